This design comes from an exercise in tuning for small area, a short achievable clock period and few clock cycles on the open sky130 flow, not from production work.
Where RTL was checked, it was by simulation tests only, not by an equivalence proof against the original.
Runs are listed by start time; runs that overlapped did not see each other's results, and the first one shown may already differ from the original design.
The series may have gaps, and a smaller design here may also do less where the tests do not look.
Only the layout flow was run in runs 1, 2, 4 to 6, 14 and 22; the RTL was not checked for function there.
Power figures rest on the tool's default switching activity, not on a simulated workload.

$ cat flow/design.v
`timescale 1ns/1ps
`default_nettype none
module ex_decode (
    input  wire logic [6:0] i_opcode,
    input  wire logic [2:0] i_funct3,
    output logic            o_is_op,
    output logic            o_is_opimm,
    output logic            o_is_lui,
    output logic            o_is_auipc,
    output logic            o_is_jal,
    output logic            o_is_jalr,
    output logic            o_is_br,      
    output logic            o_illegal
);
    logic br_opc;
    assign o_is_op    = (i_opcode == 7'b0110011);
    assign o_is_opimm = (i_opcode == 7'b0010011);
    assign o_is_lui   = (i_opcode == 7'b0110111);
    assign o_is_auipc = (i_opcode == 7'b0010111);
    assign o_is_jal   = (i_opcode == 7'b1101111);
    assign o_is_jalr  = (i_opcode == 7'b1100111);
    assign br_opc     = (i_opcode == 7'b1100011);
    assign o_is_br    = br_opc && (i_funct3[2:1] != 2'b01);
    assign o_illegal  = !(o_is_op || o_is_opimm || o_is_lui || o_is_auipc ||
                          o_is_jal || o_is_jalr || o_is_br);
endmodule
`default_nettype wire
`timescale 1ns/1ps
`default_nettype none
module ex_alu (
    input  wire logic             i_is_op,
    input  wire logic             i_is_opimm,
    input  wire logic             i_is_jalr,
    input  wire logic [2:0]       i_funct3,
    input  wire logic             i_funct7_b5,
    input  wire logic [32-1:0] i_rs1_val,
    input  wire logic [32-1:0] i_rs2_val,
    input  wire logic [32-1:0] i_pc,
    input  wire logic [32-1:0] i_imm,
    output logic [32-1:0]      o_sum,       
    output logic [32-1:0]      o_alu_out,   
    output logic                  o_cond       
);
    logic [32-1:0] a;
    logic [32-1:0] b;
    logic             sub;
    logic [32-1:0] cb;
    logic             ltu;
    logic             lt;
    logic             eq;
    logic             left;
    logic [32-1:0] sh_in;
    logic [32-1:0] sh_out;
    logic             fill;
    logic [32-1:0] logic_out;
    assign a   = (i_is_op || i_is_opimm || i_is_jalr) ? i_rs1_val : i_pc;
    assign b   = i_is_op ? i_rs2_val : i_imm;
    assign sub = i_is_op && i_funct7_b5 && (i_funct3 == 3'b000);
    assign o_sum = a + (sub ? ~b : b) + 32'(sub);
    assign cb  = i_is_opimm ? i_imm : i_rs2_val;
    assign ltu = (i_rs1_val < cb);
    assign lt  = ltu ^ i_rs1_val[32-1] ^ cb[32-1];
    assign eq  = (i_rs1_val == cb);
    always_comb begin
        case (i_funct3[2:1])
            2'b00:   o_cond = eq ^ i_funct3[0];
            2'b01:   o_cond = i_funct3[0] ? ltu : lt;
            2'b10:   o_cond = lt ^ i_funct3[0];
            default: o_cond = ltu ^ i_funct3[0];
        endcase
    end
    always_comb begin
        left = !i_funct3[2];
        for (int i = 0; i < 32; i++)
            sh_in[i] = left ? i_rs1_val[32-1-i] : i_rs1_val[i];
    end
    assign fill = i_funct7_b5 && i_rs1_val[32-1] && !left;
    ex_shr u_shr (
        .i_val  (sh_in),
        .i_shamt(b[5-1:0]),
        .i_fill (fill),
        .o_val  (sh_out)
    );
    always_comb begin
        case (i_funct3[1:0])
            2'b00:   logic_out = i_rs1_val ^ b;
            2'b10:   logic_out = i_rs1_val | b;
            default: logic_out = i_rs1_val & b;
        endcase
    end
    always_comb begin
        o_alu_out = '0;
        case (i_funct3)
            3'b000: o_alu_out = o_sum;
            3'b001: for (int i = 0; i < 32; i++) o_alu_out[i] = sh_out[32-1-i];
            3'b101: o_alu_out = sh_out;
            3'b010, 3'b011: o_alu_out = {{(32-1){1'b0}}, o_cond};
            default: o_alu_out = logic_out;
        endcase
    end
endmodule
module ex_shr (
    input  wire logic [32-1:0]    i_val,
    input  wire logic [5-1:0] i_shamt,
    input  wire logic                i_fill,
    output logic [32-1:0]         o_val
);
    logic [2*32-1:0] ext;
    assign ext   = {{32{i_fill}}, i_val};
    assign o_val = ext[i_shamt +: 32];
endmodule
`default_nettype wire
`timescale 1ns/1ps
`default_nettype none
module ex_branch (
    input  wire logic             i_is_jal,
    input  wire logic             i_is_jalr,
    input  wire logic             i_is_br,
    input  wire logic             i_cond,
    input  wire logic [32-1:0] i_sum,       
    input  wire logic [32-1:0] i_rs1_val,
    input  wire logic [32-1:0] i_pc,
    input  wire logic [32-1:0] i_imm,
    input  wire logic [32-1:0] i_pred_addr,
    output logic [32-1:0]      o_pc_plus4,
    output logic [32-1:0]      o_next_pc,
    output logic                  o_mispredict
);
    logic [32-1:0] base;
    logic             taken;
    logic             ne_target;
    logic             ne_plus4;
    assign base       = i_is_jalr ? i_rs1_val : i_pc;
    assign o_pc_plus4 = i_pc + 32'(4);
    assign taken = i_is_jal || i_is_jalr || (i_is_br && i_cond);
    ex_sum_ne u_ne_target (.i_x(base), .i_y(i_imm),     .i_p(i_pred_addr), .o_ne(ne_target));
    ex_sum_ne u_ne_plus4  (.i_x(i_pc), .i_y(32'(4)), .i_p(i_pred_addr), .o_ne(ne_plus4));
    assign o_next_pc    = taken ? i_sum : o_pc_plus4;
    assign o_mispredict = taken ? ne_target : ne_plus4;
endmodule
module ex_sum_ne (
    input  wire logic [32-1:0] i_x,
    input  wire logic [32-1:0] i_y,
    input  wire logic [32-1:0] i_p,
    output logic                  o_ne
);
    logic [32-1:0] c;
    logic [32-1:0] bad;
    always_comb begin
        c      = i_x ^ i_y ^ i_p;
        bad[0] = c[0];
        for (int i = 1; i < 32; i++)
            bad[i] = c[i] ^ ((i_x[i-1] ^ i_y[i-1]) ? !i_p[i-1] : i_x[i-1]);
    end
    assign o_ne = |bad;
endmodule
`default_nettype wire
`timescale 1ns/1ps
`default_nettype none
module ex_result (
    input  wire logic             i_clk,
    input  wire logic             i_resetn,
    input  wire logic             i_req,
    input  wire logic [32-1:0] i_result,
    input  wire logic             i_rd_we,
    input  wire logic             i_illegal,
    input  wire logic [32-1:0] i_next_pc,
    input  wire logic             i_mispredict,
    output logic                  o_ack,
    output logic [32-1:0]      o_result,
    output logic                  o_rd_we,
    output logic [32-1:0]      o_next_pc,
    output logic                  o_mispredict,
    output logic                  o_illegal
);
    logic             ack_q;
    logic [32-1:0] result_q;
    logic             rd_we_q;
    logic [32-1:0] next_pc_q;
    logic             mispredict_q;
    logic             illegal_q;
    always_ff @(posedge i_clk) begin
        if (!i_resetn) ack_q <= 1'b0;
        else           ack_q <= i_req;
    end
    always_ff @(posedge i_clk) begin
        if (!ack_q) begin
            result_q     <= i_result;
            rd_we_q      <= i_rd_we;
            next_pc_q    <= i_next_pc;
            mispredict_q <= i_mispredict;
            illegal_q    <= i_illegal;
        end
    end
    assign o_ack        = ack_q;
    assign o_result     = result_q;
    assign o_rd_we      = rd_we_q;
    assign o_next_pc    = next_pc_q;
    assign o_mispredict = mispredict_q;
    assign o_illegal    = illegal_q;
endmodule
`default_nettype wire
`timescale 1ns/1ps
`default_nettype none
module ex_unit (
    input  wire logic             i_clk,
    input  wire logic             i_resetn,
    input  wire logic             i_req,
    input  wire logic [6:0]       i_opcode,
    input  wire logic [2:0]       i_funct3,
    input  wire logic             i_funct7_b5,
    input  wire logic [32-1:0] i_rs1_val,
    input  wire logic [32-1:0] i_rs2_val,
    input  wire logic [32-1:0] i_pc,
    input  wire logic [32-1:0] i_imm,
    input  wire logic [32-1:0] i_pred_addr,
    output wire logic             o_ack,
    output wire logic [32-1:0] o_result,
    output wire logic             o_rd_we,
    output wire logic [32-1:0] o_next_pc,
    output wire logic             o_mispredict,
    output wire logic             o_illegal
);
    logic             is_op;
    logic             is_opimm;
    logic             is_lui;
    logic             is_auipc;
    logic             is_jal;
    logic             is_jalr;
    logic             is_br;
    logic             illegal;
    logic [32-1:0] alu_out;
    logic             cond;
    logic [32-1:0] sum;
    logic [32-1:0] pc_plus4;
    logic [32-1:0] next_pc;
    logic             mispredict;
    logic [32-1:0] result;
    ex_decode u_decode (
        .i_opcode  (i_opcode),
        .i_funct3  (i_funct3),
        .o_is_op   (is_op),
        .o_is_opimm(is_opimm),
        .o_is_lui  (is_lui),
        .o_is_auipc(is_auipc),
        .o_is_jal  (is_jal),
        .o_is_jalr (is_jalr),
        .o_is_br   (is_br),
        .o_illegal (illegal)
    );
    ex_alu u_alu (
        .i_is_op    (is_op),
        .i_is_opimm (is_opimm),
        .i_is_jalr  (is_jalr),
        .i_funct3   (i_funct3),
        .i_funct7_b5(i_funct7_b5),
        .i_rs1_val  (i_rs1_val),
        .i_rs2_val  (i_rs2_val),
        .i_pc       (i_pc),
        .i_imm      (i_imm),
        .o_sum      (sum),
        .o_alu_out  (alu_out),
        .o_cond     (cond)
    );
    ex_branch u_branch (
        .i_is_jal    (is_jal),
        .i_is_jalr   (is_jalr),
        .i_is_br     (is_br),
        .i_cond      (cond),
        .i_sum       (sum),
        .i_rs1_val   (i_rs1_val),
        .i_pc        (i_pc),
        .i_imm       (i_imm),
        .i_pred_addr (i_pred_addr),
        .o_pc_plus4  (pc_plus4),
        .o_next_pc   (next_pc),
        .o_mispredict(mispredict)
    );
    always_comb begin
        result = '0;
        if (is_op || is_opimm) result = alu_out;
        if (is_lui)            result = i_imm;
        if (is_auipc)          result = sum;
        if (is_jal || is_jalr) result = pc_plus4;
        if (is_br)             result = {{(32-1){1'b0}}, cond};
    end
    ex_result u_result (
        .i_clk       (i_clk),
        .i_resetn    (i_resetn),
        .i_req       (i_req),
        .i_result    (result),
        .i_rd_we     (!illegal && !is_br),
        .i_illegal   (illegal),
        .i_next_pc   (next_pc),
        .i_mispredict(mispredict),
        .o_ack       (o_ack),
        .o_result    (o_result),
        .o_rd_we     (o_rd_we),
        .o_next_pc   (o_next_pc),
        .o_mispredict(o_mispredict),
        .o_illegal   (o_illegal)
    );
endmodule
`default_nettype wire
$ cat flow/run.sh
#!/bin/bash
# synth_recipe.tcl (not shown) runs the flow's synth.tcl, then flattens the netlist and writes it again
# the make line also repeats each setting of config.mk as NAME=value (left out here)
make -C /OpenROAD-flow-scripts/flow DESIGN_CONFIG=/design/flow/config.mk WORK_HOME=/design/flow/orfs CLKGATE_MAP_FILE= SYNTH_SCRIPT=/design/flow/synth_recipe.tcl finish
$ cat flow/config.mk
export PLATFORM = sky130hd
export DESIGN_NAME = ex_unit
export DESIGN_NICKNAME = ex_unit
export VERILOG_FILES = /design/flow/design.v
export SDC_FILE = /design/flow/constraint.sdc
export NUM_CORES = 4
export LEC_CHECK = 0
export CAP_MARGIN = 20
export CORE_MARGIN = 2
export CORE_UTILIZATION = 40
export SETUP_SLACK_MARGIN = 3
export SLEW_MARGIN = 20
$ cat flow/constraint.sdc
create_clock -name core_clock -period 7.0 [get_ports {i_clk}]
set_input_delay 1.4000 -clock core_clock [delete_from_list [all_inputs] [get_ports {i_clk}]]
set_output_delay 1.4000 -clock core_clock [all_outputs]
set_load 0.01 [all_outputs]
==> impl_metrics.csv, run 1 <==
group,metric,value,unit
run_status,outcome,"no timing/DRC/antenna violations",
drt,vias_per_cell,6.60,
timing,finalHoldViolations,0,
setup_path,critPathSlowestCell,"sky130_fd_sc_hd__or3_4",
clock_tree,clock_tree.root_cell,"sky130_fd_sc_hd__clkbuf_16",
timing,final.min_clock_period,5.23,ns
cells_and_area,layout.cell_area.non_filler,21700,um2
drt,postRouteAntennaNets,0,
synth,ffs_latches_synth,68,
placed_design,routabilityCongestion,1.02,
synth,most_frequently_used_flop_master_after_synthesis,"sky130_fd_sc_hd__edfxtp_1",
timing,report.final.setup_viol,0,
clock_tree,worst_setup_hold_path_clk_slew,0.06,ns
synth,post_synth_inst_count,2034,
clock_tree,clock_tree_from_tritoncts,"built",
cells_and_area,share_of_layout_cells_above_drive_strength_1,20.3,%
power,worst_vdd_drop,0.102,mV
clock_tree,number_of_clock_sinks_seen_by_cts,68,
placed_design,post-dp-hpwl,68000,um
clock_tree,tritoncts.num_buffers,9,
setup_path,timing.critical_path.cells,"buf_8 > and4bb_4 > nand2_4 > nor2_4 > buf_12 > mux2i_1 > ha_1 > nand4_1 > or3_4 > a31o_4 > o211ai_1 > a21oi_2 > or3_1 > nand3_2 > mux2i_2 > nand2b_4 > buf_4 > buf_16 > mux2i_4",
placed_design,dpl_cell_area,18700,um2
setup_path,crit_required,7.17,ns
global_route,via_count_of_the_first_global_routing_pass,17400,
timing,final.period_utilization,74.7,%
timing,hold_slack,1.02,ns
global_route,grt_max_degree,68,
timing,clock_skew,0.00494,ns
hold_path,worstHoldPathType,"reg -> reg",
global_route,antenna_found_initial,4,
drt,num_vias,19000,
die,initial_core_utilization,40.4,%
placed_design,dpl_worst_slack,0.570,ns
setup_path,cpPeakStageDelay,0.41,ns
die,core_area,37600,um2
cells_and_area,stdcell_count,2885,
synth,mapped_avg_cell_area,7.47,um2
timing,setup_ws,1.77,ns
setup_path,critPathMaxFanout,7,
drt,drt_first_iter_violations,2935,
global_route,global_route_wire_length_before_repair,122000,um
die,rows,71,
drt,postRouteWirelength,88200,um
timing,worstMarginPinSlew,1.10,ns
drt,drt_first_pass_iters,6,
global_route,grt.overflow.total,0,
flow_run,max_cap_violations,0,
cells_and_area,final_nets,2701,
setup_path,crit_type,"in -> reg",
timing,max_clock_freq,191,MHz
timing,timing.final.max_slew_violations,0,
die,dieWidth,199,um
synth,count_of_flip_flops_with_a_built_in_enable_after_synthesis,67,
clock_tree,clock_insertion_delay_worst_skew,0.33,ns
die,die_area,39600,um2
synth,postSynth.asyncResetShare,0,%
power,power_leakage,8.76,nW
placed_design,dp_cells,2740,
power,power.density,118,nW/um2
timing,relSlewSlack,25.8,%
setup_path,worst-endpoint-arrival,5.39,ns
clock_tree,htreeDepth,3,
synth,mappedNetlistArea,15200,um2
timing,totalNegativeSetupSlack,0,ns
cells_and_area,layout.core_utilization,57.8,%
setup_path,timing.critical_path.from_type,"input pin",
synth,synth_cell_types,85,
die,fp.dieH,199,um
synth,synth_sequential_area_ratio,13.4,%
placed_design,io_buffers,241,
drt,post-route-drc-count,0,
global_route,grt_usage,43.4,%
clock_tree,hold_buffers,0,
power,totalPowerFinal,2.57,mW
setup_path,crit_path_end_kind,"register",
clock_tree,clockBufferDepth,2,
die,top_level_port_count,242,
cells_and_area,synthToLayoutAreaGrowth,43.0,%
synth,yosys_warnings,4,
synth,synth_fp_nets,2367,
drt,wl_per_cell,30.6,um
timing,grt_setup_unrepaired,"yes",
[critical path: cells and delay by family]
family / cells / cell delay, ns
simple gates: 8 / 1.91
mux: 3 / 0.62
buf+inv: 4 / 0.59
compound gates: 3 / 0.49
fa+ha+maj: 1 / 0.36
[registers in the layout (all words and copies together) (netlist names)]
signal / count
u_result.next_pc_q: 32
u_result.illegal_q: 1
u_result.ack_q: 1
u_result.result_q: 32
u_result.rd_we_q: 1
u_result.mispredict_q: 1
[placed cells by master (no fill, tap or decap), types with 19 or more instances in the layout]
master	n
sky130_fd_sc_hd__clkdlybuf4s50_1	222
sky130_fd_sc_hd__nand2_1	197
sky130_fd_sc_hd__ha_1	143
sky130_fd_sc_hd__buf_4	143
sky130_fd_sc_hd__o21ai_0	142
sky130_fd_sc_hd__inv_1	135
sky130_fd_sc_hd__mux2i_1	127
sky130_fd_sc_hd__a21oi_1	121
sky130_fd_sc_hd__nor2_1	117
sky130_fd_sc_hd__xor2_1	87
sky130_fd_sc_hd__xnor2_1	78
sky130_fd_sc_hd__nand3_1	68
sky130_fd_sc_hd__edfxtp_1	67
sky130_fd_sc_hd__nor3_1	38
sky130_fd_sc_hd__a21oi_2	30
sky130_fd_sc_hd__o22ai_1	27
sky130_fd_sc_hd__a211oi_1	26
sky130_fd_sc_hd__o21ai_1	24
sky130_fd_sc_hd__a21o_1	23
sky130_fd_sc_hd__mux2_2	19
sky130_fd_sc_hd__o211ai_1	19
sky130_fd_sc_hd__maj3_1	19
[cell usage after synthesis, drive strengths merged (23+ instances only)]
master / number / area [um2]
xor2: 102 / 893
a21o: 23 / 173
nand3: 73 / 378
buf: 32 / 149
xnor2: 96 / 841
edfxtp: 67 / 2010
nand2: 204 / 776
clkbuf: 73 / 274
mux2i: 158 / 1580
a21oi: 154 / 771
nor3: 43 / 215
nor2: 130 / 488
o21ai: 182 / 922
o22ai: 27 / 169
mux2: 25 / 282
ha: 158 / 1980
inv: 141 / 529
a211oi: 33 / 248
[report_power, final]
part,switching (mW),internal [mW]
Sequential,0.00631,0.470
Clock,0.171,0.310
Combinational,0.962,0.652
[repair_timing]
| item | in CTS | in global routing |
|---|---|---|
| setup buffers | 95 | 22 |
| pin swaps | 57 | 69 |
| gates cloned | 10 | 1 |
| gates resized for setup | 246 | 109 |
| endpoints found under the setup margin | 65 | 65 |
[final timing paths]
path,from,end,slack (ns),cells past startpoint
worst max-delay path,i_opcode[3],u_result.next_pc_q[8],1.77,19
worst max register to register,u_result.ack_q,u_result.result_q[24],5.53,2
worst min register to register,u_result.ack_q,u_result.result_q[3],1.02,2
worst min-delay path,u_result.ack_q,u_result.result_q[3],1.02,2
[area by class of cell]
type                       count  area, um2
multi-input combinational   1720      13900
inverter                     141        548
sequential                    68       2030
clock inverter                 5       76.3
clock buffer                  11        233
antenna                        1       2.50
fill                        3438      15800
tap                          511        639
timing repair buffer         428       4320
[cell families after synthesis]
group	count (synthesis)	share of synthesized area, %
compound gates	593	24.5
simple gates	564	17.2
buf+inv	246	6.27
xor+xnor	198	11.4
mux	187	12.9
fa+ha+maj	178	14.4
flops	68	13.4
[metal layers]
metal | GRT usage, % | share of wire (%) | routed length [um]
met5 | 0 | 0.031 | 27
met4 | 24.0 | 6.9 | 6100
met3 | 10.9 | 14 | 12200
met2 | 60.7 | 39 | 34500
met1 | 60.3 | 40 | 35400
==> inputs of run 2 (changes only) <==
==> flow/flow/run.sh (new file) <==
#!/bin/bash
# The standard layout, with the port buffers made of the smallest
# buffer cell (sky130_fd_sc_hd__buf_1) instead of the one buffer_ports
# picks by itself; every input and output port still gets its buffer.
set -euo pipefail
export BUFFER_PORTS_ARGS="-buffer_cell sky130_fd_sc_hd__buf_1"
bash standard.sh > standard_flow.log 2>&1
==> flow/standard.sh (new file) <==
#!/bin/bash
# synth_recipe.tcl (not shown) runs the flow's synth.tcl, then flattens the netlist and writes it again
# the make line also repeats each setting of config.mk as NAME=value (left out here)
make -C /OpenROAD-flow-scripts/flow DESIGN_CONFIG=/design/flow/config.mk WORK_HOME=/design/flow/orfs CLKGATE_MAP_FILE= SYNTH_SCRIPT=/design/flow/synth_recipe.tcl "${@:-finish}"
--- a/flow/config.mk
+++ b/flow/config.mk
@@ -7,2 +7,3 @@
 export LEC_CHECK = 0
+export ABC_AREA = 1
 export CAP_MARGIN = 20
@@ -10,3 +11,3 @@
 export CORE_UTILIZATION = 40
-export SETUP_SLACK_MARGIN = 3
+export SETUP_SLACK_MARGIN = 2.2
 export SLEW_MARGIN = 20
removed: flow/run.sh
==> impl_metrics.csv, run 2 <==
group,metric,value,unit
synth,synth_cell_types,44,
global_route,global_route_wire_length_before_repair,119000,um
placed_design,dpl_worst_slack,0.967,ns
placed_design,routabilityCongestion,1.01,
clock_tree,clock_tree_from_tritoncts,"built",
clock_tree,htreeDepth,3,
synth,synth_sequential_area_ratio,13.5,%
cells_and_area,top_regs,"u_result.next_pc_q: 32 flops, u_result.result_q: 32 flops",
timing,grt_setup_unrepaired,"yes",
drt,vias_per_cell,6.05,
die,dieWidth,198,um
placed_design,post-dp-hpwl,66800,um
timing,relSlewSlack,26.8,%
global_route,grt.overflow.total,0,
synth,mappedNetlistArea,15100,um2
die,fp.dieH,198,um
synth,yosys-top-cells-count,"741 x sky130_fd_sc_hd__nand2_1, 349 x sky130_fd_sc_hd__nand3_1, 265 x sky130_fd_sc_hd__inv_1, 186 x sky130_fd_sc_hd__o21ai_0, 158 x sky130_fd_sc_hd__ha_1",
synth,synth.most_common_cell,"sky130_fd_sc_hd__nand2_1",
cells_and_area,final_cell_mix,"726 x sky130_fd_sc_hd__nand2_1, 346 x sky130_fd_sc_hd__nand3_1, 260 x sky130_fd_sc_hd__inv_1",
global_route,grt_usage,41.9,%
cells_and_area,synthToLayoutAreaGrowth,19.4,%
setup_path,timing.critical_path.from_type,"input pin",
timing,setup_ws,2.15,ns
die,top_level_port_count,242,
drt,wl_per_cell,27.2,um
synth,compound_gate_portion_of_the_synthesized_area,14.8,%
timing,worstMarginPinSlew,1.10,ns
synth,yosys_warnings,4,
timing,final.period_utilization,69.2,%
setup_path,crit_required,7.22,ns
synth,synth_fp_nets,2838,
setup_path,worst-endpoint-arrival,5.07,ns
clock_tree,number_of_clock_sinks_seen_by_cts,68,
setup_path,crit_type,"in -> reg",
drt,num_vias,19600,
power,power_leakage,8.47,nW
drt,drt_first_iter_violations,2379,
timing,timing.final.max_slew_violations,0,
placed_design,io_buffers,241,
clock_tree,hold_buffers,0,
synth,mapped_avg_cell_area,6.01,um2
timing,clock_skew,0.00550,ns
timing,max_clock_freq,206,MHz
synth,synth_largest_area_cell,"sky130_fd_sc_hd__nand2_1",
clock_tree,worst_setup_hold_path_clk_slew,0.07,ns
cells_and_area,final_nets,3054,
synth,postSynth.asyncResetShare,0,%
clock_tree,clock_tree.root_cell,"sky130_fd_sc_hd__clkbuf_16",
synth,synth_comb_area_leader,"simple AND/OR/NAND/NOR gates",
synth,post_synth_inst_count,2505,
synth,ffs_latches_synth,68,
drt,postRouteWirelength,88200,um
synth,post-synth-top-area-fraction,18.5,%
drt,drt_first_pass_iters,6,
timing,final.min_clock_period,4.85,ns
run_status,outcome,"no timing/DRC/antenna violations",
clock_tree,tritoncts.num_buffers,9,
clock_tree,clockBufferDepth,2,
cells_and_area,filler_cell_count,4084,
die,die_area,39200,um2
synth,count_of_flip_flops_with_a_built_in_enable_after_synthesis,67,
hold_path,worstHoldPathType,"reg -> reg",
power,worst_vdd_drop,0.120,mV
timing,totalNegativeSetupSlack,0,ns
die,rows,71,
cells_and_area,layout.cells.most_common,"sky130_fd_sc_hd__nand2_1",
global_route,grt_max_degree,82,
die,core_area,37400,um2
timing,report.final.setup_viol,0,
global_route,via_count_of_the_first_global_routing_pass,17900,
cells_and_area,seqCellArea,2030,um2
synth,post_synthesis_share_of_cell_area_spent_on_and_or_nand_and_nor_gates,37.7,%
timing,finalHoldViolations,0,
clock_tree,clock_insertion_delay_worst_skew,0.36,ns
synth,post_synth_main_area_contributors,"sky130_fd_sc_hd__nand2_1 18%, sky130_fd_sc_hd__edfxtp_1 13%, sky130_fd_sc_hd__ha_1 13%, sky130_fd_sc_hd__nand3_1 12%, sky130_fd_sc_hd__xor2_1 6.8%",
setup_path,critPathMaxFanout,16,
setup_path,crit_path_end_kind,"register",
drt,post-route-drc-count,0,
power,totalPowerFinal,2.21,mW
power,power.density,123,nW/um2
synth,post_synth_xor_area_fraction,9.71,%
die,initial_core_utilization,40.3,%
cells_and_area,area_of_the_multi_input_gates,12200,um2
cells_and_area,share_of_layout_cells_above_drive_strength_1,8.66,%
global_route,antenna_found_initial,7,
flow_run,max_cap_violations,0,
drt,postRouteAntennaNets,0,
synth,most_frequently_used_flop_master_after_synthesis,"sky130_fd_sc_hd__edfxtp_1",
synth,post_synth_mux_area_share,0,%
synth,yosys.area_share.adder,14.5,%
==> run 2: changes by cell type after synthesis, sizes merged, moves of 24 or more <==
cell    change
nand2     +540
nand3     +277
mux2i     -158
inv       +128
a21oi      -54
xnor2      -46
nand4      +34
a211oi     -33
o21ai      +31
mux2       -25
o22ai      -24
==> run 2: timing repair <==
item | in CTS | in global routing
gates cloned | 0 | 15
setup buffers | 1 | 30
pin swaps | 1 | 27
endpoints found under the setup margin | 65 | 60
resized for setup | 51 | 147
endpoints found under the hold margin | 0 | 0
==> run 2: worst max-delay path, stage by stage <==
cell and delay, ns:
sky130_fd_sc_hd__clkbuf_4 0.18, sky130_fd_sc_hd__nand2_1 0.11, sky130_fd_sc_hd__nor2_4 0.17, sky130_fd_sc_hd__buf_4 0.15, sky130_fd_sc_hd__nand4_1 0.18, sky130_fd_sc_hd__buf_4 0.22
sky130_fd_sc_hd__buf_8 0.20, sky130_fd_sc_hd__xnor2_2 0.18, sky130_fd_sc_hd__ha_1 0.37, sky130_fd_sc_hd__a21oi_1 0.27, sky130_fd_sc_hd__o21ai_1 0.16, sky130_fd_sc_hd__a21oi_1 0.22
sky130_fd_sc_hd__nand2_1 0.19, sky130_fd_sc_hd__xor2_1 0.41, sky130_fd_sc_hd__nand2_1 0.22, sky130_fd_sc_hd__nand3_1 0.25, sky130_fd_sc_hd__nand2_1 0.08, sky130_fd_sc_hd__nand4_1 0.09
==> run 2: path summary, 6_finish.rpt <==
| check | depth (start not counted) | end | slack (ns) | startpoint |
|---|---|---|---|---|
| hold / removal | 2 | u_result.next_pc_q[11] | 1.07 | u_result.ack_q |
| setup / recovery | 18 | u_result.result_q[15] | 2.15 | i_opcode[5] |
| hold reg to reg | 2 | u_result.next_pc_q[11] | 1.07 | u_result.ack_q |
| setup reg to reg | 2 | u_result.next_pc_q[28] | 5.46 | u_result.ack_q |
==> run 2: layout make-up <==
type	instances	share of cell area, %
diodes	3	0.0417
clock buffers	9	1.25
clock inverters	7	0.466
inverters	269	5.70
multi-input cells	2059	67.8
flip-flops and latches	68	11.3
well taps	511	3.55
repair buffers	313	9.88
repair inverters	1	0.0417
==> run 2: layer usage <==
| metal | vias to the layer above | routed length (um) | GRT usage, % | part of all wire (%) |
|---|---|---|---|---|
| met5 | - | 32 | 0 | 0.036 |
| met4 | 4 | 7060 | 27.3 | 8.0 |
| met3 | 332 | 9510 | 6.92 | 11 |
| met2 | 1286 | 38200 | 67.5 | 43 |
| met1 | 9153 | 33400 | 51.7 | 38 |
| li1 | 8828 | - | - | - |
==> run 2: through the flow <==
stage | hold slack, ns | utilization, % | cells | instance area [um2]
after floorplan | 1.49 | - | 2505 | 15100
after global placement | 1.04 | 43.9 | 3175 | 16400
after detailed placement | 1.06 | 43.9 | 3175 | 16400
after CTS | 1.08 | 45.2 | 3192 | 16900
after global routing | 1.14 | 48.1 | 3238 | 18000
final | 1.07 | 48.1 | 3240 | 18000
==> run 2: power by group <==
group          internal [mW]  total, mW  leakage [nW]  switching, mW
registers              0.470      0.480         0.751        0.00978
logic                  0.371       1.21          7.57          0.840
clock network          0.284      0.523         0.149          0.239
==> run 2: cell families after synthesis <==
| kind of cell | after synthesis |
|---|---|
| simple gates | 1319 |
| compound gates | 391 |
| buf+inv | 382 |
| fa+ha+maj | 178 |
| xor+xnor | 167 |
| flops | 68 |
==> inputs of run 3 (changes only) <==
--- a/flow/design.v
+++ b/flow/design.v
@@ -5,2 +5,3 @@
     input  wire logic [2:0] i_funct3,
+    input  wire logic       i_funct7_b5,
     output logic            o_is_op,
@@ -12,3 +13,7 @@
     output logic            o_is_br,      
-    output logic            o_illegal
+    output logic            o_illegal,
+    output logic            o_a_rs1,      
+    output logic            o_b_rs2,      
+    output logic            o_sub,        
+    output logic            o_cmp_imm     
 );
@@ -25,2 +30,6 @@
                           o_is_jal || o_is_jalr || o_is_br);
+    assign o_a_rs1   = !i_opcode[3] && (i_opcode[2] == i_opcode[6]);
+    assign o_b_rs2   = i_opcode[5] && !i_opcode[6];
+    assign o_sub     = o_b_rs2 && i_funct7_b5;     
+    assign o_cmp_imm = !i_opcode[5];
 endmodule
@@ -30,5 +39,6 @@
 module ex_alu (
-    input  wire logic             i_is_op,
-    input  wire logic             i_is_opimm,
-    input  wire logic             i_is_jalr,
+    input  wire logic             i_a_rs1,
+    input  wire logic             i_b_rs2,
+    input  wire logic             i_sub,
+    input  wire logic             i_cmp_imm,
     input  wire logic [2:0]       i_funct3,
@@ -40,3 +50,4 @@
     output logic [32-1:0]      o_sum,       
-    output logic [32-1:0]      o_alu_out,   
+    output logic [32-1:0]      o_shr,       
+    output logic [32-1:0]      o_logic,     
     output logic                  o_cond       
@@ -45,3 +56,2 @@
     logic [32-1:0] b;
-    logic             sub;
     logic [32-1:0] cb;
@@ -52,10 +62,7 @@
     logic [32-1:0] sh_in;
-    logic [32-1:0] sh_out;
     logic             fill;
-    logic [32-1:0] logic_out;
-    assign a   = (i_is_op || i_is_opimm || i_is_jalr) ? i_rs1_val : i_pc;
-    assign b   = i_is_op ? i_rs2_val : i_imm;
-    assign sub = i_is_op && i_funct7_b5 && (i_funct3 == 3'b000);
-    assign o_sum = a + (sub ? ~b : b) + 32'(sub);
-    assign cb  = i_is_opimm ? i_imm : i_rs2_val;
+    assign a = i_a_rs1 ? i_rs1_val : i_pc;
+    assign b = i_b_rs2 ? i_rs2_val : i_imm;
+    assign o_sum = a + (i_sub ? ~b : b) + 32'(i_sub);
+    assign cb  = i_cmp_imm ? i_imm : i_rs2_val;
     assign ltu = (i_rs1_val < cb);
@@ -81,3 +88,3 @@
         .i_fill (fill),
-        .o_val  (sh_out)
+        .o_val  (o_shr)
     );
@@ -85,15 +92,5 @@
         case (i_funct3[1:0])
-            2'b00:   logic_out = i_rs1_val ^ b;
-            2'b10:   logic_out = i_rs1_val | b;
-            default: logic_out = i_rs1_val & b;
-        endcase
-    end
-    always_comb begin
-        o_alu_out = '0;
-        case (i_funct3)
-            3'b000: o_alu_out = o_sum;
-            3'b001: for (int i = 0; i < 32; i++) o_alu_out[i] = sh_out[32-1-i];
-            3'b101: o_alu_out = sh_out;
-            3'b010, 3'b011: o_alu_out = {{(32-1){1'b0}}, o_cond};
-            default: o_alu_out = logic_out;
+            2'b00:   o_logic = i_rs1_val ^ b;
+            2'b10:   o_logic = i_rs1_val | b;
+            default: o_logic = i_rs1_val & b;
         endcase
@@ -115,10 +112,5 @@
 module ex_branch (
-    input  wire logic             i_is_jal,
-    input  wire logic             i_is_jalr,
-    input  wire logic             i_is_br,
-    input  wire logic             i_cond,
-    input  wire logic [32-1:0] i_sum,       
-    input  wire logic [32-1:0] i_rs1_val,
+    input  wire logic             i_taken,
+    input  wire logic [32-1:0] i_target,    
     input  wire logic [32-1:0] i_pc,
-    input  wire logic [32-1:0] i_imm,
     input  wire logic [32-1:0] i_pred_addr,
@@ -128,29 +120,5 @@
 );
-    logic [32-1:0] base;
-    logic             taken;
-    logic             ne_target;
-    logic             ne_plus4;
-    assign base       = i_is_jalr ? i_rs1_val : i_pc;
     assign o_pc_plus4 = i_pc + 32'(4);
-    assign taken = i_is_jal || i_is_jalr || (i_is_br && i_cond);
-    ex_sum_ne u_ne_target (.i_x(base), .i_y(i_imm),     .i_p(i_pred_addr), .o_ne(ne_target));
-    ex_sum_ne u_ne_plus4  (.i_x(i_pc), .i_y(32'(4)), .i_p(i_pred_addr), .o_ne(ne_plus4));
-    assign o_next_pc    = taken ? i_sum : o_pc_plus4;
-    assign o_mispredict = taken ? ne_target : ne_plus4;
-endmodule
-module ex_sum_ne (
-    input  wire logic [32-1:0] i_x,
-    input  wire logic [32-1:0] i_y,
-    input  wire logic [32-1:0] i_p,
-    output logic                  o_ne
-);
-    logic [32-1:0] c;
-    logic [32-1:0] bad;
-    always_comb begin
-        c      = i_x ^ i_y ^ i_p;
-        bad[0] = c[0];
-        for (int i = 1; i < 32; i++)
-            bad[i] = c[i] ^ ((i_x[i-1] ^ i_y[i-1]) ? !i_p[i-1] : i_x[i-1]);
-    end
-    assign o_ne = |bad;
+    assign o_next_pc    = i_taken ? i_target : o_pc_plus4;
+    assign o_mispredict = i_taken ? (i_target != i_pred_addr) : (o_pc_plus4 != i_pred_addr);
 endmodule
@@ -231,5 +199,11 @@
     logic             illegal;
-    logic [32-1:0] alu_out;
+    logic             a_rs1;
+    logic             b_rs2;
+    logic             sub;
+    logic             cmp_imm;
+    logic [32-1:0] sum;
+    logic [32-1:0] shr;
+    logic [32-1:0] logic_out;
     logic             cond;
-    logic [32-1:0] sum;
+    logic             taken;
     logic [32-1:0] pc_plus4;
@@ -237,19 +211,31 @@
     logic             mispredict;
+    logic             alu;
+    logic             sel_sum;
+    logic             sel_sll;
+    logic             sel_srl;
+    logic             sel_logic;
+    logic             sel_cond;
     logic [32-1:0] result;
     ex_decode u_decode (
-        .i_opcode  (i_opcode),
-        .i_funct3  (i_funct3),
-        .o_is_op   (is_op),
-        .o_is_opimm(is_opimm),
-        .o_is_lui  (is_lui),
-        .o_is_auipc(is_auipc),
-        .o_is_jal  (is_jal),
-        .o_is_jalr (is_jalr),
-        .o_is_br   (is_br),
-        .o_illegal (illegal)
+        .i_opcode   (i_opcode),
+        .i_funct3   (i_funct3),
+        .i_funct7_b5(i_funct7_b5),
+        .o_is_op    (is_op),
+        .o_is_opimm (is_opimm),
+        .o_is_lui   (is_lui),
+        .o_is_auipc (is_auipc),
+        .o_is_jal   (is_jal),
+        .o_is_jalr  (is_jalr),
+        .o_is_br    (is_br),
+        .o_illegal  (illegal),
+        .o_a_rs1    (a_rs1),
+        .o_b_rs2    (b_rs2),
+        .o_sub      (sub),
+        .o_cmp_imm  (cmp_imm)
     );
     ex_alu u_alu (
-        .i_is_op    (is_op),
-        .i_is_opimm (is_opimm),
-        .i_is_jalr  (is_jalr),
+        .i_a_rs1    (a_rs1),
+        .i_b_rs2    (b_rs2),
+        .i_sub      (sub),
+        .i_cmp_imm  (cmp_imm),
         .i_funct3   (i_funct3),
@@ -261,14 +247,11 @@
         .o_sum      (sum),
-        .o_alu_out  (alu_out),
+        .o_shr      (shr),
+        .o_logic    (logic_out),
         .o_cond     (cond)
     );
+    assign taken = is_jal || is_jalr || (is_br && cond);
     ex_branch u_branch (
-        .i_is_jal    (is_jal),
-        .i_is_jalr   (is_jalr),
-        .i_is_br     (is_br),
-        .i_cond      (cond),
-        .i_sum       (sum),
-        .i_rs1_val   (i_rs1_val),
+        .i_taken     (taken),
+        .i_target    (sum),
         .i_pc        (i_pc),
-        .i_imm       (i_imm),
         .i_pred_addr (i_pred_addr),
@@ -278,9 +261,17 @@
     );
-    always_comb begin
-        result = '0;
-        if (is_op || is_opimm) result = alu_out;
-        if (is_lui)            result = i_imm;
-        if (is_auipc)          result = sum;
-        if (is_jal || is_jalr) result = pc_plus4;
-        if (is_br)             result = {{(32-1){1'b0}}, cond};
+    assign alu       = is_op || is_opimm;
+    assign sel_sum   = (alu && i_funct3 == 3'b000) || is_auipc;
+    assign sel_sll   = alu && i_funct3 == 3'b001;
+    assign sel_srl   = alu && i_funct3 == 3'b101;
+    assign sel_logic = alu && i_funct3[2] && i_funct3 != 3'b101;
+    assign sel_cond  = (alu && i_funct3[2:1] == 2'b01) || is_br;
+    always_comb begin
+        for (int i = 0; i < 32; i++)
+            result[i] = (sel_sum   && sum[i])            ||
+                        (sel_sll   && shr[32-1-i])    ||
+                        (sel_srl   && shr[i])            ||
+                        (sel_logic && logic_out[i])      ||
+                        (is_lui    && i_imm[i])          ||
+                        ((is_jal || is_jalr) && pc_plus4[i]);
+        result[0] = result[0] || (sel_cond && cond);
     end
--- a/flow/config.mk
+++ b/flow/config.mk
@@ -11,3 +11,3 @@
 export CORE_UTILIZATION = 40
-export SETUP_SLACK_MARGIN = 2.2
+export SETUP_SLACK_MARGIN = 2
 export SLEW_MARGIN = 20
==> impl_metrics.csv, run 3 <==
group,metric,value,unit
setup_path,timing.critical_path.from_type,"input pin",
synth,post-synth-top-area-fraction,17.8,%
timing,setup_ws,2.01,ns
setup_path,critPathSlowestCell,"sky130_fd_sc_hd__a211oi_1",
timing,final.min_clock_period,4.99,ns
cells_and_area,final_cell_mix,"578 x sky130_fd_sc_hd__nand2_1, 258 x sky130_fd_sc_hd__inv_1, 238 x sky130_fd_sc_hd__buf_1",
synth,mapped_avg_cell_area,6.14,um2
synth,synth.most_common_cell,"sky130_fd_sc_hd__nand2_1",
cells_and_area,stdcell_count,2659,
clock_tree,clock_insertion_delay_worst_skew,0.34,ns
synth,compound_gate_portion_of_the_synthesized_area,24.6,%
power,power_leakage,7.10,nW
setup_path,crit_type,"in -> reg",
die,initial_core_utilization,40.8,%
setup_path,ff2ff_path_depth,2,
cells_and_area,layout.core_utilization,48.6,%
cells_and_area,final_nets,2560,
global_route,grt.overflow.total,0,
drt,maxUsedRoutingLayer,"met5",
timing,clock_skew,0.00896,ns
clock_tree,tritoncts.num_buffers,9,
clock_tree,number_of_clock_sinks_seen_by_cts,68,
power,power.density,151,nW/um2
synth,yosys_warnings,3,
drt,vias_per_cell,5.93,
setup_path,cpLargestDelayFamily,"compound AO/OA/AOI/OAI gates",
die,dieWidth,181,um
placed_design,post-dp-hpwl,54400,um
setup_path,crit_required,7.00,ns
drt,drt_first_iter_violations,2279,
timing,grt_setup_unrepaired,"yes",
cells_and_area,insertedDiodeCount,0,
cells_and_area,top_regs,"u_result.next_pc_q: 32 flops, u_result.result_q: 32 flops",
die,fp.dieH,181,um
drt,wl_met1,28800,um
synth,post_synthesis_share_of_cell_area_spent_on_and_or_nand_and_nor_gates,30.0,%
timing,max_clock_freq,200,MHz
hold_path,worstHoldPathType,"reg -> reg",
timing,timing.final.max_slew_violations,0,
drt,postRouteAntennaNets,0,
placed_design,dpl_cell_area,13800,um2
setup_path,crit_path_frequent_cell,"sky130_fd_sc_hd__o21ai_0",
synth,synth_largest_area_cell,"sky130_fd_sc_hd__nand2_1",
cells_and_area,layout.cells.most_common,"sky130_fd_sc_hd__nand2_1",
synth,mappedNetlistArea,12500,um2
setup_path,crit_path_end_kind,"register",
timing,report.final.setup_viol,0,
drt,postRouteWirelength,66200,um
timing,finalHoldViolations,0,
timing,totalNegativeSetupSlack,0,ns
synth,most_frequently_used_flop_master_after_synthesis,"sky130_fd_sc_hd__edfxtp_1",
global_route,grt_usage,38.9,%
setup_path,crit_buf_inv,5,
synth,postSynth.asyncResetShare,0,%
cells_and_area,filler_cell_count,3314,
synth,post_synth_main_area_contributors,"sky130_fd_sc_hd__nand2_1 18%, sky130_fd_sc_hd__edfxtp_1 16%, sky130_fd_sc_hd__ha_1 13%, sky130_fd_sc_hd__o21ai_0 9.1%, sky130_fd_sc_hd__inv_1 7.9%",
timing,final.period_utilization,71.3,%
clock_tree,clockBufferDepth,2,
placed_design,dpl_worst_slack,0.901,ns
placed_design,io_buffers,241,
synth,post_synth_xor_area_fraction,4.19,%
global_route,via_count_of_the_first_global_routing_pass,14500,
clock_tree,clock_tree.root_cell,"sky130_fd_sc_hd__clkbuf_16",
power,worst_vdd_drop,0.116,mV
cells_and_area,layout.cell_area.non_filler,14900,um2
timing,relSlewSlack,34.8,%
drt,wl_per_cell,24.9,um
synth,ffs_latches_synth,68,
setup_path,worst-endpoint-arrival,4.99,ns
clock_tree,htreeDepth,3,
global_route,grt_max_degree,68,
synth,post_synth_inst_count,2037,
setup_path,critPathMaxFanout,44,
clock_tree,worst_setup_hold_path_clk_slew,0.06,ns
drt,post-route-drc-count,0,
cells_and_area,synthToLayoutAreaGrowth,19.3,%
synth,synth_sequential_area_ratio,16.3,%
setup_path,worstReg2RegEnd,"u_result.next_pc_q[30]",
drt,num_vias,15800,
setup_path,critical_path_cell_count,17,
drt,routed-wl-met2,27100,um
clock_tree,clock_tree_from_tritoncts,"built",
drt,drt_first_pass_iters,6,
synth,synth_fp_nets,2339,
synth,synth_comb_area_leader,"simple AND/OR/NAND/NOR gates",
hold_path,min_delay_path_depth,2,
synth,synth_cell_types,69,
placed_design,dp_cells,2613,
die,core_area,30700,um2
global_route,antenna_found_initial,1,
die,top_level_port_count,242,
synth,post_synth_mux_area_share,0.721,%
die,die_area,32700,um2
setup_path,ff2ff_setup_slack,5.56,ns
global_route,global_route_wire_length_before_repair,94600,um
placed_design,routabilityCongestion,1.01,
synth,yosys.area_share.adder,12.9,%
setup_path,cpPeakStageDelay,0.45,ns
cells_and_area,share_of_layout_cells_above_drive_strength_1,8.79,%
setup_path,regToRegStartpoint,"u_result.ack_q",
synth,yosys-top-cells-count,"592 x sky130_fd_sc_hd__nand2_1, 263 x sky130_fd_sc_hd__inv_1, 227 x sky130_fd_sc_hd__o21ai_0, 127 x sky130_fd_sc_hd__ha_1, 111 x sky130_fd_sc_hd__nor2_1",
timing,worstMarginPinSlew,0.977,ns
setup_path,timing.critical_path.cells,"clkbuf_4 > inv_4 > nand2_8 > buf_12 > buf_8 > nand2_1 > nand2_2 > buf_4 > o21ai_0 > nand2_1 > o21ai_0 > mux2i_1 > o21ai_1 > o21ai_0 > nor2_1 > a211oi_1 > o21ai_0",
setup_path,endpoint,"u_result.result_q[15]",
flow_run,max_cap_violations,0,
synth,count_of_flip_flops_with_a_built_in_enable_after_synthesis,67,
run_status,outcome,"no timing/DRC/antenna violations",
drt,met3_wirelength,6770,um
die,rows,64,
setup_path,critPathLaunch,"i_opcode[6]",
-- run 3: cell types whose count changed after synthesis, moves of 27 or more --
cell | previous run | this run
sky130_fd_sc_hd__nand4_1 | 51 | 15
sky130_fd_sc_hd__nand2_1 | 741 | 592
sky130_fd_sc_hd__o21ai_0 | 186 | 227
sky130_fd_sc_hd__nand3_1 | 349 | 82
sky130_fd_sc_hd__xor2_1 | 117 | 48
sky130_fd_sc_hd__xnor2_1 | 50 | 10
sky130_fd_sc_hd__ha_1 | 158 | 127
sky130_fd_sc_hd__o21ai_1 | 20 | 53
sky130_fd_sc_hd__o22ai_1 | 3 | 30
-- run 3: how the worst min path moves through the flow --
stage                   start            endpoint  slack, ns
6_report       u_result.ack_q  u_result.illegal_q       1.02
5_1_grt        u_result.ack_q  u_result.illegal_q       1.08
4_1_cts        u_result.ack_q  u_result.illegal_q       1.05
3_5_place_dp   u_result.ack_q  u_result.illegal_q       1.03
3_3_place_gp   u_result.ack_q    u_result.rd_we_q       1.02
2_1_floorplan           i_req      u_result.ack_q       1.49
-- run 3: cell type report --
type	instances	area [um2]	share of cell area [%]
Tap cell	396	495	3.32
Clock inverter	7	75.1	0.503
Multi-Input combinational cell	1605	9490	63.6
Clock buffer	9	225	1.51
Inverter	277	1060	7.09
Timing Repair Buffer	297	1550	10.4
Sequential cell	68	2030	13.6
-- run 3: cells by family after synthesis --
| kind of cell | count (synthesis) |
|---|---|
| AO/OA/AOI/OAI | 528 |
| XOR/XNOR | 59 |
| adder cells (fa/ha/maj) | 128 |
| buffers and inverters | 367 |
| flip-flops | 68 |
| multiplexers | 9 |
| AND/OR/NAND/NOR | 878 |
-- run 3: worst reg2reg max path: cells and delay by family (launching register included) --
kind                   cells  cell delay [ns]
flip-flops                 1             0.32
buffers and inverters      2             0.70
-- run 3: through the flow --
stage	hold WS [ns]	power [mW]
after detailed placement	1.03	1.62
final	1.02	2.25
after floorplan	1.49	1.17
after global routing	1.08	2.36
after global placement	1.02	1.63
after CTS	1.05	2.13
-- run 3: timing repair --
action / in CTS / in global routing
setup buffers: 12 / 11
hold buffers: 0 / 0
setup endpoints to repair: 38 / 10
pin swaps: 12 / 15
cloned: 6 / 1
gates resized for setup: 44 / 80
-- run 3: power by group --
part	total, mW	leakage (nW)	internal (mW)	switching [mW]
clock network	0.457	0.150	0.277	0.180
registers	0.476	0.751	0.470	0.00571
logic	1.32	6.19	0.399	0.916
-- run 3: metal layers --
layer | GRT usage (%) | vias to the layer above
met4 | 18.2 | 2
met1 | 55.6 | 7303
li1 | - | 7304
met3 | 5.28 | 150
met2 | 57.7 | 1018
met5 | 0 | -
Testbench counts for the RTL of run 3, summed over its fixed seeds: cycles 48,000.
==> inputs of run 4 (changes only) <==
--- a/flow/design.v
+++ b/flow/design.v
@@ -15,2 +15,3 @@
     output logic            o_a_rs1,      
+    output logic            o_a_pc,       
     output logic            o_b_rs2,      
@@ -31,4 +32,6 @@
     assign o_a_rs1   = !i_opcode[3] && (i_opcode[2] == i_opcode[6]);
-    assign o_b_rs2   = i_opcode[5] && !i_opcode[6];
-    assign o_sub     = o_b_rs2 && i_funct7_b5;     
+    assign o_a_pc    = ((i_opcode[2] != i_opcode[6]) || i_opcode[3]) &&
+                       !(i_opcode[5] && !i_opcode[6]);
+    assign o_b_rs2   = i_opcode[5] && !i_opcode[6] && !i_opcode[2];
+    assign o_sub     = o_b_rs2 && i_funct7_b5 && (i_funct3 == 3'b000);
     assign o_cmp_imm = !i_opcode[5];
@@ -40,2 +43,3 @@
     input  wire logic             i_a_rs1,
+    input  wire logic             i_a_pc,
     input  wire logic             i_b_rs2,
@@ -49,5 +53,8 @@
     input  wire logic [32-1:0] i_imm,
+    input  wire logic [32-1:0] i_pred_addr,
     output logic [32-1:0]      o_sum,       
+    output logic [32-1:0]      o_p,         
+    output logic [32-1:0]      o_g,         
+    output logic                  o_sum_ne,    
     output logic [32-1:0]      o_shr,       
-    output logic [32-1:0]      o_logic,     
     output logic                  o_cond       
@@ -56,3 +63,5 @@
     logic [32-1:0] b;
+    logic [32-1:0] ne_bits;
     logic [32-1:0] cb;
+    logic             geu;
     logic             ltu;
@@ -63,9 +72,27 @@
     logic             fill;
-    assign a = i_a_rs1 ? i_rs1_val : i_pc;
+    assign a = ({32{i_a_rs1}} & i_rs1_val) | ({32{i_a_pc}} & i_pc);
     assign b = i_b_rs2 ? i_rs2_val : i_imm;
-    assign o_sum = a + (i_sub ? ~b : b) + 32'(i_sub);
-    assign cb  = i_cmp_imm ? i_imm : i_rs2_val;
-    assign ltu = (i_rs1_val < cb);
+    ex_add u_add (
+        .i_a  (a),
+        .i_b  (i_sub ? ~b : b),
+        .i_cin(i_sub),
+        .o_p  (o_p),
+        .o_g  (o_g),
+        .o_sum(o_sum)
+    );
+    always_comb begin
+        ne_bits[0] = o_p[0] ^ i_pred_addr[0];
+        for (int i = 1; i < 32; i++)
+            ne_bits[i] = o_p[i] ^ i_pred_addr[i] ^ (o_g[i-1] || (o_p[i-1] && !i_pred_addr[i-1]));
+    end
+    assign o_sum_ne = |ne_bits;
+    assign cb = i_cmp_imm ? i_imm : i_rs2_val;
+    ex_cmp u_cmp (
+        .i_x  (i_rs1_val),
+        .i_y  (cb),
+        .o_geu(geu),
+        .o_eq (eq)
+    );
+    assign ltu = !geu;
     assign lt  = ltu ^ i_rs1_val[32-1] ^ cb[32-1];
-    assign eq  = (i_rs1_val == cb);
     always_comb begin
@@ -90,8 +117,58 @@
     );
+endmodule
+module ex_add (
+    input  wire logic [32-1:0] i_a,
+    input  wire logic [32-1:0] i_b,
+    input  wire logic             i_cin,
+    output logic [32-1:0]      o_p,       
+    output logic [32-1:0]      o_g,       
+    output logic [32-1:0]      o_sum
+);
+    localparam int L = $clog2(32);
+    logic [32-1:0] g [0:L];
+    logic [32-1:0] t [0:L];
     always_comb begin
-        case (i_funct3[1:0])
-            2'b00:   o_logic = i_rs1_val ^ b;
-            2'b10:   o_logic = i_rs1_val | b;
-            default: o_logic = i_rs1_val & b;
-        endcase
+        o_p  = i_a ^ i_b;
+        o_g  = i_a & i_b;
+        g[0] = o_g;
+        t[0] = o_p;
+        g[0][0] = o_g[0] | (o_p[0] & i_cin);
+        for (int l = 0; l < L; l++) begin
+            for (int i = 0; i < 32; i++) begin
+                if (i[l]) begin
+                    g[l+1][i] = g[l][i] | (t[l][i] & g[l][((i >> l) << l) - 1]);
+                    t[l+1][i] = t[l][i] & t[l][((i >> l) << l) - 1];
+                end else begin
+                    g[l+1][i] = g[l][i];
+                    t[l+1][i] = t[l][i];
+                end
+            end
+        end
+        o_sum = o_p ^ {g[L][32-2:0], i_cin};
+    end
+endmodule
+module ex_cmp (
+    input  wire logic [32-1:0] i_x,
+    input  wire logic [32-1:0] i_y,
+    output logic                  o_geu,
+    output logic                  o_eq
+);
+    localparam int L = $clog2(32);
+    logic [32-1:0] gt [0:L];
+    logic [32-1:0] e  [0:L];
+    always_comb begin
+        gt[0] = i_x & ~i_y;
+        e[0]  = ~(i_x ^ i_y);
+        for (int l = 0; l < L; l++) begin
+            for (int i = 0; i < (32 >> (l + 1)); i++) begin
+                gt[l+1][i] = gt[l][2*i+1] | (e[l][2*i+1] & gt[l][2*i]);
+                e[l+1][i]  = e[l][2*i+1] & e[l][2*i];
+            end
+            for (int i = (32 >> (l + 1)); i < 32; i++) begin
+                gt[l+1][i] = 1'b0;
+                e[l+1][i]  = 1'b0;
+            end
+        end
+        o_geu = gt[L][0] | e[L][0];
+        o_eq  = e[L][0];
     end
@@ -113,3 +190,4 @@
     input  wire logic             i_taken,
-    input  wire logic [32-1:0] i_target,    
+    input  wire logic [32-1:0] i_target,     
+    input  wire logic             i_target_ne,  
     input  wire logic [32-1:0] i_pc,
@@ -120,5 +198,15 @@
 );
-    assign o_pc_plus4 = i_pc + 32'(4);
+    localparam int N = 32 - 2;
+    localparam int L = $clog2(N);
+    logic [N-1:0] all [0:L];
+    always_comb begin
+        all[0] = i_pc[32-1:2];
+        for (int l = 0; l < L; l++)
+            for (int i = 0; i < N; i++)
+                all[l+1][i] = (i[l] && ((i >> l) << l) >= 1) ?
+                              all[l][i] & all[l][((i >> l) << l) - 1] : all[l][i];
+        o_pc_plus4 = {i_pc[32-1:2] ^ {all[L][N-2:0], 1'b1}, i_pc[1:0]};
+    end
     assign o_next_pc    = i_taken ? i_target : o_pc_plus4;
-    assign o_mispredict = i_taken ? (i_target != i_pred_addr) : (o_pc_plus4 != i_pred_addr);
+    assign o_mispredict = i_taken ? i_target_ne : (o_pc_plus4 != i_pred_addr);
 endmodule
@@ -200,2 +288,3 @@
     logic             a_rs1;
+    logic             a_pc;
     logic             b_rs2;
@@ -204,4 +293,6 @@
     logic [32-1:0] sum;
+    logic             sum_ne;
     logic [32-1:0] shr;
-    logic [32-1:0] logic_out;
+    logic [32-1:0] p;
+    logic [32-1:0] g;
     logic             cond;
@@ -215,3 +306,4 @@
     logic             sel_srl;
-    logic             sel_logic;
+    logic             sel_p;
+    logic             sel_g;
     logic             sel_cond;
@@ -231,2 +323,3 @@
         .o_a_rs1    (a_rs1),
+        .o_a_pc     (a_pc),
         .o_b_rs2    (b_rs2),
@@ -237,2 +330,3 @@
         .i_a_rs1    (a_rs1),
+        .i_a_pc     (a_pc),
         .i_b_rs2    (b_rs2),
@@ -246,5 +340,8 @@
         .i_imm      (i_imm),
+        .i_pred_addr(i_pred_addr),
         .o_sum      (sum),
+        .o_p        (p),
+        .o_g        (g),
+        .o_sum_ne   (sum_ne),
         .o_shr      (shr),
-        .o_logic    (logic_out),
         .o_cond     (cond)
@@ -255,2 +352,3 @@
         .i_target    (sum),
+        .i_target_ne (sum_ne),
         .i_pc        (i_pc),
@@ -262,6 +360,7 @@
     assign alu       = is_op || is_opimm;
-    assign sel_sum   = (alu && i_funct3 == 3'b000) || is_auipc;
+    assign sel_sum   = (alu && i_funct3 == 3'b000) || is_auipc || is_lui;
     assign sel_sll   = alu && i_funct3 == 3'b001;
     assign sel_srl   = alu && i_funct3 == 3'b101;
-    assign sel_logic = alu && i_funct3[2] && i_funct3 != 3'b101;
+    assign sel_p     = alu && i_funct3[2] && !i_funct3[0];
+    assign sel_g     = alu && i_funct3[2] && i_funct3[1];
     assign sel_cond  = (alu && i_funct3[2:1] == 2'b01) || is_br;
@@ -272,4 +371,4 @@
                         (sel_srl   && shr[i])            ||
-                        (sel_logic && logic_out[i])      ||
-                        (is_lui    && i_imm[i])          ||
+                        (sel_p     && p[i])              ||
+                        (sel_g     && g[i])              ||
                         ((is_jal || is_jalr) && pc_plus4[i]);
--- a/flow/config.mk
+++ b/flow/config.mk
@@ -10,4 +10,4 @@
 export CORE_MARGIN = 2
-export CORE_UTILIZATION = 40
-export SETUP_SLACK_MARGIN = 2
+export CORE_UTILIZATION = 70
+export SETUP_SLACK_MARGIN = 2.6
 export SLEW_MARGIN = 20
==> impl_metrics.csv, run 4 <==
group,metric,value,unit
clock_tree,clockBufferDepth,2,
placed_design,dp_cells,2243,
clock_tree,htreeDepth,3,
run_status,error_line,"[ERROR GRT-0232] Routing congestion too high. Check the congestion heatmap in the GUI.",
placed_design,io_buffers,241,
clock_tree,tritoncts.num_buffers,9,
synth,post-synth-top-area-fraction,17.9,%
die,dieWidth,132,um
placed_design,routabilityCongestion,1.20,
clock_tree,clock_tree.root_cell,"sky130_fd_sc_hd__clkbuf_16",
synth,count_of_flip_flops_with_a_built_in_enable_after_synthesis,67,
die,top_level_port_count,242,
synth,ffs_latches_synth,68,
global_route,grt_usage,66.2,%
synth,yosys_warnings,11,
synth,synth_largest_area_cell,"sky130_fd_sc_hd__nand2_1",
timing,grt_repair_worst_endpoint,"u_result.result_q[16]$_DFFE_PN_/D",
die,initial_core_utilization,71.9,%
run_status,outcome,"did not finish",
synth,yosys-top-cells-count,"548 x sky130_fd_sc_hd__nand2_1, 244 x sky130_fd_sc_hd__inv_1, 215 x sky130_fd_sc_hd__o21ai_0, 132 x sky130_fd_sc_hd__nand3_1, 94 x sky130_fd_sc_hd__nor2_1",
die,fp.dieH,132,um
global_route,grt_max_degree,70,
synth,synth.most_common_cell,"sky130_fd_sc_hd__nand2_1",
timing,worst_endpoint_kind,"sequential cell input",
die,rows,46,
placed_design,dpl_cell_area,12500,um2
synth,synth_cell_types,55,
synth,synth_sequential_area_ratio,17.7,%
synth,post_synth_main_area_contributors,"sky130_fd_sc_hd__nand2_1 18%, sky130_fd_sc_hd__edfxtp_1 17%, sky130_fd_sc_hd__o21ai_0 9.3%, sky130_fd_sc_hd__inv_1 8.0%, sky130_fd_sc_hd__ha_1 7.5%",
synth,mapped_avg_cell_area,6.22,um2
synth,post_synth_inst_count,1851,
run_status,lastStage,"global routing",
placed_design,post-dp-hpwl,37500,um
global_route,grt.overflow.total,9,
synth,most_frequently_used_flop_master_after_synthesis,"sky130_fd_sc_hd__edfxtp_1",
synth,postSynth.asyncResetShare,0,%
synth,mappedNetlistArea,11500,um2
synth,synth_fp_nets,2130,
clock_tree,number_of_clock_sinks_seen_by_cts,68,
run 4: cell count changes after synthesis, moves of 11 or more:
cell,previous run,this run
sky130_fd_sc_hd__fa_1,1,36
sky130_fd_sc_hd__o221ai_1,16,5
sky130_fd_sc_hd__nand4_1,15,39
sky130_fd_sc_hd__inv_1,263,244
sky130_fd_sc_hd__nand2_1,592,548
sky130_fd_sc_hd__nor2_1,111,94
sky130_fd_sc_hd__clkbuf_1,63,52
sky130_fd_sc_hd__ha_1,127,69
sky130_fd_sc_hd__xor2_1,48,34
sky130_fd_sc_hd__nand3_1,82,132
sky130_fd_sc_hd__a21oi_1,93,56
sky130_fd_sc_hd__nand3b_1,21,2
sky130_fd_sc_hd__o21ai_0,227,215
run 4: logic make-up after synthesis:
| logic type | Yosys count | synth area share (%) |
|---|---|---|
| muxes | 6 | 0.522 |
| and+or+nand+nor | 858 | 31.3 |
| DFF | 68 | 17.7 |
| adders and majority gates | 105 | 13.8 |
| xor gates and xnor gates | 49 | 3.85 |
| buffers and inverters | 332 | 11.5 |
| AOI/OAI and AO/OA | 433 | 21.3 |
run 4: power groups by stage:
stage	combinational, mW	clock, mW	sequential [mW]
CTS	0.984	0.461	0.478
detailed placement	0.925	0	0.486
global placement	0.897	0	0.484
floorplan	0.631	0	0.496
run 4: worst max-delay path by stage:
| stage | start | endpoint | slack [ns] | cells past startpoint |
|---|---|---|---|---|
| 2_1_floorplan | i_opcode[6] | u_result.result_q[16] | 2.29 | 25 |
| 3_3_place_gp | i_opcode[5] | u_result.result_q[16] | 1.05 | 21 |
| 3_5_place_dp | i_opcode[5] | u_result.next_pc_q[21] | 0.88 | 16 |
| 4_1_cts | i_opcode[6] | u_result.result_q[16] | 2.54 | 22 |
run 4: metal layers:
metal / overflow / global-route usage [%]
met3: 0 / 41.9
met2: 6 / 86.1
met4: 3 / 60.7
met5: 0 / 10.6
met1: 0 / 72.0
run 4: stage by stage:
step	setup slack (ns)	hold slack [ns]	util [%]
floorplan	2.29	1.49	-
global placement	1.05	0.985	78.4
detailed placement	0.877	0.995	78.4
CTS	2.54	1.01	83.8
run 4: repair_timing:
action,CTS
gates cloned,8
hold buffers,0
setup buffers,18
endpoints found under the setup margin,65
gates resized for setup,71
pin swaps,15
==> inputs of run 5 (changes only) <==
--- a/flow/config.mk
+++ b/flow/config.mk
@@ -10,3 +10,3 @@
 export CORE_MARGIN = 2
-export CORE_UTILIZATION = 70
+export CORE_UTILIZATION = 55
 export SETUP_SLACK_MARGIN = 2.6
==> impl_metrics.csv, run 5 <==
group,metric,value,unit
synth,most_frequently_used_flop_master_after_synthesis,"sky130_fd_sc_hd__edfxtp_1",
power,power.density,146,nW/um2
setup_path,cpLargestDelayFamily,"compound AO/OA/AOI/OAI gates",
placed_design,dpl_cell_area,12600,um2
clock_tree,clock_insertion_delay_worst_skew,0.34,ns
synth,post-synth-top-area-fraction,17.9,%
die,core_area,20400,um2
placed_design,post-dp-hpwl,41400,um
cells_and_area,stdcell_count,2413,
hold_path,hold_end,"u_result.result_q[26]",
timing,finalHoldViolations,0,
setup_path,crit_path_frequent_cell,"sky130_fd_sc_hd__buf_12",
global_route,grt_max_degree,70,
drt,post-route-drc-count,0,
clock_tree,tritoncts.num_buffers,9,
cells_and_area,filler_cell_count,1628,
global_route,grt.overflow.total,0,
cells_and_area,synthToLayoutAreaGrowth,29.6,%
synth,post_synth_inst_count,1851,
drt,drt_first_pass_iters,15,
timing,worstMarginPinSlew,1.22,ns
setup_path,critPathMaxFanout,5,
synth,yosys_warnings,11,
power,sequentialPowerShare,21.9,%
global_route,global_route_wire_length_before_repair,79800,um
setup_path,ff2ff_setup_slack,5.58,ns
die,initial_core_utilization,56.5,%
synth,count_of_flip_flops_with_a_built_in_enable_after_synthesis,67,
die,fp.dieH,149,um
placed_design,dp_cells,2296,
setup_path,ff2ff_path_depth,2,
placed_design,routabilityCongestion,1.07,
synth,postSynth.asyncResetShare,0,%
cells_and_area,layout.cell_area.non_filler,14900,um2
clock_tree,number_of_clock_sinks_seen_by_cts,68,
setup_path,crit_required,7.06,ns
synth,compound_gate_portion_of_the_synthesized_area,21.3,%
cells_and_area,layout.cells.most_common,"sky130_fd_sc_hd__nand2_1",
cells_and_area,seqCellArea,2030,um2
setup_path,worst-endpoint-arrival,4.66,ns
timing,final.min_clock_period,4.60,ns
setup_path,timing.critical_path.cells,"buf_12 > clkinv_8 > a21oi_4 > o21ai_4 > buf_12 > buf_12 > o22ai_4 > o21ai_2 > inv_1 > fa_2 > a21oi_2 > o21ai_2 > nand2_1 > nand2_2 > nand2_4 > a21oi_4 > nand3_2 > nand2_4 > inv_2 > fa_1 > inv_2 > a221oi_2 > nand4_1",
synth,post_synthesis_share_of_cell_area_spent_on_and_or_nand_and_nor_gates,31.3,%
hold_path,worstHoldPathType,"reg -> reg",
clock_tree,clockBufferDepth,2,
cells_and_area,share_of_layout_cells_above_drive_strength_1,13.4,%
global_route,grt_usage,48.3,%
clock_tree,htreeDepth,3,
power,net-switching-power,0.977,mW
placed_design,io_buffers,241,
drt,postRouteAntennaNets,0,
run_status,outcome,"no timing/DRC/antenna violations",
drt,drt_first_iter_violations,2724,
synth,post_synth_xor_area_fraction,3.85,%
clock_tree,hold_buffers,0,
clock_tree,clock_tree.root_cell,"sky130_fd_sc_hd__clkbuf_16",
die,die_area,22100,um2
setup_path,worstReg2RegEnd,"u_result.next_pc_q[6]",
hold_path,worstHoldStart,"u_result.ack_q",
clock_tree,clock_tree_from_tritoncts,"built",
setup_path,crit_type,"in -> reg",
synth,ffs_latches_synth,68,
power,power_leakage,6.94,nW
drt,postRouteWirelength,57300,um
cells_and_area,final_nets,2416,
global_route,via_count_of_the_first_global_routing_pass,13500,
setup_path,regToRegStartpoint,"u_result.ack_q",
flow_run,max_cap_violations,0,
synth,synth_fp_nets,2130,
setup_path,timing.critical_path.from_type,"input pin",
synth,synth_cell_types,55,
setup_path,crit_buf_inv,7,
synth,synth_largest_area_cell,"sky130_fd_sc_hd__nand2_1",
setup_path,cpPeakStageDelay,0.50,ns
cells_and_area,area_of_the_multi_input_gates,8990,um2
synth,post_synth_mux_area_share,0.522,%
power,swShare,44.8,%
timing,final.period_utilization,65.8,%
die,dieWidth,149,um
hold_path,min_delay_path_depth,2,
synth,synth_sequential_area_ratio,17.7,%
timing,hold_slack,1.01,ns
synth,mapped_avg_cell_area,6.22,um2
cells_and_area,top_regs,"u_result.next_pc_q: 32 flops, u_result.result_q: 32 flops",
power,clock_power_share,21.2,%
drt,num_vias,15700,
timing,grt_setup_unrepaired,"yes",
power,power_frac_comb,56.9,%
power,cellInternalPower,1.20,mW
die,top_level_port_count,242,
synth,synth_comb_area_leader,"simple AND/OR/NAND/NOR gates",
power,worst_vdd_drop,0.152,mV
synth,synth.most_common_cell,"sky130_fd_sc_hd__nand2_1",
timing,totalNegativeSetupSlack,0,ns
drt,wl_per_cell,23.7,um
synth,yosys.area_share.adder,13.8,%
clock_tree,worst_setup_hold_path_clk_slew,0.06,ns
timing,relSlewSlack,18.2,%
timing,timing.final.max_slew_violations,0,
setup_path,critPathSlowestCell,"sky130_fd_sc_hd__fa_1",
synth,mappedNetlistArea,11500,um2
drt,vias_per_cell,6.52,
timing,clock_skew,0.00996,ns
synth,post_synth_main_area_contributors,"sky130_fd_sc_hd__nand2_1 18%, sky130_fd_sc_hd__edfxtp_1 17%, sky130_fd_sc_hd__o21ai_0 9.3%, sky130_fd_sc_hd__inv_1 8.0%, sky130_fd_sc_hd__ha_1 7.5%",
die,rows,52,
setup_path,crit_path_end_kind,"register",
cells_and_area,final_cell_mix,"529 x sky130_fd_sc_hd__nand2_1, 237 x sky130_fd_sc_hd__inv_1, 232 x sky130_fd_sc_hd__buf_1",
timing,report.final.setup_viol,0,
global_route,antenna_found_initial,2,
synth,yosys-top-cells-count,"548 x sky130_fd_sc_hd__nand2_1, 244 x sky130_fd_sc_hd__inv_1, 215 x sky130_fd_sc_hd__o21ai_0, 132 x sky130_fd_sc_hd__nand3_1, 94 x sky130_fd_sc_hd__nor2_1",
timing,max_clock_freq,217,MHz
run 5: cell families (layout without fill, tap and decap cells):
family                   Yosys count  after routing
AO/OA/AOI/OAI                    433            433
AND/OR/NAND/NOR                  858            863
buffers and inverters            332            618
flip-flops                        68             68
other                              0              1
adder cells (fa/ha/maj)          105            105
XOR/XNOR                          49             49
multiplexers                       6              6
run 5: repair_timing:
action	in CTS	in global routing
setup buffers	43	38
gates resized for setup	133	125
pin swaps	34	57
setup endpoints to repair	65	59
cloned	16	3
run 5: worst min-delay path, cell delays in order (launching register included):
cell and delay (ns):
sky130_fd_sc_hd__dfxtp_1 0.34, sky130_fd_sc_hd__inv_2 0.04, sky130_fd_sc_hd__buf_4 0.36
run 5: how the worst max path moves through the flow:
| stage | to | cells past startpoint | startpoint |
|---|---|---|---|
| after global routing | u_result.next_pc_q[15] | 25 | i_opcode[2] |
| after detailed placement | u_result.next_pc_q[8] | 21 | i_opcode[5] |
| after CTS | u_result.result_q[16] | 23 | i_opcode[2] |
| final | u_result.result_q[16] | 23 | i_opcode[2] |
| after floorplan | u_result.result_q[16] | 25 | i_opcode[6] |
| after global placement | u_result.next_pc_q[28] | 21 | i_opcode[5] |
run 5: layout make-up:
class,count,area share [%]
tap,270,2.26
sequential,68,13.6
clock buffer,9,1.51
timing repair inverter,3,0.176
multi-input combinational,1456,60.3
clock inverter,7,0.545
antenna,1,0.0168
inverter,247,6.49
timing repair buffer,352,15.1
run 5: per-stage QoR:
step                total power, mW  setup WS [ns]  utilization, %
CTS                            2.00           2.60            69.4
floorplan                      1.13           2.29               -
global placement               1.42          0.882            61.9
finish                         2.18           2.40            73.2
detailed placement             1.43          0.835            61.9
global route                   2.26           2.26            73.2
run 5: power by group through the flow:
stage                     registers [mW]  logic, mW  clock network [mW]
after floorplan                    0.496      0.631                   0
after global placement             0.484      0.937                   0
after detailed placement           0.485      0.943                   0
after CTS                          0.478       1.06               0.460
after global routing               0.479       1.31               0.478
final                              0.477       1.24               0.463
run 5: metal layers:
metal | GRT usage, % | share of wire, % | vias up
li1 | - | - | 6777
met4 | 30.3 | 9.5 | 2
met5 | 0 | 0.026 | -
met2 | 70.0 | 39 | 1664
met3 | 13.3 | 16 | 402
met1 | 63.5 | 35 | 6887
==> inputs of run 6 (changes only) <==
--- a/flow/config.mk
+++ b/flow/config.mk
@@ -10,4 +10,4 @@
 export CORE_MARGIN = 2
-export CORE_UTILIZATION = 55
-export SETUP_SLACK_MARGIN = 2.6
+export CORE_UTILIZATION = 45
+export SETUP_SLACK_MARGIN = 2.3
 export SLEW_MARGIN = 20
==> impl_metrics.csv, run 6 <==
group,metric,value,unit
run_status,outcome,"no timing/DRC/antenna violations",
setup_path,crit_buf_inv,6,
clock_tree,htreeDepth,3,
setup_path,timing.critical_path.cells,"buf_2 > inv_4 > nand3_4 > nor3_4 > buf_12 > buf_12 > xnor2_2 > ha_1 > a21oi_2 > o21ai_2 > nand2_1 > nand2_2 > nand2_2 > a21oi_4 > nand3_2 > nand2_4 > inv_2 > fa_1 > inv_1 > a221oi_2 > nand4_1",
die,initial_core_utilization,45.7,%
timing,finalHoldViolations,0,
synth,post_synth_main_area_contributors,"sky130_fd_sc_hd__nand2_1 18%, sky130_fd_sc_hd__edfxtp_1 17%, sky130_fd_sc_hd__o21ai_0 9.3%, sky130_fd_sc_hd__inv_1 8.0%, sky130_fd_sc_hd__ha_1 7.5%",
synth,most_frequently_used_flop_master_after_synthesis,"sky130_fd_sc_hd__edfxtp_1",
global_route,grt.busiest_layer,"met2",
cells_and_area,synthToLayoutAreaGrowth,20.8,%
cells_and_area,layout.cell_area.non_filler,13900,um2
drt,postRouteWirelength,54100,um
global_route,grt.met3_usage,5.81,%
timing,grt_setup_unrepaired,"yes",
global_route,antenna_found_initial,1,
setup_path,critical_path_cell_count,21,
timing,worstMarginPinSlew,1.21,ns
setup_path,critPathMaxFanout,6,
drt,drt_first_pass_iters,7,
synth,synth_sequential_area_ratio,17.7,%
setup_path,cpPeakStageDelay,0.47,ns
drt,post-route-drc-count,0,
synth,post-synth-top-area-fraction,17.9,%
cells_and_area,final_cell_mix,"540 x sky130_fd_sc_hd__nand2_1, 239 x sky130_fd_sc_hd__inv_1, 237 x sky130_fd_sc_hd__buf_1",
synth,count_of_flip_flops_with_a_built_in_enable_after_synthesis,67,
setup_path,timing.critical_path.from_type,"input pin",
clock_tree,clock_tree_from_tritoncts,"built",
timing,max_clock_freq,215,MHz
global_route,grt_max_degree,70,
cells_and_area,share_of_layout_cells_above_drive_strength_1,7.65,%
clock_tree,clock_tree.root_cell,"sky130_fd_sc_hd__clkbuf_16",
drt,num_vias,14300,
die,core_area,25200,um2
drt,drt_first_iter_violations,1726,
setup_path,crit_required,7.07,ns
timing,final.period_utilization,66.4,%
timing,clock_skew,0.00869,ns
global_route,groute.layer.met2.usage,59.1,%
placed_design,routabilityCongestion,1.01,
die,die_area,26900,um2
timing,setup_ws,2.35,ns
clock_tree,tritoncts.num_buffers,9,
synth,synth_cell_types,55,
timing,final.min_clock_period,4.65,ns
setup_path,crit_type,"in -> reg",
timing,timing.final.max_slew_violations,0,
timing,relSlewSlack,18.9,%
global_route,via_count_of_the_first_global_routing_pass,12300,
drt,postRouteAntennaNets,0,
synth,yosys-top-cells-count,"548 x sky130_fd_sc_hd__nand2_1, 244 x sky130_fd_sc_hd__inv_1, 215 x sky130_fd_sc_hd__o21ai_0, 132 x sky130_fd_sc_hd__nand3_1, 94 x sky130_fd_sc_hd__nor2_1",
flow_run,max_cap_violations,0,
synth,synth_fp_nets,2130,
setup_path,critPathLaunch,"i_opcode[2]",
cells_and_area,insertedDiodeCount,0,
synth,synth.most_common_cell,"sky130_fd_sc_hd__nand2_1",
timing,hold_slack,1.03,ns
die,rows,58,
clock_tree,worst_setup_hold_path_clk_slew,0.07,ns
cells_and_area,filler_cell_count,2607,
hold_path,min_delay_path_depth,2,
placed_design,post-dp-hpwl,43800,um
setup_path,worst-endpoint-arrival,4.72,ns
clock_tree,number_of_clock_sinks_seen_by_cts,68,
die,fp.dieH,164,um
setup_path,cpLargestDelayFamily,"simple AND/OR/NAND/NOR gates",
cells_and_area,layout.cells.most_common,"sky130_fd_sc_hd__nand2_1",
cells_and_area,top_regs,"u_result.next_pc_q: 32 flops, u_result.result_q: 32 flops",
timing,report.final.setup_viol,0,
drt,wl_per_cell,22.3,um
cells_and_area,final_nets,2365,
synth,postSynth.asyncResetShare,0,%
global_route,grt_usage,38.9,%
clock_tree,clockBufferDepth,2,
placed_design,dpl_worst_slack,1.17,ns
power,power_leakage,6.49,nW
setup_path,regToRegStartpoint,"u_result.ack_q",
synth,yosys_warnings,11,
hold_path,worstHoldPathType,"reg -> reg",
setup_path,ff2ff_path_depth,2,
global_route,grt.met1_usage,56.2,%
synth,ffs_latches_synth,68,
global_route,grt.overflow.total,0,
timing,totalNegativeSetupSlack,0,ns
setup_path,critPathSlowestCell,"sky130_fd_sc_hd__fa_1",
synth,mapped_avg_cell_area,6.22,um2
power,power.density,145,nW/um2
synth,synth_largest_area_cell,"sky130_fd_sc_hd__nand2_1",
drt,vias_per_cell,5.91,
synth,mappedNetlistArea,11500,um2
hold_path,worstHoldStart,"u_result.ack_q",
power,worst_vdd_drop,0.139,mV
clock_tree,clock_insertion_delay_worst_skew,0.33,ns
die,dieWidth,164,um
global_route,global_route_wire_length_before_repair,76400,um
placed_design,dpl_cell_area,12700,um2
placed_design,io_buffers,241,
synth,post_synth_inst_count,1851,
clock_tree,hold_buffers,0,
setup_path,crit_path_end_kind,"register",
die,top_level_port_count,242,
[run 6: cell counts after synthesis]
No cell type changed its count.
[run 6: worst min-delay path: cells and delay by family, from the launching register on]
family,cells,cell delay [ns]
buffers and inverters,2,0.40
flip-flops,1,0.35
[run 6: stage by stage]
| stage | utilization [%] | total power, mW | cells |
|---|---|---|---|
| floorplan | - | 1.13 | 1851 |
| global route | 55.2 | 2.14 | 2421 |
| CTS | 52.8 | 1.93 | 2383 |
| finish | 55.2 | 2.02 | 2421 |
| detailed placement | 50.4 | 1.44 | 2360 |
| global placement | 50.4 | 1.44 | 2360 |
[run 6: metal layers]
layer / part of all wire (%) / vias to the layer above
met1: 42 / 6564
met3: 11 / 105
met4: 4.0 / 2
met2: 42 / 958
li1: - / 6680
met5: 0.030 / -
[run 6: layout make-up]
type	count	area [um2]	share of cell area (%)
multi-input cells	1452	8470	60.9
flip-flops and latches	68	2030	14.6
repair buffers	308	1740	12.5
inverters	247	945	6.79
well taps	330	413	2.97
clock buffers	9	225	1.62
clock inverters	7	80.1	0.576
[run 6: power by group]
| part | switching (mW) | internal (mW) |
|---|---|---|
| Combinational | 0.711 | 0.367 |
| Clock | 0.187 | 0.281 |
| Sequential | 0.00574 | 0.470 |
[run 6: what timing repair did]
action / 4_1_cts / 5_1_grt
resized for setup: 46 / 50
cloned: 3 / 7
setup buffers: 4 / 31
setup endpoints to repair: 61 / 52
pin swaps: 4 / 13
[run 6: worst paths after layout]
path	endpoint	slack (ns)
max	u_result.result_q[16]	2.35
min	u_result.next_pc_q[14]	1.03
max reg2reg	u_result.next_pc_q[2]	5.55
min reg2reg	u_result.next_pc_q[14]	1.03
[run 6: kinds of logic (layout without fill, tap and decap cells)]
logic type	Yosys count	count (layout)	synth area share, %
buffers and inverters	332	571	11.5
multiplexers	6	6	0.522
adder cells (fa/ha/maj)	105	105	13.8
flip-flops	68	68	17.7
AND/OR/NAND/NOR	858	859	31.3
XOR/XNOR	49	49	3.85
AO/OA/AOI/OAI	433	433	21.3
==> inputs of run 7 (changes only) <==
--- a/flow/design.v
+++ b/flow/design.v
@@ -126,3 +126,3 @@
 );
-    localparam int L = $clog2(32);
+    localparam int L = 5;     
     logic [32-1:0] g [0:L];
@@ -155,3 +155,3 @@
 );
-    localparam int L = $clog2(32);
+    localparam int L = 5;     
     logic [32-1:0] gt [0:L];
@@ -199,3 +199,3 @@
     localparam int N = 32 - 2;
-    localparam int L = $clog2(N);
+    localparam int L = 5;     
     logic [N-1:0] all [0:L];
--- a/flow/config.mk
+++ b/flow/config.mk
@@ -10,4 +10,4 @@
 export CORE_MARGIN = 2
-export CORE_UTILIZATION = 45
-export SETUP_SLACK_MARGIN = 2.3
+export CORE_UTILIZATION = 55
+export SETUP_SLACK_MARGIN = 2.6
 export SLEW_MARGIN = 20
==> impl_metrics.csv, run 7 <==
group,metric,value,unit
drt,num_vias,15700,
die,top_level_port_count,242,
clock_tree,number_of_clock_sinks_seen_by_cts,68,
timing,finalHoldViolations,0,
cells_and_area,seqCellArea,2030,um2
timing,hold_slack,1.01,ns
synth,synth_largest_area_cell,"sky130_fd_sc_hd__nand2_1",
run_status,outcome,"no timing/DRC/antenna violations",
synth,post_synthesis_share_of_cell_area_spent_on_and_or_nand_and_nor_gates,31.3,%
setup_path,timing.critical_path.from_type,"input pin",
global_route,grt_max_degree,70,
timing,report.final.setup_viol,0,
timing,worstMarginPinSlew,1.22,ns
synth,synth_sequential_area_ratio,17.7,%
synth,post_synth_main_area_contributors,"sky130_fd_sc_hd__nand2_1 18%, sky130_fd_sc_hd__edfxtp_1 17%, sky130_fd_sc_hd__o21ai_0 9.3%, sky130_fd_sc_hd__inv_1 8.0%, sky130_fd_sc_hd__ha_1 7.5%",
clock_tree,tritoncts.num_buffers,9,
cells_and_area,final_cell_mix,"529 x sky130_fd_sc_hd__nand2_1, 237 x sky130_fd_sc_hd__inv_1, 232 x sky130_fd_sc_hd__buf_1",
global_route,grt_usage,48.3,%
synth,synth.most_common_cell,"sky130_fd_sc_hd__nand2_1",
die,rows,52,
placed_design,post-dp-hpwl,41400,um
setup_path,crit_type,"in -> reg",
cells_and_area,filler_cell_count,1628,
power,worst_vdd_drop,0.152,mV
drt,drt_first_pass_iters,15,
timing,relSlewSlack,18.2,%
cells_and_area,area_of_the_multi_input_gates,8990,um2
synth,synth_cell_types,55,
synth,yosys_warnings,11,
setup_path,cpLargestDelayFamily,"compound AO/OA/AOI/OAI gates",
synth,mappedNetlistArea,11500,um2
synth,compound_gate_portion_of_the_synthesized_area,21.3,%
timing,setup_ws,2.40,ns
timing,max_clock_freq,217,MHz
cells_and_area,top_regs,"u_result.next_pc_q: 32 flops, u_result.result_q: 32 flops",
setup_path,crit_required,7.06,ns
global_route,global_route_wire_length_before_repair,79800,um
placed_design,routabilityCongestion,1.07,
drt,wl_per_cell,23.7,um
global_route,grt.overflow.total,0,
setup_path,crit_path_frequent_cell,"sky130_fd_sc_hd__buf_12",
synth,post_synth_xor_area_fraction,3.85,%
timing,clock_skew,0.00996,ns
cells_and_area,layout.cells.most_common,"sky130_fd_sc_hd__nand2_1",
setup_path,crit_path_end_kind,"register",
synth,count_of_flip_flops_with_a_built_in_enable_after_synthesis,67,
drt,postRouteWirelength,57300,um
placed_design,io_buffers,241,
synth,ffs_latches_synth,68,
cells_and_area,synthToLayoutAreaGrowth,29.6,%
timing,final.period_utilization,65.8,%
clock_tree,worst_setup_hold_path_clk_slew,0.06,ns
power,power_leakage,6.94,nW
synth,synth_fp_nets,2130,
global_route,antenna_found_initial,2,
global_route,via_count_of_the_first_global_routing_pass,13500,
drt,drt_first_iter_violations,2724,
clock_tree,hold_buffers,0,
power,power.density,146,nW/um2
synth,postSynth.asyncResetShare,0,%
die,dieWidth,149,um
setup_path,critPathMaxFanout,5,
clock_tree,clockBufferDepth,2,
flow_run,max_cap_violations,0,
setup_path,cpPeakStageDelay,0.50,ns
timing,timing.final.max_slew_violations,0,
die,die_area,22100,um2
die,initial_core_utilization,56.5,%
setup_path,worst-endpoint-arrival,4.66,ns
clock_tree,clock_tree_from_tritoncts,"built",
timing,totalNegativeSetupSlack,0,ns
setup_path,crit_buf_inv,7,
hold_path,worstHoldPathType,"reg -> reg",
placed_design,dpl_worst_slack,0.835,ns
synth,post-synth-top-area-fraction,17.9,%
timing,final.min_clock_period,4.60,ns
setup_path,timing.critical_path.cells,"buf_12 > clkinv_8 > a21oi_4 > o21ai_4 > buf_12 > buf_12 > o22ai_4 > o21ai_2 > inv_1 > fa_2 > a21oi_2 > o21ai_2 > nand2_1 > nand2_2 > nand2_4 > a21oi_4 > nand3_2 > nand2_4 > inv_2 > fa_1 > inv_2 > a221oi_2 > nand4_1",
clock_tree,clock_insertion_delay_worst_skew,0.34,ns
cells_and_area,share_of_layout_cells_above_drive_strength_1,13.4,%
timing,grt_setup_unrepaired,"yes",
setup_path,critPathSlowestCell,"sky130_fd_sc_hd__fa_1",
synth,yosys.area_share.adder,13.8,%
cells_and_area,final_nets,2416,
die,fp.dieH,149,um
synth,post_synth_mux_area_share,0.522,%
drt,vias_per_cell,6.52,
synth,yosys-top-cells-count,"548 x sky130_fd_sc_hd__nand2_1, 244 x sky130_fd_sc_hd__inv_1, 215 x sky130_fd_sc_hd__o21ai_0, 132 x sky130_fd_sc_hd__nand3_1, 94 x sky130_fd_sc_hd__nor2_1",
clock_tree,clock_tree.root_cell,"sky130_fd_sc_hd__clkbuf_16",
drt,postRouteAntennaNets,0,
synth,synth_comb_area_leader,"simple AND/OR/NAND/NOR gates",
clock_tree,htreeDepth,3,
drt,post-route-drc-count,0,
synth,most_frequently_used_flop_master_after_synthesis,"sky130_fd_sc_hd__edfxtp_1",
synth,post_synth_inst_count,1851,
synth,mapped_avg_cell_area,6.22,um2
die,core_area,20400,um2
## run 7: cell counts after synthesis
Identical to the previous run, type by type.
## run 7: layer usage
layer  wire length, um  track usage [%]  part of all wire, %
met1             19900             63.5                   35
met2             22500             70.0                   39
met3              9420             13.3                   16
met4              5440             30.3                  9.5
met5                15                0                0.026
## run 7: stage by stage
stage / utilization (%) / cell area (um2) / total power, mW / instances
floorplan: - / 11700 / 1.13 / 1851
global placement: 61.9 / 12600 / 1.42 / 2296
detailed placement: 61.9 / 12600 / 1.43 / 2296
CTS: 69.4 / 14100 / 2.00 / 2371
global route: 73.2 / 14900 / 2.26 / 2412
finish: 73.2 / 14900 / 2.18 / 2413
## run 7: power by group
part           leakage (nW)  switching (mW)  internal, mW
registers             0.751         0.00679         0.471
clock network         0.147           0.183         0.281
logic                  6.04           0.787         0.452
total                  6.94           0.977          1.20
## run 7: cell families (layout without fill, tap and decap cells)
| logic type | after synthesis | after routing |
|---|---|---|
| adders and majority gates | 105 | 105 |
| muxes | 6 | 6 |
| xor gates and xnor gates | 49 | 49 |
| DFF | 68 | 68 |
| other | 0 | 1 |
| buffers and inverters | 332 | 618 |
| and+or+nand+nor | 858 | 863 |
| AOI/OAI and AO/OA | 433 | 433 |
## run 7: path summary, 6_finish.rpt
path	start	end	slack, ns	depth (start not counted)
worst max-delay path	i_opcode[2]	u_result.result_q[16]	2.40	23
worst min-delay path	u_result.ack_q	u_result.result_q[26]	1.01	2
worst max register to register	u_result.ack_q	u_result.next_pc_q[6]	5.58	2
worst min register to register	u_result.ack_q	u_result.result_q[26]	1.01	2
## run 7: worst min-delay path, delay by kind of cell, from the launching register on
family,cells,cell delay (ns)
buffers and inverters,2,0.40
flip-flops,1,0.34
## run 7: layout make-up
cell class / count / area share, %
flip-flops and latches: 68 / 13.6
multi-input cells: 1456 / 60.3
diodes: 1 / 0.0168
clock inverters: 7 / 0.545
repair inverters: 3 / 0.176
inverters: 247 / 6.49
well taps: 270 / 2.26
clock buffers: 9 / 1.51
repair buffers: 352 / 15.1
## run 7: repair_timing
item	in CTS	in global routing
hold endpoints to repair	0	0
cloned	16	3
pin swaps	34	57
gates resized for setup	133	125
endpoints found under the setup margin	65	59
setup buffers	43	38
Testbench counts for the RTL of run 7, summed over its fixed seeds: cycles 48,000.
==> inputs of run 8 (changes only) <==
--- a/flow/design.v
+++ b/flow/design.v
@@ -17,4 +17,3 @@
     output logic            o_b_rs2,      
-    output logic            o_sub,        
-    output logic            o_cmp_imm     
+    output logic            o_sub         
 );
@@ -35,4 +34,5 @@
     assign o_b_rs2   = i_opcode[5] && !i_opcode[6] && !i_opcode[2];
-    assign o_sub     = o_b_rs2 && i_funct7_b5 && (i_funct3 == 3'b000);
-    assign o_cmp_imm = !i_opcode[5];
+    assign o_sub     = !i_opcode[6] && !i_opcode[2] &&
+                       ((i_opcode[5] && i_funct7_b5 && (i_funct3 == 3'b000)) ||
+                        (i_funct3[2:1] == 2'b01));
 endmodule
@@ -46,3 +46,2 @@
     input  wire logic             i_sub,
-    input  wire logic             i_cmp_imm,
     input  wire logic [2:0]       i_funct3,
@@ -59,3 +58,4 @@
     output logic [32-1:0]      o_shr,       
-    output logic                  o_cond       
+    output logic                  o_slt,       
+    output logic                  o_br_cond    
 );
@@ -64,3 +64,3 @@
     logic [32-1:0] ne_bits;
-    logic [32-1:0] cb;
+    logic             cout;
     logic             geu;
@@ -80,4 +80,6 @@
         .o_g  (o_g),
-        .o_sum(o_sum)
+        .o_sum(o_sum),
+        .o_cout(cout)
     );
+    assign o_slt = i_funct3[0] ? !cout : (!cout ^ a[32-1] ^ b[32-1]);
     always_comb begin
@@ -88,6 +90,5 @@
     assign o_sum_ne = |ne_bits;
-    assign cb = i_cmp_imm ? i_imm : i_rs2_val;
     ex_cmp u_cmp (
         .i_x  (i_rs1_val),
-        .i_y  (cb),
+        .i_y  (i_rs2_val),
         .o_geu(geu),
@@ -96,9 +97,8 @@
     assign ltu = !geu;
-    assign lt  = ltu ^ i_rs1_val[32-1] ^ cb[32-1];
+    assign lt  = ltu ^ i_rs1_val[32-1] ^ i_rs2_val[32-1];
     always_comb begin
         case (i_funct3[2:1])
-            2'b00:   o_cond = eq ^ i_funct3[0];
-            2'b01:   o_cond = i_funct3[0] ? ltu : lt;
-            2'b10:   o_cond = lt ^ i_funct3[0];
-            default: o_cond = ltu ^ i_funct3[0];
+            2'b00:   o_br_cond = eq ^ i_funct3[0];
+            2'b10:   o_br_cond = lt ^ i_funct3[0];
+            default: o_br_cond = ltu ^ i_funct3[0];
         endcase
@@ -124,3 +124,4 @@
     output logic [32-1:0]      o_g,       
-    output logic [32-1:0]      o_sum
+    output logic [32-1:0]      o_sum,
+    output logic                  o_cout
 );
@@ -146,3 +147,4 @@
         end
-        o_sum = o_p ^ {g[L][32-2:0], i_cin};
+        o_sum  = o_p ^ {g[L][32-2:0], i_cin};
+        o_cout = g[L][32-1];
     end
@@ -291,3 +293,2 @@
     logic             sub;
-    logic             cmp_imm;
     logic [32-1:0] sum;
@@ -298,2 +299,3 @@
     logic             cond;
+    logic             slt;
     logic             taken;
@@ -308,3 +310,3 @@
     logic             sel_g;
-    logic             sel_cond;
+    logic             sel_slt;
     logic [32-1:0] result;
@@ -325,4 +327,3 @@
         .o_b_rs2    (b_rs2),
-        .o_sub      (sub),
-        .o_cmp_imm  (cmp_imm)
+        .o_sub      (sub)
     );
@@ -333,3 +334,2 @@
         .i_sub      (sub),
-        .i_cmp_imm  (cmp_imm),
         .i_funct3   (i_funct3),
@@ -346,3 +346,4 @@
         .o_shr      (shr),
-        .o_cond     (cond)
+        .o_slt      (slt),
+        .o_br_cond  (cond)
     );
@@ -365,3 +366,3 @@
     assign sel_g     = alu && i_funct3[2] && i_funct3[1];
-    assign sel_cond  = (alu && i_funct3[2:1] == 2'b01) || is_br;
+    assign sel_slt   = alu && i_funct3[2:1] == 2'b01;
     always_comb begin
@@ -374,3 +375,3 @@
                         ((is_jal || is_jalr) && pc_plus4[i]);
-        result[0] = result[0] || (sel_cond && cond);
+        result[0] = result[0] || (sel_slt && slt) || (is_br && cond);
     end
==> flow/flow/run.sh (replaced) <==
#!/bin/bash
# The standard layout in two calls:
#  - up to clock tree synthesis, timing repair aims for 2.6 ns of setup
#    slack (SETUP_SLACK_MARGIN), which sets how hard the placement-stage
#    repairs size and buffer the logic;
#  - the rest (global route, detailed route, finish) repairs only real
#    violations, so the routed-stage repair adds no cells to chase the
#    margin again.
# The port buffers are the smallest buffer cell (sky130_fd_sc_hd__buf_1)
# instead of the one buffer_ports picks by itself; every input and output
# port still gets its buffer. Each call's full output goes to its own log.
set -euo pipefail
export BUFFER_PORTS_ARGS="-buffer_cell sky130_fd_sc_hd__buf_1"
bash standard.sh SETUP_SLACK_MARGIN=2.6 cts > standard_to_cts.log 2>&1
bash standard.sh SETUP_SLACK_MARGIN=0 finish > standard_finish.log 2>&1
--- a/flow/config.mk
+++ b/flow/config.mk
@@ -10,4 +10,3 @@
 export CORE_MARGIN = 2
-export CORE_UTILIZATION = 55
-export SETUP_SLACK_MARGIN = 2.6
+export CORE_UTILIZATION = 45
 export SLEW_MARGIN = 20
==> impl_metrics.csv, run 8 <==
group,metric,value,unit
global_route,via_count_of_the_first_global_routing_pass,13000,
synth,post_synth_main_area_contributors,"sky130_fd_sc_hd__edfxtp_1 17%, sky130_fd_sc_hd__nand2_1 16%, sky130_fd_sc_hd__nand3_1 8.8%, sky130_fd_sc_hd__inv_1 8.1%, sky130_fd_sc_hd__ha_1 7.5%",
synth,postSynth.asyncResetShare,0,%
setup_path,cpPeakStageDelay,0.40,ns
power,totalPowerFinal,2.19,mW
synth,synth_fp_nets,2108,
global_route,grt_usage,40.0,%
drt,postRouteAntennaNets,0,
cells_and_area,layout.cell_area.non_filler,14400,um2
setup_path,critPathSlowestCell,"sky130_fd_sc_hd__fa_1",
synth,synth_sequential_area_ratio,17.5,%
cells_and_area,synthToLayoutAreaGrowth,23.7,%
timing,final.period_utilization,64.3,%
timing,finalHoldViolations,0,
cells_and_area,stdcell_count,2419,
clock_tree,htreeDepth,3,
setup_path,worstReg2RegEnd,"u_result.next_pc_q[3]",
placed_design,routabilityCongestion,1.05,
timing,setup_ws,2.50,ns
die,fp.dieH,165,um
timing,timing.final.max_slew_violations,0,
hold_path,hold_end,"u_result.result_q[25]",
placed_design,dp_cells,2335,
die,rows,58,
die,core_area,25300,um2
timing,final.min_clock_period,4.50,ns
drt,vias_per_cell,5.86,
global_route,antenna_found_initial,0,
synth,post-synth-top-area-fraction,17.3,%
placed_design,post-dp-hpwl,44600,um
timing,max_clock_freq,222,MHz
hold_path,worstHoldPathType,"reg -> reg",
drt,post-route-drc-count,0,
synth,count_of_flip_flops_with_a_built_in_enable_after_synthesis,67,
setup_path,critPathMaxFanout,6,
timing,hold_slack,1.01,ns
power,worst_vdd_drop,0.155,mV
setup_path,cpLargestDelayFamily,"compound AO/OA/AOI/OAI gates",
cells_and_area,top_regs,"u_result.next_pc_q: 32 flops, u_result.result_q: 32 flops",
cells_and_area,final_cell_mix,"486 x sky130_fd_sc_hd__nand2_1, 243 x sky130_fd_sc_hd__inv_1, 236 x sky130_fd_sc_hd__buf_1",
timing,totalNegativeSetupSlack,0,ns
synth,mappedNetlistArea,11600,um2
cells_and_area,layout.core_utilization,57.0,%
clock_tree,worst_setup_hold_path_clk_slew,0.06,ns
run_status,outcome,"no timing/DRC/antenna violations",
cells_and_area,insertedDiodeCount,0,
timing,worstMarginPinSlew,1.06,ns
cells_and_area,layout.cells.most_common,"sky130_fd_sc_hd__nand2_1",
setup_path,crit_path_end_kind,"register",
timing,grt_setup_unrepaired,"no",
cells_and_area,final_nets,2364,
clock_tree,clock_tree_from_tritoncts,"built",
clock_tree,number_of_clock_sinks_seen_by_cts,68,
drt,drt_first_iter_violations,2194,
drt,postRouteWirelength,54400,um
synth,mapped_avg_cell_area,6.37,um2
setup_path,crit_path_frequent_cell,"sky130_fd_sc_hd__xor2_1",
cells_and_area,share_of_layout_cells_above_drive_strength_1,11.1,%
synth,ffs_latches_synth,68,
setup_path,crit_buf_inv,5,
setup_path,crit_type,"in -> reg",
flow_run,max_cap_violations,0,
power,power_leakage,6.52,nW
synth,most_frequently_used_flop_master_after_synthesis,"sky130_fd_sc_hd__edfxtp_1",
global_route,grt_max_degree,68,
clock_tree,hold_buffers,0,
placed_design,io_buffers,241,
hold_path,min_delay_path_depth,2,
clock_tree,clock_tree.root_cell,"sky130_fd_sc_hd__clkbuf_16",
die,top_level_port_count,242,
drt,wl_per_cell,22.5,um
synth,synth_cell_types,57,
setup_path,timing.critical_path.from_type,"input pin",
clock_tree,tritoncts.num_buffers,9,
clock_tree,clockBufferDepth,2,
global_route,grt.overflow.total,0,
synth,synth_largest_area_cell,"sky130_fd_sc_hd__edfxtp_1",
timing,report.final.setup_viol,0,
drt,num_vias,14200,
synth,post_synth_inst_count,1828,
die,dieWidth,165,um
timing,clock_skew,0.00893,ns
placed_design,dpl_worst_slack,1.18,ns
synth,yosys_warnings,11,
global_route,global_route_wire_length_before_repair,79300,um
placed_design,dpl_cell_area,12800,um2
setup_path,timing.critical_path.cells,"buf_2 > inv_2 > nand3_4 > nor3_4 > o21ai_4 > buf_12 > buf_8 > xor2_1 > ha_1 > buf_4 > a31oi_1 > o21ai_2 > fa_1 > xor2_1 > o2bb2ai_1 > a221oi_2 > nand3_1",
setup_path,ff2ff_setup_slack,5.59,ns
synth,yosys-top-cells-count,"487 x sky130_fd_sc_hd__nand2_1, 251 x sky130_fd_sc_hd__inv_1, 204 x sky130_fd_sc_hd__nand3_1, 135 x sky130_fd_sc_hd__o21ai_0, 79 x sky130_fd_sc_hd__nor2_1",
die,initial_core_utilization,46.1,%
synth,synth.most_common_cell,"sky130_fd_sc_hd__nand2_1",
drt,drt_first_pass_iters,7,
power,power.density,152,nW/um2
setup_path,crit_required,7.06,ns
hold_path,worstHoldStart,"u_result.ack_q",
clock_tree,clock_insertion_delay_worst_skew,0.33,ns
setup_path,worst-endpoint-arrival,4.56,ns
die,die_area,27200,um2
setup_path,regToRegStartpoint,"u_result.ack_q",
timing,relSlewSlack,28.8,%
setup_path,ff2ff_path_depth,2,
==> run 8: cell count changes in the layout (fill, tap and decap cells not counted), sizes merged, moves of 11 or more <==
cell and delta:
buf -22, nand3 +74, inv +11, nand2 -59, xor2 +21, o21ai -72, or2 +21
==> run 8: cell type report <==
type	instances	area, um2
Tap cell	330	413
Sequential cell	68	2030
Timing Repair Buffer	321	1770
Multi-Input combinational cell	1424	8880
Clock buffer	10	239
Inverter	260	988
Clock inverter	6	70.1
Fill cell	2637	10900
==> run 8: logic make-up (layout without fill, tap and decap cells) <==
logic type	count (synthesis)	in the layout	share of synthesized area (%)
buffers and inverters	340	597	11.8
multiplexers	4	4	0.344
adder cells (fa/ha/maj)	106	106	13.7
AND/OR/NAND/NOR	892	896	34.1
XOR/XNOR	62	62	4.67
AO/OA/AOI/OAI	356	356	17.9
flip-flops	68	68	17.5
==> run 8: power breakdown <==
part           switching [mW]  internal [mW]  total, mW
logic                   0.800          0.449       1.25
registers             0.00654          0.471      0.478
clock network           0.175          0.288      0.464
total                   0.981           1.21       2.19
==> run 8: worst max-delay path by stage <==
stage / slack [ns] / cells after the start / start / end
4_1_cts: 2.61 / 19 / i_opcode[6] / u_result.result_q[16]
3_3_place_gp: 1.24 / 18 / i_opcode[5] / u_result.result_q[16]
5_1_grt: 2.31 / 19 / i_opcode[6] / u_result.result_q[31]
6_report: 2.50 / 17 / i_funct3[1] / u_result.result_q[9]
2_1_floorplan: 2.21 / 19 / i_opcode[2] / u_result.result_q[16]
3_5_place_dp: 1.18 / 18 / i_opcode[5] / u_result.result_q[16]
==> run 8: worst reg2reg max path, stage by stage, from the launching register on <==
cell                      delay (ns)
sky130_fd_sc_hd__dfxtp_1        0.32
sky130_fd_sc_hd__inv_2          0.04
sky130_fd_sc_hd__buf_4          0.63
==> run 8: layer usage <==
layer | up-vias | routed length (um) | global-route usage, %
li1 | 6619 | - | -
met1 | 6472 | 22800 | 56.5
met2 | 947 | 22600 | 60.6
met3 | 134 | 5860 | 4.72
met4 | 0 | 3120 | 19.6
met5 | - | 0 | 0
==> run 8: timing repair <==
action / in CTS / in global routing
endpoints found under the hold margin: 0 / 0
setup buffers: 60 / 0
gates resized for setup: 120 / 0
endpoints found under the setup margin: 60 / 0
Testbench counts for the RTL of run 8, summed over its fixed seeds: cycles 48,000.
==> inputs of run 9 (changes only) <==
==> flow/design.v: back to that of run 7 <==
==> impl_metrics.csv, run 9 <==
group,metric,value,unit
drt,vias_per_cell,5.87,
synth,post_synth_inst_count,1851,
synth,synth_fp_nets,2130,
synth,mappedNetlistArea,11500,um2
timing,totalNegativeSetupSlack,0,ns
setup_path,crit_path_end_kind,"register",
die,initial_core_utilization,45.7,%
global_route,antenna_found_initial,0,
synth,most_frequently_used_flop_master_after_synthesis,"sky130_fd_sc_hd__edfxtp_1",
drt,postRouteAntennaNets,0,
die,rows,58,
synth,postSynth.asyncResetShare,0,%
synth,ffs_latches_synth,68,
synth,yosys-top-cells-count,"548 x sky130_fd_sc_hd__nand2_1, 244 x sky130_fd_sc_hd__inv_1, 215 x sky130_fd_sc_hd__o21ai_0, 132 x sky130_fd_sc_hd__nand3_1, 94 x sky130_fd_sc_hd__nor2_1",
hold_path,worstHoldPathType,"reg -> reg",
placed_design,routabilityCongestion,1.02,
setup_path,ff2ff_path_depth,2,
setup_path,worst-endpoint-arrival,4.57,ns
cells_and_area,final_cell_mix,"541 x sky130_fd_sc_hd__nand2_1, 240 x sky130_fd_sc_hd__inv_1, 235 x sky130_fd_sc_hd__buf_1",
synth,synth_largest_area_cell,"sky130_fd_sc_hd__nand2_1",
drt,postRouteWirelength,52600,um
setup_path,critPathSlowestCell,"sky130_fd_sc_hd__ha_1",
power,net-switching-power,0.900,mW
power,totalPowerFinal,2.00,mW
cells_and_area,top_regs,"u_result.next_pc_q: 32 flops, u_result.result_q: 32 flops",
setup_path,cpPeakStageDelay,0.30,ns
synth,post_synth_main_area_contributors,"sky130_fd_sc_hd__nand2_1 18%, sky130_fd_sc_hd__edfxtp_1 17%, sky130_fd_sc_hd__o21ai_0 9.3%, sky130_fd_sc_hd__inv_1 8.0%, sky130_fd_sc_hd__ha_1 7.5%",
cells_and_area,synthToLayoutAreaGrowth,18.3,%
drt,drt_first_pass_iters,6,
power,worst_vdd_drop,0.154,mV
power,clock_power_share,23.5,%
clock_tree,clock_tree.root_cell,"sky130_fd_sc_hd__clkbuf_16",
timing,finalHoldViolations,0,
placed_design,io_buffers,241,
synth,mapped_avg_cell_area,6.22,um2
setup_path,crit_path_frequent_cell,"sky130_fd_sc_hd__nand2_1",
drt,num_vias,14100,
cells_and_area,seqCellArea,2030,um2
flow_run,max_cap_violations,0,
setup_path,critPathMaxFanout,40,
synth,post-synth-top-area-fraction,17.9,%
cells_and_area,layout.core_utilization,54.1,%
synth,synth.most_common_cell,"sky130_fd_sc_hd__nand2_1",
clock_tree,clock_tree_from_tritoncts,"built",
power,cellInternalPower,1.10,mW
drt,wl_per_cell,21.9,um
synth,count_of_flip_flops_with_a_built_in_enable_after_synthesis,67,
die,dieWidth,164,um
clock_tree,htreeDepth,3,
cells_and_area,area_of_the_multi_input_gates,8540,um2
cells_and_area,insertedDiodeCount,0,
setup_path,crit_type,"in -> reg",
global_route,grt_usage,38.8,%
setup_path,timing.critical_path.from_type,"input pin",
placed_design,post-dp-hpwl,43300,um
clock_tree,clock_insertion_delay_worst_skew,0.34,ns
timing,report.final.setup_viol,0,
power,swShare,45.0,%
clock_tree,worst_setup_hold_path_clk_slew,0.07,ns
drt,drt_first_iter_violations,1888,
global_route,via_count_of_the_first_global_routing_pass,12400,
cells_and_area,layout.cells.most_common,"sky130_fd_sc_hd__nand2_1",
global_route,grt.overflow.total,0,
clock_tree,clockBufferDepth,2,
synth,synth_cell_types,55,
timing,clock_skew,0.0102,ns
setup_path,timing.critical_path.cells,"clkbuf_16 > buf_4 > o21ai_0 > ha_1 > nand2_1 > nor2_1 > nand4_1 > nor2_1 > nand2_1 > nand2_1 > nor2_1 > nand2_1 > a21boi_0 > nand3_1 > nand3_1 > nand3_4 > nand2_8 > buf_4 > o21ai_0",
power,power_leakage,6.31,nW
power,power.density,147,nW/um2
cells_and_area,layout.cell_area.non_filler,13600,um2
timing,relSlewSlack,19.0,%
die,die_area,26900,um2
timing,grt_setup_unrepaired,"no",
cells_and_area,filler_cell_count,2680,
clock_tree,hold_buffers,0,
timing,max_clock_freq,221,MHz
global_route,global_route_wire_length_before_repair,76500,um
clock_tree,tritoncts.num_buffers,9,
cells_and_area,final_nets,2349,
hold_path,min_delay_path_depth,2,
synth,synth_sequential_area_ratio,17.7,%
synth,yosys_warnings,11,
clock_tree,number_of_clock_sinks_seen_by_cts,68,
die,top_level_port_count,242,
placed_design,dpl_cell_area,12700,um2
drt,post-route-drc-count,0,
timing,worstMarginPinSlew,1.21,ns
timing,final.period_utilization,64.8,%
setup_path,crit_required,7.03,ns
die,core_area,25200,um2
global_route,grt_max_degree,70,
cells_and_area,share_of_layout_cells_above_drive_strength_1,7.28,%
die,fp.dieH,164,um
power,power_frac_comb,52.7,%
run_status,outcome,"no timing/DRC/antenna violations",
power,sequentialPowerShare,23.8,%
timing,timing.final.max_slew_violations,0,
timing,final.min_clock_period,4.53,ns
[run 9: cell type report]
cell class,instances,share of cell area [%]
clock inverter,7,0.606
timing repair inverter,3,0.193
clock buffer,9,1.65
timing repair buffer,286,9.78
sequential,68,14.9
multi-input combinational,1455,62.7
tap,330,3.03
inverter,247,7.13
[run 9: cells by family after synthesis]
logic type,after synthesis,synth area share [%]
xor gates and xnor gates,49,3.85
buffers and inverters,332,11.5
AOI/OAI and AO/OA,433,21.3
adders and majority gates,105,13.8
DFF,68,17.7
and+or+nand+nor,858,31.3
muxes,6,0.522
[run 9: path summary, 6_finish.rpt]
kind                  start                     end  slack [ns]
max             i_opcode[5]  u_result.next_pc_q[19]        2.47
min          u_result.ack_q   u_result.result_q[26]        1.01
max reg2reg  u_result.ack_q   u_result.next_pc_q[7]        5.58
min reg2reg  u_result.ack_q   u_result.result_q[26]        1.01
[run 9: what timing repair did]
item | in CTS | in global routing
endpoints found under the setup margin | 64 | 0
setup buffers | 22 | 0
gates resized for setup | 88 | 0
[run 9: power groups by stage]
stage / clock (mW) / sequential, mW / combinational, mW
floorplan: 0 / 0.496 / 0.631
global placement: 0 / 0.484 / 0.956
detailed placement: 0 / 0.485 / 0.957
CTS: 0.472 / 0.477 / 1.02
global route: 0.489 / 0.478 / 1.15
finish: 0.470 / 0.476 / 1.06
[run 9: through the flow]
stage / hold WS (ns) / setup slack [ns] / cells
floorplan: 1.49 / 2.29 / 1851
global placement: 1.01 / 1.19 / 2360
detailed placement: 1.01 / 1.15 / 2360
CTS: 1.02 / 2.60 / 2405
global route: 1.08 / 2.11 / 2405
finish: 1.01 / 2.47 / 2405
[run 9: per-layer routing]
layer	GRT usage, %	vias to the layer above	routed length (um)	share of wire [%]
li1	-	6646	-	-
met4	16.3	0	2430	4.6
met1	55.2	6428	22300	42
met5	0	-	0	0
met3	6.72	104	5970	11
met2	57.8	945	21900	42
[run 9: critical path, delay by kind of cell]
| kind | cells | cell delay, ns |
|---|---|---|
| and+or+nand+nor | 12 | 1.53 |
| AOI/OAI and AO/OA | 3 | 0.66 |
| buffers and inverters | 3 | 0.63 |
| adders and majority gates | 1 | 0.30 |
Testbench counts for the RTL of run 9, summed over its fixed seeds: cycles 48,000.
==> inputs of run 10 (changes only) <==
--- a/flow/config.mk
+++ b/flow/config.mk
@@ -10,3 +10,3 @@
 export CORE_MARGIN = 2
-export CORE_UTILIZATION = 45
+export CORE_UTILIZATION = 50
 export SLEW_MARGIN = 20
==> impl_metrics.csv, run 10 <==
group,metric,value,unit
setup_path,cpPeakStageDelay,0.57,ns
synth,post_synth_inst_count,1851,
cells_and_area,top_regs,"u_result.next_pc_q: 32 flops, u_result.result_q: 32 flops",
timing,worstMarginPinSlew,1.00,ns
synth,post-synth-top-area-fraction,17.9,%
timing,clock_skew,0.00992,ns
global_route,antenna_found_initial,0,
die,rows,55,
drt,drt_first_iter_violations,1984,
global_route,via_count_of_the_first_global_routing_pass,12400,
drt,post-route-drc-count,0,
global_route,grt_usage,41.8,%
timing,report.final.setup_viol,0,
synth,synth_fp_nets,2130,
power,worst_vdd_drop,0.140,mV
clock_tree,clock_tree_from_tritoncts,"built",
run_status,outcome,"no timing/DRC/antenna violations",
timing,final.min_clock_period,4.59,ns
timing,finalHoldViolations,0,
clock_tree,htreeDepth,3,
die,core_area,22600,um2
drt,num_vias,14100,
die,die_area,24300,um2
power,power.density,146,nW/um2
setup_path,cpLargestDelayFamily,"compound AO/OA/AOI/OAI gates",
clock_tree,number_of_clock_sinks_seen_by_cts,68,
timing,grt_setup_unrepaired,"no",
die,initial_core_utilization,50.8,%
global_route,global_route_wire_length_before_repair,75400,um
drt,postRouteAntennaNets,0,
clock_tree,clock_tree.root_cell,"sky130_fd_sc_hd__clkbuf_16",
synth,most_frequently_used_flop_master_after_synthesis,"sky130_fd_sc_hd__edfxtp_1",
synth,synth_cell_types,55,
timing,setup_ws,2.41,ns
placed_design,dpl_worst_slack,1.01,ns
clock_tree,clockBufferDepth,2,
drt,vias_per_cell,5.96,
drt,drt_first_pass_iters,6,
synth,ffs_latches_synth,68,
cells_and_area,seqCellArea,2030,um2
timing,max_clock_freq,218,MHz
timing,final.period_utilization,65.5,%
placed_design,routabilityCongestion,1.07,
setup_path,crit_buf_inv,3,
flow_run,max_cap_violations,0,
setup_path,ff2ff_path_depth,2,
cells_and_area,synthToLayoutAreaGrowth,20.5,%
timing,relSlewSlack,33.1,%
cells_and_area,filler_cell_count,2236,
synth,post_synth_main_area_contributors,"sky130_fd_sc_hd__nand2_1 18%, sky130_fd_sc_hd__edfxtp_1 17%, sky130_fd_sc_hd__o21ai_0 9.3%, sky130_fd_sc_hd__inv_1 8.0%, sky130_fd_sc_hd__ha_1 7.5%",
setup_path,timing.critical_path.from_type,"input pin",
hold_path,min_delay_path_depth,2,
synth,synth.most_common_cell,"sky130_fd_sc_hd__nand2_1",
cells_and_area,insertedDiodeCount,0,
clock_tree,tritoncts.num_buffers,9,
drt,postRouteWirelength,51200,um
drt,wl_per_cell,21.7,um
synth,count_of_flip_flops_with_a_built_in_enable_after_synthesis,67,
synth,postSynth.asyncResetShare,0,%
timing,timing.final.max_slew_violations,0,
synth,yosys_warnings,11,
setup_path,critical_path_cell_count,19,
synth,mappedNetlistArea,11500,um2
synth,yosys-top-cells-count,"548 x sky130_fd_sc_hd__nand2_1, 244 x sky130_fd_sc_hd__inv_1, 215 x sky130_fd_sc_hd__o21ai_0, 132 x sky130_fd_sc_hd__nand3_1, 94 x sky130_fd_sc_hd__nor2_1",
setup_path,crit_path_end_kind,"register",
die,top_level_port_count,242,
setup_path,critPathMaxFanout,26,
cells_and_area,final_cell_mix,"540 x sky130_fd_sc_hd__nand2_1, 240 x sky130_fd_sc_hd__inv_1, 237 x sky130_fd_sc_hd__buf_1",
setup_path,crit_path_frequent_cell,"sky130_fd_sc_hd__nand2_1",
timing,hold_slack,1.01,ns
hold_path,worstHoldPathType,"reg -> reg",
power,power_leakage,6.49,nW
die,dieWidth,156,um
synth,synth_largest_area_cell,"sky130_fd_sc_hd__nand2_1",
setup_path,critPathSlowestCell,"sky130_fd_sc_hd__o21ai_0",
placed_design,io_buffers,241,
cells_and_area,share_of_layout_cells_above_drive_strength_1,7.16,%
cells_and_area,area_of_the_multi_input_gates,8500,um2
global_route,grt.overflow.total,0,
global_route,grt_max_degree,70,
synth,mapped_avg_cell_area,6.22,um2
die,fp.dieH,156,um
setup_path,crit_required,7.08,ns
setup_path,worst-endpoint-arrival,4.67,ns
synth,synth_sequential_area_ratio,17.7,%
placed_design,post-dp-hpwl,41400,um
setup_path,timing.critical_path.cells,"buf_1 > inv_1 > nand2_2 > nor3_4 > bufinv_16 > o21ai_0 > ha_1 > a21o_1 > nand2_1 > nand2_1 > a21oi_1 > o21bai_1 > nand2_1 > nand2_1 > nor2_1 > nand3_1 > and2_1 > nand2_1 > o21ai_0",
setup_path,crit_type,"in -> reg",
cells_and_area,final_nets,2354,
clock_tree,clock_insertion_delay_worst_skew,0.34,ns
clock_tree,worst_setup_hold_path_clk_slew,0.07,ns
timing,totalNegativeSetupSlack,0,ns
cells_and_area,layout.cells.most_common,"sky130_fd_sc_hd__nand2_1",
==> run 10: layer usage <==
layer,wire length [um],GRT usage [%]
met1,21200,60.6
met2,20900,61.5
met3,6550,6.67
met4,2620,17.8
met5,0,0
==> run 10: path summary, 6_finish.rpt <==
check | from | slack (ns) | endpoint
min | u_result.ack_q | 1.01 | u_result.next_pc_q[27]
max reg2reg | u_result.ack_q | 5.57 | u_result.result_q[1]
min reg2reg | u_result.ack_q | 1.01 | u_result.next_pc_q[27]
max | i_funct3[0] | 2.41 | u_result.next_pc_q[31]
==> run 10: layout make-up <==
type,count,area share [%]
multi-input cells,1453,61.3
flip-flops and latches,68,14.7
repair buffers,295,12.2
inverters,247,7.00
well taps,285,2.57
clock buffers,9,1.62
clock inverters,7,0.605
repair inverters,1,0.0632
==> run 10: per-stage QoR <==
step	cells	instance area [um2]	total power [mW]	util [%]
after global routing	2365	13900	2.13	61.2
final	2365	13900	2.02	61.2
after global placement	2313	12600	1.42	55.8
after floorplan	1851	11700	1.13	-
after CTS	2365	13900	1.98	61.2
after detailed placement	2313	12600	1.42	55.8
==> run 10: repair_timing <==
action | CTS | global route
endpoints found under the setup margin | 65 | 0
hold buffers | 0 | 0
setup buffers | 24 | 0
resized for setup | 101 | 0
hold endpoints to repair | 0 | 0
==> run 10: worst reg2reg max path: cells and delay by family, from the launching register on <==
family                 cells  cell delay (ns)
buffers and inverters      2             0.69
DFF                        1             0.32
==> run 10: report_power, final <==
part	total [mW]	internal [mW]	switching (mW)	leakage (nW)
clock network	0.467	0.282	0.185	0.149
logic	1.08	0.377	0.699	5.59
registers	0.476	0.470	0.00523	0.751
==> run 10: cells by family (layout without fill, tap and decap cells) <==
group / after synthesis / after routing / share of synthesized area, %
buffers and inverters: 332 / 559 / 11.5
DFF: 68 / 68 / 17.7
muxes: 6 / 6 / 0.522
xor gates and xnor gates: 49 / 49 / 3.85
and+or+nand+nor: 858 / 860 / 31.3
adders and majority gates: 105 / 105 / 13.8
AOI/OAI and AO/OA: 433 / 433 / 21.3
==> inputs of run 11 (changes only) <==
--- a/flow/flow/run.sh
+++ b/flow/flow/run.sh
@@ -2,3 +2,3 @@
 # The standard layout in two calls:
-#  - up to clock tree synthesis, timing repair aims for 2.6 ns of setup
+#  - up to clock tree synthesis, timing repair aims for 2.9 ns of setup
 #    slack (SETUP_SLACK_MARGIN), which sets how hard the placement-stage
@@ -13,3 +13,3 @@
 export BUFFER_PORTS_ARGS="-buffer_cell sky130_fd_sc_hd__buf_1"
-bash standard.sh SETUP_SLACK_MARGIN=2.6 cts > standard_to_cts.log 2>&1
+bash standard.sh SETUP_SLACK_MARGIN=2.9 cts > standard_to_cts.log 2>&1
 bash standard.sh SETUP_SLACK_MARGIN=0 finish > standard_finish.log 2>&1
--- a/flow/config.mk
+++ b/flow/config.mk
@@ -10,3 +10,3 @@
 export CORE_MARGIN = 2
-export CORE_UTILIZATION = 50
+export CORE_UTILIZATION = 45
 export SLEW_MARGIN = 20
==> impl_metrics.csv, run 11 <==
group,metric,value,unit
run_status,outcome,"no timing/DRC/antenna violations",
cells_and_area,top_regs,"u_result.next_pc_q: 32 flops, u_result.result_q: 32 flops",
setup_path,crit_path_frequent_cell,"sky130_fd_sc_hd__nand2_2",
timing,final.period_utilization,62.8,%
drt,post-route-drc-count,0,
synth,mapped_avg_cell_area,6.22,um2
synth,postSynth.asyncResetShare,0,%
synth,count_of_flip_flops_with_a_built_in_enable_after_synthesis,67,
hold_path,worstHoldStart,"u_result.ack_q",
clock_tree,clock_tree.root_cell,"sky130_fd_sc_hd__clkbuf_16",
setup_path,worst-endpoint-arrival,4.47,ns
global_route,global_route_wire_length_before_repair,80400,um
setup_path,critPathSlowestCell,"sky130_fd_sc_hd__fa_1",
setup_path,ff2ff_setup_slack,5.57,ns
timing,final.min_clock_period,4.39,ns
power,sequentialPowerShare,22.4,%
cells_and_area,final_cell_mix,"531 x sky130_fd_sc_hd__nand2_1, 237 x sky130_fd_sc_hd__inv_1, 234 x sky130_fd_sc_hd__buf_1",
flow_run,max_cap_violations,0,
drt,num_vias,14400,
synth,post-synth-top-area-fraction,17.9,%
timing,max_clock_freq,228,MHz
die,top_level_port_count,242,
cells_and_area,final_nets,2398,
placed_design,post-dp-hpwl,44000,um
power,cellInternalPower,1.18,mW
synth,yosys-top-cells-count,"548 x sky130_fd_sc_hd__nand2_1, 244 x sky130_fd_sc_hd__inv_1, 215 x sky130_fd_sc_hd__o21ai_0, 132 x sky130_fd_sc_hd__nand3_1, 94 x sky130_fd_sc_hd__nor2_1",
setup_path,critPathMaxFanout,6,
setup_path,cpPeakStageDelay,0.47,ns
timing,finalHoldViolations,0,
clock_tree,clockBufferDepth,2,
synth,synth_sequential_area_ratio,17.7,%
setup_path,timing.critical_path.from_type,"input pin",
synth,yosys_warnings,11,
die,dieWidth,164,um
cells_and_area,synthToLayoutAreaGrowth,29.2,%
power,worst_vdd_drop,0.157,mV
synth,synth_cell_types,55,
clock_tree,clock_insertion_delay_worst_skew,0.34,ns
setup_path,timing.critical_path.cells,"buf_2 > nor2_4 > nand2_2 > nor3_4 > buf_12 > buf_12 > xnor2_4 > ha_4 > a21oi_2 > o21ai_2 > nand2_1 > nand2_2 > nand2_2 > a21oi_4 > nand3_2 > nand2_4 > inv_2 > fa_1 > inv_1 > a221oi_2 > nand4_1",
global_route,grt.overflow.total,0,
placed_design,dp_cells,2364,
die,fp.dieH,164,um
timing,hold_slack,1.02,ns
cells_and_area,area_of_the_multi_input_gates,9070,um2
setup_path,crit_path_end_kind,"register",
timing,worstMarginPinSlew,1.20,ns
cells_and_area,seqCellArea,2030,um2
clock_tree,clock_tree_from_tritoncts,"built",
setup_path,worstReg2RegEnd,"u_result.result_q[7]",
global_route,via_count_of_the_first_global_routing_pass,13300,
clock_tree,tritoncts.num_buffers,9,
clock_tree,hold_buffers,0,
placed_design,io_buffers,241,
timing,grt_setup_unrepaired,"no",
global_route,grt_usage,40.7,%
synth,mappedNetlistArea,11500,um2
synth,most_frequently_used_flop_master_after_synthesis,"sky130_fd_sc_hd__edfxtp_1",
setup_path,crit_type,"in -> reg",
clock_tree,htreeDepth,3,
die,die_area,26900,um2
die,initial_core_utilization,45.7,%
setup_path,crit_required,7.08,ns
cells_and_area,share_of_layout_cells_above_drive_strength_1,12.6,%
timing,timing.final.max_slew_violations,0,
hold_path,hold_end,"u_result.result_q[29]",
clock_tree,number_of_clock_sinks_seen_by_cts,68,
cells_and_area,layout.core_utilization,59.1,%
setup_path,ff2ff_path_depth,2,
drt,wl_per_cell,22.4,um
clock_tree,worst_setup_hold_path_clk_slew,0.06,ns
setup_path,cpLargestDelayFamily,"simple AND/OR/NAND/NOR gates",
setup_path,regToRegStartpoint,"u_result.ack_q",
hold_path,min_delay_path_depth,2,
die,rows,58,
cells_and_area,filler_cell_count,2478,
placed_design,routabilityCongestion,1.00,
drt,postRouteAntennaNets,0,
power,swShare,44.6,%
placed_design,dpl_worst_slack,1.22,ns
power,net-switching-power,0.948,mW
timing,relSlewSlack,20.2,%
power,clock_power_share,22.2,%
timing,totalNegativeSetupSlack,0,ns
power,power_leakage,6.79,nW
setup_path,crit_buf_inv,5,
synth,post_synth_main_area_contributors,"sky130_fd_sc_hd__nand2_1 18%, sky130_fd_sc_hd__edfxtp_1 17%, sky130_fd_sc_hd__o21ai_0 9.3%, sky130_fd_sc_hd__inv_1 8.0%, sky130_fd_sc_hd__ha_1 7.5%",
hold_path,worstHoldPathType,"reg -> reg",
drt,drt_first_iter_violations,1787,
die,core_area,25200,um2
global_route,antenna_found_initial,3,
power,power_frac_comb,55.5,%
drt,vias_per_cell,5.87,
synth,synth_largest_area_cell,"sky130_fd_sc_hd__nand2_1",
synth,synth_fp_nets,2130,
synth,post_synth_inst_count,1851,
synth,ffs_latches_synth,68,
timing,report.final.setup_viol,0,
timing,clock_skew,0.00993,ns
cells_and_area,stdcell_count,2456,
power,power.density,143,nW/um2
cells_and_area,layout.cells.most_common,"sky130_fd_sc_hd__nand2_1",
global_route,grt_max_degree,70,
drt,drt_first_pass_iters,6,
synth,synth.most_common_cell,"sky130_fd_sc_hd__nand2_1",
timing,setup_ws,2.61,ns
drt,postRouteWirelength,54900,um
[run 11: changes by cell type in the layout (fill, tap and decap cells not counted), sizes merged, moves of 2 or more]
cell	before	now
inv	249	251
bufbuf	9	5
diode	0	2
clkinv	3	1
buf	284	329
[run 11: power by group through the flow]
stage,Combinational (mW),Clock [mW],Sequential [mW]
2_1_floorplan,0.644,0,0.496
3_3_place_gp,0.977,0,0.484
3_5_place_dp,0.977,0,0.484
4_1_cts,1.14,0.472,0.476
5_1_grt,1.28,0.488,0.477
6_report,1.18,0.472,0.475
[run 11: worst max path at each step]
stage / startpoint / end / slack, ns / depth (start not counted)
2_1_floorplan: i_opcode[6] / u_result.result_q[16] / 2.30 / 25
4_1_cts: i_opcode[6] / u_result.result_q[16] / 2.74 / 21
3_3_place_gp: i_opcode[6] / u_result.result_q[16] / 1.29 / 22
6_report: i_funct3[1] / u_result.result_q[16] / 2.61 / 21
5_1_grt: i_funct3[1] / u_result.next_pc_q[31] / 2.39 / 23
3_5_place_dp: i_opcode[6] / u_result.result_q[16] / 1.22 / 22
[run 11: area by class of cell]
type                       count  share of cell area [%]
inverter                     247                    6.48
sequential                    68                    13.7
timing repair buffer         337                    13.9
tap                          330                    2.78
clock buffer                   9                    1.51
timing repair inverter         1                  0.0589
antenna                        2                  0.0337
clock inverter                 7                   0.538
multi-input combinational   1455                    61.0
[run 11: cell families after synthesis]
group	after synthesis	synth area share (%)
simple gates	858	31.3
xor+xnor	49	3.85
buf+inv	332	11.5
fa+ha+maj	105	13.8
compound gates	433	21.3
mux	6	0.522
flops	68	17.7
[run 11: worst reg2reg max path, stage by stage (launching register included)]
cell,delay [ns]
sky130_fd_sc_hd__dfxtp_1,0.32
sky130_fd_sc_hd__inv_2,0.04
sky130_fd_sc_hd__buf_4,0.64
[run 11: repair_timing]
| item | CTS | global route |
|---|---|---|
| gates resized for setup | 230 | 0 |
| setup endpoints to repair | 65 | 0 |
| setup buffers | 59 | 0 |
[run 11: per-layer routing]
metal	GRT usage [%]	vias to the layer above	part of all wire, %
met3	7.60	140	12
met4	20.5	0	5.9
li1	-	6757	-
met1	56.0	6539	41
met2	60.9	974	41
met5	0	-	0
[run 11: per-stage QoR]
step / cell area [um2] / power, mW
after floorplan: 11800 / 1.14
final: 14900 / 2.13
after detailed placement: 12900 / 1.46
after global placement: 12900 / 1.46
after global routing: 14900 / 2.24
after CTS: 14900 / 2.08
==> inputs of run 12 (changes only) <==
--- a/flow/flow/run.sh
+++ b/flow/flow/run.sh
@@ -2,3 +2,3 @@
 # The standard layout in two calls:
-#  - up to clock tree synthesis, timing repair aims for 2.9 ns of setup
+#  - up to clock tree synthesis, timing repair aims for 2.3 ns of setup
 #    slack (SETUP_SLACK_MARGIN), which sets how hard the placement-stage
@@ -13,3 +13,3 @@
 export BUFFER_PORTS_ARGS="-buffer_cell sky130_fd_sc_hd__buf_1"
-bash standard.sh SETUP_SLACK_MARGIN=2.9 cts > standard_to_cts.log 2>&1
+bash standard.sh SETUP_SLACK_MARGIN=2.3 cts > standard_to_cts.log 2>&1
 bash standard.sh SETUP_SLACK_MARGIN=0 finish > standard_finish.log 2>&1
==> impl_metrics.csv, run 12 <==
group,metric,value,unit
global_route,grt_usage,38.9,%
hold_path,min_delay_path_depth,2,
timing,max_clock_freq,204,MHz
clock_tree,hold_buffers,0,
hold_path,worstHoldPathType,"reg -> reg",
synth,ffs_latches_synth,68,
synth,synth_sequential_area_ratio,17.7,%
setup_path,regToRegStartpoint,"u_result.ack_q",
synth,post_synth_inst_count,1851,
timing,worstMarginPinSlew,1.15,ns
placed_design,post-dp-hpwl,43800,um
synth,compound_gate_portion_of_the_synthesized_area,21.3,%
cells_and_area,stdcell_count,2383,
global_route,grt_max_degree,70,
hold_path,hold_end,"u_result.result_q[26]",
setup_path,crit_type,"in -> reg",
placed_design,dpl_worst_slack,1.17,ns
die,initial_core_utilization,45.7,%
clock_tree,clock_insertion_delay_worst_skew,0.34,ns
setup_path,timing.critical_path.from_type,"input pin",
synth,yosys_warnings,11,
global_route,grt.overflow.total,0,
synth,yosys-top-cells-count,"548 x sky130_fd_sc_hd__nand2_1, 244 x sky130_fd_sc_hd__inv_1, 215 x sky130_fd_sc_hd__o21ai_0, 132 x sky130_fd_sc_hd__nand3_1, 94 x sky130_fd_sc_hd__nor2_1",
setup_path,worst-endpoint-arrival,4.97,ns
power,worst_vdd_drop,0.139,mV
synth,synth_comb_area_leader,"simple AND/OR/NAND/NOR gates",
clock_tree,clock_tree_from_tritoncts,"built",
power,power.density,147,nW/um2
setup_path,worstReg2RegEnd,"u_result.next_pc_q[2]",
synth,synth.most_common_cell,"sky130_fd_sc_hd__nand2_1",
synth,post_synth_main_area_contributors,"sky130_fd_sc_hd__nand2_1 18%, sky130_fd_sc_hd__edfxtp_1 17%, sky130_fd_sc_hd__o21ai_0 9.3%, sky130_fd_sc_hd__inv_1 8.0%, sky130_fd_sc_hd__ha_1 7.5%",
power,power_leakage,6.19,nW
timing,finalHoldViolations,0,
clock_tree,clockBufferDepth,2,
timing,grt_setup_unrepaired,"no",
synth,synth_largest_area_cell,"sky130_fd_sc_hd__nand2_1",
die,core_area,25200,um2
drt,postRouteWirelength,52600,um
global_route,via_count_of_the_first_global_routing_pass,12300,
drt,drt_first_pass_iters,6,
timing,totalNegativeSetupSlack,0,ns
placed_design,io_buffers,241,
flow_run,max_cap_violations,0,
synth,post_synth_mux_area_share,0.522,%
timing,timing.final.max_slew_violations,0,
die,top_level_port_count,242,
cells_and_area,share_of_layout_cells_above_drive_strength_1,4.97,%
cells_and_area,top_regs,"u_result.next_pc_q: 32 flops, u_result.result_q: 32 flops",
timing,report.final.setup_viol,0,
synth,post_synthesis_share_of_cell_area_spent_on_and_or_nand_and_nor_gates,31.3,%
placed_design,dpl_cell_area,12700,um2
cells_and_area,insertedDiodeCount,0,
placed_design,dp_cells,2360,
cells_and_area,final_cell_mix,"545 x sky130_fd_sc_hd__nand2_1, 240 x sky130_fd_sc_hd__inv_1, 237 x sky130_fd_sc_hd__buf_1",
timing,setup_ws,2.11,ns
synth,count_of_flip_flops_with_a_built_in_enable_after_synthesis,67,
timing,clock_skew,0.00835,ns
setup_path,crit_path_end_kind,"register",
cells_and_area,final_nets,2327,
cells_and_area,filler_cell_count,2664,
timing,final.period_utilization,69.9,%
synth,mappedNetlistArea,11500,um2
die,rows,58,
cells_and_area,layout.cells.most_common,"sky130_fd_sc_hd__nand2_1",
clock_tree,clock_tree.root_cell,"sky130_fd_sc_hd__clkbuf_16",
setup_path,critPathSlowestCell,"sky130_fd_sc_hd__o21ai_0",
synth,synth_cell_types,55,
synth,post-synth-top-area-fraction,17.9,%
synth,synth_fp_nets,2130,
setup_path,ff2ff_path_depth,2,
setup_path,crit_required,7.08,ns
die,die_area,26900,um2
cells_and_area,synthToLayoutAreaGrowth,15.5,%
placed_design,routabilityCongestion,1.01,
drt,post-route-drc-count,0,
die,fp.dieH,164,um
clock_tree,worst_setup_hold_path_clk_slew,0.07,ns
global_route,antenna_found_initial,1,
clock_tree,htreeDepth,3,
synth,yosys.area_share.adder,13.8,%
setup_path,ff2ff_setup_slack,5.55,ns
drt,vias_per_cell,5.83,
synth,mapped_avg_cell_area,6.22,um2
synth,most_frequently_used_flop_master_after_synthesis,"sky130_fd_sc_hd__edfxtp_1",
global_route,global_route_wire_length_before_repair,76400,um
clock_tree,number_of_clock_sinks_seen_by_cts,68,
synth,post_synth_xor_area_fraction,3.85,%
drt,num_vias,13900,
setup_path,cpPeakStageDelay,0.76,ns
hold_path,worstHoldStart,"u_result.ack_q",
drt,postRouteAntennaNets,0,
cells_and_area,layout.cell_area.non_filler,13300,um2
run_status,outcome,"no timing/DRC/antenna violations",
setup_path,timing.critical_path.cells,"buf_2 > inv_4 > a21oi_1 > o21ai_4 > buf_4 > o21ai_0 > ha_1 > a21oi_1 > o21ai_0 > a221oi_1 > nand2_4 > inv_2 > fa_1 > inv_1 > a221oi_2 > nand4_1",
drt,drt_first_iter_violations,1862,
drt,wl_per_cell,22.1,um
timing,relSlewSlack,23.0,%
clock_tree,tritoncts.num_buffers,9,
die,dieWidth,164,um
setup_path,critPathMaxFanout,32,
timing,final.min_clock_period,4.89,ns
synth,postSynth.asyncResetShare,0,%
## run 12: kinds of logic after synthesis
group,Yosys count
muxes,6
and+or+nand+nor,858
DFF,68
xor gates and xnor gates,49
buffers and inverters,332
adders and majority gates,105
AOI/OAI and AO/OA,433
## run 12: final cells by class
cell class              count  area [um2]  area share (%)
well taps                 330         413            3.11
repair buffers            270        1260            9.45
clock buffers               9         225            1.69
inverters                 247         937            7.05
flip-flops and latches     68        2030            15.3
clock inverters             7        80.1           0.603
multi-input cells        1452        8350            62.8
## run 12: timing repair
action / 4_1_cts / 5_1_grt
gates resized for setup: 46 / 0
hold endpoints to repair: 0 / 0
endpoints found under the setup margin: 61 / 0
setup buffers: 4 / 0
## run 12: per-stage QoR
stage,power [mW],hold WS (ns),util [%]
6_report,1.96,1.03,52.8
5_1_grt,2.07,1.10,52.8
4_1_cts,1.93,1.06,52.8
3_5_place_dp,1.44,1.05,50.4
3_3_place_gp,1.44,1.00,50.4
2_1_floorplan,1.13,1.49,-
## run 12: worst max-delay path: cells and delay by family
kind,cells,cell delay (ns)
compound gates,7,1.90
fa+ha+maj,2,0.79
buf+inv,5,0.58
simple gates,2,0.30
## run 12: where the power goes
part	switching (mW)	total, mW	internal, mW
clock network	0.188	0.469	0.281
registers	0.00574	0.476	0.470
logic	0.683	1.01	0.327
## run 12: how the worst max path moves through the flow
stage | slack [ns] | depth (start not counted) | start | end
finish | 2.11 | 16 | i_opcode[2] | u_result.result_q[16]
global route | 1.90 | 18 | i_funct3[1] | u_result.result_q[28]
CTS | 2.20 | 20 | i_opcode[5] | u_result.result_q[16]
detailed placement | 1.17 | 20 | i_opcode[5] | u_result.result_q[16]
global placement | 1.22 | 20 | i_opcode[5] | u_result.result_q[16]
floorplan | 2.27 | 25 | i_opcode[6] | u_result.result_q[16]
## run 12: routing by layer
layer	vias to the layer above	share of wire, %	track usage [%]
met2	880	43	59.1
met3	94	11	5.81
li1	6596	-	-
met4	2	3.7	13.1
met5	-	0.030	0
met1	6318	43	56.2
==> inputs of run 13 (changes only) <==
--- a/flow/flow/run.sh
+++ b/flow/flow/run.sh
@@ -2,3 +2,3 @@
 # The standard layout in two calls:
-#  - up to clock tree synthesis, timing repair aims for 2.3 ns of setup
+#  - up to clock tree synthesis, timing repair aims for 2.0 ns of setup
 #    slack (SETUP_SLACK_MARGIN), which sets how hard the placement-stage
@@ -13,3 +13,3 @@
 export BUFFER_PORTS_ARGS="-buffer_cell sky130_fd_sc_hd__buf_1"
-bash standard.sh SETUP_SLACK_MARGIN=2.3 cts > standard_to_cts.log 2>&1
+bash standard.sh SETUP_SLACK_MARGIN=2.0 cts > standard_to_cts.log 2>&1
 bash standard.sh SETUP_SLACK_MARGIN=0 finish > standard_finish.log 2>&1
==> impl_metrics.csv, run 13 <==
group,metric,value,unit
clock_tree,number_of_clock_sinks_seen_by_cts,68,
setup_path,worst-endpoint-arrival,5.23,ns
drt,num_vias,13800,
cells_and_area,final_cell_mix,"547 x sky130_fd_sc_hd__nand2_1, 241 x sky130_fd_sc_hd__inv_1, 238 x sky130_fd_sc_hd__buf_1",
setup_path,crit_path_frequent_cell,"sky130_fd_sc_hd__nand2_1",
global_route,grt.overflow.total,0,
synth,mapped_avg_cell_area,6.22,um2
synth,post-synth-top-area-fraction,17.9,%
die,initial_core_utilization,45.7,%
global_route,grt_max_degree,70,
timing,timing.final.max_slew_violations,0,
timing,totalNegativeSetupSlack,0,ns
placed_design,dp_cells,2366,
clock_tree,hold_buffers,0,
timing,clock_skew,0.00852,ns
drt,postRouteAntennaNets,0,
timing,report.final.setup_viol,0,
clock_tree,clock_tree_from_tritoncts,"built",
clock_tree,tritoncts.num_buffers,9,
timing,relSlewSlack,31.8,%
synth,synth_fp_nets,2130,
synth,yosys-top-cells-count,"548 x sky130_fd_sc_hd__nand2_1, 244 x sky130_fd_sc_hd__inv_1, 215 x sky130_fd_sc_hd__o21ai_0, 132 x sky130_fd_sc_hd__nand3_1, 94 x sky130_fd_sc_hd__nor2_1",
setup_path,crit_required,7.07,ns
drt,postRouteWirelength,51800,um
setup_path,ff2ff_path_depth,2,
run_status,outcome,"no timing/DRC/antenna violations",
clock_tree,clock_insertion_delay_worst_skew,0.34,ns
synth,most_frequently_used_flop_master_after_synthesis,"sky130_fd_sc_hd__edfxtp_1",
synth,synth_largest_area_cell,"sky130_fd_sc_hd__nand2_1",
synth,synth_sequential_area_ratio,17.7,%
setup_path,endpoint,"u_result.next_pc_q[13]",
drt,drt_first_pass_iters,6,
global_route,global_route_wire_length_before_repair,75700,um
drt,vias_per_cell,5.78,
power,worst_vdd_drop,0.144,mV
timing,finalHoldViolations,0,
hold_path,worstHoldPathType,"reg -> reg",
cells_and_area,layout.cells.most_common,"sky130_fd_sc_hd__nand2_1",
cells_and_area,synthToLayoutAreaGrowth,14.5,%
timing,grt_setup_unrepaired,"no",
timing,final.period_utilization,73.7,%
setup_path,timing.critical_path.cells,"clkbuf_8 > buf_4 > o21ai_0 > ha_1 > nand2_1 > nor2_1 > nand4_1 > nor2_1 > nand2_1 > nand2_1 > nor2_1 > nand2_1 > nand2_1 > nand3_1 > nand2_1 > nand2_1 > nand3_1 > nand3_1 > nand2_4 > buf_4 > o21ai_0",
setup_path,critPathLaunch,"i_opcode[5]",
die,rows,58,
synth,post_synth_main_area_contributors,"sky130_fd_sc_hd__nand2_1 18%, sky130_fd_sc_hd__edfxtp_1 17%, sky130_fd_sc_hd__o21ai_0 9.3%, sky130_fd_sc_hd__inv_1 8.0%, sky130_fd_sc_hd__ha_1 7.5%",
global_route,grt_usage,38.3,%
setup_path,critPathSlowestCell,"sky130_fd_sc_hd__o21ai_0",
placed_design,dpl_cell_area,12700,um2
setup_path,ff2ff_setup_slack,5.56,ns
clock_tree,clock_tree.root_cell,"sky130_fd_sc_hd__clkbuf_16",
clock_tree,worst_setup_hold_path_clk_slew,0.06,ns
clock_tree,htreeDepth,3,
setup_path,critPathMaxFanout,37,
global_route,antenna_found_initial,1,
placed_design,routabilityCongestion,0.995,
hold_path,worstHoldStart,"u_result.ack_q",
global_route,via_count_of_the_first_global_routing_pass,12400,
power,power_leakage,6.15,nW
synth,yosys_warnings,11,
setup_path,timing.critical_path.from_type,"input pin",
die,top_level_port_count,242,
placed_design,post-dp-hpwl,43400,um
timing,max_clock_freq,194,MHz
drt,wl_per_cell,21.7,um
clock_tree,clockBufferDepth,2,
cells_and_area,top_regs,"u_result.next_pc_q: 32 flops, u_result.result_q: 32 flops",
synth,ffs_latches_synth,68,
cells_and_area,stdcell_count,2391,
drt,drt_first_iter_violations,1682,
synth,count_of_flip_flops_with_a_built_in_enable_after_synthesis,67,
timing,worstMarginPinSlew,1.01,ns
setup_path,cpPeakStageDelay,0.42,ns
drt,post-route-drc-count,0,
die,dieWidth,164,um
timing,final.min_clock_period,5.16,ns
synth,postSynth.asyncResetShare,0,%
die,core_area,25200,um2
synth,synth_cell_types,55,
power,power.density,148,nW/um2
setup_path,regToRegStartpoint,"u_result.ack_q",
cells_and_area,layout.cell_area.non_filler,13200,um2
placed_design,io_buffers,241,
cells_and_area,share_of_layout_cells_above_drive_strength_1,4.71,%
setup_path,crit_type,"in -> reg",
synth,post_synth_inst_count,1851,
die,die_area,26900,um2
cells_and_area,final_nets,2334,
synth,mappedNetlistArea,11500,um2
setup_path,crit_path_end_kind,"register",
die,fp.dieH,164,um
flow_run,max_cap_violations,0,
synth,synth.most_common_cell,"sky130_fd_sc_hd__nand2_1",
setup_path,worstReg2RegEnd,"u_result.next_pc_q[6]",
==> run 13: cell count changes in the layout (fill, tap and decap cells not counted), sizes merged <==
cell,before,now
buf,266,275
diode,0,1
clkinvlp,2,3
bufbuf,2,0
nand2,552,551
==> run 13: how the worst min path moves through the flow <==
stage / slack, ns / cells past startpoint / to
2_1_floorplan: 1.49 / 2 / u_result.ack_q
3_3_place_gp: 1.01 / 2 / u_result.next_pc_q[28]
3_5_place_dp: 1.01 / 2 / u_result.result_q[28]
4_1_cts: 1.03 / 2 / u_result.next_pc_q[22]
5_1_grt: 1.09 / 2 / u_result.next_pc_q[28]
6_report: 1.01 / 2 / u_result.result_q[28]
==> run 13: report_power, final <==
part	switching (mW)	leakage (nW)	internal, mW	total, mW
combinational	0.676	5.25	0.321	0.997
sequential	0.00594	0.751	0.470	0.476
clock	0.189	0.145	0.282	0.471
==> run 13: critical path: cells and delay by family <==
family	cells	cell delay [ns]
simple gates	15	2.15
compound gates	2	0.55
buf+inv	3	0.77
fa+ha+maj	1	0.30
==> run 13: area by class of cell <==
type	instances	area (um2)
diodes	1	2.50
clock buffers	9	225
clock inverters	7	82.6
fillers	2671	12000
inverters	247	930
multi-input cells	1451	8280
flip-flops and latches	68	2030
well taps	330	413
repair buffers	277	1210
repair inverters	1	7.51
==> run 13: through the flow <==
stage                     worst slack, ns  hold WS (ns)  utilization, %  power [mW]
after CTS                            2.02          1.03            52.3        1.92
after detailed placement            0.692          1.01            50.4        1.43
after global placement              0.821          1.01            50.4        1.43
after global routing                 1.55          1.09            52.3        2.06
after floorplan                      2.04          1.49               -        1.12
final                                1.84          1.01            52.3        1.94
==> run 13: metal layers <==
metal,up-vias,share of wire [%],global-route usage [%]
met5,-,0,0
li1,6604,-,-
met4,0,4.9,16.3
met2,884,40,55.9
met3,105,12,7.30
met1,6231,43,55.0
==> run 13: cell families after synthesis <==
kind of cell / synth area share (%)
AND/OR/NAND/NOR: 31.3
XOR/XNOR: 3.85
flip-flops: 17.7
adder cells (fa/ha/maj): 13.8
AO/OA/AOI/OAI: 21.3
multiplexers: 0.522
buffers and inverters: 11.5
==> run 13: what timing repair did <==
action | 4_1_cts | 5_1_grt
gates resized for setup | 26 | 0
setup endpoints to repair | 57 | 0
setup buffers | 6 | 0
hold endpoints to repair | 0 | 0
==> inputs of run 14 (changes only) <==
--- a/flow/design.v
+++ b/flow/design.v
@@ -129,2 +129,5 @@
     logic [32-1:0] t [0:L];
+    logic [32-1:0] ge;
+    logic [32-1:0] gb;
+    logic [32-1:0] tb;
     always_comb begin
@@ -137,5 +140,5 @@
             for (int i = 0; i < 32; i++) begin
-                if (i[l]) begin
-                    g[l+1][i] = g[l][i] | (t[l][i] & g[l][((i >> l) << l) - 1]);
-                    t[l+1][i] = t[l][i] & t[l][((i >> l) << l) - 1];
+                if (i >= (1 << l)) begin
+                    g[l+1][i] = g[l][i] | (t[l][i] & g[l][i - (1 << l)]);
+                    t[l+1][i] = t[l][i] & t[l][i - (1 << l)];
                 end else begin
--- a/flow/flow/run.sh
+++ b/flow/flow/run.sh
@@ -2,3 +2,3 @@
 # The standard layout in two calls:
-#  - up to clock tree synthesis, timing repair aims for 2.0 ns of setup
+#  - up to clock tree synthesis, timing repair aims for 2.6 ns of setup
 #    slack (SETUP_SLACK_MARGIN), which sets how hard the placement-stage
@@ -13,3 +13,3 @@
 export BUFFER_PORTS_ARGS="-buffer_cell sky130_fd_sc_hd__buf_1"
-bash standard.sh SETUP_SLACK_MARGIN=2.0 cts > standard_to_cts.log 2>&1
+bash standard.sh SETUP_SLACK_MARGIN=2.6 cts > standard_to_cts.log 2>&1
 bash standard.sh SETUP_SLACK_MARGIN=0 finish > standard_finish.log 2>&1
==> impl_metrics.csv, run 14 <==
group,metric,value,unit
clock_tree,tritoncts.num_buffers,9,
die,rows,59,
run_status,outcome,"no timing/DRC/antenna violations",
die,initial_core_utilization,45.7,%
cells_and_area,final_cell_mix,"550 x sky130_fd_sc_hd__nand2_1, 236 x sky130_fd_sc_hd__buf_1, 228 x sky130_fd_sc_hd__inv_1",
hold_path,worstHoldStart,"u_result.ack_q",
placed_design,dp_cells,2436,
synth,mapped_avg_cell_area,6.15,um2
power,worst_vdd_drop,0.150,mV
timing,grt_setup_unrepaired,"no",
timing,final.min_clock_period,4.55,ns
cells_and_area,top_regs,"u_result.next_pc_q: 32 flops, u_result.result_q: 32 flops",
setup_path,cpLargestDelayFamily,"simple AND/OR/NAND/NOR gates",
power,power.density,150,nW/um2
cells_and_area,layout.cell_area.non_filler,13800,um2
setup_path,crit_path_frequent_cell,"sky130_fd_sc_hd__nand2_1",
drt,post-route-drc-count,0,
setup_path,crit_path_end_kind,"register",
timing,final.period_utilization,65.0,%
synth,synth.most_common_cell,"sky130_fd_sc_hd__nand2_1",
flow_run,max_cap_violations,0,
die,die_area,27600,um2
drt,postRouteAntennaNets,0,
timing,report.final.setup_viol,0,
global_route,global_route_wire_length_before_repair,80400,um
clock_tree,clock_tree.root_cell,"sky130_fd_sc_hd__clkbuf_16",
die,top_level_port_count,242,
synth,yosys_warnings,11,
cells_and_area,share_of_layout_cells_above_drive_strength_1,6.41,%
placed_design,routabilityCongestion,1.02,
cells_and_area,layout.cells.most_common,"sky130_fd_sc_hd__nand2_1",
synth,post_synth_inst_count,1924,
synth,post-synth-top-area-fraction,17.7,%
global_route,grt_max_degree,68,
setup_path,crit_type,"in -> reg",
clock_tree,htreeDepth,3,
synth,synth_largest_area_cell,"sky130_fd_sc_hd__nand2_1",
clock_tree,clock_tree_from_tritoncts,"built",
synth,postSynth.asyncResetShare,0,%
setup_path,timing.critical_path.cells,"buf_2 > inv_2 > nand3_4 > buf_4 > buf_12 > o21ai_2 > buf_12 > xor2_2 > ha_4 > a21oi_1 > nand2_1 > a21oi_2 > o21ai_2 > nand2_1 > nand2_2 > nand3_1 > nand2_1 > nand2_1 > nand2_1 > or2_2 > nand3_1 > nand4_1",
synth,yosys-top-cells-count,"558 x sky130_fd_sc_hd__nand2_1, 231 x sky130_fd_sc_hd__inv_1, 171 x sky130_fd_sc_hd__o21ai_0, 152 x sky130_fd_sc_hd__nor2_1, 102 x sky130_fd_sc_hd__a21oi_1",
power,totalPowerFinal,2.08,mW
placed_design,io_buffers,241,
synth,synth_fp_nets,2199,
timing,timing.final.max_slew_violations,0,
timing,setup_ws,2.45,ns
timing,clock_skew,0.00930,ns
setup_path,critPathSlowestCell,"sky130_fd_sc_hd__or2_2",
synth,ffs_latches_synth,68,
clock_tree,number_of_clock_sinks_seen_by_cts,68,
setup_path,regToRegStartpoint,"u_result.ack_q",
die,fp.dieH,166,um
placed_design,post-dp-hpwl,45600,um
setup_path,crit_buf_inv,5,
cells_and_area,final_nets,2408,
setup_path,critPathMaxFanout,30,
setup_path,critPathLaunch,"i_opcode[2]",
drt,drt_first_pass_iters,9,
cells_and_area,layout.core_utilization,53.4,%
clock_tree,hold_buffers,0,
global_route,via_count_of_the_first_global_routing_pass,13100,
clock_tree,clockBufferDepth,2,
setup_path,timing.critical_path.from_type,"input pin",
placed_design,dpl_worst_slack,1.15,ns
drt,postRouteWirelength,55200,um
drt,wl_per_cell,22.3,um
clock_tree,clock_insertion_delay_worst_skew,0.35,ns
synth,mappedNetlistArea,11800,um2
drt,vias_per_cell,5.89,
cells_and_area,insertedDiodeCount,0,
setup_path,worst-endpoint-arrival,4.63,ns
hold_path,worstHoldPathType,"reg -> reg",
setup_path,cpPeakStageDelay,0.30,ns
global_route,grt.overflow.total,0,
drt,drt_first_iter_violations,1910,
cells_and_area,stdcell_count,2473,
timing,max_clock_freq,220,MHz
setup_path,ff2ff_setup_slack,5.56,ns
synth,most_frequently_used_flop_master_after_synthesis,"sky130_fd_sc_hd__edfxtp_1",
timing,relSlewSlack,42.5,%
drt,num_vias,14600,
timing,hold_slack,1.03,ns
die,core_area,25900,um2
synth,count_of_flip_flops_with_a_built_in_enable_after_synthesis,67,
global_route,antenna_found_initial,0,
timing,finalHoldViolations,0,
timing,totalNegativeSetupSlack,0,ns
global_route,grt_usage,38.8,%
synth,synth_cell_types,55,
synth,post_synth_main_area_contributors,"sky130_fd_sc_hd__nand2_1 18%, sky130_fd_sc_hd__edfxtp_1 17%, sky130_fd_sc_hd__inv_1 7.3%, sky130_fd_sc_hd__ha_1 7.3%, sky130_fd_sc_hd__o21ai_0 7.2%",
placed_design,dpl_cell_area,13000,um2
timing,worstMarginPinSlew,0.863,ns
clock_tree,worst_setup_hold_path_clk_slew,0.07,ns
cells_and_area,synthToLayoutAreaGrowth,16.9,%
synth,synth_sequential_area_ratio,17.2,%
setup_path,crit_required,7.08,ns
die,dieWidth,166,um
power,power_leakage,6.33,nW
## run 14: repair_timing
item / in CTS / in global routing
endpoints found under the setup margin: 63 / 0
hold endpoints to repair: 0 / 0
gates resized for setup: 75 / 0
setup buffers: 14 / 0
## run 14: layout make-up
| class | count | area [um2] |
|---|---|---|
| fillers | 2710 | 12100 |
| multi-input cells | 1537 | 8830 |
| flip-flops and latches | 68 | 2030 |
| repair buffers | 277 | 1340 |
| inverters | 240 | 907 |
| well taps | 335 | 419 |
| clock buffers | 9 | 225 |
| clock inverters | 7 | 82.6 |
## run 14: logic make-up after synthesis
family	Yosys count	synth area share, %
XOR/XNOR	52	3.85
multiplexers	6	0.508
AO/OA/AOI/OAI	490	23.8
flip-flops	68	17.2
adder cells (fa/ha/maj)	101	12.7
buffers and inverters	323	11.0
AND/OR/NAND/NOR	884	31.0
## run 14: power breakdown
group          total, mW  internal, mW  switching (mW)
clock network      0.486         0.282           0.204
registers          0.475         0.470         0.00518
logic               1.11         0.355           0.760
total               2.08          1.11           0.969
## run 14: metal layers
layer | up-vias | part of all wire (%) | global-route usage (%)
li1 | 6895 | - | -
met1 | 6606 | 42 | 55.1
met2 | 951 | 42 | 58.4
met3 | 120 | 11 | 5.79
met4 | 0 | 5.1 | 17.1
met5 | - | 0 | 0
## run 14: worst paths after layout
path	end	cells after the start
worst max-delay path	u_result.result_q[26]	22
worst min-delay path	u_result.next_pc_q[29]	2
worst max register to register	u_result.result_q[2]	2
worst min register to register	u_result.next_pc_q[29]	2
## run 14: tightest hold or removal path, stage by stage, from the launching register on
cell and delay [ns]:
sky130_fd_sc_hd__dfxtp_1 0.35, sky130_fd_sc_hd__inv_2 0.03, sky130_fd_sc_hd__buf_4 0.37
==> inputs of run 15 (changes only) <==
--- a/flow/design.v
+++ b/flow/design.v
@@ -129,5 +129,2 @@
     logic [32-1:0] t [0:L];
-    logic [32-1:0] ge;
-    logic [32-1:0] gb;
-    logic [32-1:0] tb;
     always_comb begin
@@ -140,5 +137,5 @@
             for (int i = 0; i < 32; i++) begin
-                if (i >= (1 << l)) begin
-                    g[l+1][i] = g[l][i] | (t[l][i] & g[l][i - (1 << l)]);
-                    t[l+1][i] = t[l][i] & t[l][i - (1 << l)];
+                if (i[l]) begin
+                    g[l+1][i] = g[l][i] | (t[l][i] & g[l][((i >> l) << l) - 1]);
+                    t[l+1][i] = t[l][i] & t[l][((i >> l) << l) - 1];
                 end else begin
--- a/flow/config.mk
+++ b/flow/config.mk
@@ -10,3 +10,3 @@
 export CORE_MARGIN = 2
-export CORE_UTILIZATION = 45
+export CORE_UTILIZATION = 40
 export SLEW_MARGIN = 20
==> impl_metrics.csv, run 15 <==
group,metric,value,unit
run_status,outcome,"no timing/DRC/antenna violations",
die,rows,62,
global_route,grt_max_degree,70,
setup_path,crit_path_frequent_cell,"sky130_fd_sc_hd__a221oi_2",
timing,totalNegativeSetupSlack,0,ns
drt,post-route-drc-count,0,
setup_path,worst-endpoint-arrival,4.65,ns
synth,post_synth_main_area_contributors,"sky130_fd_sc_hd__nand2_1 18%, sky130_fd_sc_hd__edfxtp_1 17%, sky130_fd_sc_hd__o21ai_0 9.3%, sky130_fd_sc_hd__inv_1 8.0%, sky130_fd_sc_hd__ha_1 7.5%",
die,top_level_port_count,242,
drt,wl_per_cell,22.5,um
drt,vias_per_cell,5.69,
power,power.density,148,nW/um2
drt,routed-wl-met2,23600,um
setup_path,crit_path_end_kind,"register",
drt,postRouteAntennaNets,0,
clock_tree,clockBufferDepth,2,
clock_tree,worst_setup_hold_path_clk_slew,0.07,ns
die,core_area,28500,um2
synth,synth_fp_nets,2130,
timing,relSlewSlack,18.2,%
clock_tree,clock_tree_from_tritoncts,"built",
setup_path,crit_type,"in -> reg",
synth,post-synth-top-area-fraction,17.9,%
setup_path,cpPeakStageDelay,0.47,ns
cells_and_area,stdcell_count,2467,
synth,compound_gate_portion_of_the_synthesized_area,21.3,%
cells_and_area,layout.cells.most_common,"sky130_fd_sc_hd__nand2_1",
drt,maxUsedRoutingLayer,"met4",
synth,mapped_avg_cell_area,6.22,um2
clock_tree,number_of_clock_sinks_seen_by_cts,68,
drt,drt_first_iter_violations,1653,
die,fp.dieH,174,um
timing,timing.final.max_slew_violations,0,
clock_tree,hold_buffers,0,
synth,count_of_flip_flops_with_a_built_in_enable_after_synthesis,67,
setup_path,critPathSlowestCell,"sky130_fd_sc_hd__fa_1",
synth,synth_comb_area_leader,"simple AND/OR/NAND/NOR gates",
clock_tree,htreeDepth,3,
synth,mappedNetlistArea,11500,um2
timing,clock_skew,0.0141,ns
drt,postRouteWirelength,55400,um
timing,finalHoldViolations,0,
synth,post_synthesis_share_of_cell_area_spent_on_and_or_nand_and_nor_gates,31.3,%
clock_tree,clock_insertion_delay_worst_skew,0.35,ns
global_route,grt_usage,36.0,%
setup_path,timing.critical_path.from_type,"input pin",
synth,synth_largest_area_cell,"sky130_fd_sc_hd__nand2_1",
synth,ffs_latches_synth,68,
global_route,antenna_found_initial,1,
synth,yosys-top-cells-count,"548 x sky130_fd_sc_hd__nand2_1, 244 x sky130_fd_sc_hd__inv_1, 215 x sky130_fd_sc_hd__o21ai_0, 132 x sky130_fd_sc_hd__nand3_1, 94 x sky130_fd_sc_hd__nor2_1",
global_route,via_count_of_the_first_global_routing_pass,13000,
synth,most_frequently_used_flop_master_after_synthesis,"sky130_fd_sc_hd__edfxtp_1",
timing,final.min_clock_period,4.59,ns
setup_path,critPathMaxFanout,35,
synth,synth_sequential_area_ratio,17.7,%
timing,report.final.setup_viol,0,
synth,synth_cell_types,55,
drt,drt_first_pass_iters,6,
placed_design,io_buffers,241,
clock_tree,clock_tree.root_cell,"sky130_fd_sc_hd__clkbuf_16",
drt,num_vias,14000,
cells_and_area,final_cell_mix,"541 x sky130_fd_sc_hd__nand2_1, 240 x sky130_fd_sc_hd__inv_1, 236 x sky130_fd_sc_hd__buf_1",
synth,yosys.area_share.adder,13.8,%
synth,synth.most_common_cell,"sky130_fd_sc_hd__nand2_1",
cells_and_area,top_regs,"u_result.next_pc_q: 32 flops, u_result.result_q: 32 flops",
drt,wl_met1,23800,um
flow_run,max_cap_violations,0,
synth,yosys_warnings,11,
die,initial_core_utilization,40.3,%
synth,post_synth_xor_area_fraction,3.85,%
die,die_area,30200,um2
timing,max_clock_freq,218,MHz
cells_and_area,share_of_layout_cells_above_drive_strength_1,7.25,%
synth,postSynth.asyncResetShare,0,%
timing,final.period_utilization,65.5,%
timing,worstMarginPinSlew,1.22,ns
synth,post_synth_mux_area_share,0.522,%
placed_design,post-dp-hpwl,45000,um
clock_tree,tritoncts.num_buffers,9,
drt,met3_wirelength,5680,um
cells_and_area,final_nets,2356,
global_route,global_route_wire_length_before_repair,81000,um
global_route,grt.overflow.total,0,
setup_path,timing.critical_path.cells,"buf_1 > nor2_2 > nand2_2 > nor3_4 > buf_6 > inv_8 > buf_4 > o21ai_1 > ha_1 > a21oi_1 > o21ai_0 > a221oi_2 > nand2_4 > inv_2 > fa_1 > inv_1 > a221oi_2 > nand4_1",
cells_and_area,layout.core_utilization,48.6,%
die,dieWidth,174,um
timing,grt_setup_unrepaired,"no",
power,worst_vdd_drop,0.169,mV
synth,post_synth_inst_count,1851,
placed_design,routabilityCongestion,1.03,
hold_path,worstHoldPathType,"reg -> reg",
cells_and_area,synthToLayoutAreaGrowth,20.6,%
setup_path,crit_required,7.07,ns
power,power_leakage,6.43,nW
placed_design,dp_cells,2412,
run 15: cell types whose count changed after synthesis, moves of 9 or more:
cell,previous run,this run
sky130_fd_sc_hd__nand3_1,99,132
sky130_fd_sc_hd__xor2_1,44,34
sky130_fd_sc_hd__o21ai_0,171,215
sky130_fd_sc_hd__a211oi_1,29,2
sky130_fd_sc_hd__nand2_1,558,548
sky130_fd_sc_hd__nor2_1,152,94
sky130_fd_sc_hd__nand4_1,30,39
sky130_fd_sc_hd__o21ai_1,77,48
sky130_fd_sc_hd__inv_1,231,244
sky130_fd_sc_hd__a21oi_1,102,56
run 15: power breakdown:
| group | leakage, nW | switching (mW) | internal, mW |
|---|---|---|---|
| Sequential | 0.751 | 0.00555 | 0.471 |
| Combinational | 5.52 | 0.714 | 0.359 |
| Clock | 0.156 | 0.187 | 0.314 |
| Total | 6.43 | 0.907 | 1.14 |
run 15: cell families after synthesis:
kind of cell               count (synthesis)
and+or+nand+nor                          858
muxes                                      6
buffers and inverters                    332
xor gates and xnor gates                  49
adders and majority gates                105
AOI/OAI and AO/OA                        433
DFF                                       68
run 15: path summary, 6_finish.rpt:
| kind | cells past startpoint | to | startpoint | slack (ns) |
|---|---|---|---|---|
| setup reg to reg | 2 | u_result.result_q[11] | u_result.ack_q | 5.59 |
| hold / removal | 2 | u_result.next_pc_q[30] | u_result.ack_q | 1.00 |
| hold reg to reg | 2 | u_result.next_pc_q[30] | u_result.ack_q | 1.00 |
| setup / recovery | 18 | u_result.result_q[16] | i_funct3[1] | 2.41 |
run 15: per-stage QoR:
stage,hold slack (ns),total power [mW],area (um2),setup slack [ns]
floorplan,1.49,1.13,11700,2.29
global placement,1.01,1.45,12800,1.28
detailed placement,1.02,1.45,12800,1.20
CTS,1.03,2.03,13900,2.53
global route,1.10,2.16,13900,2.15
finish,1.00,2.05,13900,2.41
run 15: per-layer routing:
layer / vias up / global-route usage, %
met1: 6374 / 51.0
met3: 104 / 4.91
met2: 889 / 55.6
met5: - / 0
met4: 0 / 14.2
li1: 6672 / -
run 15: area by class of cell:
type / count / area [um2]
clock inverters: 7 / 98.8
fillers: 3105 / 14700
flip-flops and latches: 68 / 2030
well taps: 384 / 480
multi-input cells: 1455 / 8510
diodes: 1 / 2.50
repair buffers: 296 / 1580
clock buffers: 9 / 225
inverters: 247 / 952
run 15: repair_timing:
item                                    4_1_cts  5_1_grt
endpoints found under the setup margin       65        0
gates resized for setup                      88        0
setup buffers                                29        0
run 15: worst max-delay path: cells and delay by family:
| kind | cells | cell delay (ns) |
|---|---|---|
| buffers and inverters | 6 | 0.74 |
| AND/OR/NAND/NOR | 5 | 0.70 |
| AO/OA/AOI/OAI | 5 | 1.03 |
| adder cells (fa/ha/maj) | 2 | 0.75 |
Testbench counts for the RTL of run 15, summed over its fixed seeds: cycles 48,000.
==> inputs of run 16 (changes only) <==
==> flow/flow/run.sh (replaced) <==
#!/bin/bash
# The standard layout (standard.sh) in two calls, with three changes:
#  - synthesis and repair leave out the full- and half-adder cells
#    (sky130_fd_sc_hd__fa_*, ha_*), added to the platform's own
#    DONT_USE_CELLS, so the adders map to plain gates, which are faster
#    here than the slow adder cells;
#  - up to clock tree synthesis, timing repair aims for 2.6 ns of setup
#    slack (SETUP_SLACK_MARGIN); the rest (global route, detailed route,
#    finish) repairs only real violations, so the routed-stage repair
#    adds no cells to chase the margin again;
#  - the port buffers are the smallest buffer cell (sky130_fd_sc_hd__buf_1)
#    instead of the one buffer_ports picks by itself; every input and
#    output port still gets its buffer.
# Each call's full output goes to its own log in this folder.
set -euo pipefail
platform_dont_use=$(sed -n '/^export DONT_USE_CELLS/,/^#/p' \
    "$FLOW_HOME/platforms/$FLOW_PLATFORM/config.mk" | grep -o 'sky130_fd_sc_hd__[a-z0-9_]*' | tr '\n' ' ')
adders="sky130_fd_sc_hd__fa_1 sky130_fd_sc_hd__fa_2 sky130_fd_sc_hd__fa_4"
adders="$adders sky130_fd_sc_hd__ha_1 sky130_fd_sc_hd__ha_2 sky130_fd_sc_hd__ha_4"
dont_use="DONT_USE_CELLS=$platform_dont_use $adders"
echo "$dont_use" > dont_use_cells.txt
export BUFFER_PORTS_ARGS="-buffer_cell sky130_fd_sc_hd__buf_1"
bash standard.sh "$dont_use" SETUP_SLACK_MARGIN=2.6 cts > standard_to_cts.log 2>&1
bash standard.sh "$dont_use" SETUP_SLACK_MARGIN=0 finish > standard_finish.log 2>&1
--- a/flow/config.mk
+++ b/flow/config.mk
@@ -10,3 +10,3 @@
 export CORE_MARGIN = 2
-export CORE_UTILIZATION = 40
+export CORE_UTILIZATION = 45
 export SLEW_MARGIN = 20
==> impl_metrics.csv, run 16 <==
group,metric,value,unit
run_status,outcome,"no timing/DRC/antenna violations",
power,totalPowerFinal,2.02,mW
clock_tree,clock_tree.root_cell,"sky130_fd_sc_hd__clkbuf_16",
timing,clock_skew,0.0105,ns
power,clock_power_share,24.8,%
global_route,antenna_found_initial,1,
clock_tree,clock_tree_from_tritoncts,"built",
timing,timing.final.max_slew_violations,0,
flow_run,max_cap_violations,0,
setup_path,worst-endpoint-arrival,4.62,ns
power,worst_vdd_drop,0.121,mV
cells_and_area,synthToLayoutAreaGrowth,14.1,%
timing,relSlewSlack,38.2,%
power,power_frac_comb,51.7,%
synth,ffs_latches_synth,68,
setup_path,timing.critical_path.from_type,"input pin",
clock_tree,clockBufferDepth,2,
synth,synth_sequential_area_ratio,17.2,%
power,sequentialPowerShare,23.5,%
clock_tree,number_of_clock_sinks_seen_by_cts,68,
power,power_leakage,6.54,nW
timing,final.period_utilization,64.8,%
synth,count_of_flip_flops_with_a_built_in_enable_after_synthesis,67,
global_route,global_route_wire_length_before_repair,81800,um
timing,max_clock_freq,220,MHz
power,cellInternalPower,1.09,mW
clock_tree,clock_insertion_delay_worst_skew,0.36,ns
setup_path,ff2ff_setup_slack,5.55,ns
power,power.density,150,nW/um2
synth,yosys-top-cells-count,"813 x sky130_fd_sc_hd__nand2_1, 215 x sky130_fd_sc_hd__inv_1, 194 x sky130_fd_sc_hd__o21ai_0, 160 x sky130_fd_sc_hd__nor2_1, 94 x sky130_fd_sc_hd__nand3_1",
synth,post-synth-top-area-fraction,25.9,%
cells_and_area,share_of_layout_cells_above_drive_strength_1,7.44,%
timing,report.final.setup_viol,0,
cells_and_area,final_nets,2482,
cells_and_area,top_regs,"u_result.next_pc_q: 32 flops, u_result.result_q: 32 flops",
power,net-switching-power,0.937,mW
hold_path,worstHoldPathType,"reg -> reg",
drt,drt_first_iter_violations,1657,
power,swShare,46.3,%
synth,post_synth_inst_count,2102,
synth,synth.most_common_cell,"sky130_fd_sc_hd__nand2_1",
synth,yosys_warnings,11,
timing,grt_setup_unrepaired,"no",
synth,synth_cell_types,58,
synth,post_synth_main_area_contributors,"sky130_fd_sc_hd__nand2_1 26%, sky130_fd_sc_hd__edfxtp_1 17%, sky130_fd_sc_hd__o21ai_0 8.2%, sky130_fd_sc_hd__inv_1 6.8%, sky130_fd_sc_hd__xor2_1 5.6%",
placed_design,io_buffers,241,
setup_path,crit_type,"in -> reg",
setup_path,crit_required,7.08,ns
drt,post-route-drc-count,0,
cells_and_area,final_cell_mix,"812 x sky130_fd_sc_hd__nand2_1, 239 x sky130_fd_sc_hd__buf_1, 214 x sky130_fd_sc_hd__inv_1",
clock_tree,tritoncts.num_buffers,9,
timing,final.min_clock_period,4.54,ns
global_route,grt_max_degree,68,
synth,synth_largest_area_cell,"sky130_fd_sc_hd__nand2_1",
synth,mapped_avg_cell_area,5.61,um2
drt,wl_per_cell,20.8,um
timing,totalNegativeSetupSlack,0,ns
die,initial_core_utilization,45.5,%
synth,most_frequently_used_flop_master_after_synthesis,"sky130_fd_sc_hd__edfxtp_1",
synth,postSynth.asyncResetShare,0,%
drt,drt_first_pass_iters,6,
die,fp.dieH,166,um
cells_and_area,layout.cells.most_common,"sky130_fd_sc_hd__nand2_1",
synth,mappedNetlistArea,11800,um2
drt,vias_per_cell,5.80,
die,core_area,25900,um2
setup_path,crit_path_end_kind,"register",
cells_and_area,stdcell_count,2649,
die,top_level_port_count,242,
drt,postRouteAntennaNets,0,
drt,num_vias,15400,
die,rows,59,
timing,worstMarginPinSlew,0.925,ns
global_route,grt_usage,38.7,%
clock_tree,htreeDepth,3,
die,dieWidth,166,um
global_route,via_count_of_the_first_global_routing_pass,14100,
die,die_area,27500,um2
placed_design,post-dp-hpwl,44500,um
placed_design,routabilityCongestion,1.03,
timing,finalHoldViolations,0,
placed_design,dp_cells,2619,
setup_path,critPathMaxFanout,16,
global_route,grt.overflow.total,0,
clock_tree,worst_setup_hold_path_clk_slew,0.06,ns
drt,postRouteWirelength,55000,um
synth,synth_fp_nets,2276,
==> run 16: cell count changes after synthesis, sizes merged, moves of 24 or more <==
cell   before  now
nor2       96  180
xor2       34   75
ha         69    0
o22ai      36   60
nand3     133  105
o21ai     266  238
nand2     551  827
fa         36    0
==> run 16: final timing paths <==
check            startpoint                endpoint  cells after the start
max             i_funct3[1]  u_result.next_pc_q[23]                     19
min          u_result.ack_q   u_result.result_q[28]                      2
max reg2reg  u_result.ack_q      u_result.illegal_q                      2
min reg2reg  u_result.ack_q   u_result.result_q[28]                      2
==> run 16: area by class of cell <==
type	instances	area, um2
Tap cell	335	419
Antenna cell	1	2.50
Multi-Input combinational cell	1718	8590
Fill cell	2877	12500
Sequential cell	68	2030
Timing Repair Buffer	276	1210
Inverter	235	887
Clock inverter	7	91.3
Clock buffer	9	225
==> run 16: worst max-delay path, stage by stage <==
cell	delay [ns]
sky130_fd_sc_hd__buf_1	0.14
sky130_fd_sc_hd__inv_1	0.13
sky130_fd_sc_hd__nand2_1	0.12
sky130_fd_sc_hd__nor2_2	0.34
sky130_fd_sc_hd__nand3_4	0.14
sky130_fd_sc_hd__buf_12	0.18
sky130_fd_sc_hd__buf_4	0.14
sky130_fd_sc_hd__o21ai_1	0.45
sky130_fd_sc_hd__nor2_1	0.11
sky130_fd_sc_hd__nor2_2	0.26
sky130_fd_sc_hd__inv_1	0.16
sky130_fd_sc_hd__nor3_4	0.25
sky130_fd_sc_hd__nand3_2	0.12
sky130_fd_sc_hd__nand2_4	0.23
sky130_fd_sc_hd__nand2_1	0.11
sky130_fd_sc_hd__nand3_1	0.08
sky130_fd_sc_hd__nand2_1	0.08
sky130_fd_sc_hd__nand2_1	0.06
sky130_fd_sc_hd__o21ai_0	0.08
==> run 16: what timing repair did <==
| action | 4_1_cts | 5_1_grt |
|---|---|---|
| endpoints found under the setup margin | 59 | 0 |
| hold endpoints to repair | 0 | 0 |
| gates resized for setup | 42 | 0 |
| hold buffers | 0 | 0 |
| setup buffers | 10 | 0 |
==> run 16: kinds of logic (layout without fill, tap and decap cells) <==
kind of cell,Yosys count,after routing,share of synthesized area [%]
simple gates,1182,1185,42.4
xor+xnor,104,104,7.91
other cells,0,1,0
mux,3,3,0.255
compound gates,426,426,20.9
flops,68,68,17.2
buf+inv,319,527,11.3
==> run 16: layer usage <==
metal	vias to the layer above	GRT usage, %	wire (um)
met3	195	7.20	5750
met2	924	58.3	22900
met5	-	0	13
li1	7291	-	-
met4	2	22.0	3430
met1	6952	51.9	22900
==> run 16: power by group through the flow <==
stage                     Combinational (mW)  Sequential [mW]  Clock, mW
final                                   1.05            0.475      0.501
after global routing                    1.14            0.477      0.521
after CTS                               1.01            0.475      0.508
after detailed placement               0.986            0.484          0
after global placement                 0.984            0.483          0
after floorplan                        0.662            0.495          0
==> run 16: through the flow <==
step | area [um2] | setup slack (ns) | util, % | hold WS [ns]
5_1_grt | 13500 | 2.20 | 51.9 | 1.09
2_1_floorplan | 11800 | 3.22 | - | 1.49
3_3_place_gp | 12900 | 1.58 | 49.7 | 1.01
3_5_place_dp | 12900 | 1.52 | 49.7 | 1.02
4_1_cts | 13500 | 2.60 | 51.9 | 1.04
6_report | 13500 | 2.46 | 51.9 | 1.02
==> inputs of run 17 (changes only) <==
--- a/flow/flow/run.sh
+++ b/flow/flow/run.sh
@@ -6,3 +6,3 @@
 #    here than the slow adder cells;
-#  - up to clock tree synthesis, timing repair aims for 2.6 ns of setup
+#  - up to clock tree synthesis, timing repair aims for 3.0 ns of setup
 #    slack (SETUP_SLACK_MARGIN); the rest (global route, detailed route,
@@ -22,3 +22,3 @@
 export BUFFER_PORTS_ARGS="-buffer_cell sky130_fd_sc_hd__buf_1"
-bash standard.sh "$dont_use" SETUP_SLACK_MARGIN=2.6 cts > standard_to_cts.log 2>&1
+bash standard.sh "$dont_use" SETUP_SLACK_MARGIN=3.0 cts > standard_to_cts.log 2>&1
 bash standard.sh "$dont_use" SETUP_SLACK_MARGIN=0 finish > standard_finish.log 2>&1
==> impl_metrics.csv, run 17 <==
group,metric,value,unit
placed_design,io_buffers,241,
timing,setup_ws,2.82,ns
timing,clock_skew,0.0123,ns
timing,final.period_utilization,59.7,%
synth,synth_fp_nets,2276,
synth,mapped_avg_cell_area,5.61,um2
drt,post-route-drc-count,0,
timing,relSlewSlack,37.7,%
timing,totalNegativeSetupSlack,0,ns
synth,mappedNetlistArea,11800,um2
synth,postSynth.asyncResetShare,0,%
clock_tree,tritoncts.num_buffers,9,
global_route,grt.busiest_layer,"met2",
cells_and_area,layout.cells.most_common,"sky130_fd_sc_hd__nand2_1",
synth,ffs_latches_synth,68,
cells_and_area,top_regs,"u_result.next_pc_q: 32 flops, u_result.result_q: 32 flops",
timing,worstMarginPinSlew,0.933,ns
die,dieWidth,166,um
setup_path,critPathSlowestCell,"sky130_fd_sc_hd__a2111oi_1",
setup_path,crit_path_frequent_cell,"sky130_fd_sc_hd__nand2_1",
timing,grt_setup_unrepaired,"no",
setup_path,cpLargestDelayFamily,"compound AO/OA/AOI/OAI gates",
synth,synth_largest_area_cell,"sky130_fd_sc_hd__nand2_1",
run_status,outcome,"no timing/DRC/antenna violations",
placed_design,dp_cells,2619,
timing,report.final.setup_viol,0,
global_route,antenna_found_initial,2,
synth,yosys-top-cells-count,"813 x sky130_fd_sc_hd__nand2_1, 215 x sky130_fd_sc_hd__inv_1, 194 x sky130_fd_sc_hd__o21ai_0, 160 x sky130_fd_sc_hd__nor2_1, 94 x sky130_fd_sc_hd__nand3_1",
clock_tree,clock_tree.root_cell,"sky130_fd_sc_hd__clkbuf_16",
setup_path,crit_path_end_kind,"register",
power,power_leakage,6.78,nW
timing,hold_slack,0.999,ns
timing,max_clock_freq,239,MHz
drt,postRouteAntennaNets,0,
global_route,grt_usage,39.7,%
cells_and_area,final_nets,2513,
die,top_level_port_count,242,
clock_tree,hold_buffers,0,
clock_tree,htreeDepth,3,
setup_path,worst-endpoint-arrival,4.26,ns
global_route,groute.layer.met2.usage,60.1,%
drt,postRouteWirelength,56400,um
global_route,global_route_wire_length_before_repair,84200,um
global_route,grt.met3_usage,8.39,%
power,worst_vdd_drop,0.122,mV
synth,count_of_flip_flops_with_a_built_in_enable_after_synthesis,67,
placed_design,dpl_worst_slack,1.52,ns
global_route,via_count_of_the_first_global_routing_pass,14600,
power,power.density,148,nW/um2
die,fp.dieH,166,um
cells_and_area,layout.core_utilization,54.6,%
setup_path,timing.critical_path.cells,"buf_2 > inv_2 > nand3_4 > buf_4 > nand2_1 > nand2_4 > buf_4 > o21ai_0 > nand2_1 > nand2_1 > nand2_1 > o21ai_0 > o21ai_1 > o21ai_1 > nor2_1 > a2111oi_1 > nand2_1",
setup_path,timing.critical_path.from_type,"input pin",
clock_tree,worst_setup_hold_path_clk_slew,0.06,ns
cells_and_area,synthToLayoutAreaGrowth,19.9,%
die,initial_core_utilization,45.5,%
synth,synth.most_common_cell,"sky130_fd_sc_hd__nand2_1",
drt,num_vias,15700,
global_route,grt_max_degree,68,
placed_design,routabilityCongestion,1.03,
clock_tree,clock_insertion_delay_worst_skew,0.36,ns
cells_and_area,share_of_layout_cells_above_drive_strength_1,10.5,%
synth,most_frequently_used_flop_master_after_synthesis,"sky130_fd_sc_hd__edfxtp_1",
synth,yosys_warnings,11,
synth,synth_cell_types,58,
global_route,grt.met1_usage,51.9,%
setup_path,crit_required,7.08,ns
setup_path,critPathMaxFanout,8,
synth,synth_sequential_area_ratio,17.2,%
synth,post_synth_main_area_contributors,"sky130_fd_sc_hd__nand2_1 26%, sky130_fd_sc_hd__edfxtp_1 17%, sky130_fd_sc_hd__o21ai_0 8.2%, sky130_fd_sc_hd__inv_1 6.8%, sky130_fd_sc_hd__xor2_1 5.6%",
die,core_area,25900,um2
clock_tree,clockBufferDepth,2,
drt,drt_first_pass_iters,8,
clock_tree,clock_tree_from_tritoncts,"built",
synth,post_synth_inst_count,2102,
flow_run,max_cap_violations,0,
placed_design,post-dp-hpwl,44500,um
timing,final.min_clock_period,4.18,ns
cells_and_area,stdcell_count,2680,
drt,vias_per_cell,5.87,
hold_path,worstHoldPathType,"reg -> reg",
clock_tree,number_of_clock_sinks_seen_by_cts,68,
die,rows,59,
setup_path,crit_type,"in -> reg",
timing,timing.final.max_slew_violations,0,
synth,post-synth-top-area-fraction,25.9,%
setup_path,crit_buf_inv,4,
die,die_area,27500,um2
setup_path,cpPeakStageDelay,0.40,ns
cells_and_area,final_cell_mix,"800 x sky130_fd_sc_hd__nand2_1, 237 x sky130_fd_sc_hd__buf_1, 213 x sky130_fd_sc_hd__inv_1",
timing,finalHoldViolations,0,
drt,drt_first_iter_violations,1709,
drt,wl_per_cell,21.0,um
global_route,grt.overflow.total,0,
-- run 17: cell families (layout without fill, tap and decap cells) --
kind of cell | after synthesis | count (layout) | share of synthesized area [%]
AO/OA/AOI/OAI | 426 | 426 | 20.9
multiplexers | 3 | 3 | 0.255
other | 0 | 1 | 0
buffers and inverters | 319 | 554 | 11.3
XOR/XNOR | 104 | 104 | 7.91
AND/OR/NAND/NOR | 1182 | 1189 | 42.4
flip-flops | 68 | 68 | 17.2
-- run 17: path summary, 6_finish.rpt --
check                 start                      to  slack, ns  depth (start not counted)
max             i_opcode[2]   u_result.result_q[15]       2.82                         17
min          u_result.ack_q  u_result.next_pc_q[30]        1.0                          2
max reg2reg  u_result.ack_q      u_result.illegal_q       5.52                          2
min reg2reg  u_result.ack_q  u_result.next_pc_q[30]        1.0                          2
-- run 17: final cells by class --
class / count / area (um2)
diodes: 1 / 2.50
repair buffers: 303 / 1490
flip-flops and latches: 68 / 2030
inverters: 235 / 897
clock inverters: 7 / 91.3
clock buffers: 9 / 225
multi-input cells: 1722 / 8980
fillers: 2815 / 11800
well taps: 335 / 419
-- run 17: layer usage --
layer | vias up | wire length (um) | part of all wire [%]
met5 | - | 16 | 0.028
met4 | 2 | 3810 | 6.7
met3 | 220 | 6180 | 11
met2 | 1001 | 23600 | 42
met1 | 7127 | 22800 | 40
li1 | 7372 | - | -
-- run 17: worst reg2reg max path: cells and delay by family, from the launching register on --
kind     cells  cell delay, ns
buf+inv      2            0.69
flops        1            0.31
-- run 17: what timing repair did --
action / CTS / global route
endpoints found under the setup margin: 65 / 0
gates resized for setup: 145 / 0
setup buffers: 37 / 0
-- run 17: report_power, final --
part           internal [mW]  leakage (nW)  switching (mW)
Sequential             0.470         0.751         0.00497
Clock                  0.310         0.147           0.195
Combinational          0.344          5.89           0.775
Total                   1.12          6.78           0.975
-- run 17: metrics by stage --
stage / power [mW] / instance area, um2
floorplan: 1.16 / 11800
global placement: 1.47 / 12900
detailed placement: 1.47 / 12900
CTS: 2.07 / 14100
global route: 2.21 / 14100
finish: 2.10 / 14100
==> inputs of run 18 (changes only) <==
==> flow/design.v: back to that of run 8 <==
==> impl_metrics.csv, run 18 <==
group,metric,value,unit
run_status,outcome,"no timing/DRC/antenna violations",
synth,synth_fp_nets,2287,
placed_design,routabilityCongestion,1.01,
timing,clock_skew,0.00978,ns
synth,ffs_latches_synth,68,
timing,final.min_clock_period,4.20,ns
synth,yosys_warnings,11,
cells_and_area,synthToLayoutAreaGrowth,17.7,%
drt,postRouteWirelength,56100,um
clock_tree,clockBufferDepth,2,
timing,relSlewSlack,22.2,%
synth,postSynth.asyncResetShare,0,%
timing,max_clock_freq,238,MHz
clock_tree,htreeDepth,3,
synth,post_synth_inst_count,2113,
cells_and_area,insertedDiodeCount,0,
timing,grt_setup_unrepaired,"no",
synth,post_synth_main_area_contributors,"sky130_fd_sc_hd__nand2_1 23%, sky130_fd_sc_hd__edfxtp_1 17%, sky130_fd_sc_hd__inv_1 9.0%, sky130_fd_sc_hd__o21ai_0 8.3%, sky130_fd_sc_hd__nand3_1 5.5%",
clock_tree,number_of_clock_sinks_seen_by_cts,68,
setup_path,critPathMaxFanout,15,
die,dieWidth,166,um
setup_path,crit_buf_inv,3,
placed_design,post-dp-hpwl,43300,um
drt,drt_first_pass_iters,8,
setup_path,timing.critical_path.from_type,"input pin",
synth,mapped_avg_cell_area,5.60,um2
die,top_level_port_count,242,
global_route,antenna_found_initial,1,
hold_path,worstHoldPathType,"reg -> reg",
setup_path,cpPeakStageDelay,0.42,ns
setup_path,crit_path_end_kind,"register",
die,fp.dieH,166,um
timing,finalHoldViolations,0,
die,rows,59,
drt,postRouteAntennaNets,0,
synth,post-synth-top-area-fraction,22.8,%
global_route,via_count_of_the_first_global_routing_pass,13900,
synth,synth_sequential_area_ratio,17.2,%
synth,yosys-top-cells-count,"719 x sky130_fd_sc_hd__nand2_1, 284 x sky130_fd_sc_hd__inv_1, 195 x sky130_fd_sc_hd__o21ai_0, 172 x sky130_fd_sc_hd__nor2_1, 130 x sky130_fd_sc_hd__nand3_1",
power,worst_vdd_drop,0.125,mV
clock_tree,clock_tree_from_tritoncts,"built",
placed_design,io_buffers,241,
setup_path,worst-endpoint-arrival,4.31,ns
timing,final.period_utilization,60.0,%
global_route,global_route_wire_length_before_repair,83200,um
timing,report.final.setup_viol,0,
setup_path,crit_required,7.11,ns
cells_and_area,final_cell_mix,"709 x sky130_fd_sc_hd__nand2_1, 280 x sky130_fd_sc_hd__inv_1, 235 x sky130_fd_sc_hd__buf_1",
synth,synth.most_common_cell,"sky130_fd_sc_hd__nand2_1",
timing,worstMarginPinSlew,1.16,ns
synth,most_frequently_used_flop_master_after_synthesis,"sky130_fd_sc_hd__edfxtp_1",
setup_path,cpLargestDelayFamily,"simple AND/OR/NAND/NOR gates",
power,power.density,151,nW/um2
drt,num_vias,15500,
flow_run,max_cap_violations,0,
setup_path,crit_type,"in -> reg",
setup_path,timing.critical_path.cells,"buf_1 > inv_1 > nor2_1 > nor2_1 > nand2_1 > nor2_1 > nand3_1 > a21oi_1 > nor2_1 > nand2_1 > nor2_1 > nand3_1 > nand2_1 > nand2_1 > nand3_1 > nand3_4 > nand2_8 > buf_12 > o21ai_0",
global_route,grt_usage,39.4,%
cells_and_area,filler_cell_count,2794,
die,die_area,27600,um2
timing,timing.final.max_slew_violations,0,
synth,mappedNetlistArea,11800,um2
global_route,grt.overflow.total,0,
cells_and_area,layout.core_utilization,53.7,%
global_route,grt_max_degree,68,
synth,synth_cell_types,54,
drt,post-route-drc-count,0,
cells_and_area,layout.cells.most_common,"sky130_fd_sc_hd__nand2_1",
cells_and_area,share_of_layout_cells_above_drive_strength_1,7.57,%
synth,count_of_flip_flops_with_a_built_in_enable_after_synthesis,67,
clock_tree,worst_setup_hold_path_clk_slew,0.07,ns
clock_tree,clock_tree.root_cell,"sky130_fd_sc_hd__clkbuf_16",
setup_path,ff2ff_setup_slack,5.50,ns
power,totalPowerFinal,2.10,mW
cells_and_area,final_nets,2507,
drt,vias_per_cell,5.80,
power,power_leakage,6.84,nW
clock_tree,tritoncts.num_buffers,9,
setup_path,critPathSlowestCell,"sky130_fd_sc_hd__a21oi_1",
synth,synth_largest_area_cell,"sky130_fd_sc_hd__nand2_1",
clock_tree,clock_insertion_delay_worst_skew,0.36,ns
die,core_area,25900,um2
drt,wl_per_cell,21.0,um
timing,totalNegativeSetupSlack,0,ns
setup_path,crit_path_frequent_cell,"sky130_fd_sc_hd__nor2_1",
cells_and_area,top_regs,"u_result.next_pc_q: 32 flops, u_result.result_q: 32 flops",
drt,drt_first_iter_violations,2234,
die,initial_core_utilization,45.6,%
[run 18: cell types whose count changed after synthesis, sizes merged, moves of 11 or more]
cell / change
o211ai: +11
inv: +63
nand2: -82
nand3: +26
mux2i: +11
o22ai: -12
[run 18: cells by family after synthesis]
| kind of cell | Yosys count | synth area share (%) |
|---|---|---|
| buf+inv | 374 | 12.9 |
| compound gates | 431 | 21.5 |
| mux | 14 | 1.18 |
| xor+xnor | 105 | 8.07 |
| simple gates | 1121 | 39.2 |
| flops | 68 | 17.2 |
[run 18: cell type report]
cell class,count,area [um2],share of cell area (%)
sequential,68,2030,14.6
inverter,300,1150,8.26
multi-input combinational,1678,8680,62.3
clock inverter,6,63.8,0.458
tap,335,419,3.01
clock buffer,10,239,1.72
timing repair buffer,275,1340,9.61
timing repair inverter,1,5.00,0.0359
[run 18: report_power, final]
group          total (mW)  internal [mW]  switching [mW]
logic                1.14          0.340           0.800
registers           0.475          0.470         0.00524
clock network       0.488          0.285           0.202
total                2.10           1.10            1.01
[run 18: final timing paths]
check            startpoint                     end  depth (start not counted)
max           i_rs1_val[30]   u_result.next_pc_q[6]                         19
min          u_result.ack_q  u_result.next_pc_q[14]                          2
max reg2reg  u_result.ack_q    u_result.result_q[3]                          2
min reg2reg  u_result.ack_q  u_result.next_pc_q[14]                          2
[run 18: layer usage]
metal / up-vias / wire length (um) / GRT usage (%) / part of all wire (%)
met5: - / 16 / 0 / 0.028
met4: 2 / 2730 / 18.1 / 4.9
met3: 131 / 6340 / 7.67 / 11
met2: 961 / 23300 / 58.1 / 41
met1: 7069 / 23800 / 55.5 / 42
li1: 7332 / - / - / -
[run 18: worst register-to-register path, cell delays in order (launching register included)]
cell                      delay (ns)
sky130_fd_sc_hd__dfxtp_1        0.32
sky130_fd_sc_hd__inv_2          0.04
sky130_fd_sc_hd__buf_4          0.70
[run 18: what timing repair did]
item                                    4_1_cts  5_1_grt
endpoints found under the hold margin         0        0
setup buffers                                15        0
endpoints found under the setup margin       65        0
resized for setup                            91        0
hold buffers                                  0        0
[run 18: metrics by stage]
stage / hold slack, ns / setup WS (ns) / cells / cell area, um2
6_report: 1.05 / 2.80 / 2673 / 13900
5_1_grt: 1.10 / 2.64 / 2673 / 13900
4_1_cts: 1.07 / 2.99 / 2673 / 13900
3_5_place_dp: 1.06 / 1.44 / 2632 / 12900
3_3_place_gp: 1.03 / 1.46 / 2632 / 12900
2_1_floorplan: 1.49 / 3.40 / 2113 / 11800
Testbench counts for the RTL of run 18, summed over its fixed seeds: cycles 48,000.
==> inputs of run 19 (changes only) <==
--- a/flow/config.mk
+++ b/flow/config.mk
@@ -10,3 +10,3 @@
 export CORE_MARGIN = 2
-export CORE_UTILIZATION = 45
+export CORE_UTILIZATION = 50
 export SLEW_MARGIN = 20
==> impl_metrics.csv, run 19 <==
group,metric,value,unit
run_status,outcome,"no timing/DRC/antenna violations",
synth,postSynth.asyncResetShare,0,%
die,initial_core_utilization,50.7,%
clock_tree,clockBufferDepth,2,
cells_and_area,stdcell_count,2654,
synth,ffs_latches_synth,68,
global_route,grt_max_degree,68,
timing,worstMarginPinSlew,0.975,ns
setup_path,worst-endpoint-arrival,4.34,ns
synth,synth.most_common_cell,"sky130_fd_sc_hd__nand2_1",
power,worst_vdd_drop,0.117,mV
cells_and_area,synthToLayoutAreaGrowth,17.2,%
synth,count_of_flip_flops_with_a_built_in_enable_after_synthesis,67,
die,fp.dieH,158,um
cells_and_area,layout.cells.most_common,"sky130_fd_sc_hd__nand2_1",
setup_path,critPathLaunch,"i_rs1_val[27]",
hold_path,worstHoldPathType,"reg -> reg",
setup_path,ff2ff_path_depth,2,
setup_path,crit_required,7.13,ns
timing,max_clock_freq,237,MHz
hold_path,min_delay_path_depth,2,
timing,grt_setup_unrepaired,"no",
global_route,antenna_found_initial,0,
setup_path,endpoint,"u_result.next_pc_q[6]",
placed_design,post-dp-hpwl,41000,um
setup_path,critPathMaxFanout,56,
synth,mappedNetlistArea,11800,um2
global_route,grt.overflow.total,0,
flow_run,max_cap_violations,0,
synth,most_frequently_used_flop_master_after_synthesis,"sky130_fd_sc_hd__edfxtp_1",
die,dieWidth,158,um
synth,synth_sequential_area_ratio,17.2,%
setup_path,worstReg2RegEnd,"u_result.result_q[26]",
die,rows,56,
synth,mapped_avg_cell_area,5.60,um2
die,core_area,23300,um2
timing,final.period_utilization,60.2,%
placed_design,io_buffers,241,
clock_tree,clock_insertion_delay_worst_skew,0.35,ns
power,totalPowerFinal,2.15,mW
drt,post-route-drc-count,0,
setup_path,crit_path_end_kind,"register",
cells_and_area,final_cell_mix,"710 x sky130_fd_sc_hd__nand2_1, 279 x sky130_fd_sc_hd__inv_1, 236 x sky130_fd_sc_hd__buf_1",
die,top_level_port_count,242,
global_route,via_count_of_the_first_global_routing_pass,14000,
synth,post-synth-top-area-fraction,22.8,%
timing,timing.final.max_slew_violations,0,
clock_tree,tritoncts.num_buffers,9,
setup_path,regToRegStartpoint,"u_result.ack_q",
setup_path,crit_type,"in -> reg",
placed_design,dp_cells,2615,
placed_design,routabilityCongestion,1.08,
drt,drt_first_pass_iters,6,
synth,post_synth_main_area_contributors,"sky130_fd_sc_hd__nand2_1 23%, sky130_fd_sc_hd__edfxtp_1 17%, sky130_fd_sc_hd__inv_1 9.0%, sky130_fd_sc_hd__o21ai_0 8.3%, sky130_fd_sc_hd__nand3_1 5.5%",
clock_tree,clock_tree_from_tritoncts,"built",
timing,final.min_clock_period,4.21,ns
setup_path,ff2ff_setup_slack,5.54,ns
drt,drt_first_iter_violations,1838,
cells_and_area,share_of_layout_cells_above_drive_strength_1,7.54,%
setup_path,timing.critical_path.from_type,"input pin",
synth,yosys_warnings,11,
cells_and_area,insertedDiodeCount,0,
timing,finalHoldViolations,0,
global_route,global_route_wire_length_before_repair,79400,um
cells_and_area,top_regs,"u_result.next_pc_q: 32 flops, u_result.result_q: 32 flops",
timing,relSlewSlack,34.2,%
synth,yosys-top-cells-count,"719 x sky130_fd_sc_hd__nand2_1, 284 x sky130_fd_sc_hd__inv_1, 195 x sky130_fd_sc_hd__o21ai_0, 172 x sky130_fd_sc_hd__nor2_1, 130 x sky130_fd_sc_hd__nand3_1",
clock_tree,clock_tree.root_cell,"sky130_fd_sc_hd__clkbuf_16",
drt,postRouteAntennaNets,0,
drt,postRouteWirelength,52900,um
drt,num_vias,15400,
power,power.density,155,nW/um2
synth,synth_largest_area_cell,"sky130_fd_sc_hd__nand2_1",
global_route,grt_usage,42.2,%
timing,totalNegativeSetupSlack,0,ns
timing,clock_skew,0.00811,ns
die,die_area,24900,um2
clock_tree,htreeDepth,3,
drt,wl_per_cell,19.9,um
timing,report.final.setup_viol,0,
clock_tree,number_of_clock_sinks_seen_by_cts,68,
cells_and_area,final_nets,2504,
synth,synth_fp_nets,2287,
synth,post_synth_inst_count,2113,
clock_tree,worst_setup_hold_path_clk_slew,0.06,ns
power,power_leakage,6.83,nW
drt,vias_per_cell,5.81,
synth,synth_cell_types,54,
==> run 19: cell counts after synthesis <==
Identical to the previous run, type by type.
==> run 19: stage by stage <==
stage	hold WS [ns]	worst slack (ns)	util [%]	instance area, um2
4_1_cts	1.05	3.00	59.4	13900
6_report	1.04	2.79	59.4	13900
2_1_floorplan	1.49	3.40	-	11800
3_3_place_gp	1.02	1.47	55.2	12900
3_5_place_dp	1.03	1.41	55.2	12900
5_1_grt	1.11	2.59	59.4	13900
==> run 19: what timing repair did <==
item,CTS,global route
setup endpoints to repair,65,0
setup buffers,16,0
endpoints found under the hold margin,0,0
resized for setup,92,0
hold buffers,0,0
==> run 19: where the power goes <==
group / leakage (nW) / internal (mW) / total [mW] / switching, mW
Clock: 0.166 / 0.351 / 0.555 / 0.204
Combinational: 5.92 / 0.337 / 1.12 / 0.781
Sequential: 0.751 / 0.470 / 0.475 / 0.00518
Total: 6.83 / 1.16 / 2.15 / 0.990
==> run 19: cells by family (layout without fill, tap and decap cells) <==
group,Yosys count,in the layout,share of synthesized area (%)
simple gates,1121,1126,39.2
compound gates,431,431,21.5
buf+inv,374,591,12.9
xor+xnor,105,105,8.07
flops,68,68,17.2
mux,14,14,1.18
==> run 19: worst max-delay path, cell delays in order <==
cell and delay [ns]:
sky130_fd_sc_hd__buf_1 0.28, sky130_fd_sc_hd__inv_1 0.21, sky130_fd_sc_hd__nand2_1 0.14, sky130_fd_sc_hd__nand3_1 0.12, sky130_fd_sc_hd__nor2_2 0.20, sky130_fd_sc_hd__nand4_1 0.19, sky130_fd_sc_hd__nor2_1 0.17, sky130_fd_sc_hd__nand2_1 0.09
sky130_fd_sc_hd__nand2_1 0.07, sky130_fd_sc_hd__nor2_1 0.05, sky130_fd_sc_hd__nand3_1 0.07, sky130_fd_sc_hd__nand2_1 0.06, sky130_fd_sc_hd__nand2_1 0.08, sky130_fd_sc_hd__nand3_1 0.09, sky130_fd_sc_hd__nand3_1 0.09, sky130_fd_sc_hd__buf_4 0.28
sky130_fd_sc_hd__nand2_1 0.16, sky130_fd_sc_hd__buf_12 0.22, sky130_fd_sc_hd__o21ai_1 0.34
==> run 19: cell type report <==
cell class | instances | area (um2)
fillers | 2429 | 9470
multi-input cells | 1676 | 8600
flip-flops and latches | 68 | 2030
repair buffers | 274 | 1310
inverters | 300 | 1160
well taps | 319 | 399
clock buffers | 9 | 225
clock inverters | 7 | 124
repair inverters | 1 | 5.00
==> run 19: routing by layer <==
layer | routed length (um) | track usage, %
met1 | 21200 | 56.2
met2 | 22000 | 62.8
met3 | 7020 | 11.2
met4 | 2700 | 20.7
met5 | 0 | 0
==> run 19: how the worst min path moves through the flow <==
stage	start	endpoint	slack (ns)
6_report	u_result.ack_q	u_result.next_pc_q[19]	1.04
5_1_grt	u_result.ack_q	u_result.next_pc_q[19]	1.11
4_1_cts	u_result.ack_q	u_result.next_pc_q[19]	1.05
3_5_place_dp	u_result.ack_q	u_result.next_pc_q[19]	1.03
3_3_place_gp	u_result.ack_q	u_result.next_pc_q[19]	1.02
2_1_floorplan	i_req	u_result.ack_q	1.49
==> inputs of run 20 (changes only) <==
--- a/flow/design.v
+++ b/flow/design.v
@@ -63,2 +63,3 @@
     logic [32-1:0] b;
+    logic [32-1:0] b_add;
     logic [32-1:0] ne_bits;
@@ -74,5 +75,7 @@
     assign b = i_b_rs2 ? i_rs2_val : i_imm;
+    assign b_add = ({32{i_b_rs2 && !i_sub}}  & i_rs2_val) | ({32{i_b_rs2 && i_sub}}  & ~i_rs2_val) |
+                   ({32{!i_b_rs2 && !i_sub}} & i_imm)     | ({32{!i_b_rs2 && i_sub}} & ~i_imm);
     ex_add u_add (
         .i_a  (a),
-        .i_b  (i_sub ? ~b : b),
+        .i_b  (b_add),
         .i_cin(i_sub),
--- a/flow/config.mk
+++ b/flow/config.mk
@@ -10,3 +10,3 @@
 export CORE_MARGIN = 2
-export CORE_UTILIZATION = 50
+export CORE_UTILIZATION = 45
 export SLEW_MARGIN = 20
==> impl_metrics.csv, run 20 <==
group,metric,value,unit
cells_and_area,final_cell_mix,"602 x sky130_fd_sc_hd__nand2_1, 244 x sky130_fd_sc_hd__inv_1, 236 x sky130_fd_sc_hd__buf_1",
timing,worstMarginPinSlew,0.973,ns
drt,postRouteWirelength,52900,um
clock_tree,number_of_clock_sinks_seen_by_cts,68,
synth,synth_cell_types,54,
synth,count_of_flip_flops_with_a_built_in_enable_after_synthesis,67,
timing,clock_skew,0.0136,ns
hold_path,worstHoldPathType,"reg -> reg",
cells_and_area,top_regs,"u_result.next_pc_q: 32 flops, u_result.result_q: 32 flops",
synth,postSynth.asyncResetShare,0,%
placed_design,io_buffers,241,
timing,totalNegativeSetupSlack,0,ns
die,dieWidth,162,um
synth,ffs_latches_synth,68,
clock_tree,htreeDepth,3,
synth,mappedNetlistArea,11200,um2
drt,post-route-drc-count,0,
die,rows,57,
synth,post-synth-top-area-fraction,20.4,%
clock_tree,clock_tree_from_tritoncts,"built",
clock_tree,hold_buffers,0,
die,die_area,26200,um2
synth,synth_largest_area_cell,"sky130_fd_sc_hd__nand2_1",
global_route,grt.overflow.total,0,
clock_tree,clockBufferDepth,2,
synth,synth.most_common_cell,"sky130_fd_sc_hd__nand2_1",
placed_design,dpl_cell_area,12400,um2
timing,final.min_clock_period,4.20,ns
run_status,outcome,"no timing/DRC/antenna violations",
timing,relSlewSlack,35.1,%
power,net-switching-power,0.957,mW
drt,wl_per_cell,20.9,um
setup_path,timing.critical_path.from_type,"input pin",
setup_path,worst-endpoint-arrival,4.29,ns
drt,drt_first_pass_iters,9,
cells_and_area,final_nets,2372,
setup_path,ff2ff_path_depth,2,
synth,mapped_avg_cell_area,5.75,um2
power,power_leakage,6.49,nW
timing,timing.final.max_slew_violations,0,
power,totalPowerFinal,2.07,mW
setup_path,crit_required,7.10,ns
global_route,global_route_wire_length_before_repair,78600,um
cells_and_area,seqCellArea,2030,um2
setup_path,worstReg2RegEnd,"u_result.next_pc_q[0]",
timing,final.period_utilization,60.0,%
setup_path,ff2ff_setup_slack,5.54,ns
synth,yosys_warnings,11,
synth,post_synth_inst_count,1955,
cells_and_area,filler_cell_count,2596,
synth,yosys-top-cells-count,"611 x sky130_fd_sc_hd__nand2_1, 249 x sky130_fd_sc_hd__inv_1, 181 x sky130_fd_sc_hd__o21ai_0, 160 x sky130_fd_sc_hd__nor2_1, 112 x sky130_fd_sc_hd__nand3_1",
global_route,grt_usage,39.7,%
die,top_level_port_count,242,
die,fp.dieH,162,um
cells_and_area,area_of_the_multi_input_gates,8410,um2
power,cellInternalPower,1.11,mW
power,clock_power_share,23.4,%
synth,synth_sequential_area_ratio,18.1,%
flow_run,max_cap_violations,0,
cells_and_area,share_of_layout_cells_above_drive_strength_1,10.5,%
timing,grt_setup_unrepaired,"no",
power,swShare,46.3,%
die,initial_core_utilization,46.1,%
cells_and_area,layout.cell_area.non_filler,13700,um2
setup_path,critPathMaxFanout,11,
timing,report.final.setup_viol,0,
setup_path,regToRegStartpoint,"u_result.ack_q",
clock_tree,clock_insertion_delay_worst_skew,0.35,ns
drt,num_vias,14700,
global_route,antenna_found_initial,0,
setup_path,endpoint,"u_result.result_q[15]",
timing,finalHoldViolations,0,
placed_design,dpl_worst_slack,1.54,ns
setup_path,crit_path_end_kind,"register",
placed_design,post-dp-hpwl,40100,um
synth,most_frequently_used_flop_master_after_synthesis,"sky130_fd_sc_hd__edfxtp_1",
drt,postRouteAntennaNets,0,
setup_path,crit_type,"in -> reg",
cells_and_area,layout.cells.most_common,"sky130_fd_sc_hd__nand2_1",
power,power_frac_comb,53.7,%
synth,synth_fp_nets,2129,
drt,vias_per_cell,5.81,
global_route,grt_max_degree,68,
power,sequentialPowerShare,23.0,%
timing,max_clock_freq,238,MHz
die,core_area,24400,um2
clock_tree,clock_tree.root_cell,"sky130_fd_sc_hd__clkbuf_16",
clock_tree,worst_setup_hold_path_clk_slew,0.07,ns
cells_and_area,synthToLayoutAreaGrowth,22.0,%
clock_tree,tritoncts.num_buffers,9,
timing,setup_ws,2.80,ns
power,power.density,151,nW/um2
placed_design,routabilityCongestion,1.02,
synth,post_synth_main_area_contributors,"sky130_fd_sc_hd__nand2_1 20%, sky130_fd_sc_hd__edfxtp_1 18%, sky130_fd_sc_hd__inv_1 8.3%, sky130_fd_sc_hd__o21ai_0 8.1%, sky130_fd_sc_hd__xor2_1 7.9%",
power,worst_vdd_drop,0.108,mV
drt,drt_first_iter_violations,1702,
setup_path,critPathLaunch,"i_opcode[6]",
global_route,via_count_of_the_first_global_routing_pass,13500,
run 20: cells by family after synthesis:
logic type / share of synthesized area (%)
AOI/OAI and AO/OA: 21.3
buffers and inverters: 11.7
muxes: 0.446
and+or+nand+nor: 37.9
xor gates and xnor gates: 10.5
DFF: 18.1
run 20: what timing repair did:
action / CTS / global route
setup buffers: 35 / 0
endpoints found under the setup margin: 63 / 0
hold endpoints to repair: 0 / 0
gates resized for setup: 139 / 0
run 20: how the worst min path moves through the flow:
stage | slack [ns] | endpoint | start | depth (start not counted)
floorplan | 1.49 | u_result.ack_q | i_req | 2
global placement | 1.01 | u_result.mispredict_q | u_result.ack_q | 2
detailed placement | 1.04 | u_result.next_pc_q[21] | u_result.ack_q | 2
CTS | 1.06 | u_result.next_pc_q[21] | u_result.ack_q | 2
global route | 1.10 | u_result.result_q[21] | u_result.ack_q | 2
finish | 1.04 | u_result.next_pc_q[22] | u_result.ack_q | 2
run 20: layer usage:
| layer | share of wire [%] | track usage, % | up-vias |
|---|---|---|---|
| li1 | - | - | 6913 |
| met2 | 41 | 58.9 | 1009 |
| met3 | 12 | 7.58 | 175 |
| met1 | 41 | 54.2 | 6596 |
| met4 | 6.2 | 21.8 | 0 |
| met5 | 0 | 0 | - |
run 20: critical path, stage by stage:
cell and delay [ns]:
sky130_fd_sc_hd__buf_4 0.14, sky130_fd_sc_hd__inv_2 0.07, sky130_fd_sc_hd__nand2_4 0.08, sky130_fd_sc_hd__nor2_4 0.14
sky130_fd_sc_hd__buf_4 0.17, sky130_fd_sc_hd__or2_1 0.25, sky130_fd_sc_hd__o21ai_4 0.13, sky130_fd_sc_hd__buf_4 0.19
sky130_fd_sc_hd__o21ai_0 0.31, sky130_fd_sc_hd__o21ai_0 0.21, sky130_fd_sc_hd__nand2_1 0.09, sky130_fd_sc_hd__o21ai_0 0.14
sky130_fd_sc_hd__o21ai_0 0.54, sky130_fd_sc_hd__o22ai_1 0.15, sky130_fd_sc_hd__a211oi_1 0.20, sky130_fd_sc_hd__nand2_1 0.07
run 20: final cells by class:
class                   count  area share [%]
repair buffers            296            11.3
clock buffers               9            1.64
inverters                 264            7.32
flip-flops and latches     68            14.8
well taps                 324            2.96
clock inverters             7           0.548
multi-input cells        1559            61.4
diodes                      1          0.0183
run 20: stage by stage:
stage	hold WS (ns)	instances	utilization, %
6_report	1.04	2528	56.2
5_1_grt	1.10	2527	56.2
4_1_cts	1.06	2526	56.1
3_5_place_dp	1.04	2464	50.7
3_3_place_gp	1.01	2464	50.7
2_1_floorplan	1.49	1955	-
run 20: power by group through the flow:
stage,registers [mW],clock network [mW],logic (mW)
global placement,0.483,0,0.956
floorplan,0.495,0,0.666
detailed placement,0.484,0,0.962
finish,0.474,0.483,1.11
CTS,0.475,0.486,1.08
global route,0.476,0.506,1.21
Testbench counts for the RTL of run 20, summed over its fixed seeds: cycles 48,000.
==> inputs of run 21 (changes only) <==
--- a/flow/flow/run.sh
+++ b/flow/flow/run.sh
@@ -6,3 +6,3 @@
 #    here than the slow adder cells;
-#  - up to clock tree synthesis, timing repair aims for 3.0 ns of setup
+#  - up to clock tree synthesis, timing repair aims for 2.8 ns of setup
 #    slack (SETUP_SLACK_MARGIN); the rest (global route, detailed route,
@@ -22,3 +22,3 @@
 export BUFFER_PORTS_ARGS="-buffer_cell sky130_fd_sc_hd__buf_1"
-bash standard.sh "$dont_use" SETUP_SLACK_MARGIN=3.0 cts > standard_to_cts.log 2>&1
+bash standard.sh "$dont_use" SETUP_SLACK_MARGIN=2.8 cts > standard_to_cts.log 2>&1
 bash standard.sh "$dont_use" SETUP_SLACK_MARGIN=0 finish > standard_finish.log 2>&1
==> impl_metrics.csv, run 21 <==
group,metric,value,unit
synth,yosys.area_share.adder,0,%
timing,max_clock_freq,225,MHz
cells_and_area,share_of_layout_cells_above_drive_strength_1,6.69,%
hold_path,worstHoldStart,"u_result.ack_q",
global_route,grt_max_degree,68,
synth,post_synth_main_area_contributors,"sky130_fd_sc_hd__nand2_1 20%, sky130_fd_sc_hd__edfxtp_1 18%, sky130_fd_sc_hd__inv_1 8.3%, sky130_fd_sc_hd__o21ai_0 8.1%, sky130_fd_sc_hd__xor2_1 7.9%",
synth,synth_sequential_area_ratio,18.1,%
clock_tree,htreeDepth,3,
setup_path,critPathLaunch,"i_pc[2]",
setup_path,worst-endpoint-arrival,4.56,ns
drt,postRouteWirelength,50800,um
cells_and_area,filler_cell_count,2674,
power,power_frac_comb,51.6,%
setup_path,cpPeakStageDelay,0.36,ns
global_route,grt.overflow.total,0,
die,die_area,26200,um2
setup_path,timing.critical_path.cells,"buf_1 > nand2_2 > nor2_4 > buf_4 > nand3_1 > nor3_1 > nand4_1 > nor4_1 > nand4_1 > nand2_1 > nand2_1 > xor2_1 > nand4_1 > nor2_1 > nand4_1 > nand2_1 > inv_1",
clock_tree,hold_buffers,0,
placed_design,post-dp-hpwl,40100,um
die,initial_core_utilization,46.1,%
synth,count_of_flip_flops_with_a_built_in_enable_after_synthesis,67,
die,rows,57,
placed_design,io_buffers,241,
flow_run,max_cap_violations,0,
clock_tree,clock_tree.root_cell,"sky130_fd_sc_hd__clkbuf_16",
timing,final.period_utilization,63.4,%
die,top_level_port_count,242,
setup_path,crit_required,7.11,ns
die,fp.dieH,162,um
setup_path,crit_type,"in -> reg",
drt,num_vias,14300,
timing,setup_ws,2.56,ns
placed_design,dpl_worst_slack,1.54,ns
power,clock_power_share,24.4,%
synth,most_frequently_used_flop_master_after_synthesis,"sky130_fd_sc_hd__edfxtp_1",
drt,drt_first_iter_violations,1560,
global_route,antenna_found_initial,0,
clock_tree,tritoncts.num_buffers,9,
timing,finalHoldViolations,0,
drt,wl_per_cell,20.4,um
power,worst_vdd_drop,0.106,mV
placed_design,routabilityCongestion,1.02,
timing,grt_setup_unrepaired,"no",
synth,post_synth_mux_area_share,0.446,%
cells_and_area,stdcell_count,2491,
hold_path,min_delay_path_depth,2,
setup_path,crit_path_frequent_cell,"sky130_fd_sc_hd__nand4_1",
synth,synth_cell_types,54,
drt,drt_first_pass_iters,6,
power,sequentialPowerShare,24.0,%
cells_and_area,top_regs,"u_result.next_pc_q: 32 flops, u_result.result_q: 32 flops",
setup_path,critPathMaxFanout,6,
setup_path,timing.critical_path.from_type,"input pin",
synth,mappedNetlistArea,11200,um2
synth,synth_largest_area_cell,"sky130_fd_sc_hd__nand2_1",
timing,final.min_clock_period,4.44,ns
clock_tree,clock_tree_from_tritoncts,"built",
synth,compound_gate_portion_of_the_synthesized_area,21.3,%
drt,post-route-drc-count,0,
synth,yosys-top-cells-count,"611 x sky130_fd_sc_hd__nand2_1, 249 x sky130_fd_sc_hd__inv_1, 181 x sky130_fd_sc_hd__o21ai_0, 160 x sky130_fd_sc_hd__nor2_1, 112 x sky130_fd_sc_hd__nand3_1",
cells_and_area,final_nets,2336,
drt,vias_per_cell,5.74,
drt,postRouteAntennaNets,0,
power,totalPowerFinal,1.98,mW
setup_path,crit_path_end_kind,"register",
timing,timing.final.max_slew_violations,0,
clock_tree,worst_setup_hold_path_clk_slew,0.07,ns
clock_tree,clockBufferDepth,2,
cells_and_area,layout.cells.most_common,"sky130_fd_sc_hd__nand2_1",
setup_path,ff2ff_setup_slack,5.54,ns
timing,report.final.setup_viol,0,
synth,post-synth-top-area-fraction,20.4,%
synth,synth_fp_nets,2129,
setup_path,ff2ff_path_depth,2,
die,core_area,24400,um2
synth,post_synth_xor_area_fraction,10.5,%
placed_design,dp_cells,2464,
cells_and_area,synthToLayoutAreaGrowth,15.3,%
synth,ffs_latches_synth,68,
timing,totalNegativeSetupSlack,0,ns
synth,postSynth.asyncResetShare,0,%
synth,mapped_avg_cell_area,5.75,um2
power,cellInternalPower,1.06,mW
power,net-switching-power,0.919,mW
synth,synth_comb_area_leader,"simple AND/OR/NAND/NOR gates",
timing,relSlewSlack,35.5,%
hold_path,worstHoldPathType,"reg -> reg",
global_route,grt_usage,38.0,%
clock_tree,number_of_clock_sinks_seen_by_cts,68,
setup_path,regToRegStartpoint,"u_result.ack_q",
power,power_leakage,6.18,nW
timing,worstMarginPinSlew,0.967,ns
timing,clock_skew,0.0123,ns
global_route,global_route_wire_length_before_repair,75500,um
cells_and_area,final_cell_mix,"609 x sky130_fd_sc_hd__nand2_1, 248 x sky130_fd_sc_hd__inv_1, 237 x sky130_fd_sc_hd__buf_1",
die,dieWidth,162,um
run_status,outcome,"no timing/DRC/antenna violations",
clock_tree,clock_insertion_delay_worst_skew,0.35,ns
timing,hold_slack,1.04,ns
power,power.density,153,nW/um2
cells_and_area,insertedDiodeCount,0,
power,swShare,46.4,%
synth,post_synth_inst_count,1955,
synth,yosys_warnings,11,
global_route,via_count_of_the_first_global_routing_pass,13000,
synth,post_synthesis_share_of_cell_area_spent_on_and_or_nand_and_nor_gates,37.9,%
setup_path,critPathSlowestCell,"sky130_fd_sc_hd__nor4_1",
synth,synth.most_common_cell,"sky130_fd_sc_hd__nand2_1",
==> run 21: cell counts after synthesis <==
Identical to the previous run, type by type.
==> run 21: power groups by stage <==
stage          clock, mW  combinational (mW)  sequential, mW
3_3_place_gp           0               0.956           0.483
2_1_floorplan          0               0.666           0.495
3_5_place_dp           0               0.962           0.484
6_report           0.484                1.02           0.474
5_1_grt            0.506                1.12           0.476
4_1_cts            0.486               0.992           0.475
==> run 21: cell type report <==
type | count | area [um2] | area share (%)
multi-input combinational | 1556 | 8100 | 62.5
sequential | 68 | 2030 | 15.7
timing repair buffer | 263 | 1120 | 8.66
inverter | 264 | 993 | 7.67
tap | 324 | 405 | 3.13
clock buffer | 9 | 225 | 1.74
clock inverter | 7 | 75.1 | 0.579
==> run 21: metal layers <==
metal	global-route usage, %	wire [um]	vias up
li1	-	-	6829
met1	53.1	21300	6398
met2	56.6	21000	932
met3	6.03	5740	140
met4	19.2	2790	0
met5	0	0	-
==> run 21: kinds of logic (layout without fill, tap and decap cells) <==
kind of cell | count (synthesis) | after routing
mux | 5 | 5
simple gates | 1004 | 1006
buf+inv | 335 | 543
flops | 68 | 68
compound gates | 411 | 413
xor+xnor | 132 | 132
==> run 21: worst paths after layout <==
kind                            end
min reg2reg  u_result.next_pc_q[22]
min          u_result.next_pc_q[22]
max           u_result.mispredict_q
max reg2reg   u_result.next_pc_q[0]
==> run 21: repair_timing <==
item / CTS / global route
setup buffers: 6 / 0
resized for setup: 48 / 0
endpoints found under the hold margin: 0 / 0
endpoints found under the setup margin: 62 / 0
==> run 21: metrics by stage <==
step / area, um2 / utilization (%)
3_5_place_dp: 12400 / 50.7
5_1_grt: 13000 / 53.1
3_3_place_gp: 12400 / 50.7
4_1_cts: 12900 / 53.1
2_1_floorplan: 11200 / -
6_report: 13000 / 53.1
==> run 21: critical path, delay by kind of cell <==
kind          cells  cell delay [ns]
simple gates     13             2.55
xor+xnor          1             0.14
buf+inv           3             0.45
==> inputs of run 22 (changes only) <==
--- a/flow/design.v
+++ b/flow/design.v
@@ -186,5 +186,11 @@
 );
-    logic [2*32-1:0] ext;
-    assign ext   = {{32{i_fill}}, i_val};
-    assign o_val = ext[i_shamt +: 32];
+    logic [32-1:0] st [0:5];
+    always_comb begin
+        st[0] = i_val;
+        for (int k = 0; k < 5; k++)
+            for (int i = 0; i < 32; i++)
+                st[k+1][i] = !i_shamt[k] ? st[k][i] :
+                             (i + (1 << k) < 32) ? st[k][i + (1 << k)] : i_fill;
+        o_val = st[5];
+    end
 endmodule
--- a/flow/flow/run.sh
+++ b/flow/flow/run.sh
@@ -6,3 +6,3 @@
 #    here than the slow adder cells;
-#  - up to clock tree synthesis, timing repair aims for 2.8 ns of setup
+#  - up to clock tree synthesis, timing repair aims for 3.0 ns of setup
 #    slack (SETUP_SLACK_MARGIN); the rest (global route, detailed route,
@@ -22,3 +22,3 @@
 export BUFFER_PORTS_ARGS="-buffer_cell sky130_fd_sc_hd__buf_1"
-bash standard.sh "$dont_use" SETUP_SLACK_MARGIN=2.8 cts > standard_to_cts.log 2>&1
+bash standard.sh "$dont_use" SETUP_SLACK_MARGIN=3.0 cts > standard_to_cts.log 2>&1
 bash standard.sh "$dont_use" SETUP_SLACK_MARGIN=0 finish > standard_finish.log 2>&1
==> impl_metrics.csv, run 22 <==
group,metric,value,unit
synth,ffs_latches_synth,68,
setup_path,timing.critical_path.cells,"buf_2 > nand2_2 > nor2_4 > nand4_1 > nor2_1 > nand2_1 > nor2_2 > nand4_1 > nor3_1 > inv_1 > nor2_2 > nand2_1 > nor2_2 > nand2_1 > nand2_1 > nand2_1 > nand2_1 > nand4_1 > nor2_1 > nand4_1 > nand2_1 > inv_1",
cells_and_area,synthToLayoutAreaGrowth,25.0,%
synth,post_synth_inst_count,1953,
drt,postRouteWirelength,53500,um
cells_and_area,final_cell_mix,"580 x sky130_fd_sc_hd__nand2_1, 274 x sky130_fd_sc_hd__inv_1, 229 x sky130_fd_sc_hd__buf_1",
global_route,via_count_of_the_first_global_routing_pass,13700,
synth,count_of_flip_flops_with_a_built_in_enable_after_synthesis,67,
global_route,global_route_wire_length_before_repair,79300,um
power,cellInternalPower,1.16,mW
timing,relSlewSlack,35.4,%
die,rows,57,
power,worst_vdd_drop,0.124,mV
clock_tree,clock_insertion_delay_worst_skew,0.35,ns
setup_path,crit_type,"in -> reg",
hold_path,worstHoldPathType,"reg -> reg",
timing,finalHoldViolations,0,
drt,postRouteAntennaNets,0,
setup_path,timing.critical_path.from_type,"input pin",
setup_path,ff2ff_setup_slack,5.49,ns
synth,synth_cell_types,57,
timing,max_clock_freq,237,MHz
power,swShare,46.0,%
drt,drt_first_pass_iters,7,
cells_and_area,final_nets,2389,
synth,synth.most_common_cell,"sky130_fd_sc_hd__nand2_1",
synth,post_synth_main_area_contributors,"sky130_fd_sc_hd__nand2_1 21%, sky130_fd_sc_hd__edfxtp_1 18%, sky130_fd_sc_hd__inv_1 9.5%, sky130_fd_sc_hd__o21ai_0 9.0%, sky130_fd_sc_hd__xor2_1 8.7%",
power,power_leakage,6.67,nW
clock_tree,clockBufferDepth,2,
placed_design,post-dp-hpwl,39700,um
timing,grt_setup_unrepaired,"no",
clock_tree,clock_tree.root_cell,"sky130_fd_sc_hd__clkbuf_16",
drt,drt_first_iter_violations,1902,
flow_run,max_cap_violations,0,
synth,mapped_avg_cell_area,5.71,um2
run_status,outcome,"no timing/DRC/antenna violations",
power,clock_power_share,24.5,%
timing,totalNegativeSetupSlack,0,ns
synth,yosys-top-cells-count,"610 x sky130_fd_sc_hd__nand2_1, 283 x sky130_fd_sc_hd__inv_1, 200 x sky130_fd_sc_hd__o21ai_0, 147 x sky130_fd_sc_hd__nor2_1, 111 x sky130_fd_sc_hd__xor2_1",
global_route,grt_usage,40.3,%
die,dieWidth,161,um
synth,postSynth.asyncResetShare,0,%
power,totalPowerFinal,2.14,mW
timing,final.period_utilization,60.3,%
timing,timing.final.max_slew_violations,0,
timing,worstMarginPinSlew,0.968,ns
setup_path,critPathSlowestCell,"sky130_fd_sc_hd__nor3_1",
timing,clock_skew,0.00882,ns
setup_path,crit_path_end_kind,"register",
drt,vias_per_cell,5.77,
setup_path,critPathMaxFanout,6,
drt,wl_per_cell,21.0,um
cells_and_area,filler_cell_count,2596,
power,power.density,153,nW/um2
timing,report.final.setup_viol,0,
clock_tree,tritoncts.num_buffers,9,
synth,synth_fp_nets,2127,
cells_and_area,layout.cell_area.non_filler,13900,um2
drt,num_vias,14700,
setup_path,cpPeakStageDelay,0.25,ns
global_route,antenna_found_initial,3,
clock_tree,worst_setup_hold_path_clk_slew,0.06,ns
cells_and_area,layout.cells.most_common,"sky130_fd_sc_hd__nand2_1",
setup_path,crit_path_frequent_cell,"sky130_fd_sc_hd__nand2_1",
synth,synth_largest_area_cell,"sky130_fd_sc_hd__nand2_1",
power,sequentialPowerShare,22.2,%
die,core_area,24300,um2
clock_tree,htreeDepth,3,
timing,final.min_clock_period,4.22,ns
die,initial_core_utilization,45.9,%
placed_design,dpl_cell_area,12300,um2
clock_tree,clock_tree_from_tritoncts,"built",
cells_and_area,share_of_layout_cells_above_drive_strength_1,11.9,%
die,fp.dieH,161,um
die,die_area,26100,um2
clock_tree,number_of_clock_sinks_seen_by_cts,68,
setup_path,worst-endpoint-arrival,4.34,ns
synth,mappedNetlistArea,11200,um2
synth,synth_sequential_area_ratio,18.2,%
synth,post-synth-top-area-fraction,20.5,%
cells_and_area,top_regs,"u_result.next_pc_q: 32 flops, u_result.result_q: 32 flops",
power,net-switching-power,0.984,mW
placed_design,routabilityCongestion,1.07,
cells_and_area,layout.core_utilization,57.4,%
synth,most_frequently_used_flop_master_after_synthesis,"sky130_fd_sc_hd__edfxtp_1",
synth,yosys_warnings,13,
global_route,grt_max_degree,70,
die,top_level_port_count,242,
setup_path,crit_required,7.12,ns
placed_design,io_buffers,241,
power,power_frac_comb,53.3,%
global_route,grt.overflow.total,0,
clock_tree,hold_buffers,0,
drt,post-route-drc-count,0,
## run 22: changes by cell type in the layout (fill, tap and decap cells not counted), sizes merged, moves of 6 or more
cell | previous run | this run
nor2 | 169 | 151
mux2i | 5 | 12
buf | 262 | 309
o21ai | 210 | 218
a211oi | 12 | 3
xnor2 | 28 | 18
o22ai | 56 | 48
xor2 | 104 | 114
or2 | 36 | 30
nor3 | 18 | 29
inv | 263 | 288
## run 22: worst paths after layout
| kind | end | depth (start not counted) | start |
|---|---|---|---|
| worst max-delay path | u_result.mispredict_q | 22 | i_pc[2] |
| worst min-delay path | u_result.next_pc_q[23] | 2 | u_result.ack_q |
| worst max register to register | u_result.next_pc_q[2] | 2 | u_result.ack_q |
| worst min register to register | u_result.next_pc_q[23] | 2 | u_result.ack_q |
## run 22: per-stage QoR
stage / worst slack, ns / hold WS (ns) / std cells
floorplan: 3.00 / 1.49 / 1953
global placement: 1.69 / 1.03 / 2464
detailed placement: 1.58 / 1.05 / 2464
CTS: 2.96 / 1.07 / 2544
global route: 2.52 / 1.11 / 2544
finish: 2.78 / 1.06 / 2545
## run 22: power groups by stage
stage / sequential, mW / combinational (mW) / clock [mW]
finish: 0.475 / 1.14 / 0.525
global route: 0.477 / 1.23 / 0.539
CTS: 0.475 / 1.10 / 0.530
detailed placement: 0.484 / 0.947 / 0
global placement: 0.484 / 0.940 / 0
floorplan: 0.495 / 0.651 / 0
## run 22: cell type report
class / instances / area, um2 / area share, %
clock buffers: 9 / 225 / 1.61
well taps: 324 / 405 / 2.91
inverters: 287 / 1100 / 7.89
repair buffers: 313 / 1650 / 11.8
clock inverters: 7 / 98.8 / 0.709
flip-flops and latches: 68 / 2030 / 14.6
repair inverters: 4 / 27.5 / 0.197
multi-input cells: 1532 / 8400 / 60.3
diodes: 1 / 2.50 / 0.0179
## run 22: routing by layer
| metal | up-vias | GRT usage [%] | wire length [um] |
|---|---|---|---|
| li1 | 6912 | - | - |
| met1 | 6578 | 53.3 | 21100 |
| met2 | 1001 | 61.2 | 22300 |
| met3 | 193 | 8.19 | 6560 |
| met4 | 4 | 22.8 | 3490 |
| met5 | - | 0 | 26 |
## run 22: kinds of logic after synthesis
group / count (synthesis) / synth area share [%]
buffers and inverters: 362 / 12.7
multiplexers: 12 / 1.08
XOR/XNOR: 133 / 10.8
AO/OA/AOI/OAI: 406 / 20.9
AND/OR/NAND/NOR: 972 / 36.4
flip-flops: 68 / 18.2
## run 22: worst max-delay path, delay by kind of cell
| kind | cells | cell delay, ns |
|---|---|---|
| simple gates | 19 | 2.60 |
| buf+inv | 3 | 0.32 |
## run 22: what timing repair did
item	4_1_cts	5_1_grt
endpoints found under the setup margin	63	0
resized for setup	186	0
setup buffers	47	0

what the ideal ports hide:
The results above use ideal ports. As a check the final layouts listed here were re-extracted and re-timed, cells and wires unchanged. Step 1, drivers: a clkbuf_16 drives i_clk and a buf_2 each remaining input, both assumed. Step 2 also shifts input and output timing later by t, the mid clock arrival at the registers, as if the neighbouring blocks saw the same clock. Three values: ideal, step 1, step 2; two values: the first two.
run	t (ns)	setup slack, ns	worst setup path after step 2	worst data-port slew with drivers (ns)
run 1	0.365	1.773 / 1.755 / 1.390	input to register	0.07
run 2	0.404	2.154 / 2.177 / 1.773	input to register	0.06
run 3	0.370	2.010 / 2.021 / 1.651	input to register	0.07
run 5	0.368	2.397 / 2.335 / 1.967	input to register	0.12
run 6	0.374	2.354 / 2.368 / 1.993	input to register	0.07
run 7	0.368	2.397 / 2.335 / 1.967	input to register	0.12
run 8	0.365	2.496 / 2.513 / 2.148	input to register	0.06
run 9	0.372	2.467 / 2.460 / 2.088	input to register	0.07
run 10	0.378	2.412 / 2.428 / 2.050	input to register	0.07
run 11	0.374	2.607 / 2.581 / 2.207	input to register	0.09
run 12	0.376	2.108 / 2.118 / 1.742	input to register	0.07
run 13	0.378	1.838 / 1.834 / 1.456	input to register	0.07
run 14	0.398	2.452 / 2.481 / 2.084	input to register	0.06
run 15	0.379	2.414 / 2.428 / 2.049	input to register	0.07
run 16	0.398	2.461 / 2.475 / 2.078	input to register	0.07
run 17	0.400	2.820 / 2.849 / 2.449	input to register	0.07
run 18	0.404	2.800 / 2.833 / 2.429	input to register	0.06
run 19	0.399	2.787 / 2.813 / 2.415	input to register	0.04
run 20	0.397	2.803 / 2.821 / 2.424	input to register	0.07
run 21	0.397	2.559 / 2.586 / 2.189	input to register	0.07
run 22	0.398	2.779 / 2.805 / 2.407	input to register	0.07
After both steps setup and hold are still met in every run listed.
